This design comes from an exercise in tuning for small area, a short achievable clock period and few clock cycles per item on the open sky130 flow, not from production work.
RTL that was checked went through simulation tests only; none was proved equivalent to the original.
Runs are listed by start time; runs that overlapped did not see each other's results, and the first one shown may already differ from the original design.
Some runs may be left out. An edit can pass the tests and still lose a function that they never use.
Only the layout flow was run in runs 5 and 6; the RTL was not checked for function there.
Power is estimated from default activity; no workload was simulated.

--- flow/run.sh ---
#!/bin/bash
# synth_recipe.tcl (not shown) runs the flow's synth.tcl, then flattens the netlist and writes it again
# the make line also repeats each setting of config.mk as NAME=value (left out here)
make -C /OpenROAD-flow-scripts/flow DESIGN_CONFIG=/design/flow/config.mk WORK_HOME=/design/flow/orfs CLKGATE_MAP_FILE= SYNTH_SCRIPT=/design/flow/synth_recipe.tcl finish
--- flow/config.mk ---
export PLATFORM = sky130hd
export DESIGN_NAME = qu_core
export DESIGN_NICKNAME = qu_core
export VERILOG_FILES = /design/flow/design.v
export SDC_FILE = /design/flow/constraint.sdc
export NUM_CORES = 4
export LEC_CHECK = 0
export CAP_MARGIN = 20
export CORE_MARGIN = 2
export CORE_UTILIZATION = 40
export SLEW_MARGIN = 20
--- flow/constraint.sdc ---
create_clock -name core_clock -period 5.5 [get_ports {clk}]
set_input_delay 1.1000 -clock core_clock [delete_from_list [all_inputs] [get_ports {clk}]]
set_output_delay 1.1000 -clock core_clock [all_outputs]
set_load 0.01 [all_outputs]
--- flow/design.v ---
`default_nettype none
module startup_ctrl (
    input  logic clk,
    input  logic arst_n,
    output logic if_en,
    output logic core_ready
);
    localparam int unsigned CNT_W = $clog2(3 + 1);
    logic [CNT_W-1:0] cnt;
    logic             en_q;
    always_ff @(posedge clk or negedge arst_n) begin
        if (!arst_n) begin
            cnt  <= '0;
            en_q <= 1'b0;
        end else if (!en_q) begin                          
            cnt <= cnt + 1'b1;
            if (cnt == CNT_W'(3 - 1)) begin
                en_q <= 1'b1;
            end
        end
    end
    assign if_en      = en_q;
    assign core_ready = en_q;
endmodule
`default_nettype wire
`default_nettype none
module front_end (
    input  logic                       clk,
    input  logic                       arst_n,
    input  logic                       if_en,
    input  logic                       instr_valid,
    input  logic [16-1:0] instr,
    input  logic [2:0]                 rob_tail,
    input  logic                       retire_en,
    input  logic [22-1:0]       retire,
    output logic [2:0]                 rf_rs1_addr,
    output logic [2:0]                 rf_rs2_addr,
    input  logic [16-1:0]  rf_rs1_data,
    input  logic [16-1:0]  rf_rs2_data,
    output logic                       res_st_wr_en,
    output logic [2:0]                 res_st_wr_addr,
    output logic [51-1:0]      res_st_wr_cell,
    output logic                       rob_incr_tail
);
    logic [8-1:0] busy;
    logic [2:0]               tag_tbl [8];
    logic [1:0]               dec_op;
    logic [2:0]               dec_rd;
    logic [2:0]               dec_rs1;
    logic [2:0]               dec_rs2;
    logic [4:0]               dec_imm;
    logic [20-1:0]     src1;
    logic [20-1:0]     src2;
    logic                     dispatch;
    function automatic logic [20-1:0] rename_src(input logic [2:0] r,
                                                        input logic [16-1:0] rf_val);
        logic [20-1:0] s;
        s               = '0;
        s[19]  = 1'b1;
        s[15:0]  = rf_val;
        if (r != 3'd0 && busy[r]) begin
            s[18:16] = tag_tbl[r];
            if (retire_en && retire[21:19] == tag_tbl[r]) begin
                s[15:0] = retire[15:0];      
            end else begin
                s[19] = 1'b0;
                s[15:0] = '0;
            end
        end
        rename_src = s;
    endfunction
    assign dec_op   = instr[15:14];
    assign dec_rd   = instr[13:11];
    assign dec_rs1  = instr[10:8];
    assign dec_rs2  = instr[7:5];
    assign dec_imm  = instr[4:0];
    assign dispatch = if_en & instr_valid;
    assign rf_rs1_addr = dec_rs1;
    assign rf_rs2_addr = dec_rs2;
    always_comb begin
        src1 = rename_src(dec_rs1, rf_rs1_data);
        if (dec_op == 2'd3) begin
            src2 = {1'b1, 3'd0, 11'd0, dec_imm};
        end else begin
            src2 = rename_src(dec_rs2, rf_rs2_data);
        end
    end
    assign res_st_wr_cell = {1'b1, dec_op, dec_rd, src1, src2, dec_imm};
    assign res_st_wr_en   = dispatch;
    assign res_st_wr_addr = rob_tail;
    assign rob_incr_tail  = dispatch;
    always_ff @(posedge clk or negedge arst_n) begin
        if (!arst_n) begin
            busy <= '0;
        end else begin
            if (retire_en && retire[18:16] != 3'd0 &&
                tag_tbl[retire[18:16]] == retire[21:19]) begin
                busy[retire[18:16]] <= 1'b0;
            end
            if (dispatch && dec_rd != 3'd0) begin
                busy[dec_rd] <= 1'b1;
            end
        end
    end
    always_ff @(posedge clk) begin
        if (dispatch && dec_rd != 3'd0) begin
            tag_tbl[dec_rd] <= rob_tail;
        end
    end
endmodule
`default_nettype wire
`default_nettype none
module res_st (
    input  logic                  clk,
    input  logic                  arst_n,
    input  logic                  wr_en,
    input  logic [2:0]            wr_addr,
    input  logic [51-1:0] wr_cell,
    input  logic [2:0]            head_addr,
    output logic [51-1:0] head_cell,
    input  logic                  retire_en,
    input  logic [22-1:0]  retire
);
    logic [8-1:0] vld;
    logic [51-1:0]    cells [8];
    logic [51-1:0]    woken [8];
    function automatic logic [20-1:0] wake(input logic [20-1:0] s,
                                                  input logic [22-1:0] r);
        logic [20-1:0] w;
        w = s;
        if (!s[19] && s[18:16] == r[21:19]) begin
            w[19] = 1'b1;
            w[15:0] = r[15:0];
        end
        wake = w;
    endfunction
    always_ff @(posedge clk or negedge arst_n) begin
        if (!arst_n) begin
            vld <= '0;
        end else begin
            if (retire_en) begin
                vld[retire[21:19]] <= 1'b0;
            end
            if (wr_en) begin
                vld[wr_addr] <= 1'b1;
            end
        end
    end
    always_comb begin
        for (int i = 0; i < 8; i++) begin
            woken[i]             = cells[i];
            woken[i][44:25] = wake(cells[i][44:25], retire);
            woken[i][24:5] = wake(cells[i][24:5], retire);
        end
    end
    always_ff @(posedge clk) begin
        for (int i = 0; i < 8; i++) begin
            if (wr_en && wr_addr == 3'(i)) begin
                cells[i] <= wr_cell;
            end else if (retire_en && vld[i]) begin
                cells[i] <= woken[i];
            end
        end
    end
    always_comb begin
        head_cell              = cells[head_addr];
        head_cell[50] = vld[head_addr];
    end
endmodule
`default_nettype wire
`default_nettype none
module rf (
    input  logic                      clk,
    input  logic                      arst_n,
    input  logic [2:0]                rs1_addr,
    input  logic [2:0]                rs2_addr,
    output logic [16-1:0] rs1_data,
    output logic [16-1:0] rs2_data,
    input  logic                      wr_en,
    input  logic [22-1:0]      wr
);
    logic [16-1:0] regs [8];
    always_ff @(posedge clk or negedge arst_n) begin
        if (!arst_n) begin
            for (int i = 0; i < 8; i++) begin
                regs[i] <= '0;
            end
        end else if (wr_en && wr[18:16] != 3'd0) begin  
            regs[wr[18:16]] <= wr[15:0];
        end
    end
    assign rs1_data = (rs1_addr == 3'd0) ? '0 : regs[rs1_addr];
    assign rs2_data = (rs2_addr == 3'd0) ? '0 : regs[rs2_addr];
endmodule
`default_nettype wire
`default_nettype none
module back_end (
    input  logic                    clk,
    input  logic                    arst_n,
    input  logic                    schedule_en,
    output logic [2:0]              head_addr,
    input  logic [51-1:0]   head_cell,
    output logic                    retire_en,
    output logic [22-1:0]    retire,
    output logic [2:0]              rob_tail,
    input  logic                    rob_incr_tail,
    output logic                    rob_full,
    output logic                    commit_valid,
    output logic [19-1:0] commit
);
    localparam int unsigned CNT_W = $clog2(8 + 1);
    logic [2:0]                head_q;
    logic [2:0]                tail_q;
    logic [CNT_W-1:0]          count_q;
    logic                      fire;
    logic [1:0]                op;
    logic [2:0]                rd;
    logic [20-1:0]      src1;
    logic [20-1:0]      src2;
    logic [16-1:0] op_a;
    logic [16-1:0] op_b;
    logic [16-1:0] result;
    assign head_addr = head_q;
    assign rob_tail  = tail_q;
    assign rob_full  = (count_q == CNT_W'(8));
    assign op   = head_cell[49:48];
    assign rd   = head_cell[47:45];
    assign src1 = head_cell[44:25];
    assign src2 = head_cell[24:5];
    assign fire = schedule_en & head_cell[50] & src1[19] & src2[19];
    always_comb begin
        op_a = src1[15:0];
        op_b = src2[15:0];
        case (op)
            2'd0:  result = op_a + op_b;
            2'd1:  result = op_a - op_b;
            2'd2:  result = op_a ^ op_b;
            2'd3: result = op_a + {11'd0, head_cell[4:0]};
            default:     result = '0;
        endcase
        if (rd == 3'd0) begin
            result = '0;                                   
        end
    end
    always_ff @(posedge clk or negedge arst_n) begin
        if (!arst_n) begin
            head_q       <= '0;
            tail_q       <= '0;
            count_q      <= '0;
            retire_en    <= 1'b0;
            commit_valid <= 1'b0;
        end else begin
            retire_en    <= fire;
            commit_valid <= fire;
            if (fire) begin
                head_q <= head_q + 1'b1;
            end
            if (rob_incr_tail) begin
                tail_q <= tail_q + 1'b1;
            end
            count_q <= count_q + CNT_W'(rob_incr_tail) - CNT_W'(fire);
        end
    end
    always_ff @(posedge clk) begin
        if (fire) begin
            retire <= {head_q, rd, result};
            commit <= {rd, result};
        end
    end
endmodule
`default_nettype wire
`default_nettype none
module qu_core
(
    input  logic                       clk,
    input  logic                       arst_n,
    input  logic                       instr_valid,
    input  logic [16-1:0] instr,
    input  logic                       schedule_en,
    output logic                       core_ready,
    output logic                       rob_full,
    output logic                       commit_valid,
    output logic [19-1:0]    commit
);
    logic                      if_en;
    logic [2:0]                rf_rs1_addr;
    logic [2:0]                rf_rs2_addr;
    logic [16-1:0] rf_rs1_data;
    logic [16-1:0] rf_rs2_data;
    logic                      res_st_wr_en;
    logic [2:0]                res_st_wr_addr;
    logic [51-1:0]     res_st_wr_cell;
    logic [2:0]                head_addr;
    logic [51-1:0]     head_cell;
    logic                      retire_en;
    logic [22-1:0]      retire;
    logic [2:0]                rob_tail;
    logic                      rob_incr_tail;
    startup_ctrl qu_startup_ctrl (
        .clk(clk),
        .arst_n(arst_n),
        .if_en(if_en),
        .core_ready(core_ready)
    );
    front_end qu_front_end (
        .clk(clk),
        .arst_n(arst_n),
        .if_en(if_en),
        .instr_valid(instr_valid),
        .instr(instr),
        .rob_tail(rob_tail),
        .retire_en(retire_en),
        .retire(retire),
        .rf_rs1_addr(rf_rs1_addr),
        .rf_rs2_addr(rf_rs2_addr),
        .rf_rs1_data(rf_rs1_data),
        .rf_rs2_data(rf_rs2_data),
        .res_st_wr_en(res_st_wr_en),
        .res_st_wr_addr(res_st_wr_addr),
        .res_st_wr_cell(res_st_wr_cell),
        .rob_incr_tail(rob_incr_tail)
    );
    res_st qu_res_st (
        .clk(clk),
        .arst_n(arst_n),
        .wr_en(res_st_wr_en),
        .wr_addr(res_st_wr_addr),
        .wr_cell(res_st_wr_cell),
        .head_addr(head_addr),
        .head_cell(head_cell),
        .retire_en(retire_en),
        .retire(retire)
    );
    rf qu_phy_rf (
        .clk(clk),
        .arst_n(arst_n),
        .rs1_addr(rf_rs1_addr),
        .rs2_addr(rf_rs2_addr),
        .rs1_data(rf_rs1_data),
        .rs2_data(rf_rs2_data),
        .wr_en(retire_en),
        .wr(retire)
    );
    back_end qu_back_end (
        .clk(clk),
        .arst_n(arst_n),
        .schedule_en(schedule_en),
        .head_addr(head_addr),
        .head_cell(head_cell),
        .retire_en(retire_en),
        .retire(retire),
        .rob_tail(rob_tail),
        .rob_incr_tail(rob_incr_tail),
        .rob_full(rob_full),
        .commit_valid(commit_valid),
        .commit(commit)
    );
endmodule
`default_nettype wire
==> run notes, run 1 <==
* First-pass GRT wire length at 140,000 um
* Final non-filler cell total at about 3.7k
* N_diodes at 0
* Final net count at 2,706
* Worst endpoint required time at 5.85 ns
* LEAKAGE at around 12 nW
* DP Area at approximately 32,000 um2
* Site row count at around 100
* Synth Register Bits at a little under 600
* Post-CTS Hold Fix Bufs at 0
* Routability cong. at about 0.9
* Finish-stage setup viols at 0
* Relative slew margins at roughly 24%
* Most used DFF post-synth: edfxtp_1
* Die Span Y at approximately 280 um
* Post-synthesis async set-or-reset flop share at 23.9%
* Unique masters post-synth at just under 80
* Worst path max stage delay at 0.46 ns
* Cell Count Post-Placement at ~3.5k
* Initial antenna violation count at 0
* Register area share after synthesis at a little under three fifths
* Die footprint at approximately 80,000 um2
* Crit Path Class: reg2reg
* Drt first pass iters at 8
* Crit path max-delay family: compound AO/OA/AOI/OAI gates
* CTS tree: built
* Area grow syn2layout at 12.5%
* Min cycle time layout at ~5 ns
* Worst skew pair latency at 0.62 ns
* Worst EP arrival at 5.49 ns
* Vias at between 20k and 25k
* FF-to-FF setup slack at between 0.3 and 0.4 ns
* Clock Sinks at about 600
* Worst path most repeated cell: ha_1
* Max Fanout on Critical Path at 9
* Vias per cell at 6.07
* Ys Warns at 8
* Crit path cell chain: ha_1 -> ha_2 -> a22o_1 -> a221o_1 -> o32ai_4 -> ha_1 -> nand2_1 -> or2_2 -> o41ai_4 -> xnor2_1 -> nor2_1 -> ha_1 -> nand2_1 -> a2111oi_1 -> a22oi_1 -> a21oi_2 -> a31oi_1 -> xnor2_1 -> o211a_1 -> nor3_1
* Startpoint types: flop
* I/O pin total at 42
* Final hold viol count at 0
* Buf+Inv Stages, Crit Path at 0
* Final ANT Viol Nets at 0
* Post-layout instance area at about 34,000 um2
* Unrepaired setup endpoints after global routing: no
* Vias in the first global route at approximately 22k
* Outcome: complete, no violations
* Max-cap viol count at 0
* Wire length per cell at ~26 um
* Post-Synthesis Net Count at roughly 2.7k
* Period utilisation layout at just over 90%
* Worst Max-Slew Pin Slew at approximately 1.1 ns
* Avg Cell Area, Syn at 11.6 um2
* Residual DRC at 0
* Initial Util at 40.2%
* Final WL at roughly 94,000 um
* Crit end category: flop
* Critical path's slowest cell: dfrtp_2
* Clk slew on worst S/H paths at roughly 0.060 ns
* Total CTS buffers at 67
* Post-synthesis cell count at ~2.6k
* F_max at roughly 190 MHz
* Share of cells above drive strength 1 at between 10% and 20%
* Clock root buffer: clkbuf_16
* All-Layer GR Usage at 23.9%
* Htree depth at 3
* Core Box Area at roughly 76,000 um2
* P per Cell Area at 647 nW/um2
* Number of synthesized flops with an enable pin at 446
* Fin. max-slew vios at 0
* Hold Crit Class: reg2reg
* Final HPWL DP at ~62,000 um
* VDD IR max at ~350 uV
* Die Wd at 280 um
* Layout fillers at slightly below 7k
* DR iter-0 viols at 3,044
* Setup TNS at 0 ns
* Largest net degree at the start of global routing at 84
* PortBufs at 41
* Total power draw at 22.1 mW
* Cell Area, Synth at 30,400 um2
* Overflow after GRT at 0
* Clock tree buffer depth at 3
* Clock Skews at 0.0266 ns
[cell families (layout without fill, tap and decap cells)]
group / after synthesis / after routing / synth area share, %
flip-flops: 590 / 590 / 55.8
buffers and inverters: 260 / 309 / 3.73
AO/OA/AOI/OAI: 689 / 689 / 14.8
XOR/XNOR: 94 / 94 / 2.71
AND/OR/NAND/NOR: 702 / 702 / 10.5
multiplexers: 245 / 245 / 10.2
adder cells (fa/ha/maj): 52 / 52 / 2.19
[layer usage]
metal / share of wire (%) / vias to the layer above / routed length [um] / GRT usage (%)
li1: - / 9825 / - / -
met3: 9.5 / 152 / 8900 / 4.82
met1: 42 / 11147 / 39000 / 32.4
met5: 0 / - / 0 / 0
met4: 2.3 / 0 / 2140 / 6.33
met2: 47 / 1087 / 43800 / 39.2
[metrics by stage]
| step | setup WS [ns] | hold slack, ns | util (%) |
|---|---|---|---|
| floorplan | 0.586 | 0.446 | - |
| global placement | 0.348 | 0.460 | 42.3 |
| detailed placement | 0.369 | 0.466 | 42.3 |
| CTS | 0.304 | 0.497 | 45.2 |
| global route | 0.0281 | 0.508 | 45.2 |
| finish | 0.357 | 0.485 | 45.2 |
[repair_timing]
action	CTS	global route
setup buffers	0	3
gates resized for setup	0	4
endpoints found under the setup margin	0	1
[cell usage after synthesis (36+ instances only)]
cell	number	area (um2)
dfrtp_1	141	3530
o21ai_1	90	450
nand3_1	40	200
nand2_1	301	1130
a222oi_1	46	460
mux2_2	190	2140
inv_1	36	135
edfxtp_1	446	13400
clkbuf_1	128	480
xor2_1	63	552
o21ai_0	251	1260
ha_1	50	626
nor2_1	187	702
and2_1	65	407
a21oi_1	80	400
[sequential cells by signal, indices dropped and copies added, names as in the netlist, named ones only]
name                   cells
qu_back_end.count_q        4
qu_startup_ctrl.cnt        2
qu_res_st.vld              8
qu_startup_ctrl.en_q       1
qu_phy_rf.regs           112
qu_front_end.tag_tbl      24
qu_res_st.cells          400
qu_back_end.head_q         3
qu_back_end.retire_en      1
qu_back_end.tail_q         3
qu_front_end.busy          7
qu_back_end.retire         4
qu_back_end.commit        18
[cells in the final DEF, fill, tap and decap left out, types with 27 or more instances in the layout]
cell / n
edfxtp_1: 446
nand2_1: 297
o21ai_0: 235
mux2_2: 190
nor2_1: 187
dfrtp_1: 139
buf_4: 102
o21ai_1: 90
a21oi_1: 77
clkbuf_16: 71
and2_1: 65
xor2_1: 63
a222oi_1: 46
ha_1: 46
inv_1: 36
nand3_1: 35
clkdlybuf4s50_1: 34
mux4_2: 32
a22oi_1: 31
xnor2_1: 31
a211oi_1: 27
[layout make-up]
class	count	area, um2	share of cell area [%]
multi-input cells	1782	12400	36.4
clock buffers	85	1850	5.41
inverters	47	176	0.516
flip-flops and latches	590	17000	49.7
clock inverters	31	309	0.904
well taps	978	1220	3.58
repair buffers	146	1210	3.53
[report_power, final]
group | switching, mW | internal [mW] | total (mW)
Combinational | 6.37 | 4.11 | 10.5
Clock | 1.84 | 2.65 | 4.50
Sequential | 0.738 | 6.42 | 7.15
[worst paths after layout]
| path | startpoint | endpoint | cells after the start |
|---|---|---|---|
| max | qu_back_end.head_q[1] | qu_back_end.commit[15] | 20 |
| min | qu_startup_ctrl.cnt[0] | qu_startup_ctrl.cnt[0] | 1 |
| max reg2reg | qu_back_end.head_q[1] | qu_back_end.commit[15] | 20 |
| min reg2reg | qu_startup_ctrl.cnt[0] | qu_startup_ctrl.cnt[0] | 1 |
| max in group asynchronous | arst_n | qu_back_end.head_q[2] | 2 |
| min in group asynchronous | arst_n | qu_phy_rf.regs[1][13] | 1 |
Testbench counts, summed over its fixed seeds: cycles 25,076, items 16,000.
==> run 2: changes to the inputs <==
==> flow/design.v (replaced) <==
`default_nettype none
module startup_ctrl (
    input  logic clk,
    input  logic arst_n,
    output logic core_ready
);
    logic [1:0] cnt;
    always_ff @(posedge clk or negedge arst_n) begin
        if (!arst_n) begin
            cnt        <= '0;
            core_ready <= 1'b0;
        end else if (!core_ready) begin                    
            cnt <= cnt + 1'b1;
            if (cnt == 2'(3 - 1)) begin
                core_ready <= 1'b1;
            end
        end
    end
endmodule
`default_nettype wire
`default_nettype none
module front_end (
    input  logic                       clk,
    input  logic                       arst_n,
    input  logic                       core_ready,
    input  logic                       instr_valid,
    input  logic [16-1:0] instr,
    input  logic                       fire,
    output logic                       ex_valid,
    output logic [13-1:0]         ex_instr,
    output logic                       rob_full
);
    localparam int QD = 8 - 1;      
    logic [2:0]         wp;
    logic [2:0]         rp;
    logic [2:0]         fcnt;
    logic [2:0]         fcnt_nx;
    logic               accept;
    logic               q_empty;
    logic               ex_free;
    logic               direct;
    logic               push;
    logic               pop;
    logic               ex_valid_nx;
    logic [13-1:0] in_q;
    logic [13-1:0] q_head;
    function automatic logic [2:0] incr(input logic [2:0] p);
        incr = (p == 3'(QD - 1)) ? 3'd0 : p + 3'd1;
    endfunction
    assign accept  = instr_valid & core_ready & ~rob_full;
    assign q_empty = (fcnt == 3'd0);
    assign ex_free = ~ex_valid | fire;
    assign direct  = ex_free & q_empty;
    assign push    = accept & ~direct;
    assign pop     = ex_free & ~q_empty;
    assign in_q[12:11]  = instr[15:14];
    assign in_q[10:8]  = instr[13:11];
    assign in_q[7:5] = instr[10:8];
    assign in_q[4:0]   = (instr[15:14] == 2'd3) ? instr[4:0]
                                                             : {instr[4:3], instr[7:5]};
    res_st #(.DEPTH(QD)) qu_queue (
        .clk(clk),
        .wr_en(push),
        .wr_addr(wp),
        .wr_data(in_q),
        .rd_addr(rp),
        .rd_data(q_head)
    );
    assign ex_valid_nx = ex_free ? (accept | ~q_empty) : 1'b1;
    assign fcnt_nx     = fcnt + 3'(push) - 3'(pop);
    always_ff @(posedge clk or negedge arst_n) begin
        if (!arst_n) begin
            wp       <= '0;
            rp       <= '0;
            fcnt     <= '0;
            ex_valid <= 1'b0;
            rob_full <= 1'b0;
        end else begin
            if (push) wp <= incr(wp);
            if (pop)  rp <= incr(rp);
            fcnt     <= fcnt_nx;
            ex_valid <= ex_valid_nx;
            rob_full <= ex_valid_nx & (fcnt_nx == 3'(QD));
        end
    end
    always_ff @(posedge clk or negedge arst_n) begin
        if (!arst_n) begin
            ex_instr <= {2'd3, 3'd0, 3'd0, 5'd0};
        end else if ((direct & accept) | pop) begin
            ex_instr <= q_empty ? in_q : q_head;
        end
    end
endmodule
`default_nettype wire
`default_nettype none
module res_st #(
    parameter int DEPTH = 8 - 1
) (
    input  logic               clk,
    input  logic               wr_en,
    input  logic [2:0]         wr_addr,
    input  logic [13-1:0] wr_data,
    input  logic [2:0]         rd_addr,
    output logic [13-1:0] rd_data
);
    logic [13-1:0] slots [DEPTH];
    always_ff @(posedge clk) begin
        for (int i = 0; i < DEPTH; i++) begin
            if (wr_en && wr_addr == 3'(i)) begin
                slots[i] <= wr_data;
            end
        end
    end
    always_comb begin
        rd_data = slots[0];
        for (int i = 1; i < DEPTH; i++) begin
            if (rd_addr == 3'(i)) begin
                rd_data = slots[i];
            end
        end
    end
endmodule
`default_nettype wire
`default_nettype none
module rf (
    input  logic                      clk,
    input  logic [2:0]                rs1_addr,
    input  logic [2:0]                rs2_addr,
    output logic [16-1:0] rs1_data,
    output logic [16-1:0] rs2_data,
    input  logic                      wr_en,
    input  logic                      clr,
    input  logic [2:0]                wr_addr,
    input  logic [16-1:0] wr_data
);
    logic [16-1:0] regs [1:8-1];
    always_ff @(posedge clk) begin
        for (int i = 1; i < 8; i++) begin
            if (clr || (wr_en && wr_addr == 3'(i))) begin
                regs[i] <= wr_data;
            end
        end
    end
    always_comb begin
        rs1_data = '0;
        rs2_data = '0;
        for (int i = 1; i < 8; i++) begin
            if (rs1_addr == 3'(i)) rs1_data = regs[i];
            if (rs2_addr == 3'(i)) rs2_data = regs[i];
        end
    end
endmodule
`default_nettype wire
`default_nettype none
module back_end (
    input  logic                      clk,
    input  logic                      arst_n,
    input  logic                      schedule_en,
    input  logic                      ex_valid,
    input  logic [13-1:0]        ex_instr,
    output logic                      fire,
    output logic [2:0]                rs1_addr,
    output logic [2:0]                rs2_addr,
    input  logic [16-1:0] rs1_data,
    input  logic [16-1:0] rs2_data,
    output logic [2:0]                wr_addr,
    output logic [16-1:0] result,
    output logic                      commit_valid,
    output logic [19-1:0]   commit
);
    logic                      credit;
    logic [1:0]                op;
    logic [16-1:0] op_a;
    logic [16-1:0] op_b;
    logic [2:0]                c_rd;
    logic [16-1:0] c_val;
    assign fire = ex_valid & credit;
    assign op       = ex_instr[12:11];
    assign wr_addr  = ex_instr[10:8];
    assign rs1_addr = ex_instr[7:5];
    assign rs2_addr = ex_instr[2:0];
    always_comb begin
        op_a = rs1_data;
        op_b = (op == 2'd3) ? {11'd0, ex_instr[4:0]} : rs2_data;
        case (op)
            2'd1: result = op_a - op_b;
            2'd2: result = op_a ^ op_b;
            default:    result = op_a + op_b;
        endcase
    end
    always_ff @(posedge clk or negedge arst_n) begin
        if (!arst_n) begin
            credit       <= 1'b0;
            commit_valid <= 1'b0;
        end else begin
            credit       <= schedule_en | (credit & ~fire);
            commit_valid <= fire;
        end
    end
    always_ff @(posedge clk) begin
        c_rd  <= wr_addr;
        c_val <= result;
    end
    assign commit = {c_rd, (c_rd == 3'd0) ? '0 : c_val};   
endmodule
`default_nettype wire
`default_nettype none
module qu_core
(
    input  logic                       clk,
    input  logic                       arst_n,
    input  logic                       instr_valid,
    input  logic [16-1:0] instr,
    input  logic                       schedule_en,
    output logic                       core_ready,
    output logic                       rob_full,
    output logic                       commit_valid,
    output logic [19-1:0]    commit
);
    logic                      fire;
    logic                      ex_valid;
    logic [13-1:0]        ex_instr;
    logic [2:0]                rs1_addr;
    logic [2:0]                rs2_addr;
    logic [16-1:0] rs1_data;
    logic [16-1:0] rs2_data;
    logic [2:0]                wr_addr;
    logic [16-1:0] result;
    startup_ctrl qu_startup_ctrl (
        .clk(clk),
        .arst_n(arst_n),
        .core_ready(core_ready)
    );
    front_end qu_front_end (
        .clk(clk),
        .arst_n(arst_n),
        .core_ready(core_ready),
        .instr_valid(instr_valid),
        .instr(instr),
        .fire(fire),
        .ex_valid(ex_valid),
        .ex_instr(ex_instr),
        .rob_full(rob_full)
    );
    rf qu_phy_rf (
        .clk(clk),
        .rs1_addr(rs1_addr),
        .rs2_addr(rs2_addr),
        .rs1_data(rs1_data),
        .rs2_data(rs2_data),
        .wr_en(fire),
        .clr(~core_ready),
        .wr_addr(wr_addr),
        .wr_data(result)
    );
    back_end qu_back_end (
        .clk(clk),
        .arst_n(arst_n),
        .schedule_en(schedule_en),
        .ex_valid(ex_valid),
        .ex_instr(ex_instr),
        .fire(fire),
        .rs1_addr(rs1_addr),
        .rs2_addr(rs2_addr),
        .rs1_data(rs1_data),
        .rs2_data(rs2_data),
        .wr_addr(wr_addr),
        .result(result),
        .commit_valid(commit_valid),
        .commit(commit)
    );
endmodule
`default_nettype wire
==> run 2 against run 1 <==
Clock skew about the same; sequential share of layout area increased by 1.0 points; critical endpoint is now qu_phy_rf.regs[1][15]; worst hold slack lost 0.038 ns; largest cell class unchanged; maximum frequency is 0.60% higher.
==> run notes, run 2 <==
* Outcome: complete, no violations
* Worst Max-Slew Pin Slew at approximately 1.1 ns
* Main area contributors after synthesis: edfxtp_1 50%, dfrtp_1 5.5%, o21ai_0 3.3%
* Largest registers: qu_phy_rf.regs (112), qu_front_end.qu_queue.slots (91), qu_back_end.c_val (16)
* DR iter-0 viols at just over 600
* Largest net degree at the start of global routing at 30
* Die Span Y at approximately 180 um
* Min cycle time layout at ~5.1 ns
* Clock Skews at between 0.02 and 0.03 ns
* Synth Register Bits at between 200 and 300
* Clock tree buffer depth at 3
* Site row count at 64
* Core Box Area at roughly 30,000 um2
* Final HPWL DP at 21,100 um
* Routability cong. at ~0.96
* Finish-stage setup viols at 0
* Worst skew pair latency at 0.56 ns
* Final net count at approximately 1.1k
* Clock Sinks at around 250
* Register area share after synthesis at about three fifths
* R2r endpoint: qu_phy_rf.regs[1][15]
* Max-cap viol count at 0
* Placement Setup Slack at ~0.39 ns
* Post-synthesis cell count at 1,000
* Final hold viol count at 0
* Drt first pass iters at 5
* Initial antenna violation count at 0
* Residual DRC at 0
* Post-synthesis async set-or-reset flop share at 11.6%
* Cell Area, Synth at between 10,000 and 15,000 um2
* Worst hold endpoint: qu_back_end.c_rd[0]
* Share of cells above drive strength 1 at ~15%
* Worst EP arrival at 5.45 ns
* Clk slew on worst S/H paths at about 0.06 ns
* Max reg flops at ~110
* Reg2Reg Launch Point: qu_front_end.ex_instr[2]
* Setup TNS at 0 ns
* Unique masters post-synth at 81
* Reg2reg path depth at 16
* HP Start: qu_front_end.ex_instr[8]
* Post-Synthesis Net Count at 1,043
* Vias per cell at between 5 and 6
* Most frequent cells after synthesis: 203 x edfxtp_1, 91 x nand2_1, 81 x o21ai_0
* Crit Path Class: reg2reg
* Unrepaired setup endpoints after global routing: no
* Most common cell in the netlist: edfxtp_1
* Yosys top cell area share at 49.8%
* Die footprint at 32,000 um2
* N_diodes at 0
* Htree depth at 1
* Initial Util at 40.3%
* FF-to-FF setup slack at approximately 0.39 ns
* Vias at roughly 8.4k
* Startpoint types: flop
* Wire length per cell at between 20 and 25 um
* CTS tree: built
* PortBufs at between 40 and 50
* First-pass GRT wire length at between 40,000 and 50,000 um
* Post-CTS Hold Fix Bufs at 0
* Most frequent cells in the layout: 203 x edfxtp_1, 91 x nand2_1, 75 x o21ai_0, 48 x nor2_1, 42 x buf_4
* Fin. max-slew vios at 0
* Ys Warns at 7
* Hold Crit Class: reg2reg
* Relative slew margins at 27.2%
* Hold Crit Depth at 0
* Overflow after GRT at 0
* Total CTS buffers at 28
* Area grow syn2layout at 16.2%
* Period utilisation layout at a little over 90%
* I/O pin total at 42
* Post-synth top area cell: edfxtp_1
* F_max at 196 MHz
* Post-CTS setup buffer count at 0
* Final setup margin at 0.388 ns
* All-Layer GR Usage at 19.8%
* Biggest register: qu_phy_rf.regs
* Crit end category: flop
* Max Fanout on Critical Path at 15
* Avg Cell Area, Syn at 12.2 um2
* Clock root buffer: clkbuf_16
* Final ANT Viol Nets at 0
* Final WL at between 30,000 and 40,000 um
* Worst endpoint required time at 5.83 ns
* Vias in the first global route at 8,296
* Most used DFF post-synth: edfxtp_1
* PostCTS Resize Cnt at 0
* Number of synthesized flops with an enable pin at about 200
* Die Wd at around 180 um
* Commonest non-fill, non-tap cell in the layout: edfxtp_1
==> run 2: stage by stage <==
stage               util (%)  hold WS [ns]  cells  cell area (um2)
floorplan                  -         0.380   1000            12200
global placement        43.6         0.435   1421            13200
detailed placement      43.6         0.432   1421            13200
CTS                     46.8         0.449   1472            14200
global route            46.8         0.476   1472            14200
finish                  46.8         0.447   1472            14200
==> run 2: worst max-delay path by stage <==
stage | from | to | slack (ns)
after detailed placement | qu_front_end.ex_instr[0] | qu_phy_rf.regs[7][15] | 0.39
final | qu_front_end.ex_instr[2] | qu_phy_rf.regs[1][15] | 0.39
after floorplan | qu_front_end.ex_instr[6] | qu_phy_rf.regs[1][14] | 0.98
after CTS | qu_front_end.ex_instr[0] | qu_phy_rf.regs[1][15] | 0.35
after global routing | qu_front_end.ex_instr[0] | qu_phy_rf.regs[2][15] | 0.15
after global placement | qu_front_end.ex_instr[2] | qu_phy_rf.regs[4][15] | 0.55
==> run 2: cells by family after synthesis <==
family	Yosys count	synth area share [%]
AOI/OAI and AO/OA	289	16.2
and+or+nand+nor	257	10.8
DFF	251	58.9
buffers and inverters	77	2.94
muxes	62	5.80
xor gates and xnor gates	41	2.93
adders and majority gates	23	2.47
==> run 2: worst max-delay path: stages, from the launching register on <==
cell      delay [ns]
dfrtp_1         0.62
nor2_1          0.09
or4_1           0.50
a31oi_1         0.22
a21oi_1         0.13
ha_1            0.32
mux2i_1         0.23
ha_1            0.28
nor2b_1         0.14
o31ai_1         0.43
a211oi_1        0.22
o41ai_2         0.40
o21ai_0         0.24
a221oi_1        0.48
a21o_1          0.14
nand3_2         0.09
xnor2_2         0.35
==> run 2: per-layer routing <==
layer  routed length, um  share of wire [%]  up-vias  track usage [%]
met2               14900                 48      252             32.8
met4                 777                2.5        0             5.49
li1                    -                  -     3926                -
met5                   0                  0        -                0
met3                1630                5.2       56             2.35
met1               14000                 45     4129             27.5
==> run 2: area by class of cell <==
| cell class | count | area [um2] |
|---|---|---|
| multi-input cells | 672 | 4750 |
| fillers | 2705 | 16100 |
| repair buffers | 83 | 726 |
| well taps | 396 | 495 |
| inverters | 19 | 71.3 |
| flip-flops and latches | 251 | 7210 |
| clock inverters | 15 | 208 |
| clock buffers | 36 | 761 |
Testbench counts for the RTL of run 2, summed over its fixed seeds: cycles 16,016, items 16,000.
Power of run 2 is left out: the tool's default activity adds up to more than one toggle a clock period on the data nets, which glitch-free logic cannot reach.
==> run 3: changes to the inputs <==
--- a/flow/config.mk
+++ b/flow/config.mk
@@ -6,6 +6,8 @@
 export NUM_CORES = 4
 export LEC_CHECK = 0
+export ABC_CLOCK_PERIOD_IN_PS = 2500
 export CAP_MARGIN = 20
 export CORE_MARGIN = 2
 export CORE_UTILIZATION = 40
+export SETUP_SLACK_MARGIN = 3.0
 export SLEW_MARGIN = 20
==> run 3 against run 2 <==
Via count increased by 4.3%; still clean; worst setup slack improved by 0.77 ns; synthesized cell count unchanged; largest cell class unchanged; critical path type unchanged; final area increased by 8.4%; maximum frequency increased by 18%; highest routed layer unchanged; wire length increased by 6.0%; non-clock buffer count increased by 77.
==> run notes, run 3 <==
* Clock Skews at ~0.037 ns
* Share of cells above drive strength 1 at roughly 29%
* Yosys top cell area share at ~50%
* Area grow syn2layout at 25.9%
* Final ANT Viol Nets at 0
* Ys Warns at 7
* Commonest non-fill, non-tap cell in the layout: edfxtp_1
* Unique masters post-synth at around 80
* Clock tree buffer depth at 3
* Crit end category: flop
* Post-synthesis cell count at roughly 1k
* Biggest register: qu_phy_rf.regs
* Clock Sinks at roughly 250
* Most used DFF post-synth: edfxtp_1
* Max Fanout on Critical Path at 8
* F_max at roughly 230 MHz
* Register area share after synthesis at 58.9%
* Die Span Y at about 180 um
* All-Layer GR Usage at between 20% and 30%
* Min cycle time layout at roughly 4.3 ns
* First-pass GRT wire length at 51,000 um
* Most frequent cells in the layout: 203 x edfxtp_1, 88 x nand2_1, 85 x buf_4, 70 x o21ai_0, 43 x nor2_1
* Largest net degree at the start of global routing at 33
* Period utilisation layout at about four fifths
* Vias in the first global route at just under 9k
* Clock root buffer: clkbuf_16
* Htree depth at 1
* Vias at 8,726
* Post-CTS Hold Fix Bufs at 0
* Relative slew margins at a little under a third
* Worst EP arrival at 4.62 ns
* Worst Max-Slew Pin Slew at just over 1 ns
* Max-cap viol count at 0
* Final WL at between 30,000 and 40,000 um
* DR iter-0 viols at roughly 670
* Max reg flops at 112
* Residual DRC at 0
* Site row count at 64
* Hold Slack at 0.461 ns
* Overflow after GRT at 0
* Final net count at approximately 1.2k
* Vias per cell at 5.63
* Routability cong. at roughly 0.92
* CTS tree: built
* Post-synthesis async set-or-reset flop share at 11.6%
* Setup TNS at 0 ns
* Die footprint at 32,000 um2
* Initial antenna violation count at 0
* I/O pin total at 42
* Wire length per cell at roughly 21 um
* Die Wd at around 180 um
* Most common cell in the netlist: edfxtp_1
* Core Box Area at 30,300 um2
* Final hold viol count at 0
* Cell Area, Synth at 12,200 um2
* Crit Path Class: reg2reg
* Unrepaired setup endpoints after global routing: yes
* Startpoint types: flop
* Post-synth top area cell: edfxtp_1
* Outcome: complete, no violations
* Initial Util at approximately two fifths
* Worst endpoint required time at approximately 5.8 ns
* PortBufs at 41
* Largest registers: qu_phy_rf.regs (112), qu_front_end.qu_queue.slots (91), qu_back_end.c_val (16)
* Synth Register Bits at ~250
* Fin. max-slew vios at 0
* N_diodes at 0
* Worst skew pair latency at approximately 0.56 ns
* Main area contributors after synthesis: edfxtp_1 50%, dfrtp_1 5.5%, o21ai_0 3.3%
* Clk slew on worst S/H paths at approximately 0.06 ns
* Total CTS buffers at 28
* Drt first pass iters at 5
* Avg Cell Area, Syn at between 10 and 15 um2
* Finish-stage setup viols at 0
* Most frequent cells after synthesis: 203 x edfxtp_1, 91 x nand2_1, 81 x o21ai_0
* Number of synthesized flops with an enable pin at 203
* Hold Crit Class: reg2reg
* Post-Synthesis Net Count at 1,043
* Final HPWL DP at roughly 21,000 um
run 3: logic make-up (layout without fill, tap and decap cells):
family                   count (synthesis)  in the layout  share of synthesized area, %
buffers and inverters                   77            231                          2.94
multiplexers                            62             62                          5.80
flip-flops                             251            251                          58.9
adder cells (fa/ha/maj)                 23             23                          2.47
AO/OA/AOI/OAI                          289            289                          16.2
AND/OR/NAND/NOR                        257            257                          10.8
XOR/XNOR                                41             41                          2.93
run 3: repair_timing:
item / 4_1_cts / 5_1_grt
pin swaps: 35 / 20
setup buffers: 66 / 19
resized for setup: 173 / 35
gates cloned: 1 / 0
setup endpoints to repair: 235 / 192
run 3: worst max-delay path, cell delays in order, from the launching register on:
cell	delay, ns
dfrtp_4	0.47
buf_6	0.13
and3b_1	0.20
nor4_4	0.27
a2111oi_2	0.08
a211oi_2	0.26
ha_2	0.28
nor2_2	0.05
xor2_1	0.14
ha_1	0.31
a21o_1	0.19
a21oi_2	0.18
nor2b_1	0.09
o21a_1	0.20
o41a_1	0.39
buf_4	0.17
a21o_1	0.15
a211o_1	0.26
a31o_4	0.27
run 3: final timing paths:
check / from / depth (start not counted) / end / slack (ns)
max in group asynchronous: arst_n / 2 / qu_front_end.ex_instr[1] / 4.21
max reg2reg: qu_front_end.ex_instr[1] / 18 / qu_phy_rf.regs[5][10] / 1.15
max: qu_front_end.ex_instr[1] / 18 / qu_phy_rf.regs[5][10] / 1.15
min in group asynchronous: arst_n / 2 / qu_front_end.fcnt[0] / 0.92
min: qu_startup_ctrl.cnt[0] / 1 / qu_startup_ctrl.cnt[0] / 0.46
min reg2reg: qu_startup_ctrl.cnt[0] / 1 / qu_startup_ctrl.cnt[0] / 0.46
run 3: per-stage QoR:
step | instance area [um2] | utilization, % | cells | setup slack, ns
after global placement | 13300 | 43.9 | 1412 | 0.822
after floorplan | 12500 | - | 1000 | 1.46
after global routing | 15400 | 50.8 | 1550 | 1.00
after detailed placement | 13300 | 43.9 | 1412 | 0.725
final | 15400 | 50.8 | 1550 | 1.15
after CTS | 15100 | 49.6 | 1531 | 1.17
run 3: area by class of cell:
cell class / count / area, um2
Fill cell: 2585 / 14900
Sequential cell: 251 / 7220
Multi-Input combinational cell: 672 / 5280
Timing Repair Buffer: 160 / 1470
Clock buffer: 37 / 744
Tap cell: 396 / 495
Clock inverter: 15 / 123
Inverter: 19 / 78.8
run 3: routing by layer:
metal / wire length [um] / track usage (%) / share of wire (%)
met3: 1800 / 3.29 / 5.4
met5: 0 / 0 / 0
met1: 14200 / 27.7 / 43
met2: 16000 / 34.7 / 48
met4: 1110 / 7.55 / 3.4
Power of run 3 is left out for the same reason.
==> run 4: changes to the inputs <==
--- a/flow/config.mk
+++ b/flow/config.mk
@@ -6,8 +6,8 @@
 export NUM_CORES = 4
 export LEC_CHECK = 0
-export ABC_CLOCK_PERIOD_IN_PS = 2500
+export ABC_CLOCK_PERIOD_IN_PS = 2000
 export CAP_MARGIN = 20
 export CORE_MARGIN = 2
 export CORE_UTILIZATION = 40
-export SETUP_SLACK_MARGIN = 3.0
+export SETUP_SLACK_MARGIN = 3.3
 export SLEW_MARGIN = 20
==> run 4 against run 3 <==
Still clean on timing, DRC and antenna; synthesized area unchanged; core utilization rose by 1.3 points; worst hold slack improved by 0.0043 ns; clock skew down 0.020 ns; register-to-register slack got worse by 0.14 ns; critical path depth is 3 lower.
==> run notes, run 4 <==
* Layout fillers at about 2.5k
* PortBufs at 41
* Most frequent cells after synthesis: 203 x edfxtp_1, 91 x nand2_1, 81 x o21ai_0
* Period utilisation layout at between 80% and 90%
* I/O pin total at 42
* Fin. max-slew vios at 0
* CP Capture Point: qu_phy_rf.regs[1][14]
* Largest net degree at the start of global routing at 32
* Clock root buffer: clkbuf_16
* Synth Register Bits at about 250
* Final ANT Viol Nets at 0
* Max-cap viol count at 0
* Worst EP arrival at between 4 and 5 ns
* Reg2reg path depth at 15
* Unrepaired setup endpoints after global routing: yes
* Post-synth top area cell: edfxtp_1
* Die footprint at 32,000 um2
* Register area share after synthesis at 58.9%
* Most frequent cells in the layout: 203 x edfxtp_1, 93 x buf_4, 86 x nand2_1, 71 x o21ai_0, 42 x nor2_1
* Unique masters post-synth at around 80
* Final WL at 33,200 um
* Area grow syn2layout at 29.0%
* Post-Synthesis Net Count at 1,043
* Outcome: complete, no violations
* DR iter-0 viols at 641
* CTS tree: built
* Crit end category: flop
* Initial Util at ~40%
* Main area contributors after synthesis: edfxtp_1 50%, dfrtp_1 5.5%, o21ai_0 3.3%
* Die Wd at between 150 and 200 um
* Avg Cell Area, Syn at around 12 um2
* Drt first pass iters at 5
* Cell Count Post-Placement at approximately 1.4k
* Core Box Area at around 30,000 um2
* Site row count at 64
* DP Area at around 13,000 um2
* Placement Setup Slack at between 0.7 and 0.8 ns
* Worst path max stage delay at roughly 0.65 ns
* Biggest register: qu_phy_rf.regs
* Overflow after GRT at 0
* Final setup margin at ~1 ns
* Finish-stage setup viols at 0
* Total CTS buffers at 27
* Reg2Reg Launch Point: qu_front_end.ex_instr[5]
* Relative slew margins at between 30% and 40%
* Critical path's slowest cell: dfrtp_1
* Clock tree buffer depth at 3
* Clk slew on worst S/H paths at roughly 0.060 ns
* Vias at approximately 8.8k
* Max reg flops at roughly 110
* Cell Area, Synth at ~12,000 um2
* Final hold viol count at 0
* Largest registers: qu_phy_rf.regs (112), qu_front_end.qu_queue.slots (91), qu_back_end.c_val (16)
* Htree depth at 1
* Crit path from: qu_front_end.ex_instr[5]
* R2r endpoint: qu_phy_rf.regs[1][14]
* First-pass GRT wire length at between 50,000 and 60,000 um
* Ys Warns at 7
* Wire length per cell at 21.2 um
* Final net count at around 1.2k
* Crit Path Class: reg2reg
* Vias in the first global route at around 8.8k
* FF-to-FF setup slack at 1.02 ns
* Initial antenna violation count at 0
* Min cycle time layout at 4.48 ns
* Crit path cell chain: mux4_2 -> o21ai_0 -> ha_4 -> inv_1 -> fa_2 -> a21o_1 -> a21oi_2 -> nor2b_1 -> o21a_1 -> o41a_1 -> a211o_1 -> a31oi_2 -> xor2_1 -> mux2i_2 -> buf_4
* Worst endpoint required time at around 5.8 ns
* Post-layout instance area at about 16,000 um2
* Setup TNS at 0 ns
* Most used DFF post-synth: edfxtp_1
* Final HPWL DP at 20,500 um
* Yosys top cell area share at between 40% and 50%
* Commonest non-fill, non-tap cell in the layout: edfxtp_1
* Clock Sinks at around 250
* Post-synthesis async set-or-reset flop share at approximately 12%
* Routability cong. at around 0.86
* Number of synthesized flops with an enable pin at approximately 200
* Most common cell in the netlist: edfxtp_1
* Max Fanout on Critical Path at 11
* Share of cells above drive strength 1 at a little under a third
* Startpoint types: flop
* F_max at approximately 220 MHz
* Clock Skews at ~0.017 ns
* Post-synthesis cell count at 1,000
* Worst skew pair latency at ~0.55 ns
* Final non-filler cell total at ~1.6k
* Worst Max-Slew Pin Slew at roughly 1 ns
* Residual DRC at 0
* Hold Crit Class: reg2reg
* All-Layer GR Usage at approximately 21%
* N_diodes at 0
* Die Span Y at between 150 and 200 um
* Vias per cell at ~5.6
run 4: cell counts after synthesis:
No cell type changed its count.
run 4: logic make-up after synthesis:
logic type	after synthesis	synth area share [%]
AO/OA/AOI/OAI	289	16.2
AND/OR/NAND/NOR	257	10.8
multiplexers	62	5.80
flip-flops	251	58.9
adder cells (fa/ha/maj)	23	2.47
XOR/XNOR	41	2.93
buffers and inverters	77	2.94
run 4: how the worst min path moves through the flow:
| stage | start | end | slack [ns] | cells after the start |
|---|---|---|---|---|
| final | qu_startup_ctrl.cnt[0] | qu_startup_ctrl.cnt[0] | 0.47 | 1 |
| after global routing | qu_startup_ctrl.cnt[0] | qu_startup_ctrl.cnt[0] | 0.48 | 1 |
| after CTS | qu_startup_ctrl.cnt[0] | qu_startup_ctrl.cnt[0] | 0.47 | 1 |
| after detailed placement | qu_startup_ctrl.cnt[0] | qu_startup_ctrl.cnt[0] | 0.46 | 1 |
| after global placement | qu_startup_ctrl.cnt[0] | qu_startup_ctrl.cnt[0] | 0.46 | 1 |
| after floorplan | qu_front_end.ex_instr[8] | qu_back_end.c_rd[0] | 0.38 | 0 |
run 4: stage by stage:
stage               hold slack [ns]  util (%)
detailed placement            0.457      44.0
global placement              0.456      44.0
CTS                           0.469      50.8
floorplan                     0.380         -
finish                        0.466      52.0
global route                  0.485      52.0
run 4: critical path, delay by kind of cell, from the launching register on:
kind / cells / cell delay, ns
xor gates and xnor gates: 1 / 0.19
and+or+nand+nor: 1 / 0.07
buffers and inverters: 2 / 0.26
DFF: 1 / 0.65
AOI/OAI and AO/OA: 7 / 1.80
adders and majority gates: 2 / 0.62
muxes: 2 / 0.64
run 4: layer usage:
layer / share of wire (%) / GRT usage [%]
met3: 6.2 / 3.50
met2: 49 / 34.8
met1: 43 / 28.1
met4: 2.0 / 4.81
met5: 0 / 0
run 4: area by class of cell:
type                       instances  area [um2]  share of cell area [%]
timing repair buffer             172        1620                    10.2
clock buffer                      31         691                    4.38
inverter                          19        86.3                   0.547
multi-input combinational        676        5480                    34.7
sequential                       251        7220                    45.7
clock inverter                    19         196                    1.24
tap                              396         495                    3.14
run 4: timing repair:
item / CTS / global route
setup buffers: 76 / 24
hold buffers: 0 / 0
gates resized for setup: 209 / 38
endpoints found under the hold margin: 0 / 0
cloned: 3 / 2
pin swaps: 47 / 38
endpoints found under the setup margin: 257 / 188
Power of run 4 is left out for the same reason.
==> run 5: changes to the inputs <==
--- a/flow/design.v
+++ b/flow/design.v
@@ -28,5 +28,5 @@
     input  logic                       fire,
     output logic                       ex_valid,
-    output logic [13-1:0]         ex_instr,
+    output logic [24-1:0]         ex_instr,
     output logic                       rob_full
 );
@@ -45,4 +45,20 @@
     logic [13-1:0] in_q;
     logic [13-1:0] q_head;
+    logic [13-1:0] ex_q;
+    function automatic logic [24-1:0] decode(input logic [13-1:0] q);
+        logic [24-1:0] x;
+        logic               addi;
+        addi        = (q[12:11] == 2'd3);
+        x           = '0;
+        x[23] = (q[12:11] == 2'd1);
+        x[22] = (q[12:11] == 2'd2);
+        x[21:19]  = q[10:8];
+        for (int k = 1; k < 8; k++) begin
+            x[12 + k - 1] = (q[7:5] == 3'(k));
+            x[5 + k - 1]  = !addi && (q[2:0] == 3'(k));
+        end
+        x[4:0] = addi ? q[4:0] : 5'd0;
+        decode = x;
+    endfunction
     function automatic logic [2:0] incr(input logic [2:0] p);
         incr = (p == 3'(QD - 1)) ? 3'd0 : p + 3'd1;
@@ -84,9 +100,10 @@
         end
     end
-    always_ff @(posedge clk or negedge arst_n) begin
-        if (!arst_n) begin
-            ex_instr <= {2'd3, 3'd0, 3'd0, 5'd0};
+    assign ex_q = q_empty ? in_q : q_head;
+    always_ff @(posedge clk or negedge arst_n) begin
+        if (!arst_n) begin
+            ex_instr <= '0;
         end else if ((direct & accept) | pop) begin
-            ex_instr <= q_empty ? in_q : q_head;
+            ex_instr <= decode(ex_q);
         end
     end
@@ -125,6 +142,6 @@
 module rf (
     input  logic                      clk,
-    input  logic [2:0]                rs1_addr,
-    input  logic [2:0]                rs2_addr,
+    input  logic [8-1:1]  rs1_sel,
+    input  logic [8-1:1]  rs2_sel,
     output logic [16-1:0] rs1_data,
     output logic [16-1:0] rs2_data,
@@ -146,6 +163,6 @@
         rs2_data = '0;
         for (int i = 1; i < 8; i++) begin
-            if (rs1_addr == 3'(i)) rs1_data = regs[i];
-            if (rs2_addr == 3'(i)) rs2_data = regs[i];
+            rs1_data = rs1_data | (regs[i] & {16{rs1_sel[i]}});
+            rs2_data = rs2_data | (regs[i] & {16{rs2_sel[i]}});
         end
     end
@@ -158,8 +175,8 @@
     input  logic                      schedule_en,
     input  logic                      ex_valid,
-    input  logic [13-1:0]        ex_instr,
+    input  logic [24-1:0]        ex_instr,
     output logic                      fire,
-    output logic [2:0]                rs1_addr,
-    output logic [2:0]                rs2_addr,
+    output logic [8-1:1]  rs1_sel,
+    output logic [8-1:1]  rs2_sel,
     input  logic [16-1:0] rs1_data,
     input  logic [16-1:0] rs2_data,
@@ -170,5 +187,4 @@
 );
     logic                      credit;
-    logic [1:0]                op;
     logic [16-1:0] op_a;
     logic [16-1:0] op_b;
@@ -176,16 +192,15 @@
     logic [16-1:0] c_val;
     assign fire = ex_valid & credit;
-    assign op       = ex_instr[12:11];
-    assign wr_addr  = ex_instr[10:8];
-    assign rs1_addr = ex_instr[7:5];
-    assign rs2_addr = ex_instr[2:0];
+    assign wr_addr = ex_instr[21:19];
+    assign rs1_sel = ex_instr[18:12];
+    assign rs2_sel = ex_instr[11:5];
+    logic                      sub;
+    logic [16:0]   sum;
     always_comb begin
-        op_a = rs1_data;
-        op_b = (op == 2'd3) ? {11'd0, ex_instr[4:0]} : rs2_data;
-        case (op)
-            2'd1: result = op_a - op_b;
-            2'd2: result = op_a ^ op_b;
-            default:    result = op_a + op_b;
-        endcase
+        op_a   = rs1_data;
+        op_b   = rs2_data | {11'd0, ex_instr[4:0]};   
+        sub    = ex_instr[23];
+        sum    = {op_a, sub} + {op_b ^ {16{sub}}, sub};
+        result = ex_instr[22] ? (op_a ^ op_b) : sum[16:1];
     end
     always_ff @(posedge clk or negedge arst_n) begin
@@ -220,7 +235,7 @@
     logic                      fire;
     logic                      ex_valid;
-    logic [13-1:0]        ex_instr;
-    logic [2:0]                rs1_addr;
-    logic [2:0]                rs2_addr;
+    logic [24-1:0]        ex_instr;
+    logic [8-1:1]  rs1_sel;
+    logic [8-1:1]  rs2_sel;
     logic [16-1:0] rs1_data;
     logic [16-1:0] rs2_data;
@@ -245,6 +260,6 @@
     rf qu_phy_rf (
         .clk(clk),
-        .rs1_addr(rs1_addr),
-        .rs2_addr(rs2_addr),
+        .rs1_sel(rs1_sel),
+        .rs2_sel(rs2_sel),
         .rs1_data(rs1_data),
         .rs2_data(rs2_data),
@@ -261,6 +276,6 @@
         .ex_instr(ex_instr),
         .fire(fire),
-        .rs1_addr(rs1_addr),
-        .rs2_addr(rs2_addr),
+        .rs1_sel(rs1_sel),
+        .rs2_sel(rs2_sel),
         .rs1_data(rs1_data),
         .rs2_data(rs2_data),
--- a/flow/config.mk
+++ b/flow/config.mk
@@ -6,5 +6,4 @@
 export NUM_CORES = 4
 export LEC_CHECK = 0
-export ABC_CLOCK_PERIOD_IN_PS = 2000
 export CAP_MARGIN = 20
 export CORE_MARGIN = 2
==> run 5 against run 4 <==
Core utilization increased by 1.2 points; critical path type unchanged; clock-buffer cell count is 9 higher; via count down 4.2%; critical path depth fell by 1; flip-flop and latch count up 11; die area decreased by 4.3%.
==> run notes, run 5 <==
* Post-synthesis async set-or-reset flop share at between 15 and 20%
* Clock tree buffer depth at 3
* Crit end category: flop
* FF-to-FF setup slack at approximately 1.7 ns
* Final ANT Viol Nets at 0
* Number of synthesized flops with an enable pin at 203
* Final non-filler cell total at about 1.5k
* Most frequent cells after synthesis: 203 x edfxtp_1, 74 x nand2_1, 60 x a22oi_1
* Die Wd at ~180 um
* Yosys top cell area share at approximately 52%
* Worst path max stage delay at approximately 0.54 ns
* Most common cell in the netlist: edfxtp_1
* Core Box Area at 28,800 um2
* Most used DFF post-synth: edfxtp_1
* Residual DRC at 0
* Initial antenna violation count at 2
* Initial Util at between 40% and 50%
* Relative slew margins at between 30% and 40%
* Post-Synthesis Net Count at roughly 950
* F_max at 265 MHz
* PortBufs at slightly above 40
* R2r endpoint: qu_phy_rf.regs[2][14]
* Htree depth at 1
* Worst EP arrival at a little over 4 ns
* Worst Max-Slew Pin Slew at 0.921 ns
* Site row count at 62
* Clock root buffer: clkbuf_16
* Reg2reg path depth at 14
* Post-CTS Hold Fix Bufs at 0
* Share of cells above drive strength 1 at between 30% and 40%
* Most frequent cells in the layout: 203 x edfxtp_1, 77 x buf_4, 66 x nand2_1, 60 x a22oi_1, 44 x buf_6
* Register area share after synthesis at roughly 64%
* Biggest register: qu_phy_rf.regs
* Clock Sinks at between 200 and 300
* Wire length per cell at around 21 um
* Avg Cell Area, Syn at ~13 um2
* Vias per cell at around 5.8
* Ys Warns at 7
* HP Start: qu_front_end.ex_instr[21]
* Unrepaired setup endpoints after global routing: yes
* Main area contributors after synthesis: edfxtp_1 52%, dfrtp_1 8.6%, a22oi_1 3.9%
* Hold Crit Depth at 0
* Synth Register Bits at 262
* Fin. max-slew vios at 0
* Unique masters post-synth at 70
* Post-synthesis cell count at slightly above 900
* Vias in the first global route at around 8.1k
* Reg2Reg Launch Point: qu_front_end.ex_instr[5]
* Vias at ~8.4k
* Crit path cell chain: a22o_1 -> a221oi_2 -> and3_1 -> xnor2_1 -> ha_1 -> a21oi_2 -> o21a_1 -> o21ai_2 -> a2111oi_4 -> nor4_2 -> or4_1 -> a31oi_2 -> xor2_1 -> o21ai_4
* Final HPWL DP at ~17,000 um
* Worst hold endpoint: qu_back_end.c_rd[2]
* Area grow syn2layout at 30.9%
* CTS tree: built
* Final WL at between 30,000 and 40,000 um
* Crit Path Class: reg2reg
* Cell Area, Synth at roughly 12,000 um2
* Setup TNS at 0 ns
* Clock Skews at roughly 0.014 ns
* Max-cap viol count at 0
* Final net count at between 1k and 1.5k
* All-Layer GR Usage at 19.7%
* Post-synth top area cell: edfxtp_1
* Drt first pass iters at 6
* Largest net degree at the start of global routing at 41
* Layout fillers at roughly 2.4k
* N_diodes at 0
* Cell Count Post-Placement at 1,292
* Crit path from: qu_front_end.ex_instr[5]
* Final hold viol count at 0
* Clk slew on worst S/H paths at 0.06 ns
* Critical path's slowest cell: dfrtp_4
* Startpoint types: flop
* Die Span Y at ~180 um
* Crit path max-delay family: compound AO/OA/AOI/OAI gates
* Overflow after GRT at 0
* Outcome: complete, no violations
* Max reg flops at approximately 110
* Total CTS buffers at 28
* Worst endpoint required time at 5.77 ns
* Period utilisation layout at between 60% and 70%
* Largest registers: qu_phy_rf.regs (112), qu_front_end.qu_queue.slots (91), qu_front_end.ex_instr (24)
* Die footprint at roughly 30,000 um2
* Finish-stage setup viols at 0
* Worst skew pair latency at ~0.56 ns
* First-pass GRT wire length at 46,900 um
* Max Fanout on Critical Path at 8
* Routability cong. at 0.812
* Min cycle time layout at roughly 3.8 ns
* Hold Crit Class: reg2reg
* DR iter-0 viols at around 1.2k
* I/O pin total at 42
* Commonest non-fill, non-tap cell in the layout: edfxtp_1
* Buf+Inv Stages, Crit Path at 0
## run 5: cell types whose count changed in the layout (fill, tap and decap cells not counted), moves of 16 or more
cell / before / now
o21ai_2: 8 / 26
buf_6: 26 / 44
mux2_2: 19 / 1
a22oi_1: 17 / 60
nand2_1: 86 / 66
mux2i_1: 26 / 10
a222oi_1: 0 / 27
nand3_1: 8 / 30
o21ai_0: 71 / 18
buf_4: 93 / 77
o211ai_1: 30 / 1
## run 5: timing repair
action / 4_1_cts / 5_1_grt
endpoints found under the hold margin: 0 / 0
resized for setup: 231 / 99
pin swaps: 64 / 69
setup buffers: 96 / 19
setup endpoints to repair: 269 / 207
gates cloned: 2 / 1
## run 5: how the worst max path moves through the flow
stage / endpoint / slack (ns) / cells past startpoint
after floorplan: qu_phy_rf.regs[1][15] / 1.96 / 14
after global placement: qu_phy_rf.regs[5][15] / 1.39 / 13
after detailed placement: qu_phy_rf.regs[4][15] / 1.31 / 13
after CTS: qu_phy_rf.regs[4][15] / 1.79 / 14
after global routing: qu_phy_rf.regs[4][15] / 1.57 / 14
final: qu_phy_rf.regs[2][14] / 1.73 / 14
## run 5: kinds of logic after synthesis
group,count (synthesis),share of synthesized area (%)
AO/OA/AOI/OAI,270,16.6
flip-flops,262,63.9
AND/OR/NAND/NOR,223,9.35
buffers and inverters,75,2.79
XOR/XNOR,48,3.59
adder cells (fa/ha/maj),21,2.31
multiplexers,14,1.43
## run 5: final cells by class
type / instances / area, um2 / share of cell area, %
clock buffer: 40 / 776 / 5.07
multi-input combinational: 576 / 4750 / 31.0
timing repair buffer: 172 / 1590 / 10.4
clock inverter: 12 / 120 / 0.785
inverter: 16 / 68.8 / 0.449
tap: 384 / 480 / 3.14
sequential: 262 / 7520 / 49.2
## run 5: metal layers
| layer | routed length (um) | vias to the layer above | global-route usage [%] | part of all wire (%) |
|---|---|---|---|---|
| li1 | - | 3820 | - | - |
| met5 | 11 | - | 0 | 0.036 |
| met1 | 13400 | 4145 | 28.2 | 44 |
| met4 | 747 | 2 | 6.15 | 2.4 |
| met3 | 2480 | 63 | 3.42 | 8.1 |
| met2 | 14000 | 387 | 30.6 | 46 |
## run 5: through the flow
step / setup slack (ns) / utilization [%] / cell area (um2) / hold WS (ns)
after floorplan: 1.96 / - / 12000 / 0.380
after global placement: 1.39 / 44.1 / 12700 / 0.420
after detailed placement: 1.31 / 44.1 / 12700 / 0.405
after CTS: 1.79 / 51.3 / 14800 / 0.428
after global routing: 1.57 / 53.2 / 15300 / 0.451
final: 1.73 / 53.2 / 15300 / 0.429
Power of run 5 is not shown: the default activity estimate is doubtful for this run.
==> run 6: changes to the inputs <==
--- a/flow/config.mk
+++ b/flow/config.mk
@@ -8,5 +8,7 @@
 export CAP_MARGIN = 20
 export CORE_MARGIN = 2
-export CORE_UTILIZATION = 40
+export CORE_UTILIZATION = 55
+export PLACE_DENSITY = 0.7
 export SETUP_SLACK_MARGIN = 3.3
 export SLEW_MARGIN = 20
+export TNS_END_PERCENT = 100
==> run 6 against run 5 <==
Cell count decreased by 7.9%; final area decreased by 2.2%; maximum frequency decreased by 1.9%; critical path depth decreased by 1; register-to-register slack got worse by 0.07 ns; first-iteration DRC count increased by 1.3%; sequential share of layout area increased by 1.1 points; flip-flop and latch count unchanged; clock-buffer cell count increased by 1; via count increased by 2.2%; still clean on timing, DRC and antenna; critical endpoint is now qu_phy_rf.regs[6][14]; largest cell class unchanged; synthesized cell count unchanged.
==> run notes, run 6 <==
* Main combinational cell family by area after synthesis: compound AO/OA/AOI/OAI gates
* Worst path most repeated cell: o21ai_2
* Commonest non-fill, non-tap cell in the layout: edfxtp_1
* Post-synthesis async set-or-reset flop share at 15.3%
* Clock Skews at 0.0155 ns
* Reg2reg path depth at 13
* Worst EP arrival at between 4 and 5 ns
* Share of cells above drive strength 1 at around a third
* Cell Area, Synth at roughly 12,000 um2
* Worst hold endpoint: qu_back_end.c_rd[2]
* Final ANT Viol Nets at 0
* Htree depth at 1
* Die footprint at ~22,000 um2
* Top sig layer: met4
* Hold Crit Depth at 0
* Drt first pass iters at 7
* PortBufs at 41
* R2r endpoint: qu_phy_rf.regs[6][14]
* Mux cell area share after synthesis at 1.43%
* Reg2Reg Launch Point: qu_front_end.ex_instr[14]
* Final HPWL DP at around 17,000 um
* Adder-cell share of the synthesized area at under 10%
* Post-CTS Hold Fix Bufs at 0
* Min cycle time layout at approximately 3.8 ns
* Vias in the first global route at between 8k and 9k
* WL met3 at around 2500 um
* Period utilisation layout at 69.9%
* Final net count at 1,090
* Worst skew pair latency at 0.56 ns
* Post-synthesis cell count at 913
* I/O pin total at 42
* Most frequent cells after synthesis: 203 x edfxtp_1, 74 x nand2_1, 60 x a22oi_1
* Most used DFF post-synth: edfxtp_1
* Residual DRC at 0
* Die Wd at 150 um
* Largest net degree at the start of global routing at just over 40
* DR iter-0 viols at between 1k and 1.5k
* Post-Synthesis Net Count at between 900 and 1k
* N_diodes at 0
* Clock tree buffer depth at 3
* Final WL at about 31,000 um
* All-Layer GR Usage at approximately 27%
* Max-cap viol count at 0
* Crit end category: flop
* Fraction of synthesized cell area in xor and xnor cells at between 3 and 4%
* Fin. max-slew vios at 0
* Site row count at 53
* Final hold viol count at 0
* Setup TNS at 0 ns
* Cell Count Post-Placement at around 1.2k
* Core Box Area at 21,000 um2
* Yosys top cell area share at a little over half
* F_max at approximately 260 MHz
* Most common cell in the netlist: edfxtp_1
* Clk slew on worst S/H paths at ~0.06 ns
* Hold Crit Class: reg2reg
* Hold Slack at around 0.43 ns
* Met1 wire length at 11,700 um
* Synth Register Bits at 262
* Post-synthesis simple-gate area fraction at a little under a tenth
* FF-to-FF setup slack at between 1.5 and 2 ns
* Post-synth top area cell: edfxtp_1
* Number of synthesized flops with an enable pin at just over 200
* First-pass GRT wire length at around 46,000 um
* Critical path's slowest cell: dfrtp_2
* Met2 routed WL at approximately 16,000 um
* Clock Sinks at roughly 260
* Die Span Y at approximately 150 um
* Crit Path Class: reg2reg
* Vias per cell at approximately 6.4
* Most frequent cells in the layout: 203 x edfxtp_1, 83 x buf_4, 65 x nand2_1, 60 x a22oi_1, 36 x buf_6
* Largest registers: qu_phy_rf.regs (112), qu_front_end.qu_queue.slots (91), qu_front_end.ex_instr (24)
* Finish-stage setup viols at 0
* Worst endpoint required time at around 5.8 ns
* Final non-filler cell total at about 1.3k
* Crit path cell chain: a222oi_1 -> nand3_1 -> ha_1 -> a21oi_2 -> buf_4 -> o21a_1 -> o21ai_2 -> a2111oi_4 -> nor4_2 -> or4_1 -> a31oi_2 -> xor2_1 -> o21ai_2
* Area grow syn2layout at 28.0%
* Routability cong. at slightly below 0.9
* Startpoint types: flop
* Relative slew margins at 36.8%
* HP Start: qu_front_end.ex_instr[21]
* Vias at 8,601
* Buf+Inv Stages, Crit Path at 1
* Max Fanout on Critical Path at 17
* Max reg flops at 112
* Register area share after synthesis at 63.9%
* Initial antenna violation count at 0
* Avg Cell Area, Syn at about 13 um2
* Worst Max-Slew Pin Slew at roughly 0.95 ns
* Outcome: complete, no violations
* Final core utilization at a little under three quarters
* Total CTS buffers at 28
* Crit path max-delay family: compound AO/OA/AOI/OAI gates
* Initial Util at about 56%
* Main area contributors after synthesis: edfxtp_1 52%, dfrtp_1 8.6%, a22oi_1 3.9%
* Ys Warns at 7
* Worst path max stage delay at roughly 0.59 ns
* CTS tree: built
* Wire length per cell at around 23 um
* Clock root buffer: clkbuf_16
* Overflow after GRT at 0
* Biggest register: qu_phy_rf.regs
* Compound-cell area share of the yosys netlist at between 10% and 20%
* Unique masters post-synth at 70
* Unrepaired setup endpoints after global routing: yes
==> run 6: changes by cell type in the layout (fill, tap and decap cells not counted), moves of 4 or more <==
cell | previous run | this run
buf_8 | 6 | 1
o21ai_1 | 20 | 24
a21oi_1 | 17 | 21
buf_6 | 44 | 36
buf_4 | 77 | 83
o22ai_1 | 9 | 5
nor2b_1 | 11 | 16
clkbuf_1 | 9 | 13
==> run 6: logic make-up after synthesis <==
kind of cell / Yosys count
simple gates: 223
mux: 14
flops: 262
xor+xnor: 48
fa+ha+maj: 21
compound gates: 270
buf+inv: 75
==> run 6: worst max-delay path by stage <==
stage	slack, ns	cells past startpoint	endpoint	start
after detailed placement	1.28	13	qu_phy_rf.regs[1][15]	qu_front_end.ex_instr[5]
after global routing	1.54	15	qu_phy_rf.regs[5][14]	qu_front_end.ex_instr[5]
after floorplan	1.96	14	qu_phy_rf.regs[1][15]	qu_front_end.ex_instr[5]
after CTS	1.72	16	qu_phy_rf.regs[6][14]	qu_front_end.ex_instr[5]
final	1.65	13	qu_phy_rf.regs[6][14]	qu_front_end.ex_instr[14]
after global placement	1.38	13	qu_phy_rf.regs[5][15]	qu_front_end.ex_instr[5]
==> run 6: cell type report <==
cell class | count | area (um2)
well taps | 275 | 344
inverters | 16 | 68.8
clock buffers | 41 | 749
flip-flops and latches | 262 | 7520
multi-input cells | 576 | 4700
clock inverters | 11 | 161
fillers | 1402 | 5980
repair buffers | 165 | 1430
==> run 6: per-layer routing <==
| metal | GRT usage, % | vias to the layer above |
|---|---|---|
| li1 | - | 3807 |
| met1 | 33.7 | 4198 |
| met2 | 46.7 | 483 |
| met3 | 4.85 | 113 |
| met4 | 10.5 | 0 |
| met5 | 0 | - |
==> run 6: timing repair <==
item,in CTS,in global routing
resized for setup,211,84
pin swaps,57,71
gates cloned,1,1
setup buffers,82,27
endpoints found under the setup margin,268,183
==> run 6: worst reg2reg max path, stage by stage (launching register included) <==
cell and delay (ns):
dfrtp_2 0.59, a222oi_1 0.43, nand3_1 0.22, ha_1 0.35, a21oi_2 0.18, buf_4 0.15
o21a_1 0.14, o21ai_2 0.09, a2111oi_4 0.35, nor4_2 0.10, or4_1 0.43, a31oi_2 0.18
xor2_1 0.20, o21ai_2 0.14
==> run 6: through the flow <==
step	setup WS, ns	instance area, um2
detailed placement	1.28	12500
CTS	1.72	14400
global placement	1.38	12500
finish	1.65	15000
global route	1.54	15000
floorplan	1.96	12000
Power of run 6 is not shown: the default activity estimate is doubtful for this run.
==> run 7: changes to the inputs <==
--- a/flow/design.v
+++ b/flow/design.v
@@ -28,5 +28,5 @@
     input  logic                       fire,
     output logic                       ex_valid,
-    output logic [24-1:0]         ex_instr,
+    output logic [25-1:0]         ex_instr,
     output logic                       rob_full
 );
@@ -46,11 +46,13 @@
     logic [13-1:0] q_head;
     logic [13-1:0] ex_q;
-    function automatic logic [24-1:0] decode(input logic [13-1:0] q);
-        logic [24-1:0] x;
+    logic [25-1:0] ex_d;
+    function automatic logic [25-1:0] decode(input logic [13-1:0] q);
+        logic [25-1:0] x;
         logic               addi;
         addi        = (q[12:11] == 2'd3);
         x           = '0;
-        x[23] = (q[12:11] == 2'd1);
-        x[22] = (q[12:11] == 2'd2);
+        x[24] = (q[12:11] != 2'd2) && (q[10:8] != 3'd0);
+        x[23] = (q[12:11] == 2'd2) && (q[10:8] != 3'd0);
+        x[22]  = (q[12:11] == 2'd1);
         x[21:19]  = q[10:8];
         for (int k = 1; k < 8; k++) begin
@@ -101,9 +103,15 @@
     end
     assign ex_q = q_empty ? in_q : q_head;
-    always_ff @(posedge clk or negedge arst_n) begin
-        if (!arst_n) begin
-            ex_instr <= '0;
+    assign ex_d = decode(ex_q);
+    always_ff @(posedge clk or negedge arst_n) begin
+        if (!arst_n) begin
+            ex_instr[24:23] <= '0;
         end else if ((direct & accept) | pop) begin
-            ex_instr <= decode(ex_q);
+            ex_instr[24:23] <= ex_d[24:23];
+        end
+    end
+    always_ff @(posedge clk) begin
+        if ((direct & accept) | pop) begin
+            ex_instr[22:0] <= ex_d[22:0];
         end
     end
@@ -175,5 +183,5 @@
     input  logic                      schedule_en,
     input  logic                      ex_valid,
-    input  logic [24-1:0]        ex_instr,
+    input  logic [25-1:0]        ex_instr,
     output logic                      fire,
     output logic [8-1:1]  rs1_sel,
@@ -200,7 +208,8 @@
         op_a   = rs1_data;
         op_b   = rs2_data | {11'd0, ex_instr[4:0]};   
-        sub    = ex_instr[23];
+        sub    = ex_instr[22];
         sum    = {op_a, sub} + {op_b ^ {16{sub}}, sub};
-        result = ex_instr[22] ? (op_a ^ op_b) : sum[16:1];
+        result = ((op_a ^ op_b) & {16{ex_instr[23]}})
+               | (sum[16:1] & {16{ex_instr[24]}});
     end
     always_ff @(posedge clk or negedge arst_n) begin
@@ -217,5 +226,5 @@
         c_val <= result;
     end
-    assign commit = {c_rd, (c_rd == 3'd0) ? '0 : c_val};   
+    assign commit = {c_rd, c_val};                         
 endmodule
 `default_nettype wire
@@ -235,5 +244,5 @@
     logic                      fire;
     logic                      ex_valid;
-    logic [24-1:0]        ex_instr;
+    logic [25-1:0]        ex_instr;
     logic [8-1:1]  rs1_sel;
     logic [8-1:1]  rs2_sel;
==> flow/config.mk (replaced) <==
export PLATFORM = sky130hd
export DESIGN_NAME = qu_core
export DESIGN_NICKNAME = qu_core
export VERILOG_FILES = /design/flow/design.v
export SDC_FILE = /design/flow/constraint.sdc
export NUM_CORES = 4
export LEC_CHECK = 0
export ABC_AREA = 1
export CAP_MARGIN = 20
export CORE_MARGIN = 2
export CORE_UTILIZATION = 40
export SETUP_SLACK_MARGIN = 3.0
export SLEW_MARGIN = 20
==> run 7 against run 6 <==
Wire length is 1.3% higher; worst setup slack better by 0.83 ns; via count is 6.3% higher; critical path depth is 1 higher; global-route usage is 7.1 points lower; clock skew is 0.0075 ns higher; die area is 39% higher.
==> run notes, run 7 <==
* Clk slew on worst S/H paths at approximately 0.060 ns
* Worst EP arrival at between 3 and 4 ns
* PortBufs at 41
* Final hold viol count at 0
* N_diodes at 0
* DR iter-0 viols at 786
* Worst Max-Slew Pin Slew at around 0.84 ns
* Die Wd at 177 um
* Largest registers: qu_phy_rf.regs (112), qu_front_end.qu_queue.slots (91), qu_front_end.ex_instr (25)
* Worst endpoint required time at about 5.8 ns
* Crit end category: flop
* Worst skew pair latency at about 0.57 ns
* Final WL at around 32,000 um
* Most frequent cells after synthesis: 293 x nand2_1, 226 x edfxtp_1, 82 x inv_1
* Period utilisation layout at a little over half
* Clock Sinks at ~260
* Drt first pass iters at 5
* Main area contributors after synthesis: edfxtp_1 57%, nand2_1 9.2%, dfrtp_1 3.8%
* Largest net degree at the start of global routing at 27
* Post-synthesis cell count at ~1.1k
* Final HPWL DP at 18,800 um
* Startpoint types: flop
* Hold Crit Depth at 0
* Mux cell area share after synthesis at 0.0945%
* Yosys top cell area share at between 50% and 60%
* Die footprint at 31,200 um2
* Initial antenna violation count at 0
* Wire length per cell at about 19 um
* Reg2reg path depth at 14
* Post-synthesis async set-or-reset flop share at 6.84%
* Initial Util at between 40% and 50%
* Core Box Area at just under 30,000 um2
* Cell Area, Synth at between 10,000 and 15,000 um2
* Total CTS buffers at 29
* Synth Register Bits at 263
* Post-Synthesis Net Count at 1,158
* Unrepaired setup endpoints after global routing: yes
* Overflow after GRT at 0
* Area grow syn2layout at 32.6%
* Fraction of synthesized cell area in xor and xnor cells at 2.13%
* Crit Path Class: reg2reg
* Unique masters post-synth at 47
* Clock root buffer: clkbuf_16
* Post-CTS Hold Fix Bufs at 0
* Vias at 9,141
* First-pass GRT wire length at 48,100 um
* Main combinational cell family by area after synthesis: simple AND/OR/NAND/NOR gates
* Relative slew margins at 44.2%
* Most frequent cells in the layout: 263 x nand2_1, 226 x edfxtp_1, 105 x buf_4, 69 x inv_1, 65 x nor2_1
* Max Fanout on Critical Path at 8
* Max reg flops at 112
* Biggest register: qu_phy_rf.regs
* Setup TNS at 0 ns
* Post-synthesis simple-gate area fraction at about 18%
* Vias per cell at ~5.4
* F_max at ~330 MHz
* Register area share after synthesis at a little under two thirds
* Routability cong. at between 0.8 and 0.9
* Share of cells above drive strength 1 at between 20 and 30%
* Die Span Y at roughly 180 um
* Fin. max-slew vios at 0
* Post-synth top area cell: edfxtp_1
* Number of synthesized flops with an enable pin at 226
* Final net count at about 1.3k
* Ys Warns at 7
* Final ANT Viol Nets at 0
* Vias in the first global route at 8,871
* Hold Crit Class: reg2reg
* Residual DRC at 0
* Finish-stage setup viols at 0
* I/O pin total at between 40 and 50
* All-Layer GR Usage at between 10% and 20%
* Outcome: complete, no violations
* Most used DFF post-synth: edfxtp_1
* Max-cap viol count at 0
* Commonest non-fill, non-tap cell in the layout: nand2_1
* Htree depth at 1
* Compound-cell area share of the yosys netlist at 9.57%
* Avg Cell Area, Syn at between 10 and 15 um2
* Adder-cell share of the synthesized area at approximately 2.3%
* Clock tree buffer depth at 3
* Most common cell in the netlist: nand2_1
* Clock Skews at between 0.02 and 0.025 ns
* CTS tree: built
* Min cycle time layout at approximately 3.0 ns
* Site row count at 63
==> run 7: cell types whose count changed after synthesis, moves of 28 or more <==
| cell | delta |
|---|---|
| nor2_1 | +35 |
| nand4_1 | +28 |
| inv_1 | +66 |
| nand2_1 | +219 |
| a22oi_1 | -60 |
==> run 7: through the flow <==
stage / hold slack [ns] / setup slack [ns] / area (um2) / instances / util [%]
2_1_floorplan: 0.363 / 2.85 / 12100 / 1117 / -
3_3_place_gp: 0.390 / 2.15 / 12900 / 1512 / 43.6
3_5_place_dp: 0.404 / 2.12 / 12900 / 1513 / 43.7
4_1_cts: 0.417 / 2.64 / 15000 / 1651 / 51.0
5_1_grt: 0.428 / 2.35 / 15800 / 1695 / 53.6
6_report: 0.405 / 2.48 / 15800 / 1695 / 53.6
==> run 7: cell families after synthesis <==
kind of cell | count (synthesis)
adders and majority gates | 21
DFF | 263
AOI/OAI and AO/OA | 182
and+or+nand+nor | 492
buffers and inverters | 129
muxes | 1
xor gates and xnor gates | 29
==> run 7: routing by layer <==
layer	wire [um]	global-route usage, %	share of wire [%]	vias to the layer above
met5	0	0	0	-
met2	15700	34.1	49	356
met3	1860	2.65	5.9	108
met4	1500	7.92	4.7	0
li1	-	-	-	4261
met1	12800	25.2	40	4416
==> run 7: worst paths after layout <==
kind                                                start                    endpoint  slack [ns]
worst max-delay path             qu_front_end.ex_instr[7]       qu_phy_rf.regs[3][15]        2.48
worst min register to register  qu_front_end.ex_instr[21]         qu_back_end.c_rd[2]        0.41
worst min-delay path            qu_front_end.ex_instr[21]         qu_back_end.c_rd[2]        0.41
max in group asynchronous                          arst_n  qu_startup_ctrl.core_ready        3.90
worst max register to register   qu_front_end.ex_instr[7]       qu_phy_rf.regs[3][15]        2.48
min in group asynchronous                          arst_n       qu_front_end.ex_valid        1.03
==> run 7: layout make-up <==
type                            count  area (um2)
Clock inverter                     14         135
Fill cell                        2520       13700
Tap cell                          390         488
Multi-Input combinational cell    725        4770
Timing Repair Buffer              177        1630
Inverter                           85         353
Clock buffer                       40         787
Sequential cell                   263        7620
Timing Repair inverter              1        7.51
==> run 7: timing repair <==
| action | 4_1_cts | 5_1_grt |
|---|---|---|
| setup endpoints to repair | 258 | 167 |
| gates cloned | 1 | 1 |
| hold endpoints to repair | 0 | 0 |
| setup buffers | 83 | 43 |
| pin swaps | 44 | 56 |
| gates resized for setup | 145 | 86 |
==> run 7: critical path, cell delays in order, from the launching register on <==
cell       delay, ns
edfxtp_1        0.49
buf_6           0.18
clkbuf_16       0.15
a221oi_2        0.23
nand4_1         0.21
xor2_2          0.22
ha_4            0.27
a21oi_1         0.15
inv_1           0.11
nor2_2          0.18
o21ai_2         0.09
a21oi_2         0.15
nand3b_1        0.11
nand3_2         0.13
nand2_4         0.09
Testbench counts for the RTL of run 7, summed over its fixed seeds: cycles 16,016, items 16,000.
Power of run 7 is not shown: default switching activity piles up to over one toggle a cycle in this logic, so the estimate is an artifact.
==> run 8: changes to the inputs <==
--- a/flow/design.v
+++ b/flow/design.v
@@ -26,10 +26,10 @@
     input  logic                       instr_valid,
     input  logic [16-1:0] instr,
-    input  logic                       fire,
-    output logic                       ex_valid,
-    output logic [25-1:0]         ex_instr,
+    input  logic                       op_free,
+    output logic                       is_valid,
+    output logic [25-1:0]         is_instr,
     output logic                       rob_full
 );
-    localparam int QD = 8 - 1;      
+    localparam int QD = (8 - 2);
     logic [2:0]         wp;
     logic [2:0]         rp;
@@ -38,22 +38,23 @@
     logic               accept;
     logic               q_empty;
-    logic               ex_free;
+    logic               is_free;
     logic               direct;
     logic               push;
     logic               pop;
-    logic               ex_valid_nx;
+    logic               is_load;
+    logic               is_valid_nx;
+    logic               op_valid_nx;
     logic [13-1:0] in_q;
     logic [13-1:0] q_head;
-    logic [13-1:0] ex_q;
-    logic [25-1:0] ex_d;
+    logic [13-1:0] is_q;
     function automatic logic [25-1:0] decode(input logic [13-1:0] q);
         logic [25-1:0] x;
         logic               addi;
-        addi        = (q[12:11] == 2'd3);
-        x           = '0;
+        addi          = (q[12:11] == 2'd3);
+        x             = '0;
         x[24] = (q[12:11] != 2'd2) && (q[10:8] != 3'd0);
         x[23] = (q[12:11] == 2'd2) && (q[10:8] != 3'd0);
         x[22]  = (q[12:11] == 2'd1);
-        x[21:19]  = q[10:8];
+        x[21:19]   = q[10:8];
         for (int k = 1; k < 8; k++) begin
             x[12 + k - 1] = (q[7:5] == 3'(k));
@@ -68,8 +69,9 @@
     assign accept  = instr_valid & core_ready & ~rob_full;
     assign q_empty = (fcnt == 3'd0);
-    assign ex_free = ~ex_valid | fire;
-    assign direct  = ex_free & q_empty;
+    assign is_free = ~is_valid | op_free;                  
+    assign direct  = is_free & q_empty;
     assign push    = accept & ~direct;
-    assign pop     = ex_free & ~q_empty;
+    assign pop     = is_free & ~q_empty;
+    assign is_load = (direct & accept) | pop;
     assign in_q[12:11]  = instr[15:14];
     assign in_q[10:8]  = instr[13:11];
@@ -85,5 +87,6 @@
         .rd_data(q_head)
     );
-    assign ex_valid_nx = ex_free ? (accept | ~q_empty) : 1'b1;
+    assign is_valid_nx = is_free ? (accept | ~q_empty) : 1'b1;
+    assign op_valid_nx = op_free ? is_valid : 1'b1;
     assign fcnt_nx     = fcnt + 3'(push) - 3'(pop);
     always_ff @(posedge clk or negedge arst_n) begin
@@ -92,5 +95,5 @@
             rp       <= '0;
             fcnt     <= '0;
-            ex_valid <= 1'b0;
+            is_valid <= 1'b0;
             rob_full <= 1'b0;
         end else begin
@@ -98,20 +101,12 @@
             if (pop)  rp <= incr(rp);
             fcnt     <= fcnt_nx;
-            ex_valid <= ex_valid_nx;
-            rob_full <= ex_valid_nx & (fcnt_nx == 3'(QD));
-        end
-    end
-    assign ex_q = q_empty ? in_q : q_head;
-    assign ex_d = decode(ex_q);
-    always_ff @(posedge clk or negedge arst_n) begin
-        if (!arst_n) begin
-            ex_instr[24:23] <= '0;
-        end else if ((direct & accept) | pop) begin
-            ex_instr[24:23] <= ex_d[24:23];
+            is_valid <= is_valid_nx;
+            rob_full <= is_valid_nx & op_valid_nx & (fcnt_nx == 3'(QD));
         end
     end
+    assign is_q = q_empty ? in_q : q_head;
     always_ff @(posedge clk) begin
-        if ((direct & accept) | pop) begin
-            ex_instr[22:0] <= ex_d[22:0];
+        if (is_load) begin
+            is_instr <= decode(is_q);
         end
     end
@@ -182,46 +177,81 @@
     input  logic                      arst_n,
     input  logic                      schedule_en,
-    input  logic                      ex_valid,
-    input  logic [25-1:0]        ex_instr,
-    output logic                      fire,
+    input  logic                      is_valid,
+    input  logic [25-1:0]        is_instr,
+    output logic                      op_free,
     output logic [8-1:1]  rs1_sel,
     output logic [8-1:1]  rs2_sel,
     input  logic [16-1:0] rs1_data,
     input  logic [16-1:0] rs2_data,
-    output logic [2:0]                wr_addr,
-    output logic [16-1:0] result,
     output logic                      commit_valid,
     output logic [19-1:0]   commit
 );
     logic                      credit;
-    logic [16-1:0] op_a;
-    logic [16-1:0] op_b;
+    logic                      fire;
+    logic                      load;
+    logic                      fwd_a;
+    logic                      fwd_b;
+    logic                      byp_a;
+    logic                      byp_b;
+    logic [16-1:0] ld_a;
+    logic [16-1:0] ld_b;
+    logic                      op_valid;
+    logic [16-1:0] a_q;
+    logic [16-1:0] b_q;
+    logic [2:0]                rd_q;
+    logic                      sub_q;
+    logic                      sel_x_q;
+    logic                      sel_s_q;
     logic [2:0]                c_rd;
     logic [16-1:0] c_val;
-    assign fire = ex_valid & credit;
-    assign wr_addr = ex_instr[21:19];
-    assign rs1_sel = ex_instr[18:12];
-    assign rs2_sel = ex_instr[11:5];
-    logic                      sub;
+    logic [16-1:0] op_a;
+    logic [16-1:0] op_b;
     logic [16:0]   sum;
-    always_comb begin
-        op_a   = rs1_data;
-        op_b   = rs2_data | {11'd0, ex_instr[4:0]};   
-        sub    = ex_instr[22];
-        sum    = {op_a, sub} + {op_b ^ {16{sub}}, sub};
-        result = ((op_a ^ op_b) & {16{ex_instr[23]}})
-               | (sum[16:1] & {16{ex_instr[24]}});
-    end
+    logic [16-1:0] result;
+    assign fire    = op_valid & credit;
+    assign op_free = ~op_valid | fire;
+    assign load    = op_free & is_valid;
+    assign rs1_sel = is_instr[18:12];
+    assign rs2_sel = is_instr[11:5];
+    assign fwd_a = commit_valid & (c_rd != 3'd0) & rs1_sel[c_rd];
+    assign fwd_b = commit_valid & (c_rd != 3'd0) & rs2_sel[c_rd];
+    assign byp_a = fire & (rd_q != 3'd0) & rs1_sel[rd_q];
+    assign byp_b = fire & (rd_q != 3'd0) & rs2_sel[rd_q];
+    assign ld_a  = byp_a ? result : fwd_a ? c_val : rs1_data;
+    assign ld_b  = byp_b ? result : (fwd_b ? c_val : rs2_data) | {11'd0, is_instr[4:0]};
     always_ff @(posedge clk or negedge arst_n) begin
         if (!arst_n) begin
             credit       <= 1'b0;
+            op_valid     <= 1'b0;
             commit_valid <= 1'b0;
+            sel_x_q      <= 1'b0;
+            sel_s_q      <= 1'b0;
         end else begin
             credit       <= schedule_en | (credit & ~fire);
+            op_valid     <= op_free ? is_valid : 1'b1;
             commit_valid <= fire;
+            if (load) begin
+                sel_x_q <= is_instr[23];
+                sel_s_q <= is_instr[24];
+            end
+        end
+    end
+    always_ff @(posedge clk) begin
+        if (load) begin
+            a_q   <= ld_a;
+            b_q   <= ld_b;
+            rd_q  <= is_instr[21:19];
+            sub_q <= is_instr[22];
         end
     end
+    always_comb begin
+        op_a   = a_q;
+        op_b   = b_q;
+        sum    = {op_a, sub_q} + {op_b ^ {16{sub_q}}, sub_q};
+        result = ((op_a ^ op_b) & {16{sel_x_q}})
+               | (sum[16:1] & {16{sel_s_q}});
+    end
     always_ff @(posedge clk) begin
-        c_rd  <= wr_addr;
+        c_rd  <= rd_q;
         c_val <= result;
     end
@@ -242,13 +272,11 @@
     output logic [19-1:0]    commit
 );
-    logic                      fire;
-    logic                      ex_valid;
-    logic [25-1:0]        ex_instr;
+    logic                      op_free;
+    logic                      is_valid;
+    logic [25-1:0]        is_instr;
     logic [8-1:1]  rs1_sel;
     logic [8-1:1]  rs2_sel;
     logic [16-1:0] rs1_data;
     logic [16-1:0] rs2_data;
-    logic [2:0]                wr_addr;
-    logic [16-1:0] result;
     startup_ctrl qu_startup_ctrl (
         .clk(clk),
@@ -262,7 +290,7 @@
         .instr_valid(instr_valid),
         .instr(instr),
-        .fire(fire),
-        .ex_valid(ex_valid),
-        .ex_instr(ex_instr),
+        .op_free(op_free),
+        .is_valid(is_valid),
+        .is_instr(is_instr),
         .rob_full(rob_full)
     );
@@ -273,8 +301,8 @@
         .rs1_data(rs1_data),
         .rs2_data(rs2_data),
-        .wr_en(fire),
+        .wr_en(commit_valid),
         .clr(~core_ready),
-        .wr_addr(wr_addr),
-        .wr_data(result)
+        .wr_addr(commit[19-1:16]),
+        .wr_data(commit[16-1:0])
     );
     back_end qu_back_end (
@@ -282,13 +310,11 @@
         .arst_n(arst_n),
         .schedule_en(schedule_en),
-        .ex_valid(ex_valid),
-        .ex_instr(ex_instr),
-        .fire(fire),
+        .is_valid(is_valid),
+        .is_instr(is_instr),
+        .op_free(op_free),
         .rs1_sel(rs1_sel),
         .rs2_sel(rs2_sel),
         .rs1_data(rs1_data),
         .rs2_data(rs2_data),
-        .wr_addr(wr_addr),
-        .result(result),
         .commit_valid(commit_valid),
         .commit(commit)
--- a/flow/config.mk
+++ b/flow/config.mk
@@ -9,5 +9,8 @@
 export CAP_MARGIN = 20
 export CORE_MARGIN = 2
-export CORE_UTILIZATION = 40
-export SETUP_SLACK_MARGIN = 3.0
+export CORE_UTILIZATION = 65
+export CTS_CLUSTER_DIAMETER = 100
+export CTS_CLUSTER_SIZE = 30
+export PLACE_DENSITY = 0.75
+export SETUP_SLACK_MARGIN = 3.3
 export SLEW_MARGIN = 20
==> run 8 against run 7 <==
Non-clock buffer count down 2; cell count up 8.0%; flip-flop and latch count up 26; final area up 5.7%; worst setup slack gained 0.55 ns; critical path depth grew 1; clock-buffer cell count shrank 20; still clean; sequential share of layout area up 2.5 points.
==> run notes, run 8 <==
* Unrepaired setup endpoints after global routing: yes
* Clock root buffer: clkbuf_16
* Cell Area, Synth at 13,900 um2
* DP Area at 14,600 um2
* Unique masters post-synth at 48
* Vias at 11.4k
* Final HPWL DP at around 23,000 um
* Post-synthesis cell count at about 1.4k
* Core Box Area at 21,000 um2
* Critical path depth at 15
* All-Layer GR Usage at 33.1%
* First-pass GRT wire length at about 56,000 um
* Fin. max-slew vios at 0
* Min cycle time layout at between 2 and 2.5 ns
* Outcome: complete, no violations
* Site row count at 53
* Final ANT Viol Nets at 0
* Htree depth at 1
* Max-cap viol count at 0
* Wire length per cell at 21.7 um
* Post-Synthesis Net Count at roughly 1.5k
* Clock Skews at 0.0194 ns
* Routability cong. at 0.866
* DR iter-0 viols at 1,655
* Area grow syn2layout at 20.3%
* Clk slew on worst S/H paths at 0.12 ns
* F_max at 405 MHz
* Share of cells above drive strength 1 at approximately 22%
* Period utilisation layout at between 40% and 50%
* Worst EP arrival at roughly 2.7 ns
* Worst path most repeated cell: nand2_1
* Relative slew margins at 36.7%
* Drt first pass iters at 8
* Most common cell in the netlist: nand2_1
* N_diodes at 0
* Reg2reg path depth at 15
* Overflow after GRT at 0
* Commonest non-fill, non-tap cell in the layout: nand2_1
* Biggest register: qu_phy_rf.regs
* Residual DRC at 0
* Most frequent cells in the layout: 400 x nand2_1, 251 x edfxtp_1, 108 x buf_4, 97 x nand3_1, 77 x nor2_1
* Register area share after synthesis at 60.4%
* Final WL at a little under 40,000 um
* Hold Crit Class: reg2reg
* Max reg flops at 112
* Buf+Inv Stages, Crit Path at 2
* Largest registers: qu_phy_rf.regs (112), qu_front_end.qu_queue.slots (78), qu_front_end.is_instr (25)
* Main area contributors after synthesis: edfxtp_1 54%, nand2_1 11%, nand3_1 3.7%
* Setup TNS at 0 ns
* Post-CTS Hold Fix Bufs at 0
* Final hold viol count at 0
* Hold Crit Depth at 0
* Vias per cell at about 6.2
* PortBufs at 41
* Number of synthesized flops with an enable pin at ~250
* Crit Path Class: reg2reg
* Avg Cell Area, Syn at just under 10 um2
* Die footprint at 22,500 um2
* Crit path max-delay family: simple AND/OR/NAND/NOR gates
* CTS tree: built
* Initial antenna violation count at 0
* Finish-stage setup viols at 0
* Worst Max-Slew Pin Slew at around 0.95 ns
* Yosys top cell area share at a little over half
* Total CTS buffers at 13
* Ys Warns at 7
* Cell Count Post-Placement at between 1.5k and 2k
* Worst path max stage delay at between 0.4 and 0.5 ns
* Die Wd at between 150 and 200 um
* Worst skew pair latency at between 0.4 and 0.5 ns
* Vias in the first global route at roughly 10k
* Most used DFF post-synth: edfxtp_1
* Post-synthesis async set-or-reset flop share at under 10%
* Hold Slack at 0.429 ns
* Synth Register Bits at 289
* Initial Util at 66.0%
* Post-layout instance area at between 15,000 and 20,000 um2
* Clock Sinks at between 200 and 300
* Startpoint types: flop
* Largest net degree at the start of global routing at around 40
* Most frequent cells after synthesis: 422 x nand2_1, 251 x edfxtp_1, 103 x nand3_1
* Post-synth top area cell: edfxtp_1
* Clock tree buffer depth at 3
* Max Fanout on Critical Path at 14
* Final net count at 1,601
* Die Span Y at around 150 um
* Critical path's slowest cell: edfxtp_1
* Crit path cell chain: buf_12 -> buf_4 -> xor2_1 -> ha_1 -> nand2_2 -> o21ai_4 -> nand2_1 -> nand2_2 -> nand2_1 -> nand2_1 -> nand2_1 -> nand3_1 -> nand2_2 -> nand2_1 -> nand2_1
* Crit end category: flop
* Worst endpoint required time at between 5 and 6 ns
* I/O pin total at 42
* Final non-filler cell total at 1,831
## run 8: cell types whose count changed after synthesis, moves of 11 or more
cell	delta
a21oi_1	+22
buf_2	+12
edfxtp_1	+25
nand2_1	+129
nand3_1	+45
nand3b_1	+16
nand4_1	-11
o21ai_1	+17
o22ai_1	-12
## run 8: kinds of logic (layout without fill, tap and decap cells)
| family | after synthesis | count (layout) | synth area share [%] |
|---|---|---|---|
| adder cells (fa/ha/maj) | 31 | 31 | 2.85 |
| AO/OA/AOI/OAI | 220 | 220 | 9.48 |
| buffers and inverters | 158 | 302 | 4.51 |
| multiplexers | 2 | 2 | 0.144 |
| flip-flops | 289 | 289 | 60.4 |
| AND/OR/NAND/NOR | 681 | 687 | 21.0 |
| XOR/XNOR | 25 | 25 | 1.58 |
## run 8: what timing repair did
action                     in CTS  in global routing
pin swaps                      29                 26
setup endpoints to repair     175                126
cloned                          5                  4
setup buffers                  68                 54
hold endpoints to repair        0                  0
resized for setup             204                 92
## run 8: area by class of cell
class,count,area (um2)
flip-flops and latches,289,8470
multi-input cells,965,5550
fillers,1253,4320
repair buffers,175,1530
inverters,105,444
clock buffers,20,352
well taps,275,344
clock inverters,1,16.3
repair inverters,1,3.75
## run 8: worst paths after layout
check | startpoint | endpoint | slack [ns]
setup / recovery | qu_back_end.sub_q | qu_back_end.b_q[9] | 3.03
hold / removal | qu_back_end.rd_q[1] | qu_back_end.c_rd[1] | 0.43
setup reg to reg | qu_back_end.sub_q | qu_back_end.b_q[9] | 3.03
hold reg to reg | qu_back_end.rd_q[1] | qu_back_end.c_rd[1] | 0.43
max in group asynchronous | arst_n | qu_front_end.fcnt[1] | 4.51
min in group asynchronous | arst_n | qu_front_end.fcnt[2] | 0.59
## run 8: routing by layer
metal	global-route usage, %	wire length, um
met1	39.2	13700
met2	58.9	20400
met3	4.58	3190
met4	17.4	2390
met5	0	0
## run 8: worst reg2reg max path, cell delays in order (launching register included)
cell      delay [ns]
edfxtp_1        0.43
buf_12          0.17
buf_4           0.15
xor2_1          0.16
ha_1            0.38
nand2_2         0.09
o21ai_4         0.17
nand2_1         0.08
nand2_2         0.09
nand2_1         0.08
nand2_1         0.06
nand2_1         0.04
nand3_1         0.10
nand2_2         0.09
nand2_1         0.09
nand2_1         0.06
## run 8: metrics by stage
stage               worst slack [ns]  util, %
floorplan                       2.96        -
global placement                2.14     69.3
detailed placement              2.11     69.3
CTS                             3.09     75.7
global route                    2.88     79.5
finish                          3.03     79.5
Testbench counts for the RTL of run 8, summed over its fixed seeds: cycles 16,024, items 16,000.
Power of run 8 is not shown: the default activity estimate is doubtful for this run.
==> run 9: changes to the inputs <==
--- a/flow/design.v
+++ b/flow/design.v
@@ -219,5 +219,6 @@
     assign byp_b = fire & (rd_q != 3'd0) & rs2_sel[rd_q];
     assign ld_a  = byp_a ? result : fwd_a ? c_val : rs1_data;
-    assign ld_b  = byp_b ? result : (fwd_b ? c_val : rs2_data) | {11'd0, is_instr[4:0]};
+    assign ld_b  = (byp_b ? result : (fwd_b ? c_val : rs2_data) | {11'd0, is_instr[4:0]})
+                 ^ {16{is_instr[22]}};
     always_ff @(posedge clk or negedge arst_n) begin
         if (!arst_n) begin
@@ -248,5 +249,5 @@
         op_a   = a_q;
         op_b   = b_q;
-        sum    = {op_a, sub_q} + {op_b ^ {16{sub_q}}, sub_q};
+        sum    = {op_a, sub_q} + {op_b, sub_q};
         result = ((op_a ^ op_b) & {16{sel_x_q}})
                | (sum[16:1] & {16{sel_s_q}});
--- a/flow/config.mk
+++ b/flow/config.mk
@@ -9,8 +9,8 @@
 export CAP_MARGIN = 20
 export CORE_MARGIN = 2
-export CORE_UTILIZATION = 65
-export CTS_CLUSTER_DIAMETER = 100
-export CTS_CLUSTER_SIZE = 30
-export PLACE_DENSITY = 0.75
+export CORE_UTILIZATION = 52
+export CTS_CLUSTER_DIAMETER = 70
+export CTS_CLUSTER_SIZE = 20
+export PLACE_DENSITY = 0.65
 export SETUP_SLACK_MARGIN = 3.3
 export SLEW_MARGIN = 20
==> run 9 against run 8 <==
Maximum frequency rose by 2.8%; die area rose by 26%; wire length rose by 6.2%; sequential share of layout area fell by 3.5 points; core utilization fell by 12 points; clock-buffer cell count rose by 9; global-route usage fell by 5.5 points; worst setup slack improved by 0.067 ns; non-clock buffer count rose by 6; clock skew rose by 0.0029 ns; critical path depth fell by 3; synthesized area rose by 1.3%.
==> run notes, run 9 <==
* Outcome: complete, no violations
* Commonest non-fill, non-tap cell in the layout: nand2_1
* Area grow syn2layout at 27.7%
* Avg Cell Area, Syn at approximately 9.6 um2
* Most frequent cells after synthesis: 513 x nand2_1, 251 x edfxtp_1, 162 x nand3_1
* Die Wd at around 170 um
* Buf+Inv Stages, Crit Path at 4
* Worst Max-Slew Pin Slew at around 1.1 ns
* Clock Skews at 0.0223 ns
* All-Layer GR Usage at 27.6%
* Final non-filler cell total at roughly 2.0k
* Yosys top cell area share at 53.6%
* Post-synthesis async set-or-reset flop share at under 10%
* Max Fanout on Critical Path at 2
* Setup TNS at 0 ns
* Overflow after GRT at 0
* Met1 Track Usage GR at 35.0%
* Initial antenna violation count at 0
* Final hold viol count at 0
* Main area contributors after synthesis: edfxtp_1 54%, nand2_1 14%, nand3_1 5.8%
* Final net count at ~1.7k
* Largest registers: qu_phy_rf.regs (112), qu_front_end.qu_queue.slots (78), qu_front_end.is_instr (25)
* Largest net degree at the start of global routing at 41
* Unrepaired setup endpoints after global routing: yes
* Worst endpoint required time at 5.92 ns
* Most common cell in the netlist: nand2_1
* Number of synthesized flops with an enable pin at approximately 250
* Period utilisation layout at between 40 and 50%
* Hold Slack at ~0.43 ns
* Final HPWL DP at approximately 24,000 um
* Total CTS buffers at 21
* Startpoint types: flop
* Site row count at 60
* Most used DFF post-synth: edfxtp_1
* Crit path cell chain: nor3_4 -> clkinvlp_4 -> nand2_4 -> inv_2 -> ha_4 -> inv_4 -> ha_4 -> inv_2 -> fa_2 -> xor2_2 -> xor2_1 -> nor4_1
* Wire length per cell at approximately 21 um
* Residual DRC at 0
* Cell Count Post-Placement at between 1.5k and 2k
* Clock tree buffer depth at 3
* Clk slew on worst S/H paths at approximately 0.08 ns
* Worst EP arrival at about 2.8 ns
* Vias at between 10k and 15k
* Post-Synthesis Net Count at roughly 1.5k
* F_max at 416 MHz
* GR Layer Usage met3 at under 10%
* Post-synthesis cell count at 1,472
* PortBufs at between 40 and 50
* Initial Util at between 50% and 60%
* Finish-stage setup viols at 0
* Vias per cell at between 5 and 6
* Worst path max stage delay at around 0.43 ns
* Layer with the highest usage: met2
* Htree depth at 1
* Die Span Y at 168 um
* N_diodes at 0
* Final WL at around 42,000 um
* Relative slew margins at between 20% and 30%
* Final ANT Viol Nets at 0
* Vias in the first global route at roughly 11k
* Critical path's slowest cell: dfrtp_2
* Register area share after synthesis at 59.7%
* Clock Sinks at 289
* Crit path max-delay family: adder cells
* CTS tree: built
* Min cycle time layout at approximately 2.4 ns
* Drt first pass iters at 9
* Global-route met2 utilization at 48.1%
* Crit Path Class: reg2reg
* Cell Area, Synth at about 14,000 um2
* Routability cong. at a little under 0.9
* Core Box Area at between 20,000 and 30,000 um2
* Die footprint at about 28,000 um2
* Share of cells above drive strength 1 at 28.0%
* First-pass GRT wire length at 59,900 um
* Unique masters post-synth at 51
* Hold Crit Class: reg2reg
* Worst skew pair latency at 0.52 ns
* Max-cap viol count at 0
* Crit end category: flop
* Biggest register: qu_phy_rf.regs
* Max reg flops at 112
* Fin. max-slew vios at 0
* DR iter-0 viols at roughly 1.3k
* Post-synth top area cell: edfxtp_1
* Clock root buffer: clkbuf_16
* I/O pin total at 42
* Synth Register Bits at slightly below 300
* Ys Warns at 7
* Most frequent cells in the layout: 443 x nand2_1, 251 x edfxtp_1, 120 x nand3_1, 109 x inv_1, 104 x buf_4
## run 9: cell types whose count changed after synthesis, sizes merged, moves of 16 or more
cell    delta
nand2     +90
nand3     +61
a21oi     -47
nor2      -33
o21ai     -32
inv       +31
nand3b    -17
xor2      -16
## run 9: cells by family (layout without fill, tap and decap cells)
| logic type | Yosys count | after routing | share of synthesized area (%) |
|---|---|---|---|
| flip-flops | 289 | 289 | 59.7 |
| buffers and inverters | 197 | 357 | 5.73 |
| AO/OA/AOI/OAI | 138 | 138 | 6.40 |
| XOR/XNOR | 8 | 8 | 0.552 |
| AND/OR/NAND/NOR | 809 | 811 | 24.8 |
| multiplexers | 2 | 2 | 0.142 |
| adder cells (fa/ha/maj) | 29 | 29 | 2.69 |
## run 9: final timing paths
check | cells past startpoint | to | slack (ns) | startpoint
min reg2reg | 0 | qu_back_end.rd_q[0] | 0.43 | qu_front_end.is_instr[19]
max | 12 | qu_front_end.rob_full | 3.10 | qu_front_end.fcnt[1]
max reg2reg | 12 | qu_front_end.rob_full | 3.10 | qu_front_end.fcnt[1]
min in group asynchronous | 1 | qu_back_end.credit | 1.06 | arst_n
max in group asynchronous | 1 | qu_front_end.rp[0] | 3.83 | arst_n
min | 0 | qu_back_end.rd_q[0] | 0.43 | qu_front_end.is_instr[19]
## run 9: area by class of cell
class | instances | area (um2)
clock buffers | 29 | 556
clock inverters | 8 | 113
inverters | 136 | 572
fillers | 1960 | 8770
well taps | 341 | 427
repair inverters | 3 | 25.0
repair buffers | 181 | 1750
flip-flops and latches | 289 | 8480
multi-input cells | 988 | 6040
## run 9: repair_timing
item,CTS,global route
resized for setup,207,237
endpoints found under the setup margin,169,139
hold buffers,0,0
gates cloned,6,7
pin swaps,25,89
setup buffers,70,54
## run 9: metal layers
| layer | vias to the layer above | wire length (um) |
|---|---|---|
| met2 | 559 | 20900 |
| met1 | 5614 | 16300 |
| li1 | 5317 | - |
| met5 | - | 0 |
| met4 | 0 | 2040 |
| met3 | 132 | 2970 |
## run 9: per-stage QoR
step                cell area [um2]  setup WS, ns  util, %
floorplan                     14100          2.96        -
global placement              14800          2.15     55.3
detailed placement            14800          2.11     55.3
CTS                           16400          3.15     61.4
global route                  18000          2.99     67.2
finish                        18000          3.10     67.2
Testbench counts for the RTL of run 9, summed over its fixed seeds: cycles 16,024, items 16,000.
Power of run 9 is not shown: the default activity estimate is doubtful for this run.
==> run 10: changes to the inputs <==
--- a/flow/design.v
+++ b/flow/design.v
@@ -219,6 +219,5 @@
     assign byp_b = fire & (rd_q != 3'd0) & rs2_sel[rd_q];
     assign ld_a  = byp_a ? result : fwd_a ? c_val : rs1_data;
-    assign ld_b  = (byp_b ? result : (fwd_b ? c_val : rs2_data) | {11'd0, is_instr[4:0]})
-                 ^ {16{is_instr[22]}};
+    assign ld_b  = byp_b ? result : (fwd_b ? c_val : rs2_data) | {11'd0, is_instr[4:0]};
     always_ff @(posedge clk or negedge arst_n) begin
         if (!arst_n) begin
@@ -249,5 +248,5 @@
         op_a   = a_q;
         op_b   = b_q;
-        sum    = {op_a, sub_q} + {op_b, sub_q};
+        sum    = {op_a, sub_q} + {op_b ^ {16{sub_q}}, sub_q};
         result = ((op_a ^ op_b) & {16{sel_x_q}})
                | (sum[16:1] & {16{sel_s_q}});
==> run 10 against run 9 <==
Still clean on timing, DRC and antenna; clock skew grew 0.0078 ns; via count shrank 4.1%; cell count decreased by 3.4%; non-clock buffer count shrank 4; highest routed layer unchanged.
==> run notes, run 10 <==
* Drt first pass iters at 17
* Final HPWL DP at ~24,000 um
* Htree depth at 1
* Vias at ~11k
* Fraction of synthesized cell area in xor and xnor cells at 1.58%
* Final WL at around 40,000 um
* Vias per cell at between 5 and 6
* Finish-stage setup viols at 0
* Unrepaired setup endpoints after global routing: yes
* Die Wd at ~170 um
* Max Fanout on Critical Path at 5
* Clock Sinks at 289
* Min cycle time layout at approximately 2.6 ns
* Crit end category: flop
* Final hold viol count at 0
* Worst EP arrival at 2.83 ns
* Post-synth top area cell: edfxtp_1
* Vias in the first global route at between 10k and 15k
* Core Box Area at around 26,000 um2
* Routability cong. at about 0.9
* Clock tree buffer depth at 3
* Post-synthesis simple-gate area fraction at a little over a fifth
* PortBufs at 41
* Most frequent cells after synthesis: 422 x nand2_1, 251 x edfxtp_1, 103 x nand3_1
* Total CTS buffers at 20
* Commonest non-fill, non-tap cell in the layout: nand2_1
* Yosys top cell area share at a little over half
* Post-synthesis async set-or-reset flop share at under 10%
* Unique masters post-synth at 48
* Fin. max-slew vios at 0
* Layout fillers at around 2k
* Worst Max-Slew Pin Slew at 0.958 ns
* Synth Register Bits at ~290
* Final ANT Viol Nets at 0
* Hold Crit Class: reg2reg
* Cell Area, Synth at between 10,000 and 15,000 um2
* FF-to-FF setup slack at between 2 and 3 ns
* First-pass GRT wire length at between 50,000 and 60,000 um
* Avg Cell Area, Syn at slightly below 10 um2
* Largest registers: qu_phy_rf.regs (112), qu_front_end.qu_queue.slots (78), qu_front_end.is_instr (25)
* Period utilisation layout at a little under half
* Overflow after GRT at 0
* Setup TNS at 0 ns
* Post-synthesis cell count at around 1.4k
* Relative slew margins at a little over a third
* Register area share after synthesis at about three fifths
* Main area contributors after synthesis: edfxtp_1 54%, nand2_1 11%, nand3_1 3.7%
* Mux cell area share after synthesis at less than 1%
* Initial antenna violation count at 0
* Ys Warns at 7
* F_max at 390 MHz
* Area grow syn2layout at 22.1%
* N_diodes at 0
* Clk slew on worst S/H paths at ~0.08 ns
* Initial Util at 53.1%
* I/O pin total at 42
* Post-CTS Hold Fix Bufs at 0
* Post-layout instance area at approximately 17,000 um2
* Most common cell in the netlist: nand2_1
* Final net count at approximately 1.6k
* Biggest register: qu_phy_rf.regs
* All-Layer GR Usage at 27.4%
* Wire length per cell at about 21 um
* Number of synthesized flops with an enable pin at about 250
* Startpoint types: flop
* Post-Synthesis Net Count at 1,457
* Compound-cell area share of the yosys netlist at a little under a tenth
* Adder-cell share of the synthesized area at between 2 and 3%
* CTS tree: built
* DP Area at around 15,000 um2
* Worst endpoint required time at ~5.8 ns
* Worst skew pair latency at ~0.53 ns
* Placement Setup Slack at 2.06 ns
* Die Span Y at about 170 um
* Max reg flops at 112
* Most used DFF post-synth: edfxtp_1
* Share of cells above drive strength 1 at between 20% and 30%
* Largest net degree at the start of global routing at between 40 and 50
* Max-cap viol count at 0
* Outcome: complete, no violations
* Site row count at 59
* Clock Skews at between 0.03 and 0.04 ns
* Residual DRC at 0
* Final setup margin at slightly below 3 ns
* Crit Path Class: reg2reg
* Most frequent cells in the layout: 397 x nand2_1, 251 x edfxtp_1, 113 x buf_4, 99 x nand3_1, 77 x nor2_1
* Main combinational cell family by area after synthesis: simple AND/OR/NAND/NOR gates
* DR iter-0 viols at roughly 1.1k
* Clock root buffer: clkbuf_16
* Die footprint at roughly 28,000 um2
run 10: cell types whose count changed in the layout (fill, tap and decap cells not counted), sizes merged, moves of 12 or more:
cell,before,now
nand2,518,433
nand3,167,105
nor2,57,90
inv,138,103
a21oi,23,70
nand3b,2,19
xor2,4,20
or2,24,12
o21ai,52,84
run 10: per-stage QoR:
stage                     util (%)  hold WS [ns]  std cells
after floorplan                  -         0.348       1406
after global placement        56.1         0.371       1739
after detailed placement      56.1         0.374       1739
after CTS                     62.5         0.392       1856
after global routing          64.9         0.433       1908
final                         64.9         0.417       1908
run 10: what timing repair did:
action                     CTS  global route
pin swaps                   32            27
gates resized for setup    217            78
gates cloned                 4             6
setup buffers               77            45
setup endpoints to repair  174           123
run 10: cells by family after synthesis:
family	after synthesis
xor+xnor	25
mux	2
buf+inv	158
simple gates	681
fa+ha+maj	31
flops	289
compound gates	220
run 10: worst paths after layout:
path | startpoint | endpoint | depth (start not counted)
worst min register to register | qu_back_end.rd_q[1] | qu_back_end.c_rd[1] | 0
worst max-delay path | qu_back_end.rd_q[0] | qu_back_end.b_q[13] | 10
min in group asynchronous | arst_n | qu_back_end.sel_s_q | 1
worst max register to register | qu_back_end.rd_q[0] | qu_back_end.b_q[13] | 10
worst min-delay path | qu_back_end.rd_q[1] | qu_back_end.c_rd[1] | 0
max in group asynchronous | arst_n | qu_front_end.fcnt[1] | 1
run 10: critical path: stages (launching register included):
cell and delay [ns]:
edfxtp_1 0.42, inv_4 0.07, ha_4 0.15, a21oi_1 0.59
o311a_1 0.35, nand3_4 0.09, buf_4 0.16, buf_2 0.15
buf_4 0.15, o211ai_1 0.09, nand2_1 0.08
run 10: area by class of cell:
cell class / count / area (um2) / area share, %
flip-flops and latches: 289 / 8470 / 50.0
multi-input cells: 965 / 5470 / 32.3
repair buffers: 177 / 1510 / 8.88
clock buffers: 28 / 552 / 3.26
inverters: 105 / 433 / 2.55
well taps: 335 / 419 / 2.47
clock inverters: 8 / 93.8 / 0.554
repair inverters: 1 / 3.75 / 0.0221
run 10: per-layer routing:
| metal | vias to the layer above | track usage [%] | wire [um] |
|---|---|---|---|
| li1 | 5183 | - | - |
| met1 | 5367 | 33.9 | 15200 |
| met2 | 476 | 49.3 | 20100 |
| met3 | 118 | 3.12 | 2690 |
| met4 | 0 | 10.7 | 1960 |
| met5 | - | 0 | 0 |
Testbench counts for the RTL of run 10, summed over its fixed seeds: cycles 16,024, items 16,000.
Power of run 10 is not shown: the default activity estimate is doubtful for this run.
==> run 11: changes to the inputs <==
--- a/flow/config.mk
+++ b/flow/config.mk
@@ -9,8 +9,8 @@
 export CAP_MARGIN = 20
 export CORE_MARGIN = 2
-export CORE_UTILIZATION = 52
+export CORE_UTILIZATION = 65
 export CTS_CLUSTER_DIAMETER = 70
 export CTS_CLUSTER_SIZE = 20
-export PLACE_DENSITY = 0.65
-export SETUP_SLACK_MARGIN = 3.3
+export PLACE_DENSITY = 0.75
+export SETUP_SLACK_MARGIN = 3.15
 export SLEW_MARGIN = 20
==> run 11 against run 10 <==
First-iteration DRC count increased by 26%; maximum frequency shrank 2.0%; final area fell by 2.0%; worst setup slack got worse by 0.053 ns; global-route usage up 5.0 points; die area down 20%; clock-buffer cell count is the same; synthesized area unchanged; critical path type unchanged.
==> run notes, run 11 <==
* F_max at around 380 MHz
* Largest registers: qu_phy_rf.regs (112), qu_front_end.qu_queue.slots (78), qu_front_end.is_instr (25)
* Core Box Area at 21,000 um2
* Reg2reg path depth at 16
* Worst path max stage delay at approximately 0.48 ns
* Area grow syn2layout at 19.6%
* First-pass GRT wire length at approximately 56,000 um
* Worst skew pair latency at between 0.5 and 0.6 ns
* Residual DRC at 0
* Final WL at 37,400 um
* Synth Register Bits at 289
* Worst Max-Slew Pin Slew at 0.943 ns
* Finish-stage setup viols at 0
* Post-synthesis cell count at around 1.4k
* Worst endpoint required time at between 5 and 6 ns
* CTS tree: built
* Main area contributors after synthesis: edfxtp_1 54%, nand2_1 11%, nand3_1 3.7%
* Initial antenna violation count at 0
* Hold Crit Class: reg2reg
* Post-CTS Hold Fix Bufs at 0
* Final hold viol count at 0
* N_diodes at 0
* PortBufs at just over 40
* Wire length per cell at 20.8 um
* Post-synthesis async set-or-reset flop share at between 6 and 7%
* Clock Sinks at 289
* All-Layer GR Usage at 32.4%
* Post-Synthesis Net Count at 1,457
* Unique masters post-synth at 48
* Site row count at 53
* Most frequent cells in the layout: 390 x nand2_1, 251 x edfxtp_1, 97 x nand3_1
* Outcome: complete, no violations
* Startpoint types: flop
* Crit end category: flop
* Clock Skews at ~0.021 ns
* Die Wd at about 150 um
* Crit path cell chain: buf_6 -> buf_16 -> xor2_1 -> ha_1 -> buf_4 -> nand2_2 -> nor2_1 -> nand2_1 -> nand2_2 -> nand3b_1 -> nand2_1 -> nand2_1 -> nand3_2 -> nand2_2 -> nand2_1 -> o21ai_0
* Share of cells above drive strength 1 at 20.0%
* Ys Warns at 7
* Number of synthesized flops with an enable pin at around 250
* DR iter-0 viols at about 1.3k
* Most used DFF post-synth: edfxtp_1
* Clk slew on worst S/H paths at around 0.080 ns
* Max-cap viol count at 0
* Routability cong. at between 0.9 and 1
* Worst path most repeated cell: nand2_1
* Vias in the first global route at about 11k
* Final HPWL DP at 22,900 um
* Die footprint at roughly 23,000 um2
* Setup TNS at 0 ns
* Commonest non-fill, non-tap cell in the layout: nand2_1
* Die Span Y at around 150 um
* Post-synth top area cell: edfxtp_1
* Clock tree buffer depth at 3
* Biggest register: qu_phy_rf.regs
* Max Fanout on Critical Path at 6
* Critical path's slowest cell: edfxtp_1
* Final ANT Viol Nets at 0
* Register area share after synthesis at between 60% and 70%
* Final net count at around 1.6k
* Most common cell in the netlist: nand2_1
* Period utilisation layout at 47.6%
* Clock root buffer: clkbuf_16
* Largest net degree at the start of global routing at roughly 40
* Vias at 11.1k
* Worst EP arrival at 2.88 ns
* R2r endpoint: qu_back_end.b_q[14]
* Min cycle time layout at ~2.6 ns
* Vias per cell at a little over 6
* Crit Path Class: reg2reg
* Crit path from: qu_back_end.sub_q
* Htree depth at 1
* Total CTS buffers at 18
* Yosys top cell area share at around 54%
* Overflow after GRT at 0
* Cell Area, Synth at 13,900 um2
* I/O pin total at 42
* Unrepaired setup endpoints after global routing: yes
* FF-to-FF setup slack at around 2.9 ns
* CP Capture Point: qu_back_end.b_q[14]
* Most frequent cells after synthesis: 422 x nand2_1, 251 x edfxtp_1, 103 x nand3_1
* Relative slew margins at ~37%
* Avg Cell Area, Syn at 9.88 um2
* Max reg flops at between 100 and 150
* Reg2Reg Launch Point: qu_back_end.sub_q
* Drt first pass iters at 5
* Fin. max-slew vios at 0
* Initial Util at between 60% and 70%
-- run 11: logic make-up (layout without fill, tap and decap cells) --
logic type               count (synthesis)  count (layout)  synth area share, %
AO/OA/AOI/OAI                          220             220                 9.48
XOR/XNOR                                25              25                 1.58
AND/OR/NAND/NOR                        681             683                 21.0
flip-flops                             289             289                 60.4
buffers and inverters                  158             273                 4.51
adder cells (fa/ha/maj)                 31              31                 2.85
multiplexers                             2               2                0.144
-- run 11: what timing repair did --
| action | CTS | global route |
|---|---|---|
| setup endpoints to repair | 164 | 104 |
| pin swaps | 42 | 59 |
| setup buffers | 48 | 35 |
| gates cloned | 3 | 2 |
| resized for setup | 154 | 88 |
-- run 11: final cells by class --
class | instances | area [um2]
inverters | 105 | 423
repair buffers | 135 | 1260
clock inverters | 4 | 33.8
fillers | 1288 | 4420
repair inverters | 1 | 3.75
flip-flops and latches | 289 | 8460
multi-input cells | 961 | 5580
clock buffers | 28 | 488
well taps | 275 | 344
-- run 11: stage by stage --
stage	hold WS, ns	setup WS, ns	util (%)	instance area [um2]	instances
finish	0.408	2.88	79.0	16600	1798
global placement	0.353	2.14	69.3	14600	1678
floorplan	0.348	2.96	-	14000	1406
CTS	0.391	3.02	75.9	16000	1761
global route	0.426	2.75	79.0	16600	1798
detailed placement	0.353	2.08	69.3	14600	1678
-- run 11: critical path, delay by kind of cell, from the launching register on --
family | cells | cell delay [ns]
XOR/XNOR | 1 | 0.16
AO/OA/AOI/OAI | 1 | 0.08
adder cells (fa/ha/maj) | 1 | 0.36
buffers and inverters | 3 | 0.47
AND/OR/NAND/NOR | 10 | 0.83
flip-flops | 1 | 0.48
-- run 11: how the worst min path moves through the flow --
stage / end / cells after the start / from / slack [ns]
global placement: qu_back_end.c_rd[1] / 0 / qu_back_end.rd_q[1] / 0.35
detailed placement: qu_back_end.c_rd[1] / 0 / qu_back_end.rd_q[1] / 0.35
finish: qu_back_end.c_rd[1] / 0 / qu_back_end.rd_q[1] / 0.41
CTS: qu_back_end.c_rd[1] / 0 / qu_back_end.rd_q[1] / 0.39
global route: qu_back_end.c_rd[1] / 0 / qu_back_end.rd_q[1] / 0.43
floorplan: qu_back_end.c_rd[1] / 0 / qu_back_end.rd_q[1] / 0.35
-- run 11: metal layers --
layer  GRT usage [%]  up-vias  routed length [um]
met5               0        -                   0
met4            16.0        0                1880
met3            3.67      128                2750
met2            58.4      569               19300
met1            38.6     5339               13500
li1                -     5064                   -
Power of run 11 is not shown: the default activity estimate is doubtful for this run.
==> run 12: changes to the inputs <==
--- a/flow/design.v
+++ b/flow/design.v
@@ -219,5 +219,6 @@
     assign byp_b = fire & (rd_q != 3'd0) & rs2_sel[rd_q];
     assign ld_a  = byp_a ? result : fwd_a ? c_val : rs1_data;
-    assign ld_b  = byp_b ? result : (fwd_b ? c_val : rs2_data) | {11'd0, is_instr[4:0]};
+    assign ld_b  = (byp_b ? result : (fwd_b ? c_val : rs2_data) | {11'd0, is_instr[4:0]})
+                 ^ {16{is_instr[22]}};
     always_ff @(posedge clk or negedge arst_n) begin
         if (!arst_n) begin
@@ -248,5 +249,5 @@
         op_a   = a_q;
         op_b   = b_q;
-        sum    = {op_a, sub_q} + {op_b ^ {16{sub_q}}, sub_q};
+        sum    = {op_a, sub_q} + {op_b, sub_q};
         result = ((op_a ^ op_b) & {16{sel_x_q}})
                | (sum[16:1] & {16{sel_s_q}});
--- a/flow/config.mk
+++ b/flow/config.mk
@@ -13,4 +13,4 @@
 export CTS_CLUSTER_SIZE = 20
 export PLACE_DENSITY = 0.75
-export SETUP_SLACK_MARGIN = 3.15
+export SETUP_SLACK_MARGIN = 3.0
 export SLEW_MARGIN = 20
==> run 12 against run 11 <==
Critical endpoint is now qu_back_end.a_q[8]; die area rose by 1.2%; worst hold slack worse by 0.0022 ns; maximum frequency is 1.6% higher; synthesized area is 1.3% higher; still clean on timing, DRC and antenna; final area fell by 4.3%; via count is 0.41% lower; register-to-register slack improved by 0.04 ns; global-route usage grew 1.2 points; worst setup slack better by 0.042 ns; flip-flop and latch count unchanged; largest cell class unchanged; non-clock buffer count is 44 lower; first-iteration DRC count shrank 23%.
==> run notes, run 12 <==
* Initial Util at 66.5%
* Largest registers: qu_phy_rf.regs (112), qu_front_end.qu_queue.slots (78), qu_front_end.is_instr (25)
* Worst path most repeated cell: nand2_1
* F_max at between 300 and 400 MHz
* Period utilisation layout at between 40% and 50%
* Startpoint types: flop
* Wire length per cell at just over 20 um
* Most frequent cells in the layout: 507 x nand2_1, 251 x edfxtp_1, 159 x nand3_1, 121 x inv_1, 48 x nor2_1
* CTS tree: built
* Die footprint at roughly 23,000 um2
* Worst endpoint required time at ~5.7 ns
* Most common cell in the netlist: nand2_1
* Cell Count Post-Placement at 1,732
* Yosys top cell area share at 53.6%
* Ys Warns at 7
* Crit end category: flop
* Outcome: complete, no violations
* HP Start: qu_back_end.rd_q[1]
* Core Box Area at about 21,000 um2
* Max-cap viol count at 0
* Clock root buffer: clkbuf_16
* N_diodes at 0
* Clock Skews at between 0.02 and 0.03 ns
* Vias in the first global route at approximately 11k
* Vias per cell at between 6 and 7
* Max reg flops at around 110
* Hold Crit Class: reg2reg
* Unique masters post-synth at 51
* Final setup margin at ~2.9 ns
* Crit path from: qu_front_end.is_instr[14]
* Relative slew margins at between 20% and 30%
* Die Wd at between 150 and 200 um
* All-Layer GR Usage at roughly 34%
* Post-synth top area cell: edfxtp_1
* Overflow after GRT at 0
* Crit path max-delay family: flip-flops
* Fin. max-slew vios at 0
* Register area share after synthesis at 59.7%
* Share of cells above drive strength 1 at between 10% and 20%
* Final WL at roughly 37,000 um
* Area grow syn2layout at 13.0%
* Final net count at about 1.6k
* Final HPWL DP at 23,600 um
* Vias at approximately 11k
* Post-synthesis cell count at ~1.5k
* Reg2Reg Launch Point: qu_front_end.is_instr[14]
* Min cycle time layout at about 2.6 ns
* Die Span Y at between 150 and 200 um
* Crit Path Class: reg2reg
* Final ANT Viol Nets at 0
* Finish-stage setup viols at 0
* Clock Sinks at a little under 300
* First-pass GRT wire length at 57,300 um
* Residual DRC at 0
* Number of synthesized flops with an enable pin at between 200 and 300
* Crit path cell chain: inv_1 -> nand2_1 -> nand3_1 -> nand2_1 -> nand2_1 -> nand2_1 -> nand2_8 -> o21ai_0 -> o21ai_1
* Drt first pass iters at 6
* Worst path max stage delay at just over 1 ns
* Worst skew pair latency at around 0.52 ns
* Commonest non-fill, non-tap cell in the layout: nand2_1
* Initial antenna violation count at 0
* PortBufs at 41
* Worst EP arrival at around 2.8 ns
* Avg Cell Area, Syn at 9.55 um2
* Most used DFF post-synth: edfxtp_1
* Post-Synthesis Net Count at roughly 1.5k
* Critical path's slowest cell: edfxtp_1
* Biggest register: qu_phy_rf.regs
* Final non-filler cell total at between 1.5k and 2k
* DR iter-0 viols at 1,030
* Setup TNS at 0 ns
* Buf+Inv Stages, Crit Path at 1
* Total CTS buffers at 19
* Clk slew on worst S/H paths at 0.08 ns
* Routability cong. at roughly 0.87
* Placement Setup Slack at ~2.1 ns
* Worst Max-Slew Pin Slew at 1.12 ns
* Cell Area, Synth at 14,100 um2
* Synth Register Bits at 289
* Clock tree buffer depth at 3
* I/O pin total at 42
* Post-CTS Hold Fix Bufs at 0
* Final hold viol count at 0
* Unrepaired setup endpoints after global routing: yes
* Post-synthesis async set-or-reset flop share at under 10%
* Htree depth at 1
* Most frequent cells after synthesis: 513 x nand2_1, 251 x edfxtp_1, 162 x nand3_1
* Site row count at 53
* Largest net degree at the start of global routing at between 40 and 50
* Max Fanout on Critical Path at 32
* Main area contributors after synthesis: edfxtp_1 54%, nand2_1 14%, nand3_1 5.8%
[run 12: cell count changes after synthesis, moves of 5 or more]
cell	change
inv_2	-5
buf_2	+5
nand3b_1	-17
nand2_1	+91
nand3_1	+59
o21ai_0	-22
nand4_1	+9
nor2_1	-33
or2_0	+7
a21oi_1	-48
o21ai_1	-10
inv_1	+36
xor2_1	-16
o211ai_1	+6
[run 12: final timing paths]
| check | slack, ns | cells past startpoint | end |
|---|---|---|---|
| setup / recovery | 2.92 | 9 | qu_back_end.a_q[8] |
| hold / removal | 0.41 | 0 | qu_back_end.c_rd[1] |
| setup reg to reg | 2.92 | 9 | qu_back_end.a_q[8] |
| hold reg to reg | 0.41 | 0 | qu_back_end.c_rd[1] |
| max in group asynchronous | 4.56 | 1 | qu_startup_ctrl.core_ready |
| min in group asynchronous | 0.54 | 1 | qu_front_end.wp[2] |
[run 12: kinds of logic after synthesis]
kind of cell,share of synthesized area [%]
AO/OA/AOI/OAI,6.40
multiplexers,0.142
adder cells (fa/ha/maj),2.69
flip-flops,59.7
AND/OR/NAND/NOR,24.8
XOR/XNOR,0.552
buffers and inverters,5.73
[run 12: layout make-up]
type / instances / area [um2]
Sequential cell: 289 / 8460
Multi-Input combinational cell: 988 / 5150
Inverter: 136 / 526
Tap cell: 275 / 344
Timing Repair inverter: 1 / 7.51
Clock inverter: 3 / 36.3
Clock buffer: 31 / 552
Timing Repair Buffer: 91 / 802
Fill cell: 1476 / 5270
[run 12: stage by stage]
| step | area, um2 | hold WS [ns] | utilization (%) |
|---|---|---|---|
| 2_1_floorplan | 14100 | 0.371 | - |
| 3_3_place_gp | 14600 | 0.389 | 69.2 |
| 3_5_place_dp | 14600 | 0.391 | 69.2 |
| 4_1_cts | 15600 | 0.409 | 73.8 |
| 5_1_grt | 15900 | 0.424 | 75.1 |
| 6_report | 15900 | 0.406 | 75.1 |
[run 12: worst register-to-register path, cell delays in order, from the launching register on]
cell      delay (ns)
edfxtp_1        1.02
inv_1           0.13
nand2_1         0.13
nand3_1         0.09
nand2_1         0.08
nand2_1         0.05
nand2_1         0.16
nand2_8         0.17
o21ai_0         0.36
o21ai_1         0.10
[run 12: timing repair]
action	4_1_cts	5_1_grt
endpoints found under the setup margin	160	64
pin swaps	11	6
gates cloned	2	1
setup buffers	27	18
resized for setup	85	23
[run 12: routing by layer]
metal | part of all wire [%] | routed length, um | track usage (%)
met2 | 49 | 18300 | 57.3
met1 | 36 | 13600 | 41.0
met4 | 6.0 | 2230 | 18.6
met5 | 0 | 0 | 0
met3 | 9.0 | 3360 | 5.57
Testbench counts for the RTL of run 12, summed over its fixed seeds: cycles 16,024, items 16,000.
Power of run 12 is not shown: the default activity estimate is doubtful for this run.
==> run 13: changes to the inputs <==
--- a/flow/design.v
+++ b/flow/design.v
@@ -219,6 +219,5 @@
     assign byp_b = fire & (rd_q != 3'd0) & rs2_sel[rd_q];
     assign ld_a  = byp_a ? result : fwd_a ? c_val : rs1_data;
-    assign ld_b  = (byp_b ? result : (fwd_b ? c_val : rs2_data) | {11'd0, is_instr[4:0]})
-                 ^ {16{is_instr[22]}};
+    assign ld_b  = byp_b ? result : (fwd_b ? c_val : rs2_data) | {11'd0, is_instr[4:0]};
     always_ff @(posedge clk or negedge arst_n) begin
         if (!arst_n) begin
@@ -249,5 +248,5 @@
         op_a   = a_q;
         op_b   = b_q;
-        sum    = {op_a, sub_q} + {op_b, sub_q};
+        sum    = {op_a, sub_q} + {op_b ^ {16{sub_q}}, sub_q};
         result = ((op_a ^ op_b) & {16{sel_x_q}})
                | (sum[16:1] & {16{sel_s_q}});
==> run 13 against run 12 <==
Clock skew is 0.014 ns lower; critical path depth is 3 higher; critical path type unchanged; core utilization is 1.4 points higher; worst setup slack better by 0.11 ns; first-iteration DRC count is 24% higher; maximum frequency is 4.3% higher; synthesized cell count is 4.5% lower; flip-flop and latch count stayed put; synthesized area is 1.2% lower; worst hold slack worse by 0.016 ns.
==> run notes, run 13 <==
* Unrepaired setup endpoints after global routing: yes
* Relative slew margins at 36.7%
* Most frequent cells in the layout: 393 x nand2_1, 251 x edfxtp_1, 98 x nand3_1, 82 x inv_1, 79 x nor2_1
* Cell Area, Synth at about 14,000 um2
* Post-synthesis async set-or-reset flop share at 6.57%
* Fin. max-slew vios at 0
* Post-layout instance area at approximately 16,000 um2
* N_diodes at 0
* Compound-cell area share of the yosys netlist at under 10%
* Main combinational cell family by area after synthesis: simple AND/OR/NAND/NOR gates
* Final core utilization at between 70% and 80%
* I/O pin total at 42
* Worst EP arrival at between 2 and 3 ns
* Wire length per cell at around 21 um
* Post-Synthesis Net Count at 1,457
* Routability cong. at 0.894
* Htree depth at 1
* Worst skew pair latency at just over 0.5 ns
* Clock tree buffer depth at 3
* Final net count at ~1.5k
* Main area contributors after synthesis: edfxtp_1 54%, nand2_1 11%, nand3_1 3.7%
* Clock Sinks at slightly below 300
* Clk slew on worst S/H paths at approximately 0.080 ns
* Post-synth top area cell: edfxtp_1
* Max-cap viol count at 0
* Mux cell area share after synthesis at less than 1%
* Die footprint at between 20,000 and 25,000 um2
* Clock Skews at between 0.01 and 0.015 ns
* Most used DFF post-synth: edfxtp_1
* Hold Crit Class: reg2reg
* Max reg flops at 112
* Unique masters post-synth at 48
* Site row count at 53
* CTS tree: built
* Finish-stage setup viols at 0
* Fraction of synthesized cell area in xor and xnor cells at about 1.6%
* Reg2reg path depth at 12
* Initial Util at 66.0%
* Number of synthesized flops with an enable pin at roughly 250
* Final ANT Viol Nets at 0
* Vias in the first global route at about 10k
* All-Layer GR Usage at roughly 31%
* Post-synthesis cell count at 1,406
* Crit Path Class: reg2reg
* Most common cell in the netlist: nand2_1
* Post-synthesis simple-gate area fraction at between 20% and 30%
* Cell Count Post-Placement at roughly 1.7k
* Min cycle time layout at 2.47 ns
* Drt first pass iters at 5
* Commonest non-fill, non-tap cell in the layout: nand2_1
* Overflow after GRT at 0
* Startpoint types: flop
* Adder-cell share of the synthesized area at 2.85%
* Worst Max-Slew Pin Slew at between 0.9 and 1 ns
* Setup TNS at 0 ns
* Avg Cell Area, Syn at between 9 and 10 um2
* F_max at just over 400 MHz
* Period utilisation layout at 45.0%
* Final non-filler cell total at approximately 1.8k
* Area grow syn2layout at 15.8%
* Clock root buffer: clkbuf_16
* Die Wd at around 150 um
* First-pass GRT wire length at approximately 54,000 um
* PortBufs at between 40 and 50
* Outcome: complete, no violations
* Vias per cell at a little over 6
* Worst endpoint required time at between 5 and 6 ns
* Final hold viol count at 0
* Register area share after synthesis at between 60% and 70%
* Most frequent cells after synthesis: 422 x nand2_1, 251 x edfxtp_1, 103 x nand3_1
* Biggest register: qu_phy_rf.regs
* Final HPWL DP at 22,800 um
* Core Box Area at ~21,000 um2
* DP Area at 14,600 um2
* DR iter-0 viols at between 1k and 1.5k
* Synth Register Bits at approximately 290
* Share of cells above drive strength 1 at between 10% and 20%
* Vias at about 11k
* Yosys top cell area share at 54.3%
* Final WL at around 37,000 um
* Total CTS buffers at 18
* Hold Crit Depth at 0
* Ys Warns at 7
* Largest registers: qu_phy_rf.regs (112), qu_front_end.qu_queue.slots (78), qu_front_end.is_instr (25)
* Post-CTS Hold Fix Bufs at 0
* Residual DRC at 0
* Die Span Y at roughly 150 um
* Max Fanout on Critical Path at 7
* Initial antenna violation count at 0
* Crit end category: flop
* Largest net degree at the start of global routing at 41
* Layout fillers at 1,373
## run 13: final cells by class
cell class | count | area (um2) | area share [%]
well taps | 275 | 344 | 2.14
repair inverters | 1 | 3.75 | 0.0234
flip-flops and latches | 289 | 8460 | 52.6
multi-input cells | 961 | 5360 | 33.3
inverters | 105 | 419 | 2.61
clock buffers | 29 | 513 | 3.19
clock inverters | 3 | 65.1 | 0.405
repair buffers | 104 | 912 | 5.67
## run 13: final timing paths
path	start	endpoint	slack [ns]
worst max-delay path	qu_back_end.sub_q	qu_back_end.b_q[12]	3.03
min in group asynchronous	arst_n	qu_front_end.rp[2]	0.55
worst min-delay path	qu_back_end.rd_q[1]	qu_back_end.c_rd[1]	0.39
worst max register to register	qu_back_end.sub_q	qu_back_end.b_q[12]	3.03
worst min register to register	qu_back_end.rd_q[1]	qu_back_end.c_rd[1]	0.39
max in group asynchronous	arst_n	qu_startup_ctrl.core_ready	4.57
## run 13: timing repair
item / CTS / global route
gates resized for setup: 84 / 106
setup buffers: 10 / 41
gates cloned: 1 / 2
pin swaps: 4 / 43
setup endpoints to repair: 132 / 46
## run 13: routing by layer
| metal | global-route usage [%] | wire length [um] | up-vias | share of wire [%] |
|---|---|---|---|---|
| met5 | 0 | 0 | - | 0 |
| met4 | 14.2 | 1700 | 0 | 4.6 |
| met3 | 3.48 | 2570 | 110 | 7.0 |
| li1 | - | - | 5013 | - |
| met1 | 38.4 | 13500 | 5294 | 37 |
| met2 | 55.8 | 18900 | 522 | 52 |
## run 13: critical path: stages, from the launching register on
cell      delay [ns]
edfxtp_1        0.43
buf_12          0.17
buf_12          0.13
xor2_1          0.24
ha_4            0.27
a21oi_2         0.17
o21ai_0         0.12
a21oi_1         0.27
nand3_1         0.12
nand2_1         0.09
o21ai_2         0.09
nand2_1         0.07
nand2_1         0.05
## run 13: stage by stage
stage	hold slack [ns]	setup slack, ns
final	0.390	3.03
after global routing	0.401	2.91
after CTS	0.394	2.98
after detailed placement	0.376	2.07
after global placement	0.373	2.10
after floorplan	0.348	2.80
## run 13: kinds of logic (layout without fill, tap and decap cells)
logic type | count (synthesis) | count (layout)
AND/OR/NAND/NOR | 681 | 683
flip-flops | 289 | 289
AO/OA/AOI/OAI | 220 | 220
buffers and inverters | 158 | 242
adder cells (fa/ha/maj) | 31 | 31
XOR/XNOR | 25 | 25
multiplexers | 2 | 2
Testbench counts for the RTL of run 13, summed over its fixed seeds: cycles 16,024, items 16,000.
Power of run 13 is not shown: the default activity estimate is doubtful for this run.
==> run 14: changes to the inputs <==
--- a/flow/config.mk
+++ b/flow/config.mk
@@ -9,8 +9,8 @@
 export CAP_MARGIN = 20
 export CORE_MARGIN = 2
-export CORE_UTILIZATION = 65
+export CORE_UTILIZATION = 72
 export CTS_CLUSTER_DIAMETER = 70
 export CTS_CLUSTER_SIZE = 20
-export PLACE_DENSITY = 0.75
+export PLACE_DENSITY = 0.82
 export SETUP_SLACK_MARGIN = 3.0
 export SLEW_MARGIN = 20
==> run 14 against run 13 <==
Flip-flop and latch count unchanged; synthesized cell count is the same; wire length grew 2.6%; cell count shrank 1.4%; clock-buffer cell count is 1 higher; maximum frequency is 4.8% lower; final area fell by 1.3%; worst hold slack lost 0.019 ns.
==> run notes, run 14 <==
* Register area share after synthesis at 60.4%
* Post-Synthesis Net Count at 1,457
* Final setup margin at 2.90 ns
* Outcome: complete, no violations
* Period utilisation layout at about 47%
* Layer with the highest usage: met2
* Relative slew margins at between 30% and 40%
* Max reg flops at approximately 110
* Post-synthesis async set-or-reset flop share at 6.57%
* Area occupied by multi-input gates at between 5000 and 6000 um2
* All-Layer GR Usage at 35.8%
* Initial Util at around three quarters
* Finish-stage setup viols at 0
* PortBufs at 41
* Worst endpoint required time at about 5.8 ns
* Final ANT Viol Nets at 0
* Layout fillers at around 1.0k
* Wire length per cell at 21.6 um
* Cell Count Post-Placement at ~1.7k
* Worst skew pair latency at approximately 0.51 ns
* Htree depth at 1
* FF-to-FF setup slack at a little under 3 ns
* Post-CTS Hold Fix Bufs at 0
* Most frequent cells in the layout: 401 x nand2_1, 251 x edfxtp_1, 100 x nand3_1, 82 x inv_1, 78 x nor2_1
* Final HPWL DP at 23,300 um
* Die footprint at between 20,000 and 25,000 um2
* HP Start: qu_back_end.rd_q[1]
* Max-cap viol count at 0
* Hold Crit Depth at 0
* Ys Warns at 7
* Post-synthesis cell count at around 1.4k
* Die Wd at approximately 140 um
* Setup TNS at 0 ns
* Clock tree buffer depth at 3
* Largest net degree at the start of global routing at approximately 40
* Site row count at 50
* Register area at 8460 um2
* Initial antenna violation count at 0
* Biggest register: qu_phy_rf.regs
* Core Box Area at 18,800 um2
* Most used DFF post-synth: edfxtp_1
* Final non-filler cell total at around 1.7k
* Worst EP arrival at about 2.9 ns
* Fin. max-slew vios at 0
* Residual DRC at 0
* Number of synthesized flops with an enable pin at 251
* Avg Cell Area, Syn at ~10 um2
* Overflow after GRT at 0
* Met1 Track Usage GR at 42.0%
* Startpoint types: flop
* Crit end category: flop
* Unrepaired setup endpoints after global routing: yes
* Final net count at ~1.5k
* Crit Path Class: reg2reg
* First-pass GRT wire length at 55,500 um
* R2r endpoint: qu_back_end.b_q[6]
* Cell Area, Synth at 13,900 um2
* Routability cong. at 0.878
* GR Layer Usage met3 at 4.93%
* Yosys top cell area share at a little over half
* Vias in the first global route at around 11k
* Most common cell in the netlist: nand2_1
* Drt first pass iters at 5
* Area grow syn2layout at 14.2%
* F_max at between 300 and 400 MHz
* Unique masters post-synth at 48
* Reg2reg path depth at 13
* I/O pin total at 42
* Final WL at 37,600 um
* CTS tree: built
* Reg2Reg Launch Point: qu_back_end.sub_q
* Synth Register Bits at roughly 290
* Clock Sinks at 289
* Hold Crit Class: reg2reg
* Final hold viol count at 0
* Worst hold endpoint: qu_back_end.c_rd[1]
* Clk slew on worst S/H paths at about 0.080 ns
* Max Fanout on Critical Path at 5
* Worst Max-Slew Pin Slew at approximately 1.0 ns
* Vias per cell at roughly 6.4
* Die Span Y at 143 um
* Largest registers: qu_phy_rf.regs (112), qu_front_end.qu_queue.slots (78), qu_front_end.is_instr (25)
* DR iter-0 viols at around 1.4k
* Clock Skews at 0.0152 ns
* Share of cells above drive strength 1 at between 10% and 20%
* Vias at approximately 11k
* Global-route met2 utilization at 63.5%
* Most frequent cells after synthesis: 422 x nand2_1, 251 x edfxtp_1, 103 x nand3_1
* Clock root buffer: clkbuf_16
* Main area contributors after synthesis: edfxtp_1 54%, nand2_1 11%, nand3_1 3.7%
* N_diodes at 0
* Placement Setup Slack at 2.04 ns
* Min cycle time layout at 2.60 ns
* Post-synth top area cell: edfxtp_1
* Total CTS buffers at 18
* Commonest non-fill, non-tap cell in the layout: nand2_1
==> run 14: cell counts after synthesis <==
No cell type changed its count.
==> run 14: worst max-delay path by stage <==
| stage | slack [ns] | from | endpoint |
|---|---|---|---|
| floorplan | 2.80 | instr_valid | qu_front_end.qu_queue.slots[0][0] |
| global placement | 2.14 | instr_valid | qu_front_end.qu_queue.slots[1][11] |
| global route | 2.84 | qu_back_end.sub_q | qu_back_end.b_q[6] |
| CTS | 2.98 | qu_back_end.c_rd[0] | qu_back_end.b_q[8] |
| finish | 2.90 | qu_back_end.sub_q | qu_back_end.b_q[6] |
| detailed placement | 2.04 | instr_valid | qu_front_end.qu_queue.slots[1][11] |
==> run 14: kinds of logic (layout without fill, tap and decap cells) <==
group,count (synthesis),after routing,share of synthesized area (%)
compound gates,220,220,9.48
flops,289,289,60.4
buf+inv,158,233,4.51
xor+xnor,25,25,1.58
fa+ha+maj,31,31,2.85
mux,2,2,0.144
simple gates,681,683,21.0
==> run 14: final cells by class <==
cell class	instances	share of cell area, %
multi-input combinational	961	33.3
clock inverter	2	0.0868
clock buffer	30	3.26
timing repair buffer	95	5.29
tap	260	2.05
timing repair inverter	1	0.0237
sequential	289	53.3
inverter	105	2.65
==> run 14: worst max-delay path, cell delays in order, from the launching register on <==
cell	delay (ns)
edfxtp_1	0.46
buf_12	0.18
buf_4	0.15
xor2_1	0.18
ha_1	0.38
nand2_2	0.10
a21oi_2	0.13
nor2_1	0.06
nand2_2	0.10
a21oi_1	0.08
o21ai_1	0.14
nand2_1	0.17
nand2_1	0.12
o21ai_0	0.09
==> run 14: timing repair <==
item                       CTS  global route
pin swaps                    4            27
setup buffers               14            26
setup endpoints to repair  131            73
resized for setup           77            90
gates cloned                 1             3
==> run 14: routing by layer <==
layer	vias up	wire length (um)
li1	4997	-
met1	5274	12700
met2	732	19300
met3	178	3090
met4	0	2510
met5	-	0
==> run 14: stage by stage <==
| stage | util (%) | hold WS [ns] | area, um2 |
|---|---|---|---|
| 4_1_cts | 81.2 | 0.380 | 15300 |
| 6_report | 84.2 | 0.371 | 15900 |
| 5_1_grt | 84.2 | 0.392 | 15900 |
| 2_1_floorplan | - | 0.348 | 13900 |
| 3_3_place_gp | 77.2 | 0.355 | 14500 |
| 3_5_place_dp | 77.2 | 0.366 | 14500 |
Power of run 14 is not shown: the default activity estimate is doubtful for this run.
==> run 15: changes to the inputs <==
--- a/flow/config.mk
+++ b/flow/config.mk
@@ -9,8 +9,8 @@
 export CAP_MARGIN = 20
 export CORE_MARGIN = 2
-export CORE_UTILIZATION = 72
+export CORE_UTILIZATION = 65
 export CTS_CLUSTER_DIAMETER = 70
 export CTS_CLUSTER_SIZE = 20
-export PLACE_DENSITY = 0.82
-export SETUP_SLACK_MARGIN = 3.0
+export PLACE_DENSITY = 0.75
+export SETUP_SLACK_MARGIN = 2.8
 export SLEW_MARGIN = 20
==> run 15 against run 14 <==
Still clean on timing, DRC and antenna; clock-buffer cell count shrank 1; core utilization shrank 11 points; global-route usage shrank 5.2 points; maximum frequency shrank 2.1%; non-clock buffer count shrank 26; final area shrank 2.9%; cell count shrank 0.75%; clock skew shrank 0.0035 ns; die area grew 10%; synthesized cell count is the same.
==> run notes, run 15 <==
* Post-Synthesis Net Count at 1,457
* Period utilisation layout at 48.2%
* Number of synthesized flops with an enable pin at about 250
* Unrepaired setup endpoints after global routing: yes
* Synth Register Bits at 289
* Wire length per cell at 19.7 um
* Final ANT Viol Nets at 0
* Post-synth top area cell: edfxtp_1
* Yosys top cell area share at 54.3%
* Vias per cell at 6.02
* Worst EP arrival at around 1.6 ns
* Final WL at approximately 34,000 um
* F_max at 377 MHz
* Setup TNS at 0 ns
* Avg Cell Area, Syn at approximately 9.9 um2
* Outcome: complete, no violations
* Die footprint at 22,500 um2
* All-Layer GR Usage at between 30 and 40%
* Clock tree buffer depth at 3
* Overflow after GRT at 0
* Min cycle time layout at between 2 and 3 ns
* Most used DFF post-synth: edfxtp_1
* Initial Util at between 60% and 70%
* Worst endpoint required time at about 4.4 ns
* Buf+Inv Stages, Crit Path at 1
* Final hold viol count at 0
* Clock Sinks at about 290
* Most frequent cells after synthesis: 422 x nand2_1, 251 x edfxtp_1, 103 x nand3_1
* Core Box Area at ~21,000 um2
* Finish-stage setup viols at 0
* Clk slew on worst S/H paths at 0.08 ns
* Die Wd at around 150 um
* Biggest register: qu_phy_rf.regs
* Clock root buffer: clkbuf_16
* Largest net degree at the start of global routing at 41
* Worst Max-Slew Pin Slew at just under 1 ns
* Post-synthesis cell count at between 1k and 1.5k
* Clock Skews at approximately 0.012 ns
* Final non-filler cell total at between 1.5k and 2k
* CTS tree: built
* Die Span Y at 150 um
* Max-cap viol count at 0
* Site row count at 53
* Crit path max-delay family: buffers and inverters
* Residual DRC at 0
* DR iter-0 viols at 935
* Most frequent cells in the layout: 419 x nand2_1, 251 x edfxtp_1, 103 x nand3_1, 89 x inv_1, 81 x nor2_1
* Vias in the first global route at ~10k
* Crit path cell chain: clkdlybuf4s50_1
* Crit end category: primary output
* PortBufs at between 40 and 50
* Max Fanout on Critical Path at 9
* Total CTS buffers at 18
* Register area share after synthesis at roughly three fifths
* Post-synthesis async set-or-reset flop share at ~6.6%
* Main area contributors after synthesis: edfxtp_1 54%, nand2_1 11%, nand3_1 3.7%
* Most common cell in the netlist: nand2_1
* Relative slew margins at a little over a third
* Worst skew pair latency at 0.50 ns
* Final HPWL DP at between 20,000 and 25,000 um
* Hold Crit Class: reg2reg
* Startpoint types: flop
* Routability cong. at approximately 0.92
* First-pass GRT wire length at 52,700 um
* Initial antenna violation count at 0
* Max reg flops at roughly 110
* Htree depth at 1
* I/O pin total at between 40 and 50
* Share of cells above drive strength 1 at 8.87%
* Final net count at about 1.5k
* Commonest non-fill, non-tap cell in the layout: nand2_1
* Unique masters post-synth at 48
* Cell Area, Synth at between 10,000 and 15,000 um2
* Cell Count Post-Placement at approximately 1.7k
* Ys Warns at 7
* Largest registers: qu_phy_rf.regs (112), qu_front_end.qu_queue.slots (78), qu_front_end.is_instr (25)
* N_diodes at 0
* Fin. max-slew vios at 0
* Critical path's slowest cell: clkdlybuf4s50_1
* Area grow syn2layout at 11.0%
* Drt first pass iters at 6
* Crit Path Class: reg2out
* Vias at ~10k
* Worst path max stage delay at approximately 0.58 ns
==> run 15: worst paths after layout <==
| path | from | slack, ns | depth (start not counted) | to |
|---|---|---|---|---|
| min in group asynchronous | arst_n | 0.56 | 1 | qu_back_end.sel_x_q |
| hold reg to reg | qu_back_end.rd_q[1] | 0.38 | 0 | qu_back_end.c_rd[1] |
| setup / recovery | qu_back_end.c_val[4] | 2.85 | 1 | commit[4] |
| setup reg to reg | qu_front_end.fcnt[2] | 2.94 | 12 | qu_front_end.rob_full |
| max in group asynchronous | arst_n | 4.55 | 1 | qu_startup_ctrl.core_ready |
| hold / removal | qu_back_end.rd_q[1] | 0.38 | 0 | qu_back_end.c_rd[1] |
==> run 15: layout make-up <==
cell class	count	area, um2
Fill cell	1489	5620
Tap cell	275	344
Clock buffer	29	513
Sequential cell	289	8420
Multi-Input combinational cell	959	5010
Clock inverter	3	63.8
Inverter	105	403
Timing Repair Buffer	69	653
Timing Repair inverter	1	5.00
==> run 15: per-layer routing <==
layer / vias to the layer above / track usage (%) / wire length [um]
met1: 4983 / 37.0 / 12800
met2: 435 / 55.7 / 17700
met3: 80 / 3.52 / 2290
met5: - / 0 / 0
met4: 0 / 13.1 / 1310
li1: 4924 / - / -
==> run 15: timing repair <==
item	in CTS	in global routing
pin swaps	4	8
gates resized for setup	29	28
cloned	0	1
hold buffers	0	0
setup buffers	8	6
setup endpoints to repair	92	41
==> run 15: cells by family after synthesis <==
logic type	share of synthesized area, %
xor+xnor	1.58
flops	60.4
buf+inv	4.51
fa+ha+maj	2.85
mux	0.144
simple gates	21.0
compound gates	9.48
==> run 15: metrics by stage <==
step           utilization, %  hold WS (ns)  setup slack (ns)  instance area [um2]
2_1_floorplan               -         0.348              2.73                13900
3_5_place_dp             69.2         0.365              2.04                14500
5_1_grt                  73.3         0.395              2.77                15400
6_report                 73.3         0.381              2.85                15400
4_1_cts                  72.6         0.384              2.81                15300
3_3_place_gp             69.2         0.356              2.06                14500
Power of run 15 is not shown: the default activity estimate is doubtful for this run.
==> run 16: changes to the inputs <==
--- a/flow/design.v
+++ b/flow/design.v
@@ -28,5 +28,5 @@
     input  logic                       op_free,
     output logic                       is_valid,
-    output logic [25-1:0]         is_instr,
+    output logic [29-1:0]         is_instr,
     output logic                       rob_full
 );
@@ -48,9 +48,17 @@
     logic [13-1:0] q_head;
     logic [13-1:0] is_q;
-    function automatic logic [25-1:0] decode(input logic [13-1:0] q);
-        logic [25-1:0] x;
+    logic [2:0]         prev_rd;
+    logic [2:0]         prev2_rd;
+    function automatic logic [29-1:0] decode(input logic [13-1:0] q,
+                                                  input logic [2:0] r1,
+                                                  input logic [2:0] r2);
+        logic [29-1:0] x;
         logic               addi;
         addi          = (q[12:11] == 2'd3);
         x             = '0;
+        x[28]  = (r1 != 3'd0) && (q[7:5] == r1);
+        x[27]  = (r2 != 3'd0) && (q[7:5] == r2);
+        x[26]  = !addi && (r1 != 3'd0) && (q[2:0] == r1);
+        x[25]  = !addi && (r2 != 3'd0) && (q[2:0] == r2);
         x[24] = (q[12:11] != 2'd2) && (q[10:8] != 3'd0);
         x[23] = (q[12:11] == 2'd2) && (q[10:8] != 3'd0);
@@ -108,5 +116,14 @@
     always_ff @(posedge clk) begin
         if (is_load) begin
-            is_instr <= decode(is_q);
+            is_instr <= decode(is_q, prev_rd, prev2_rd);
+        end
+    end
+    always_ff @(posedge clk or negedge arst_n) begin
+        if (!arst_n) begin
+            prev_rd  <= '0;
+            prev2_rd <= '0;
+        end else if (is_load) begin
+            prev_rd  <= is_q[10:8];
+            prev2_rd <= prev_rd;
         end
     end
@@ -178,5 +195,5 @@
     input  logic                      schedule_en,
     input  logic                      is_valid,
-    input  logic [25-1:0]        is_instr,
+    input  logic [29-1:0]        is_instr,
     output logic                      op_free,
     output logic [8-1:1]  rs1_sel,
@@ -214,10 +231,11 @@
     assign rs1_sel = is_instr[18:12];
     assign rs2_sel = is_instr[11:5];
-    assign fwd_a = commit_valid & (c_rd != 3'd0) & rs1_sel[c_rd];
-    assign fwd_b = commit_valid & (c_rd != 3'd0) & rs2_sel[c_rd];
-    assign byp_a = fire & (rd_q != 3'd0) & rs1_sel[rd_q];
-    assign byp_b = fire & (rd_q != 3'd0) & rs2_sel[rd_q];
+    assign byp_a = op_valid & is_instr[28];
+    assign byp_b = op_valid & is_instr[26];
+    assign fwd_a = commit_valid & (op_valid ? is_instr[27] : is_instr[28]);
+    assign fwd_b = commit_valid & (op_valid ? is_instr[25] : is_instr[26]);
     assign ld_a  = byp_a ? result : fwd_a ? c_val : rs1_data;
-    assign ld_b  = byp_b ? result : (fwd_b ? c_val : rs2_data) | {11'd0, is_instr[4:0]};
+    assign ld_b  = (byp_b ? result : (fwd_b ? c_val : rs2_data) | {11'd0, is_instr[4:0]})
+                 ^ {16{is_instr[22]}};
     always_ff @(posedge clk or negedge arst_n) begin
         if (!arst_n) begin
@@ -248,5 +266,5 @@
         op_a   = a_q;
         op_b   = b_q;
-        sum    = {op_a, sub_q} + {op_b ^ {16{sub_q}}, sub_q};
+        sum    = {op_a, sub_q} + {op_b, sub_q};
         result = ((op_a ^ op_b) & {16{sel_x_q}})
                | (sum[16:1] & {16{sel_s_q}});
@@ -274,5 +292,5 @@
     logic                      op_free;
     logic                      is_valid;
-    logic [25-1:0]        is_instr;
+    logic [29-1:0]        is_instr;
     logic [8-1:1]  rs1_sel;
     logic [8-1:1]  rs2_sel;
--- a/flow/config.mk
+++ b/flow/config.mk
@@ -13,4 +13,4 @@
 export CTS_CLUSTER_SIZE = 20
 export PLACE_DENSITY = 0.75
-export SETUP_SLACK_MARGIN = 2.8
+export SETUP_SLACK_MARGIN = 3.4
 export SLEW_MARGIN = 20
==> run 16 against run 15 <==
Die area increased by 0.69%; first-iteration DRC count grew 52%; wire length is 31% higher; synthesized area is 0.71% higher; worst hold slack got worse by 0.039 ns; worst setup slack better by 0.32 ns; largest cell class unchanged; clock skew increased by 0.021 ns; core utilization grew 11 points; still clean.
==> run notes, run 16 <==
* N_diodes at 0
* Post-Synthesis Net Count at 1,421
* Share of cells above drive strength 1 at between 30% and 40%
* Min cycle time layout at roughly 2.3 ns
* Number of synthesized flops with an enable pin at between 200 and 300
* All-Layer GR Usage at roughly a third
* Most used DFF post-synth: edfxtp_1
* Setup TNS at 0 ns
* Final ANT Viol Nets at 0
* Worst Max-Slew Pin Slew at 0.902 ns
* DP Area at between 10,000 and 15,000 um2
* Main combinational cell family by area after synthesis: simple AND/OR/NAND/NOR gates
* Die Wd at 151 um
* Overflow after GRT at 0
* Most frequent cells in the layout: 348 x nand2_1, 255 x edfxtp_1, 99 x buf_4, 89 x inv_1, 70 x nand3_1
* Final core utilization at between 80 and 90%
* Site row count at between 50 and 60
* Register area share after synthesis at between 60 and 70%
* Max-cap viol count at 0
* Relative slew margins at between 30 and 40%
* Yosys top cell area share at a little over half
* Finish-stage setup viols at 0
* Vias in the first global route at 10.5k
* F_max at roughly 430 MHz
* Worst EP arrival at 2.55 ns
* Adder-cell share of the synthesized area at approximately 2.1%
* Cell Area, Synth at ~14,000 um2
* Die footprint at around 23,000 um2
* Drt first pass iters at 8
* Clk slew on worst S/H paths at ~0.090 ns
* Crit end category: flop
* First-pass GRT wire length at ~58,000 um
* Period utilisation layout at a little over two fifths
* Biggest register: qu_phy_rf.regs
* Worst skew pair latency at 0.53 ns
* Final hold viol count at 0
* Residual DRC at 0
* Startpoint types: flop
* Mux cell area share after synthesis at 0%
* DR iter-0 viols at 1,422
* I/O pin total at 42
* Post-synth top area cell: edfxtp_1
* Unique masters post-synth at just over 50
* Layout fillers at 1,076
* Crit Path Class: reg2reg
* Core Box Area at 21,100 um2
* Final WL at between 40,000 and 50,000 um
* Worst endpoint required time at roughly 5.7 ns
* Post-synthesis simple-gate area fraction at approximately a fifth
* Vias at roughly 12k
* Main area contributors after synthesis: edfxtp_1 55%, nand2_1 11%, dfrtp_1 4.5%
* Unrepaired setup endpoints after global routing: yes
* Most frequent cells after synthesis: 405 x nand2_1, 255 x edfxtp_1, 114 x nand3_1
* Vias per cell at about 6.5
* Routability cong. at approximately 0.91
* Largest registers: qu_phy_rf.regs (112), qu_front_end.qu_queue.slots (78), qu_front_end.is_instr (29)
* Outcome: complete, no violations
* Synth Register Bits at 299
* Htree depth at 1
* Ys Warns at 7
* Initial antenna violation count at 0
* Commonest non-fill, non-tap cell in the layout: nand2_1
* CTS tree: built
* Initial Util at around 66%
* Largest net degree at the start of global routing at 41
* Wire length per cell at about 24 um
* Clock Skews at about 0.033 ns
* Most common cell in the netlist: nand2_1
* Post-layout instance area at approximately 18,000 um2
* Max reg flops at 112
* Clock Sinks at about 300
* Max Fanout on Critical Path at 12
* Final net count at 1,578
* Hold Crit Class: reg2reg
* Post-synthesis cell count at 1,379
* Area grow syn2layout at 27.7%
* Final HPWL DP at between 20,000 and 25,000 um
* Clock root buffer: clkbuf_16
* Fin. max-slew vios at 0
* Total CTS buffers at 19
* PortBufs at slightly above 40
* Compound-cell area share of the yosys netlist at between 8 and 9%
* Avg Cell Area, Syn at around 10 um2
* Clock tree buffer depth at 3
* Die Span Y at about 150 um
* Fraction of synthesized cell area in xor and xnor cells at less than 1%
* Post-synthesis async set-or-reset flop share at 8.36%
==> run 16: cell types whose count changed in the layout (fill, tap and decap cells not counted), sizes merged, moves of 13 or more <==
cell / change
nand3b: -13
a21oi: -27
clkdlybuf4s50: -27
nand3: +21
buf: +130
inv: +13
nor2: -25
==> run 16: layer usage <==
metal,GRT usage (%),up-vias,routed length (um)
met3,4.85,281,4040
met2,61.7,892,22400
li1,-,5112,-
met1,39.9,5531,14500
met4,19.4,0,3600
met5,0,-,0
==> run 16: timing repair <==
item,CTS,global route
gates resized for setup,247,242
setup endpoints to repair,217,200
cloned,3,7
setup buffers,60,71
hold buffers,0,0
pin swaps,32,101
==> run 16: cell type report <==
| type | instances | area [um2] | area share (%) |
|---|---|---|---|
| tap | 275 | 344 | 1.93 |
| inverter | 121 | 518 | 2.90 |
| clock inverter | 3 | 36.3 | 0.203 |
| multi-input combinational | 913 | 5900 | 33.0 |
| timing repair buffer | 180 | 1780 | 9.96 |
| timing repair inverter | 2 | 13.8 | 0.0771 |
| clock buffer | 31 | 520 | 2.91 |
| sequential | 299 | 8750 | 49.0 |
==> run 16: final timing paths <==
kind                                       from                          to  slack (ns)  depth (start not counted)
min in group asynchronous                arst_n          qu_front_end.rp[2]        0.97                          2
max reg2reg                qu_back_end.op_valid          qu_back_end.a_q[3]        3.17                          9
min reg2reg                 qu_back_end.rd_q[2]         qu_back_end.c_rd[2]        0.34                          0
min                         qu_back_end.rd_q[2]         qu_back_end.c_rd[2]        0.34                          0
max in group asynchronous                arst_n  qu_startup_ctrl.core_ready        4.20                          2
max                        qu_back_end.op_valid          qu_back_end.a_q[3]        3.17                          9
==> run 16: cells by family (layout without fill, tap and decap cells) <==
logic type	count (synthesis)	after routing
simple gates	668	672
flops	299	299
compound gates	204	204
buf+inv	171	337
fa+ha+maj	22	22
xor+xnor	15	15
==> run 16: per-stage QoR <==
stage	setup slack, ns	hold WS (ns)	std cells
2_1_floorplan	2.97	0.323	1379
3_3_place_gp	2.13	0.324	1649
3_5_place_dp	2.10	0.332	1649
4_1_cts	3.24	0.347	1746
5_1_grt	3.06	0.352	1824
6_report	3.17	0.341	1824
==> run 16: critical path: stages, from the launching register on <==
cell and delay, ns:
dfrtp_2 0.45, buf_6 0.15, nand2_1 0.09, o21ai_2 0.06, nand2_2 0.08, buf_12 0.12
buf_4 0.21, nand2_1 0.07, o22ai_1 0.61, o21ai_0 0.20
Testbench counts for the RTL of run 16, summed over its fixed seeds: cycles 16,024, items 16,000.
Power of run 16 is not shown: the default activity estimate is doubtful for this run.
==> run 17: changes to the inputs <==
==> flow/flow/run.sh (new file) <==
#!/bin/bash
set -euo pipefail
bash standard.sh SKIP_INCREMENTAL_REPAIR=1 finish > standard.log 2>&1
==> flow/standard.sh (new file) <==
#!/bin/bash
# synth_recipe.tcl (not shown) runs the flow's synth.tcl, then flattens the netlist and writes it again
# the make line also repeats each setting of config.mk as NAME=value (left out here)
make -C /OpenROAD-flow-scripts/flow DESIGN_CONFIG=/design/flow/config.mk WORK_HOME=/design/flow/orfs CLKGATE_MAP_FILE= SYNTH_SCRIPT=/design/flow/synth_recipe.tcl "${@:-finish}"
removed: flow/run.sh
==> run 17 against run 16 <==
Still clean on timing, DRC and antenna; die area unchanged; maximum frequency up 1.7%; sequential share of layout area up 5.2 points; final area is 9.7% lower; critical path depth down 4; wire length shrank 15%; first-iteration DRC count is 18% lower; flip-flop and latch count unchanged; synthesized cell count unchanged; worst setup slack improved by 0.039 ns; register-to-register slack better by 0.04 ns; worst hold slack improved by 0.0062 ns; critical path type unchanged.
==> run notes, run 17 <==
* Post-synthesis async set-or-reset flop share at 8.36%
* Cell Area, Synth at roughly 14,000 um2
* Final WL at 38,100 um
* Worst endpoint required time at between 5 and 6 ns
* Post-synth top area cell: edfxtp_1
* Crit end category: flop
* Startpoint types: flop
* Drt first pass iters at 6
* F_max at about 440 MHz
* Clk slew on worst S/H paths at approximately 0.08 ns
* Vias in the first global route at roughly 11k
* Largest registers: qu_phy_rf.regs (112), qu_front_end.qu_queue.slots (78), qu_front_end.is_instr (29)
* Share of cells above drive strength 1 at 18.4%
* Clock Sinks at roughly 300
* PostCTS Resize Cnt at approximately 250
* Max Fanout on Critical Path at 28
* Wire length per cell at 21.8 um
* Final net count at roughly 1.5k
* Main area contributors after synthesis: edfxtp_1 55%, nand2_1 11%, dfrtp_1 4.5%
* Worst skew pair latency at 0.52 ns
* Hold Crit Class: reg2reg
* Core Box Area at between 20,000 and 25,000 um2
* Synth Register Bits at 299
* Clock Skews at between 0.03 and 0.04 ns
* Fin. max-slew vios at 0
* Clock tree buffer depth at 3
* Initial Util at 66.3%
* Number of synthesized flops with an enable pin at approximately 260
* Ys Warns at 7
* Max-cap viol count at 0
* I/O pin total at between 40 and 50
* Total CTS buffers at 19
* N_diodes at 0
* Post-Synthesis Net Count at between 1k and 1.5k
* Period utilisation layout at a little over two fifths
* Die footprint at around 23,000 um2
* Finish-stage setup viols at 0
* Commonest non-fill, non-tap cell in the layout: nand2_1
* Final non-filler cell total at ~1.7k
* Biggest register: qu_phy_rf.regs
* Max reg flops at 112
* Worst EP arrival at between 2 and 3 ns
* Crit Path Class: reg2reg
* Cell Count Post-Placement at ~1.6k
* DR iter-0 viols at approximately 1.2k
* Post-synthesis cell count at about 1.4k
* Unique masters post-synth at around 50
* Most common cell in the netlist: nand2_1
* Site row count at between 50 and 60
* Vias per cell at 6.12
* Final hold viol count at 0
* Final ANT Viol Nets at 0
* Residual DRC at 0
* Register area share after synthesis at between 60% and 70%
* Clock root buffer: clkbuf_16
* Most frequent cells after synthesis: 405 x nand2_1, 255 x edfxtp_1, 114 x nand3_1
* Relative slew margins at roughly 17%
* Die Wd at 151 um
* Avg Cell Area, Syn at roughly 10 um2
* Initial antenna violation count at 0
* Overflow after GRT at 0
* Setup TNS at 0 ns
* First-pass GRT wire length at ~58,000 um
* Most used DFF post-synth: edfxtp_1
* PortBufs at slightly above 40
* Most frequent cells in the layout: 388 x nand2_1, 255 x edfxtp_1, 110 x nand3_1, 94 x inv_1, 66 x o21ai_0
* Die Span Y at roughly 150 um
* Final HPWL DP at around 24,000 um
* Largest net degree at the start of global routing at 41
* Htree depth at 1
* CTS tree: built
* Routability cong. at approximately 0.91
* All-Layer GR Usage at 34.5%
* Yosys top cell area share at a little over half
* Post-CTS Hold Fix Bufs at 0
* Area grow syn2layout at 15.3%
* Worst Max-Slew Pin Slew at approximately 1.2 ns
* Min cycle time layout at 2.29 ns
* Post-CTS setup buffer count at 60
* Vias at ~11k
* Outcome: complete, no violations
run 17: changes by cell type in the layout (fill, tap and decap cells not counted), moves of 9 or more:
cell     change
a21oi_1      +9
buf_12      -12
buf_4       -46
buf_6       -18
nand2_1     +40
nand2_2     -21
nand2_4     -19
nand3_1     +40
nand3_2     -31
nand3_4      -9
nor2_1      +15
nor2_2      -10
o21ai_0     +17
o21ai_4      -9
run 17: final timing paths:
kind	startpoint	to	slack (ns)	depth (start not counted)
worst max-delay path	qu_back_end.op_valid	qu_back_end.a_q[1]	3.21	5
worst min-delay path	qu_back_end.rd_q[2]	qu_back_end.c_rd[2]	0.35	0
worst max register to register	qu_back_end.op_valid	qu_back_end.a_q[1]	3.21	5
worst min register to register	qu_back_end.rd_q[2]	qu_back_end.c_rd[2]	0.35	0
max in group asynchronous	arst_n	qu_startup_ctrl.core_ready	4.21	2
min in group asynchronous	arst_n	qu_front_end.rp[2]	0.97	2
run 17: logic make-up after synthesis:
| logic type | after synthesis | synth area share (%) |
|---|---|---|
| simple gates | 668 | 21.2 |
| xor+xnor | 15 | 0.940 |
| buf+inv | 171 | 4.98 |
| compound gates | 204 | 8.84 |
| fa+ha+maj | 22 | 2.08 |
| flops | 299 | 62.0 |
run 17: final cells by class:
type	instances	area (um2)
well taps	275	344
multi-input cells	911	5060
clock buffers	31	520
clock inverters	3	36.3
inverters	121	482
flip-flops and latches	299	8740
repair buffers	106	940
fillers	1402	4960
run 17: per-layer routing:
layer	global-route usage, %	vias to the layer above	part of all wire [%]
li1	-	4940	-
met1	39.9	5007	34
met2	61.7	583	51
met3	4.85	162	8.3
met4	19.4	0	6.5
met5	0	-	0
run 17: critical path: stages (launching register included):
cell and delay [ns]:
dfrtp_2 0.45, buf_4 0.16, nand2_1 0.15, clkinv_1 0.61, a211oi_1 0.54, a21oi_1 0.10
run 17: metrics by stage:
step                      hold slack (ns)  setup WS, ns  util (%)  area [um2]
after floorplan                     0.323          2.97         -       14100
after global placement              0.324          2.13      69.5       14700
after detailed placement            0.332          2.10      69.5       14700
after CTS                           0.347          3.24      76.5       16100
after global routing                0.352          3.05      76.5       16100
final                               0.348          3.21      76.5       16100
Power of run 17 is not shown: the default activity estimate is doubtful for this run.
==> run 18: changes to the inputs <==
--- a/flow/design.v
+++ b/flow/design.v
@@ -28,5 +28,6 @@
     input  logic                       op_free,
     output logic                       is_valid,
-    output logic [29-1:0]         is_instr,
+    output logic [26-1:0]         is_instr,
+    output logic [2:0]                 is_rd,
     output logic                       rob_full
 );
@@ -50,19 +51,18 @@
     logic [2:0]         prev_rd;
     logic [2:0]         prev2_rd;
-    function automatic logic [29-1:0] decode(input logic [13-1:0] q,
+    function automatic logic [26-1:0] decode(input logic [13-1:0] q,
                                                   input logic [2:0] r1,
                                                   input logic [2:0] r2);
-        logic [29-1:0] x;
+        logic [26-1:0] x;
         logic               addi;
         addi          = (q[12:11] == 2'd3);
         x             = '0;
-        x[28]  = (r1 != 3'd0) && (q[7:5] == r1);
-        x[27]  = (r2 != 3'd0) && (q[7:5] == r2);
-        x[26]  = !addi && (r1 != 3'd0) && (q[2:0] == r1);
-        x[25]  = !addi && (r2 != 3'd0) && (q[2:0] == r2);
-        x[24] = (q[12:11] != 2'd2) && (q[10:8] != 3'd0);
-        x[23] = (q[12:11] == 2'd2) && (q[10:8] != 3'd0);
-        x[22]  = (q[12:11] == 2'd1);
-        x[21:19]   = q[10:8];
+        x[25]  = (r1 != 3'd0) && (q[7:5] == r1);
+        x[24]  = (r2 != 3'd0) && (q[7:5] == r2);
+        x[23]  = !addi && (r1 != 3'd0) && (q[2:0] == r1);
+        x[22]  = !addi && (r2 != 3'd0) && (q[2:0] == r2);
+        x[21] = (q[12:11] != 2'd2) && (q[10:8] != 3'd0);
+        x[20] = (q[12:11] == 2'd2) && (q[10:8] != 3'd0);
+        x[19]  = (q[12:11] == 2'd1);
         for (int k = 1; k < 8; k++) begin
             x[12 + k - 1] = (q[7:5] == 3'(k));
@@ -119,4 +119,5 @@
         end
     end
+    assign is_rd = prev_rd;
     always_ff @(posedge clk or negedge arst_n) begin
         if (!arst_n) begin
@@ -195,5 +196,6 @@
     input  logic                      schedule_en,
     input  logic                      is_valid,
-    input  logic [29-1:0]        is_instr,
+    input  logic [26-1:0]        is_instr,
+    input  logic [2:0]                is_rd,
     output logic                      op_free,
     output logic [8-1:1]  rs1_sel,
@@ -231,11 +233,11 @@
     assign rs1_sel = is_instr[18:12];
     assign rs2_sel = is_instr[11:5];
-    assign byp_a = op_valid & is_instr[28];
-    assign byp_b = op_valid & is_instr[26];
-    assign fwd_a = commit_valid & (op_valid ? is_instr[27] : is_instr[28]);
-    assign fwd_b = commit_valid & (op_valid ? is_instr[25] : is_instr[26]);
+    assign byp_a = op_valid & is_instr[25];
+    assign byp_b = op_valid & is_instr[23];
+    assign fwd_a = commit_valid & (op_valid ? is_instr[24] : is_instr[25]);
+    assign fwd_b = commit_valid & (op_valid ? is_instr[22] : is_instr[23]);
     assign ld_a  = byp_a ? result : fwd_a ? c_val : rs1_data;
     assign ld_b  = (byp_b ? result : (fwd_b ? c_val : rs2_data) | {11'd0, is_instr[4:0]})
-                 ^ {16{is_instr[22]}};
+                 ^ {16{is_instr[19]}};
     always_ff @(posedge clk or negedge arst_n) begin
         if (!arst_n) begin
@@ -250,6 +252,6 @@
             commit_valid <= fire;
             if (load) begin
-                sel_x_q <= is_instr[23];
-                sel_s_q <= is_instr[24];
+                sel_x_q <= is_instr[20];
+                sel_s_q <= is_instr[21];
             end
         end
@@ -259,6 +261,6 @@
             a_q   <= ld_a;
             b_q   <= ld_b;
-            rd_q  <= is_instr[21:19];
-            sub_q <= is_instr[22];
+            rd_q  <= is_rd;
+            sub_q <= is_instr[19];
         end
     end
@@ -292,5 +294,6 @@
     logic                      op_free;
     logic                      is_valid;
-    logic [29-1:0]        is_instr;
+    logic [26-1:0]        is_instr;
+    logic [2:0]                is_rd;
     logic [8-1:1]  rs1_sel;
     logic [8-1:1]  rs2_sel;
@@ -311,4 +314,5 @@
         .is_valid(is_valid),
         .is_instr(is_instr),
+        .is_rd(is_rd),
         .rob_full(rob_full)
     );
@@ -330,4 +334,5 @@
         .is_valid(is_valid),
         .is_instr(is_instr),
+        .is_rd(is_rd),
         .op_free(op_free),
         .rs1_sel(rs1_sel),
==> flow/flow/run.sh (replaced) <==
#!/bin/bash
set -euo pipefail
bash standard.sh cts > standard_cts.log 2>&1
bash standard.sh SETUP_SLACK_MARGIN=3.2 finish > standard_finish.log 2>&1
==> run 18 against run 17 <==
Clock-buffer cell count decreased by 2; worst hold slack improved by 0.0068 ns; synthesized area decreased by 2.1%; maximum frequency increased by 0.88%; sequential share of layout area decreased by 0.62 points; first-iteration DRC count increased by 9.3%; largest cell class unchanged; global-route usage increased by 1.0 points; flip-flop and latch count decreased by 3.
==> run notes, run 18 <==
* Outcome: complete, no violations
* Max-cap viol count at 0
* Yosys top cell area share at ~55%
* Vias at roughly 11k
* Final HPWL DP at approximately 23,000 um
* Max Fanout on Critical Path at 2
* Largest registers: qu_phy_rf.regs (112), qu_front_end.qu_queue.slots (78), qu_front_end.is_instr (26)
* Most frequent cells in the layout: 400 x nand2_1, 252 x edfxtp_1, 123 x nand3_1, 76 x buf_4, 74 x inv_1
* Register area at around 8700 um2
* Site row count at 53
* Post-synth top area cell: edfxtp_1
* Reg2Reg Launch Point: qu_front_end.fcnt[1]
* Avg Cell Area, Syn at about 10 um2
* Layout fillers at approximately 1.4k
* Post-CTS Hold Fix Bufs at 0
* Critical path's slowest cell: dfrtp_2
* Biggest register: qu_phy_rf.regs
* Clk slew on worst S/H paths at around 0.080 ns
* Htree depth at 1
* Clock Skews at ~0.018 ns
* Post-synthesis async set-or-reset flop share at 8.45%
* Crit path from: qu_front_end.fcnt[1]
* Share of cells above drive strength 1 at 19.6%
* Crit Path Class: reg2reg
* HP Start: qu_back_end.rd_q[2]
* Die footprint at approximately 22,000 um2
* First-pass GRT wire length at 58,700 um
* Area grow syn2layout at 17.9%
* Worst endpoint required time at between 5 and 6 ns
* Min cycle time layout at roughly 2.3 ns
* Initial antenna violation count at 0
* R2r endpoint: qu_front_end.rob_full
* N_diodes at 0
* Clock tree buffer depth at 3
* Most common cell in the netlist: nand2_1
* Vias per cell at 6.22
* Clock root buffer: clkbuf_16
* Most used DFF post-synth: edfxtp_1
* Most frequent cells after synthesis: 426 x nand2_1, 252 x edfxtp_1, 132 x nand3_1
* Finish-stage setup viols at 0
* CTS tree: built
* Hold Crit Depth at 0
* Total CTS buffers at 19
* Die Wd at about 150 um
* Post-Synthesis Net Count at 1,405
* Fin. max-slew vios at 0
* Initial Util at 65.8%
* Crit end category: flop
* FF-to-FF setup slack at roughly 3.2 ns
* Reg2reg path depth at 12
* Register area share after synthesis at a little over three fifths
* Largest net degree at the start of global routing at 41
* Relative slew margins at about two fifths
* Core Box Area at 20,800 um2
* Final hold viol count at 0
* Post-synthesis cell count at between 1k and 1.5k
* Commonest non-fill, non-tap cell in the layout: nand2_1
* Period utilisation layout at between 40 and 50%
* Area occupied by multi-input gates at 5000 um2
* Wire length per cell at between 20 and 25 um
* Setup TNS at 0 ns
* Final ANT Viol Nets at 0
* Drt first pass iters at 5
* Worst Max-Slew Pin Slew at just over 0.9 ns
* Residual DRC at 0
* Worst path max stage delay at 0.45 ns
* Final net count at ~1.5k
* Final WL at 38,600 um
* Hold Crit Class: reg2reg
* PortBufs at between 40 and 50
* Max reg flops at between 100 and 150
* All-Layer GR Usage at between 30 and 40%
* Clock Sinks at around 300
* Worst skew pair latency at 0.52 ns
* DR iter-0 viols at 1,268
* Worst hold endpoint: qu_back_end.c_rd[2]
* Unrepaired setup endpoints after global routing: yes
* Worst EP arrival at approximately 2.7 ns
* Cell Area, Synth at ~14,000 um2
* Routability cong. at slightly above 0.9
* F_max at about 440 MHz
* Die Span Y at between 100 and 150 um
* Crit path cell chain: nor3_4 -> inv_4 -> nand2_8 -> inv_4 -> ha_4 -> inv_2 -> ha_4 -> inv_2 -> fa_2 -> xor2_1 -> xor2_1 -> nor4_1
* I/O pin total at 42
* Unique masters post-synth at 47
* Main area contributors after synthesis: edfxtp_1 55%, nand2_1 12%, nand3_1 4.8%
* Vias in the first global route at about 11k
* Number of synthesized flops with an enable pin at about 250
* Ys Warns at 7
* Overflow after GRT at 0
* Startpoint types: flop
* Synth Register Bits at around 300
## run 18: cell types whose count changed after synthesis, sizes merged, moves of 4 or more
cell and delta:
inv -22, nand3 +13, o211ai -9, nand2 +8
o22ai -8, nand4 +6, clkbuf +5, o2111ai -5
clkinv -4
## run 18: metrics by stage
stage | utilization (%) | area (um2) | hold WS (ns) | setup slack [ns] | instances
5_1_grt | 77.6 | 16200 | 0.367 | 3.14 | 1753
6_report | 77.6 | 16200 | 0.354 | 3.23 | 1753
2_1_floorplan | - | 13800 | 0.323 | 2.97 | 1363
3_3_place_gp | 69.3 | 14400 | 0.330 | 2.07 | 1640
4_1_cts | 77.1 | 16000 | 0.356 | 3.26 | 1746
3_5_place_dp | 69.3 | 14400 | 0.336 | 2.07 | 1640
## run 18: how the worst max path moves through the flow
stage	endpoint	slack (ns)	cells after the start
3_3_place_gp	qu_front_end.qu_queue.slots[0][3]	2.07	7
3_5_place_dp	qu_front_end.qu_queue.slots[0][4]	2.07	7
2_1_floorplan	qu_front_end.rob_full	2.97	10
4_1_cts	qu_front_end.rob_full	3.26	12
6_report	qu_front_end.rob_full	3.23	12
5_1_grt	qu_front_end.rob_full	3.14	12
## run 18: kinds of logic after synthesis
logic type / after synthesis / share of synthesized area (%)
AO/OA/AOI/OAI: 185 / 7.98
adder cells (fa/ha/maj): 22 / 2.12
XOR/XNOR: 15 / 0.959
flip-flops: 296 / 62.6
buffers and inverters: 149 / 4.28
AND/OR/NAND/NOR: 694 / 21.9
multiplexers: 2 / 0.146
## run 18: repair_timing
item | in CTS | in global routing
resized for setup | 265 | 10
setup buffers | 67 | 7
endpoints found under the setup margin | 182 | 10
pin swaps | 31 | 4
gates cloned | 5 | 0
## run 18: cell type report
| type | instances | area share [%] |
|---|---|---|
| inverter | 95 | 2.44 |
| clock buffer | 29 | 3.24 |
| tap | 275 | 2.13 |
| timing repair buffer | 130 | 7.39 |
| clock inverter | 5 | 0.232 |
| sequential | 296 | 53.6 |
| multi-input combinational | 923 | 31.0 |
## run 18: layer usage
metal | track usage, % | vias to the layer above | part of all wire, %
met5 | 0 | - | 0
met4 | 21.9 | 0 | 6.9
met3 | 4.59 | 165 | 8.2
met2 | 60.9 | 684 | 50
met1 | 43.1 | 5102 | 35
li1 | - | 4944 | -
## run 18: critical path, delay by kind of cell, from the launching register on
kind | cells | cell delay, ns
xor+xnor | 2 | 0.32
fa+ha+maj | 3 | 0.66
buf+inv | 4 | 0.19
flops | 1 | 0.45
simple gates | 3 | 0.55
Testbench counts for the RTL of run 18, summed over its fixed seeds: cycles 16,024, items 16,000.
Power of run 18 is not shown: the default activity estimate is doubtful for this run.
==> run 19: changes to the inputs <==
--- a/flow/config.mk
+++ b/flow/config.mk
@@ -9,8 +9,8 @@
 export CAP_MARGIN = 20
 export CORE_MARGIN = 2
-export CORE_UTILIZATION = 65
+export CORE_UTILIZATION = 60
 export CTS_CLUSTER_DIAMETER = 70
 export CTS_CLUSTER_SIZE = 20
-export PLACE_DENSITY = 0.75
+export PLACE_DENSITY = 0.72
 export SETUP_SLACK_MARGIN = 3.4
 export SLEW_MARGIN = 20
==> run 19 against run 18 <==
Still clean; non-clock buffer count decreased by 7; flip-flop and latch count unchanged; die area increased by 8.1%; worst hold slack improved by 0.0037 ns; global-route usage decreased by 2.6 points; critical path depth unchanged; final area decreased by 0.29%; cell count increased by 0.11%; first-iteration DRC count decreased by 15%; register-to-register slack improved by 0.05 ns; clock-buffer cell count increased by 1; critical endpoint unchanged; largest cell class unchanged.
==> run notes, run 19 <==
* Commonest non-fill, non-tap cell in the layout: nand2_1
* Die footprint at between 20,000 and 25,000 um2
* Register area share after synthesis at between 60% and 70%
* Residual DRC at 0
* Vias in the first global route at ~11k
* Main area contributors after synthesis: edfxtp_1 55%, nand2_1 12%, nand3_1 4.8%
* Most frequent cells in the layout: 405 x nand2_1, 252 x edfxtp_1, 118 x nand3_1, 74 x inv_1, 74 x buf_4
* Wire length per cell at 22.1 um
* Max-cap viol count at 0
* Hold Crit Class: reg2reg
* Share of cells above drive strength 1 at about a fifth
* Clock Skews at approximately 0.017 ns
* Most used DFF post-synth: edfxtp_1
* Crit Path Class: reg2reg
* Reg2Reg Launch Point: qu_front_end.fcnt[0]
* Clock Sinks at ~300
* Final net count at 1,499
* CTS tree: built
* Min cycle time layout at around 2.2 ns
* Outcome: complete, no violations
* Biggest register: qu_phy_rf.regs
* Max Fanout on Critical Path at 2
* Routability cong. at between 0.9 and 1
* Clock root buffer: clkbuf_16
* F_max at 450 MHz
* Global-route met2 utilization at roughly three fifths
* Unrepaired setup endpoints after global routing: yes
* Synth Register Bits at between 200 and 300
* All-Layer GR Usage at roughly a third
* Layout fillers at ~1.7k
* Post-synth top area cell: edfxtp_1
* Startpoint types: flop
* Yosys top cell area share at between 50% and 60%
* Die Span Y at approximately 160 um
* Most frequent cells after synthesis: 426 x nand2_1, 252 x edfxtp_1, 132 x nand3_1
* Total CTS buffers at 19
* Final hold viol count at 0
* Htree depth at 1
* Initial Util at a little over 60%
* Post-Synthesis Net Count at 1,405
* Worst EP arrival at around 2.6 ns
* Final HPWL DP at around 24,000 um
* Relative slew margins at 44.1%
* Die Wd at 155 um
* Met1 Track Usage GR at slightly below 40%
* Overflow after GRT at 0
* Post-synthesis async set-or-reset flop share at 8.45%
* First-pass GRT wire length at between 50,000 and 60,000 um
* Largest net degree at the start of global routing at 41
* Final ANT Viol Nets at 0
* Period utilisation layout at 40.4%
* Initial antenna violation count at 0
* Drt first pass iters at 5
* Cell Area, Synth at ~14,000 um2
* Layer with the highest usage: met2
* I/O pin total at 42
* Setup TNS at 0 ns
* Clk slew on worst S/H paths at 0.08 ns
* Ys Warns at 7
* Worst skew pair latency at 0.52 ns
* Worst Max-Slew Pin Slew at about 0.84 ns
* Site row count at 55
* Final WL at 38,800 um
* Max reg flops at approximately 110
* Vias per cell at approximately 6.1
* Core Box Area at about 23,000 um2
* DR iter-0 viols at roughly 1.1k
* Worst endpoint required time at ~5.9 ns
* PortBufs at a little over 40
* Avg Cell Area, Syn at ~10 um2
* Number of synthesized flops with an enable pin at between 200 and 300
* Post-synthesis cell count at 1,363
* Largest registers: qu_phy_rf.regs (112), qu_front_end.qu_queue.slots (78), qu_front_end.is_instr (26)
* Crit end category: flop
* Clock tree buffer depth at 3
* N_diodes at 0
* HP Start: qu_back_end.rd_q[1]
* Fin. max-slew vios at 0
* Area grow syn2layout at 17.6%
* Vias at between 10k and 15k
* GR Layer Usage met3 at under 10%
* Unique masters post-synth at 47
* Crit path from: qu_front_end.fcnt[0]
* Most common cell in the netlist: nand2_1
* Finish-stage setup viols at 0
## run 19: cell count changes in the layout (fill, tap and decap cells not counted), sizes merged
cell      previous run  this run
clkinvlp             6         5
nand3              139       138
buf                112       105
clkbuf              29        30
## run 19: layout make-up
cell class,instances,area (um2),share of cell area [%]
clock inverter,4,38.8,0.241
inverter,95,390,2.42
timing repair buffer,123,1110,6.87
clock buffer,30,520,3.23
sequential,296,8650,53.7
tap,285,357,2.21
multi-input combinational,922,5040,31.3
## run 19: critical path: stages (launching register included)
cell     delay [ns]
dfrtp_1        0.41
nor3_4         0.25
inv_4          0.08
nand2_8        0.08
inv_4          0.03
ha_4           0.21
inv_4          0.05
ha_4           0.12
inv_2          0.03
fa_2           0.34
xor2_1         0.15
xor2_1         0.15
nor4_1         0.23
## run 19: routing by layer
metal  up-vias  share of wire [%]
li1       4923                  -
met1      5013                 36
met2       569                 51
met3       153                7.1
met4         0                5.8
met5         -                  0
## run 19: through the flow
stage	instances	area [um2]	setup WS [ns]	utilization (%)	hold slack (ns)
after CTS	1751	16000	3.28	71.2	0.357
after global routing	1755	16100	3.14	71.6	0.367
after global placement	1644	14400	2.14	64.0	0.335
after detailed placement	1644	14400	2.04	64.0	0.336
final	1755	16100	3.28	71.6	0.358
after floorplan	1363	13800	2.97	-	0.323
## run 19: worst paths after layout
path                                                to  slack, ns  cells past startpoint
worst min register to register     qu_back_end.c_rd[1]       0.36                      0
worst max-delay path             qu_front_end.rob_full       3.28                     12
worst min-delay path               qu_back_end.c_rd[1]       0.36                      0
min in group asynchronous       qu_startup_ctrl.cnt[0]       0.95                      2
worst max register to register   qu_front_end.rob_full       3.28                     12
max in group asynchronous           qu_front_end.rp[0]       4.25                      2
## run 19: logic make-up after synthesis
group                      Yosys count  synth area share, %
buffers and inverters              149                 4.28
adders and majority gates           22                 2.12
DFF                                296                 62.6
AOI/OAI and AO/OA                  185                 7.98
and+or+nand+nor                    694                 21.9
muxes                                2                0.146
xor gates and xnor gates            15                0.959
## run 19: repair_timing
| action | 4_1_cts | 5_1_grt |
|---|---|---|
| gates resized for setup | 264 | 10 |
| pin swaps | 33 | 2 |
| hold buffers | 0 | 0 |
| cloned | 4 | 0 |
| setup buffers | 69 | 2 |
| endpoints found under the setup margin | 198 | 10 |
Power of run 19 is not shown: the default activity estimate is doubtful for this run.

afterwards: timing with drivers on the ports:
The flow's constraints put no driver on any port. The routed layouts listed below were extracted and timed again, unchanged, in two steps. Step 1: set_driving_cell puts a clkbuf_16 on clk and a buf_2 on each other input, an assumption about the parent block. Step 2, shift: input delay + t, output delay - t, t = (earliest + latest rising clock arrival at the registers) / 2. This alone moves slack from input paths to output paths. Slacks: ideal / step 1 / step 2; pairs: ideal / step 1.
run | shift t [ns] | setup slack, ns | hold slack, ns | worst setup path after step 2 | clock arrival spread, ns
run 1 | 0.673 | 0.357 / 0.357 / 0.357 | 0.485 / 0.485 / 0.485 | register to register | 0.028 / 0.028
run 2 | 0.592 | 0.388 / 0.388 / 0.388 | 0.447 / 0.447 / 0.447 | register to register | 0.028 / 0.028
run 3 | 0.597 | 1.155 / 1.155 / 1.155 | 0.461 / 0.461 / 0.461 | register to register | 0.038 / 0.037
run 4 | 0.585 | 1.019 / 1.019 / 1.019 | 0.466 / 0.466 / 0.466 | register to register | 0.017 / 0.017
run 5 | 0.605 | 1.728 / 1.728 / 1.728 | 0.429 / 0.429 / 0.429 | register to register | 0.013 / 0.014
run 6 | 0.597 | 1.654 / 1.654 / 1.654 | 0.431 / 0.431 / 0.431 | register to register | 0.017 / 0.017
run 7 | 0.603 | 2.480 / 2.480 / 2.480 | 0.405 / 0.405 / 0.405 | register to register | 0.023 / 0.023
run 8 | 0.534 | 3.031 / 3.031 / 2.838 | 0.429 / 0.429 / 0.429 | input to register | 0.019 / 0.020
run 9 | 0.566 | 3.098 / 3.098 / 2.596 | 0.432 / 0.432 / 0.432 | input to register | 0.026 / 0.025
run 10 | 0.566 | 2.933 / 2.933 / 2.760 | 0.417 / 0.417 / 0.417 | input to register | 0.032 / 0.031
run 11 | 0.563 | 2.880 / 2.880 / 2.673 | 0.408 / 0.408 / 0.408 | input to register | 0.024 / 0.024
run 12 | 0.557 | 2.922 / 2.922 / 2.601 | 0.406 / 0.406 / 0.406 | input to register | 0.034 / 0.034
run 13 | 0.550 | 3.027 / 3.027 / 2.640 | 0.390 / 0.390 / 0.390 | input to register | 0.016 / 0.016
run 14 | 0.553 | 2.902 / 2.902 / 2.598 | 0.371 / 0.371 / 0.371 | input to register | 0.015 / 0.016
run 15 | 0.546 | 2.846 / 2.798 / 2.453 | 0.381 / 0.381 / 0.381 | input to register | 0.015 / 0.015
run 16 | 0.569 | 3.167 / 3.167 / 2.723 | 0.341 / 0.341 / 0.341 | input to register | 0.033 / 0.032
run 17 | 0.558 | 3.206 / 3.203 / 2.692 | 0.348 / 0.348 / 0.348 | input to register | 0.031 / 0.031
run 18 | 0.564 | 3.226 / 3.226 / 2.759 | 0.354 / 0.354 / 0.354 | input to register | 0.020 / 0.021
run 19 | 0.556 | 3.278 / 3.268 / 2.741 | 0.358 / 0.358 / 0.358 | input to register | 0.019 / 0.019
After both steps setup and hold are still met in every run listed. The setup slack of run 19, which loses most, moves by -0.010 ns with the drivers and by -0.537 ns with both steps.
